Background: an optimization exercise with open tools, aiming at small area, a short achievable clock period and few clock cycles per item. Do not read the settings as production practice.
Function was checked by simulation only, so behaviour that the tests miss may differ from the original.
Runs are listed by start time; runs that overlapped did not see each other's results, and the first one shown may already differ from the original design.
Not every run is shown, and edits may drop behaviour that the tests do not exercise.
Power and IR drop assume default switching activity.

===== flow/config.mk =====
export PLATFORM = sky130hd
export DESIGN_NAME = flood_duplicate_filter_core
export DESIGN_NICKNAME = flood_duplicate_filter_core
export VERILOG_FILES = /design/flow/design.v
export SDC_FILE = /design/flow/constraint.sdc
export NUM_CORES = 4
export LEC_CHECK = 0
export CAP_MARGIN = 20
export CORE_MARGIN = 2
export CORE_UTILIZATION = 40
export PLACE_DENSITY = 0.6
export SLEW_MARGIN = 20

===== flow/constraint.sdc =====
create_clock -name core_clock -period 4.5 [get_ports {clk}]
set_input_delay 0.9000 -clock core_clock [delete_from_list [all_inputs] [get_ports {clk}]]
set_output_delay 0.9000 -clock core_clock [all_outputs]
set_load 0.01 [all_outputs]

===== flow/design.v =====
`default_nettype none
package fdf_pkg;
	localparam int SEEN_DEPTH_DEF = 64;
	localparam int SEQ_BITS_DEF   = 16;
	localparam int ID_W    = 6;
	localparam int MASK_W  = 64;
	localparam int SEQ_W   = 16;
	localparam int DATA_W  = 32;
	localparam int CFG_IDX_W  = 2;
	localparam int CFG_DATA_W = 64;
	localparam logic [CFG_IDX_W-1:0] CFG_NODE_ID       = 2'd0;
	localparam logic [CFG_IDX_W-1:0] CFG_NEIGHBOR_MASK = 2'd1;
	typedef enum logic [1:0] {
		VERDICT_FORWARD      = 2'd0,
		VERDICT_NOT_NEIGHBOR = 2'd1,
		VERDICT_DUPLICATE    = 2'd2
	} fdf_verdict_t;
	typedef struct packed {
		logic [ID_W-1:0]   sender_id;
		logic [SEQ_W-1:0]  seq_in;
		logic [DATA_W-1:0] payload_in;
	} fdf_in_t;
	typedef struct packed {
		logic [1:0]        verdict;
		logic [ID_W-1:0]   fwd_id;
		logic [SEQ_W-1:0]  fwd_seq;
		logic [DATA_W-1:0] fwd_data;
	} fdf_out_t;
	typedef enum logic [1:0] {
		ST_IDLE,
		ST_CHECK,
		ST_SCAN,
		ST_DRAIN
	} fdf_state_t;
	typedef struct packed {
		logic         capture;
		logic         scan_clear;
		logic         scan_read;
		logic         record;
		logic         emit;
		fdf_verdict_t verdict;
	} fdf_cmd_t;
	typedef struct packed {
		logic neighbor;
		logic store_empty;
		logic scan_last;
		logic hit_now;
	} fdf_status_t;
endpackage
`default_nettype wire
`default_nettype none
module fdf_ctrl (
	input  wire logic                  clk,
	input  wire logic                  arst_n,
	input  wire logic                  start,
	input  wire fdf_pkg::fdf_status_t  status,
	output logic                       busy,
	output fdf_pkg::fdf_cmd_t          cmd
);
	fdf_pkg::fdf_state_t state_q;
	fdf_pkg::fdf_state_t state_next;
	always_ff @(posedge clk or negedge arst_n) begin
		if (!arst_n) begin
			state_q <= fdf_pkg::ST_IDLE;
		end else begin
			state_q <= state_next;
		end
	end
	always_comb begin
		state_next = state_q;
		cmd        = '0;
		cmd.verdict = fdf_pkg::VERDICT_FORWARD;
		busy       = 1'b1;
		unique case (state_q)
			fdf_pkg::ST_IDLE: begin
				busy = 1'b0;
				if (start) begin
					cmd.capture = 1'b1;
					state_next  = fdf_pkg::ST_CHECK;
				end
			end
			fdf_pkg::ST_CHECK: begin
				cmd.scan_clear = 1'b1;
				priority if (!status.neighbor) begin
					cmd.emit    = 1'b1;
					cmd.verdict = fdf_pkg::VERDICT_NOT_NEIGHBOR;
					state_next  = fdf_pkg::ST_IDLE;
				end else if (status.store_empty) begin
					cmd.record = 1'b1;
					cmd.emit   = 1'b1;
					state_next = fdf_pkg::ST_IDLE;
				end else begin
					state_next = fdf_pkg::ST_SCAN;
				end
			end
			fdf_pkg::ST_SCAN: begin
				cmd.scan_read = 1'b1;
				if (status.scan_last) begin
					state_next = fdf_pkg::ST_DRAIN;
				end
			end
			fdf_pkg::ST_DRAIN: begin
				cmd.emit   = 1'b1;
				state_next = fdf_pkg::ST_IDLE;
				if (status.hit_now) begin
					cmd.verdict = fdf_pkg::VERDICT_DUPLICATE;
				end else begin
					cmd.record = 1'b1;
				end
			end
		endcase
	end
endmodule
`default_nettype wire
`default_nettype none
module fdf_datapath #(
	parameter int SEEN_DEPTH = fdf_pkg::SEEN_DEPTH_DEF,
	parameter int SEQ_BITS   = fdf_pkg::SEQ_BITS_DEF
) (
	input  wire logic                              clk,
	input  wire logic                              arst_n,
	input  wire logic                              cfg_we,
	input  wire logic [fdf_pkg::CFG_IDX_W-1:0]     cfg_index,
	input  wire logic [fdf_pkg::CFG_DATA_W-1:0]    cfg_wdata,
	input  wire fdf_pkg::fdf_in_t                  item,
	input  wire fdf_pkg::fdf_cmd_t                 cmd,
	output fdf_pkg::fdf_status_t                   status,
	output logic                                   result_valid,
	output fdf_pkg::fdf_out_t                      result
);
	localparam int AW = (SEEN_DEPTH > 1) ? $clog2(SEEN_DEPTH) : 1;
	localparam int CW = $clog2(SEEN_DEPTH + 1);
	logic [fdf_pkg::ID_W-1:0]   node_id_q;
	logic [fdf_pkg::MASK_W-1:0] neighbor_q;
	fdf_pkg::fdf_in_t           item_q;
	logic [SEQ_BITS-1:0] seen_mem [SEEN_DEPTH];
	logic [SEQ_BITS-1:0] rd_data_s1;
	logic                rd_valid_s1;
	logic [CW-1:0]       fill_q;
	logic [AW-1:0]       slot_q;
	logic [CW-1:0]       idx_q;
	logic                hit_q;
	logic [SEQ_BITS-1:0] own_seq_q;
	logic [SEQ_BITS-1:0] own_seq_next;
	logic [SEQ_BITS+15:0] seq_wide;
	logic [SEQ_BITS-1:0]  seq_cut;
	logic [SEQ_BITS+15:0] own_wide;
	logic                 match;
	logic                 fwd;
	fdf_pkg::fdf_out_t result_q;
	logic              result_valid_q;
	assign seq_wide     = {{SEQ_BITS{1'b0}}, item_q.seq_in};
	assign seq_cut      = seq_wide[SEQ_BITS-1:0];
	assign own_seq_next = own_seq_q + SEQ_BITS'(1);
	assign own_wide     = {16'd0, own_seq_next};
	assign match        = rd_valid_s1 && (rd_data_s1 == seq_cut);
	assign fwd          = (cmd.verdict == fdf_pkg::VERDICT_FORWARD);
	assign status.neighbor    = neighbor_q[item_q.sender_id];
	assign status.store_empty = (fill_q == '0);
	assign status.scan_last   = ((idx_q + CW'(1)) == fill_q);
	assign status.hit_now     = hit_q | match;
	always_ff @(posedge clk or negedge arst_n) begin
		if (!arst_n) begin
			node_id_q  <= '0;
			neighbor_q <= '0;
		end else if (cfg_we) begin
			unique case (cfg_index)
				fdf_pkg::CFG_NODE_ID:       node_id_q  <= cfg_wdata[fdf_pkg::ID_W-1:0];
				fdf_pkg::CFG_NEIGHBOR_MASK: neighbor_q <= cfg_wdata;
				default: ;
			endcase
		end
	end
	always_ff @(posedge clk) begin
		if (cmd.capture) begin
			item_q <= item;
		end
	end
	always_ff @(posedge clk) begin
		if (cmd.record) begin
			seen_mem[slot_q] <= seq_cut;
		end
		rd_data_s1 <= seen_mem[idx_q[AW-1:0]];
	end
	always_ff @(posedge clk or negedge arst_n) begin
		if (!arst_n) begin
			fill_q      <= '0;
			slot_q      <= '0;
			idx_q       <= '0;
			hit_q       <= 1'b0;
			rd_valid_s1 <= 1'b0;
			own_seq_q   <= '0;
		end else begin
			rd_valid_s1 <= cmd.scan_read;
			if (cmd.scan_clear) begin
				idx_q <= '0;
				hit_q <= 1'b0;
			end else begin
				if (cmd.scan_read) begin
					idx_q <= idx_q + CW'(1);
				end
				hit_q <= hit_q | match;
			end
			if (cmd.record) begin
				slot_q    <= (slot_q == AW'(SEEN_DEPTH - 1)) ? '0 : slot_q + AW'(1);
				own_seq_q <= own_seq_next;
				if (fill_q != CW'(SEEN_DEPTH)) begin
					fill_q <= fill_q + CW'(1);
				end
			end
		end
	end
	always_ff @(posedge clk or negedge arst_n) begin
		if (!arst_n) begin
			result_valid_q <= 1'b0;
		end else begin
			result_valid_q <= cmd.emit;
		end
	end
	always_ff @(posedge clk) begin
		if (cmd.emit) begin
			result_q.verdict  <= cmd.verdict;
			result_q.fwd_id   <= node_id_q;
			result_q.fwd_seq  <= fwd ? own_wide[15:0] : '0;
			result_q.fwd_data <= fwd ? item_q.payload_in : '0;
		end
	end
	assign result_valid = result_valid_q;
	assign result       = result_q;
endmodule
`default_nettype wire
`default_nettype none
module flood_duplicate_filter_core #(
	parameter int SEEN_DEPTH = fdf_pkg::SEEN_DEPTH_DEF,
	parameter int SEQ_BITS   = fdf_pkg::SEQ_BITS_DEF
) (
	input  wire logic                              clk,
	input  wire logic                              arst_n,
	input  wire logic                              cfg_we,
	input  wire logic [fdf_pkg::CFG_IDX_W-1:0]     cfg_index,
	input  wire logic [fdf_pkg::CFG_DATA_W-1:0]    cfg_wdata,
	input  wire logic                              start,
	input  wire logic [53:0]                       item,
	output logic                                   busy,
	output logic                                   result_valid,
	output logic [55:0]                            result
);
	fdf_pkg::fdf_in_t  item_s;
	fdf_pkg::fdf_out_t result_s;
	assign item_s = item;
	assign result = result_s;
	fdf_pkg::fdf_cmd_t    cmd;
	fdf_pkg::fdf_status_t status;
	fdf_ctrl u_ctrl (
		.clk    (clk),
		.arst_n (arst_n),
		.start  (start),
		.status (status),
		.busy   (busy),
		.cmd    (cmd)
	);
	fdf_datapath #(
		.SEEN_DEPTH (SEEN_DEPTH),
		.SEQ_BITS   (SEQ_BITS)
	) u_datapath (
		.clk          (clk),
		.arst_n       (arst_n),
		.cfg_we       (cfg_we),
		.cfg_index    (cfg_index),
		.cfg_wdata    (cfg_wdata),
		.item         (item_s),
		.cmd          (cmd),
		.status       (status),
		.result_valid (result_valid),
		.result       (result_s)
	);
endmodule
`default_nettype wire

===== flow/run.sh =====
#!/bin/bash
# synth_recipe.tcl (not shown) runs the flow's synth.tcl, then flattens the netlist and writes it again
# the make line also repeats each setting of config.mk as NAME=value (left out here)
make -C /OpenROAD-flow-scripts/flow DESIGN_CONFIG=/design/flow/config.mk WORK_HOME=/design/flow/orfs CLKGATE_MAP_FILE= SYNTH_SCRIPT=/design/flow/synth_recipe.tcl finish

==> run notes, run 1 <==
main area contributors after synthesis -> edfxtp_1 70%, mux4_2 16%, dfrtp_1 5.7%
drt total wl -> 119900 um
routing usage on met2 -> 0.3112
busiest grt layer -> met2
clk_skew -> 28.52 ps
TritonCTS clock tree -> done
die width -> 352.8 um
Inserted Clock Buffers -> 130
Power Density -> 592.3 mW/mm^2
Layout Utilization -> 0.4753
Gate power share -> 0.260
vias post-DR -> 23270
slowest stage delay, CP -> 780 ps
Hold WC Path Type -> input port to async pin
Post-synth EDFFs -> 1134
num ports -> 182
status -> finished clean
adder and majority gate portion of the synthesized area -> 0.002572
syn nets -> 2289
P_int -> 24.07 mW
flops & latches, synth -> 1261
Relative slew margins -> 0.3276
crit-path max FO -> 10
gr ovfl total -> 0
Switch Pwr -> 9.793 mW
Synth area leader -> edfxtp_1
Max Clk Rate -> 255.5 MHz
Area Overhead vs Synth -> 17.52%
CTS-repair resized insts -> 0
CTS hold repair buffers -> 0
GR Util met3 -> 0.04217
largest net degree at the start of global routing -> 83
syn_area_per_cell -> 22.58 um^2
die area -> 0.1244 mm^2
root buf cell -> clkbuf_16
Switching Fraction -> 0.2892
total negative slack -> 0 ps
clock power share -> 0.308
largest family of logic cells by synthesized area -> multiplexers
Sink Count -> 1261
share of post-route cells with drive strength above 1 -> 0.2934
drt pass-1 iters -> 6
starting density of the core -> 0.4044
fin crit period -> 3914 ps
Total GRT Usage -> 0.1933
H-Tree Depth -> 4
CP Capture Type -> flop
post-synthesis mux area share -> 0.1818
setup bufs post-CTS -> 0
Synth Warn # -> 2
GPL Wtd Cong -> 0.8315
final hold violation count -> 0
critical path class -> flop to flop
vias per std cell -> 5.548
# setup viols final -> 0
VDD IR max -> 382.3 uV
PortBufs -> 181
register area share after synthesis -> 0.7636
worst path cell trace -> buf_4, mux2i_1, a22oi_1, a311o_1, a32oi_2, o2bb2ai_4, nand3b_2, nor2_1, buf_4
Reg power frac -> 0.432
max-slew violation count -> 0
detailed placement HPWL -> 74180 um
Worst Max-Slew Pin Slew -> 1009 ps
# rows -> 127
dominant synthesized flop cell -> edfxtp_1
post-synth top area share -> 0.6999
simple-gate area share of the yosys netlist -> 0.02487
DRC -> 0
most used cell, CP -> buf_4
DR iter-0 viols -> 2929
vias in the first global route -> 23850
Routed Antenna Nets -> 0
Nets -> 2615
asr flop ratio synth -> 0.08803
Die Ht -> 352.8 um
fin area -> 0.05717 mm^2
post-synthesis xor/xnor area fraction -> 0.01198
slowest CP cell -> nor2_1
CP required -> 4970 ps
met1 usage -> 0.2649
placed cell areas -> 0.05304 mm^2
ratio of final minimum period to clock period -> 0.8697
Clock Tree Buf Depth -> 3
first-pass GRT wire length -> 172700 um
crit path launch type -> flop
leakage power -> 18.28 nW
total of max-cap violations -> 0
Post-Synthesis Cells -> 2155
post-synthesis compound-gate area fraction -> 0.003961
antenna violations before repair -> 6
worst skew pair latency -> 760 ps
unrepaired setup endpoints after global routing -> no
Critical Path AT -> 4380 ps
Worst-path clk slew -> 60 ps
Post-Syn Area -> 0.04865 mm^2
Core Area -> 0.1203 mm^2
DR WL/cell -> 28.59 um
Distinct cells, synth -> 55
-- cell families after synthesis --
logic type                 Yosys count
adders and majority gates           10
xor gates and xnor gates            65
buffers and inverters              123
AOI/OAI and AO/OA                   26
DFF                               1261
and+or+nand+nor                    235
muxes                              435
-- routing by layer --
metal  routed length [um]  share of wire
met5                   23        0.00019
met2                58800           0.49
met3                 9216          0.077
met4                 3176          0.026
met1                48710           0.41
-- final timing paths --
| check | start | to | slack [ps] | depth (start not counted) |
|---|---|---|---|---|
| max reg2reg | u_datapath.item_q[48] | u_datapath.seen_mem[40][3] | 590 | 9 |
| max in group asynchronous | arst_n | u_datapath.node_id_q[5] | 3550 | 2 |
| min | arst_n | u_datapath.neighbor_q[27] | 200 | 1 |
| max | u_datapath.item_q[48] | u_datapath.seen_mem[40][3] | 590 | 9 |
| min reg2reg | u_datapath.node_id_q[5] | u_datapath.result_q[53] | 450 | 0 |
| min in group core_clock | u_datapath.node_id_q[5] | u_datapath.result_q[53] | 450 | 0 |
-- area by class of cell --
class                   count  area, um^2
fillers                  9823       63110
flip-flops and latches   1261       37160
multi-input cells         771       10990
clock buffers             163        3512
repair buffers            304        2824
well taps                1612        2017
clock inverters            68       615.6
inverters                  13       51.30
diodes                      2       5.005
-- flip-flops by register name (all words and copies together) (netlist names), named ones only --
signal                     cells
u_datapath.node_id_q           6
u_datapath.item_q             54
u_datapath.own_seq_q          16
u_datapath.slot_q              6
u_datapath.idx_q               7
u_datapath.seen_mem         1024
u_datapath.result_q           56
u_datapath.hit_q               1
u_datapath.neighbor_q         64
u_datapath.result_valid_q      1
u_ctrl.state_q                 1
u_datapath.fill_q              7
u_datapath.rd_valid_s1         1
u_datapath.rd_data_s1         16
-- metrics by stage --
step           total power, mW  worst slack, ps  hold slack [ps]  std cells
2_1_floorplan            20.03            748.2            421.0       2155
3_3_place_gp             23.65            619.0            429.2       3961
3_5_place_dp             23.80            507.2            432.9       3961
4_1_cts                  34.23            531.2            355.2       4192
5_1_grt                  35.04            253.8            252.8       4192
6_report                 33.86            586.3            197.8       4194
-- critical path, delay by kind of cell (launching register included) --
family	cells	cell delay (ps)
AND/OR/NAND/NOR	2	1230
multiplexers	1	90
AO/OA/AOI/OAI	4	980
buffers and inverters	2	580
flip-flops	1	730
-- synthesized netlist by cell type, types with 2 or more instances --
master       n
a21oi_1      6
a31oi_1      3
and2_1      35
and3_1       6
buf_1       17
buf_2       27
buf_6        6
clkbuf_1    59
dfrtp_1    111
dfxtp_1     16
edfxtp_1  1134
ha_1        10
inv_1       12
mux2_2      77
mux2_4       3
mux2i_1      5
mux4_2     350
nand2_1     30
nand2b_1     6
nand3_1     18
nand3_2      3
nand3b_1     6
nand3b_2     2
nand4_1      7
nand4b_2     2
nor2_1      82
nor2b_1      4
nor3_1      17
nor3b_1      5
nor4_1       4
o21a_1       2
o21ai_0      2
o22ai_1      4
xnor2_1     54
xor2_1      10
-- power groups by stage --
| stage | sequential [mW] | combinational, mW | clock, mW |
|---|---|---|---|
| 2_1_floorplan | 14.9 | 5.13 | 0 |
| 3_5_place_dp | 14.9 | 8.91 | 0 |
| 4_1_cts | 14.6 | 8.94 | 10.7 |
| 3_3_place_gp | 14.9 | 8.78 | 0 |
| 5_1_grt | 14.7 | 9.21 | 11.1 |
| 6_report | 14.6 | 8.80 | 10.4 |
-- layout by cell type (no fill, tap or decap), types with 7 or more instances in the layout --
master / count
edfxtp_1: 1134
and2_1: 34
inv_6: 7
dfrtp_1: 108
xnor2_1: 54
nor3_1: 17
clkbuf_16: 134
xor2_1: 10
nor2_1: 80
dfxtp_1: 16
buf_12: 7
clkbuf_1: 24
buf_4: 116
mux2_2: 77
mux4_2: 350
nand3_1: 18
bufinv_16: 8
inv_1: 11
ha_1: 10
clkinv_2: 13
clkdlybuf4s50_1: 180
clkinv_1: 25
clkinvlp_4: 8
nand4_1: 7
nand2_1: 30
Testbench counts, summed over its fixed seeds: cycles 676,972, packets 12,000.
==> run 2, diff against run 1 <==
==> flow/design.v (replaced) <==
`default_nettype none
package fdf_pkg;
	localparam int SEEN_DEPTH_DEF = 64;
	localparam int SEQ_BITS_DEF   = 16;
	localparam int ID_W    = 6;
	localparam int MASK_W  = 64;
	localparam int SEQ_W   = 16;
	localparam int DATA_W  = 32;
	localparam int CFG_IDX_W  = 2;
	localparam int CFG_DATA_W = 64;
	localparam logic [CFG_IDX_W-1:0] CFG_NODE_ID       = 2'd0;
	localparam logic [CFG_IDX_W-1:0] CFG_NEIGHBOR_MASK = 2'd1;
	typedef enum logic [1:0] {
		VERDICT_FORWARD      = 2'd0,
		VERDICT_NOT_NEIGHBOR = 2'd1,
		VERDICT_DUPLICATE    = 2'd2
	} fdf_verdict_t;
	typedef struct packed {
		logic [ID_W-1:0]   sender_id;
		logic [SEQ_W-1:0]  seq_in;
		logic [DATA_W-1:0] payload_in;
	} fdf_in_t;
	typedef struct packed {
		logic [1:0]        verdict;
		logic [ID_W-1:0]   fwd_id;
		logic [SEQ_W-1:0]  fwd_seq;
		logic [DATA_W-1:0] fwd_data;
	} fdf_out_t;
	typedef struct packed {
		logic         record;
		logic         emit;
		fdf_verdict_t verdict;
	} fdf_cmd_t;
	typedef struct packed {
		logic valid;
		logic neighbor;
		logic hit;
	} fdf_status_t;
endpackage
`default_nettype wire
`default_nettype none
module fdf_ctrl (
	input  wire fdf_pkg::fdf_status_t  status,
	output logic                       busy,
	output fdf_pkg::fdf_cmd_t          cmd
);
	assign busy = 1'b0;
	always_comb begin
		cmd         = '0;
		cmd.emit    = status.valid;
		cmd.record  = status.valid & status.neighbor & ~status.hit;
		if (!status.neighbor) begin
			cmd.verdict = fdf_pkg::VERDICT_NOT_NEIGHBOR;
		end else if (status.hit) begin
			cmd.verdict = fdf_pkg::VERDICT_DUPLICATE;
		end else begin
			cmd.verdict = fdf_pkg::VERDICT_FORWARD;
		end
	end
endmodule
`default_nettype wire
`default_nettype none
module fdf_datapath #(
	parameter int SEEN_DEPTH = fdf_pkg::SEEN_DEPTH_DEF,
	parameter int SEQ_BITS   = fdf_pkg::SEQ_BITS_DEF
) (
	input  wire logic                              clk,
	input  wire logic                              arst_n,
	input  wire logic                              cfg_we,
	input  wire logic [fdf_pkg::CFG_IDX_W-1:0]     cfg_index,
	input  wire logic [fdf_pkg::CFG_DATA_W-1:0]    cfg_wdata,
	input  wire logic                              start,
	input  wire fdf_pkg::fdf_in_t                  item,
	input  wire fdf_pkg::fdf_cmd_t                 cmd,
	output fdf_pkg::fdf_status_t                   status,
	output logic                                   result_valid,
	output fdf_pkg::fdf_out_t                      result
);
	localparam int CW = $clog2(SEEN_DEPTH + 1);
	logic [fdf_pkg::ID_W-1:0]   node_id_q;
	logic [fdf_pkg::MASK_W-1:0] neighbor_q;
	logic                       v1_q;
	fdf_pkg::fdf_in_t           it1_q;
	logic [SEQ_BITS-1:0]        seq1;
	logic                       v2_q;
	logic                       nb2_q;
	logic                       hit2_q;
	logic [SEQ_BITS-1:0]        seq2_q;
	logic [fdf_pkg::DATA_W-1:0] data2_q;
	logic [SEQ_BITS-1:0]   seen_q [SEEN_DEPTH];
	logic [CW-1:0]         fill_q;
	logic [SEEN_DEPTH-1:0] match;
	logic                  hit_keep;
	logic                  hit_shift;
	logic                  same2;
	logic [SEQ_BITS-1:0]   own_next_q;
	logic fwd;
	assign seq1 = SEQ_BITS'(it1_q.seq_in);
	assign fwd  = cmd.record;
	always_comb begin
		for (int e = 0; e < SEEN_DEPTH; e++) begin
			match[e] = (seen_q[e] == seq1) && (fill_q > CW'(e));
		end
	end
	assign same2     = (seq2_q == seq1);
	assign hit_keep  = |match;
	assign hit_shift = (|match[SEEN_DEPTH-2:0]) | same2;
	assign status.valid    = v2_q;
	assign status.neighbor = nb2_q;
	assign status.hit      = hit2_q;
	always_ff @(posedge clk or negedge arst_n) begin
		if (!arst_n) begin
			node_id_q  <= '0;
			neighbor_q <= '0;
		end else if (cfg_we) begin
			unique case (cfg_index)
				fdf_pkg::CFG_NODE_ID:       node_id_q  <= cfg_wdata[fdf_pkg::ID_W-1:0];
				fdf_pkg::CFG_NEIGHBOR_MASK: neighbor_q <= cfg_wdata;
				default: ;
			endcase
		end
	end
	always_ff @(posedge clk or negedge arst_n) begin
		if (!arst_n) begin
			v1_q       <= 1'b0;
			v2_q       <= 1'b0;
			fill_q     <= '0;
			own_next_q <= SEQ_BITS'(1);
		end else begin
			v1_q <= start;
			v2_q <= v1_q;
			if (fwd) begin
				own_next_q <= own_next_q + SEQ_BITS'(1);
				if (fill_q != CW'(SEEN_DEPTH)) begin
					fill_q <= fill_q + CW'(1);
				end
			end
		end
	end
	always_ff @(posedge clk) begin
		it1_q   <= item;
		nb2_q   <= neighbor_q[it1_q.sender_id];
		hit2_q  <= fwd ? hit_shift : hit_keep;
		seq2_q  <= seq1;
		data2_q <= it1_q.payload_in;
	end
	always_ff @(posedge clk) begin
		if (fwd) begin
			seen_q[0] <= seq2_q;
			for (int e = 1; e < SEEN_DEPTH; e++) begin
				seen_q[e] <= seen_q[e-1];
			end
		end
	end
	assign result_valid     = v2_q;
	assign result.verdict   = cmd.verdict;
	assign result.fwd_id    = node_id_q;
	assign result.fwd_seq   = (cmd.verdict == fdf_pkg::VERDICT_FORWARD) ? own_next_q : '0;
	assign result.fwd_data  = (cmd.verdict == fdf_pkg::VERDICT_FORWARD) ? data2_q : '0;
endmodule
`default_nettype wire
`default_nettype none
module flood_duplicate_filter_core #(
	parameter int SEEN_DEPTH = fdf_pkg::SEEN_DEPTH_DEF,
	parameter int SEQ_BITS   = fdf_pkg::SEQ_BITS_DEF
) (
	input  wire logic                              clk,
	input  wire logic                              arst_n,
	input  wire logic                              cfg_we,
	input  wire logic [fdf_pkg::CFG_IDX_W-1:0]     cfg_index,
	input  wire logic [fdf_pkg::CFG_DATA_W-1:0]    cfg_wdata,
	input  wire logic                              start,
	input  wire logic [53:0]                       item,
	output logic                                   busy,
	output logic                                   result_valid,
	output logic [55:0]                            result
);
	fdf_pkg::fdf_in_t  item_s;
	fdf_pkg::fdf_out_t result_s;
	assign item_s = item;
	assign result = result_s;
	fdf_pkg::fdf_status_t status;
	fdf_pkg::fdf_cmd_t    cmd;
	fdf_ctrl u_ctrl (
		.status (status),
		.busy   (busy),
		.cmd    (cmd)
	);
	fdf_datapath #(
		.SEEN_DEPTH (SEEN_DEPTH),
		.SEQ_BITS   (SEQ_BITS)
	) u_datapath (
		.clk          (clk),
		.arst_n       (arst_n),
		.cfg_we       (cfg_we),
		.cfg_index    (cfg_index),
		.cfg_wdata    (cfg_wdata),
		.start        (start),
		.item         (item_s),
		.cmd          (cmd),
		.status       (status),
		.result_valid (result_valid),
		.result       (result_s)
	);
endmodule
`default_nettype wire
==> run notes, run 2 <==
total of max-cap violations -> 0 (unchanged)
drt pass-1 iters -> 5 (-1)
antenna violations before repair -> 3 (-3)
Routed Antenna Nets -> 0 (unchanged)
P_int -> 21.35 mW (-11%)
# rows -> 130 (+2.4%)
# setup viols final -> 0 (unchanged)
first-pass GRT wire length -> 179900 um (+4.2%)
DR iter-0 viols -> 2450 (-16%)
worst hold margin -> 180.0 ps (-17.78 ps)
Critical Path AT -> 4270 ps (-110 ps)
Post-synth EDFFs -> 1024 (-9.7%)
num ports -> 182 (unchanged)
Worst-path clk slew -> 60 ps (about the same)
fin crit period -> 3663 ps (-250.6 ps)
CP Capture Type -> flop
Nets -> 3500 (+34%)
CTS hold repair buffers -> 0 (unchanged)
Sink Count -> 1223 (-3.0%)
H-Tree Depth -> 4 (unchanged)
dominant synthesized flop cell -> edfxtp_1
vias in the first global route -> 27050 (+13%)
GPL Wtd Cong -> 0.8845 (+6.4%)
Synth Warn # -> 3 (+1)
VDD IR max -> 352.1 uV (-7.9%)
Clock Tree Buf Depth -> 3 (unchanged)
vias post-DR -> 26400 (+13%)
CTS-repair resized insts -> 0 (unchanged)
post-synth top area share -> 0.6117 (-0.08821)
CP required -> 5110 ps (+140 ps)
status -> finished clean
PortBufs -> 180 (-0.55%)
worst skew pair latency -> 760 ps (about the same)
Core Area -> 0.1251 mm^2 (+4.0%)
root buf cell -> clkbuf_16
Power Density -> 493.4 mW/mm^2 (-17%)
clock power share -> 0.363 (+0.055)
ratio of final minimum period to clock period -> 0.8140 (-0.05570)
largest registers in the final layout -> u_datapath.seen_q: 1024 flops, u_datapath.neighbor_q: 64 flops, u_datapath.it1_q: 54 flops
Post-Synthesis Cells -> 3126 (+45%)
Die Ht -> 358.5 um (+1.6%)
final hold violation count -> 0 (unchanged)
max reg flops -> 1024 (unchanged)
gr ovfl total -> 0 (unchanged)
Total GRT Usage -> 0.1930 (-0.0003222)
total negative slack -> 0 ps (unchanged)
Gate power share -> 0.116 (-0.144)
crit path launch type -> flop
most frequent cells in the layout -> 1024 x edfxtp_1, 778 x xor2_1, 283 x xnor2_1, 201 x nor4_1, 179 x clkdlybuf4s50_1
clk_skew -> 26.79 ps (-1.727 ps)
unrepaired setup endpoints after global routing -> no
Setup crit start -> u_datapath.fill_q[1]
share of post-route cells with drive strength above 1 -> 0.1078 (-0.1856)
starting density of the core -> 0.4019 (-0.002585)
syn nets -> 3255 (+42%)
Switching Fraction -> 0.2599 (-0.02927)
TritonCTS clock tree -> done
Area Overhead vs Synth -> 16.31%
Max Clk Rate -> 273.0 MHz (+6.8%)
die area -> 0.1285 mm^2 (+3.3%)
leakage power -> 18.93 nW (+3.5%)
Distinct cells, synth -> 57 (+3.6%)
DR WL/cell -> 24.29 um (-15%)
Switch Pwr -> 7.498 mW (-23%)
DRC -> 0 (unchanged)
flops & latches, synth -> 1223 (-3.0%)
Worst Max-Slew Pin Slew -> 1123 ps (+113.9 ps)
asr flop ratio synth -> 0.07768 (-0.01035)
Synth area leader -> edfxtp_1
die width -> 358.5 um (+1.6%)
max-slew violation count -> 0 (unchanged)
largest register by flop count -> u_datapath.seen_q
Reg power frac -> 0.521 (+0.089)
largest net degree at the start of global routing -> 192 (+130%)
most frequent cells after synthesis -> 1024 x edfxtp_1, 778 x xor2_1, 283 x xnor2_1, 202 x nor4_1, 104 x dfxtp_1
vias per std cell -> 5.153 (-7.1%)
main area contributors after synthesis -> edfxtp_1 61%, xor2_1 14%, xnor2_1 4.9%
Post-Syn Area -> 0.05027 mm^2 (+3.3%)
Inserted Clock Buffers -> 131 (+0.77%)
Hold WC Path Type -> input port to async pin
detailed placement HPWL -> 83180 um (+12%)
critical path class -> flop to flop
crit-path max FO -> 17 (+7)
drt total wl -> 124400 um (+3.8%)
syn_area_per_cell -> 16.08 um^2 (-29%)
most frequent cell after synthesis -> edfxtp_1
setup bufs post-CTS -> 0 (unchanged)
commonest non-fill, non-tap cell in the layout -> edfxtp_1
register area share after synthesis -> 0.7005 (-0.06315)
Relative slew margins -> 0.2517 (-0.07596)
Worst R2R Start -> u_datapath.fill_q[1]
-- run 2: final timing paths --
kind	slack (ps)	depth (start not counted)	endpoint
worst min-delay path	180	1	u_datapath.neighbor_q[49]
worst min register to register	320	0	u_datapath.data2_q[2]
min in group core_clock	320	0	u_datapath.data2_q[2]
max in group asynchronous	3550	2	u_datapath.neighbor_q[44]
worst max register to register	840	8	u_datapath.hit2_q
worst max-delay path	840	8	u_datapath.hit2_q
-- run 2: power groups by stage --
| stage | logic, mW | clock network [mW] | registers (mW) |
|---|---|---|---|
| after floorplan | 2.18 | 0 | 15.3 |
| after global placement | 3.37 | 0 | 15.2 |
| after detailed placement | 3.36 | 0 | 15.2 |
| after CTS | 3.38 | 10.7 | 15.0 |
| after global routing | 3.64 | 11.1 | 15.2 |
| final | 3.34 | 10.5 | 15.0 |
-- run 2: per-stage QoR --
step | power [mW] | std cells | area, um^2 | setup WS, ps | utilization
after floorplan | 17.44 | 3126 | 50280 | -11890 | -
after global placement | 18.59 | 4888 | 54310 | 970.2 | 0.4342
after detailed placement | 18.60 | 4888 | 54320 | 1074 | 0.4342
after CTS | 29.11 | 5120 | 58450 | 1035 | 0.4673
after global routing | 29.93 | 5123 | 58460 | 630.4 | 0.4674
final | 28.85 | 5123 | 58460 | 836.9 | 0.4674
-- run 2: area by class of cell --
type | instances | area, um^2
fillers | 10660 | 66620
diodes | 3 | 7.507
repair buffers | 261 | 2749
flip-flops and latches | 1223 | 35270
well taps | 1650 | 2064
clock buffers | 185 | 3731
inverters | 6 | 26.28
multi-input cells | 1748 | 14210
clock inverters | 47 | 405.4
-- run 2: kinds of logic after synthesis --
group / synth area share
AOI/OAI and AO/OA: 0.01439
and+or+nand+nor: 0.05606
other: 0.00007460
muxes: 0.02569
DFF: 0.7005
buffers and inverters: 0.01720
xor gates and xnor gates: 0.1849
adders and majority gates: 0.001245
-- run 2: per-layer routing --
layer	track usage	part of all wire	wire length, um	up-vias
met1	0.2569	0.43	53590	13620
li1	-	-	-	11970
met3	0.04670	0.061	7532	164
met5	0	0	0	-
met4	0.05942	0.022	2798	0
met2	0.3128	0.49	60510	651
-- run 2: critical path: stages, from the launching register on --
cell and delay [ps]:
dfrtp_1 720, ha_1 510, nand3_1 370, o311ai_0 700, nor3_1 230, a221oi_1 450
nand3_1 140, nor4_1 290, nand3_1 100
Testbench counts for the RTL of run 2, summed over its fixed seeds: cycles 12,016, packets 12,000.
==> run 3, diff against run 2 <==
--- a/flow/config.mk
+++ b/flow/config.mk
@@ -8,5 +8,6 @@
 export CAP_MARGIN = 20
 export CORE_MARGIN = 2
-export CORE_UTILIZATION = 40
-export PLACE_DENSITY = 0.6
+export CORE_UTILIZATION = 55
+export PLACE_DENSITY = 0.65
+export SETUP_SLACK_MARGIN = 1.5
 export SLEW_MARGIN = 20
==> run notes, run 3 <==
post-synth top area share -> 0.6117 (unchanged)
gr ovfl total -> 0 (unchanged)
DR WL/cell -> 26.75 um (+10%)
DRC -> 0 (unchanged)
CTS hold repair buffers -> 0 (unchanged)
FF/Latch Area -> 0.03528 mm^2 (about the same)
Synth Warn # -> 3 (unchanged)
antenna violations before repair -> 7 (+4)
fin crit period -> 2969 ps (-693.6 ps)
Reg power frac -> 0.507 (-0.014)
final hold violation count -> 0 (unchanged)
status -> finished clean
Switching Fraction -> 0.2536 (-0.006342)
asr flop ratio synth -> 0.07768 (unchanged)
root buf cell -> clkbuf_16
Post-Syn Area -> 0.05027 mm^2 (unchanged)
worst skew pair latency -> 730 ps (-30 ps)
GPL Wtd Cong -> 0.9218 (+4.2%)
vias post-DR -> 27350 (+3.6%)
Max Clk Rate -> 336.8 MHz (+23%)
clock power share -> 0.373 (+0.010)
most frequent cells after synthesis -> 1024 x edfxtp_1, 778 x xor2_1, 283 x xnor2_1, 202 x nor4_1, 104 x dfxtp_1
num ports -> 182 (unchanged)
Area Overhead vs Synth -> 17.13%
flops & latches, synth -> 1223 (unchanged)
Die Ht -> 306.3 um (-15%)
Non-Filler Instances -> 4729 (-7.7%)
Worst Max-Slew Pin Slew -> 979.7 ps (-142.8 ps)
die area -> 0.09383 mm^2 (-27%)
crit-path max FO -> 16 (-1)
total power -> 29.54 mW (+2.4%)
Synth area leader -> edfxtp_1
max reg flops -> 1024 (unchanged)
multi-input logic area -> 0.01432 mm^2 (+0.74%)
Gate power share -> 0.120 (+0.004)
starting density of the core -> 0.5567 (+0.1549)
dominant synthesized flop cell -> edfxtp_1
Fill cells -> 6397 (-40%)
share of post-route cells with drive strength above 1 -> 0.1346 (+0.02679)
Placed Instances -> 4433 (-9.3%)
crit path launch type -> flop
Layout Utilization -> 0.6521 (+0.1847)
total of max-cap violations -> 0 (unchanged)
vias in the first global route -> 27930 (+3.3%)
worst hold margin -> 318.0 ps (+137.9 ps)
Distinct cells, synth -> 57 (unchanged)
Place WS -> 709.7 ps (-364.7 ps)
drt total wl -> 126500 um (+1.6%)
Post-synth EDFFs -> 1024 (unchanged)
Hold WC Path Type -> input port to async pin
largest registers in the final layout -> u_datapath.seen_q: 1024 flops, u_datapath.neighbor_q: 64 flops, u_datapath.it1_q: 54 flops
first-pass GRT wire length -> 181000 um (+0.63%)
vias per std cell -> 5.784 (+12%)
ratio of final minimum period to clock period -> 0.6599 (-0.1541)
# rows -> 110 (-15%)
critical path class -> flop to flop
Inserted Clock Buffers -> 132 (+0.76%)
Routed Antenna Nets -> 0 (unchanged)
CP Capture Type -> flop
register area share after synthesis -> 0.7005 (unchanged)
syn_area_per_cell -> 16.08 um^2 (unchanged)
main area contributors after synthesis -> edfxtp_1 61%, xor2_1 14%, xnor2_1 4.9%
Critical Path AT -> 3570 ps (-700 ps)
max-slew violation count -> 0 (unchanged)
fin area -> 0.05888 mm^2 (+0.70%)
placed cell areas -> 0.05382 mm^2 (-0.92%)
most frequent cell after synthesis -> edfxtp_1
Power Density -> 501.7 mW/mm^2 (+1.7%)
clk_skew -> 25.27 ps (-1.520 ps)
Relative slew margins -> 0.3418 (+0.09017)
unrepaired setup endpoints after global routing -> no
detailed placement HPWL -> 83390 um (+0.25%)
P_int -> 22.05 mW (+3.3%)
commonest non-fill, non-tap cell in the layout -> edfxtp_1
largest register by flop count -> u_datapath.seen_q
Core Area -> 0.09029 mm^2 (-28%)
TritonCTS clock tree -> done
die width -> 306.3 um (-15%)
Worst-path clk slew -> 60 ps (about the same)
Total GRT Usage -> 0.2646 (+0.07165)
# setup viols final -> 0 (unchanged)
total negative slack -> 0 ps (unchanged)
Sink Count -> 1223 (unchanged)
leakage power -> 19.66 nW (+3.9%)
Switch Pwr -> 7.490 mW (-0.11%)
VDD IR max -> 465.8 uV (+32%)
syn nets -> 3255 (unchanged)
Post-Synthesis Cells -> 3126 (unchanged)
drt pass-1 iters -> 5 (unchanged)
most frequent cells in the layout -> 1024 x edfxtp_1, 778 x xor2_1, 283 x xnor2_1, 199 x nor4_1, 138 x clkbuf_16
Clock Tree Buf Depth -> 3 (unchanged)
CP required -> 5100 ps (about the same)
Nets -> 3580 (+2.3%)
PortBufs -> 180 (unchanged)
Setup WS post-layout -> 1531 ps (+693.6 ps)
H-Tree Depth -> 4 (unchanged)
largest net degree at the start of global routing -> 160 (-17%)
DR iter-0 viols -> 2869 (+17%)
-- run 3: final cells by class --
class / count / share of cell area
timing repair buffer: 337 / 0.05789
clock buffer: 171 / 0.06097
antenna: 1 / 0.00004250
sequential: 1223 / 0.5993
multi-input combinational: 1751 / 0.2431
tap: 1176 / 0.02499
clock inverter: 64 / 0.01322
inverter: 6 / 0.0004463
-- run 3: kinds of logic (layout without fill, tap and decap cells) --
group | after synthesis | in the layout | synth area share
and+or+nand+nor | 478 | 481 | 0.05606
buffers and inverters | 155 | 578 | 0.01720
muxes | 92 | 92 | 0.02569
xor gates and xnor gates | 1061 | 1061 | 0.1849
AOI/OAI and AO/OA | 111 | 111 | 0.01439
DFF | 1223 | 1223 | 0.7005
adders and majority gates | 5 | 5 | 0.001245
other | 1 | 2 | 0.00007460
-- run 3: power groups by stage --
| stage | Sequential (mW) | Clock (mW) | Combinational (mW) |
|---|---|---|---|
| 2_1_floorplan | 15.3 | 0 | 2.18 |
| 3_3_place_gp | 15.2 | 0 | 3.34 |
| 3_5_place_dp | 15.2 | 0 | 3.38 |
| 4_1_cts | 15.0 | 11.2 | 3.44 |
| 5_1_grt | 15.1 | 11.6 | 3.84 |
| 6_report | 15.0 | 11.0 | 3.55 |
-- run 3: final timing paths --
path | startpoint | end | slack (ps) | depth (start not counted)
max | u_datapath.hit2_q | u_datapath.hit2_q | 1530 | 9
min | arst_n | u_datapath.node_id_q[3] | 320 | 1
max reg2reg | u_datapath.hit2_q | u_datapath.hit2_q | 1530 | 9
min reg2reg | u_datapath.it1_q[13] | u_datapath.data2_q[13] | 330 | 0
max in group asynchronous | arst_n | u_datapath.neighbor_q[16] | 3290 | 2
min in group core_clock | u_datapath.it1_q[13] | u_datapath.data2_q[13] | 330 | 0
-- run 3: worst max-delay path, cell delays in order (launching register included) --
cell and delay (ps):
dfxtp_4 440, nor2b_4 60, buf_12 140, buf_4 130
nand2_2 260, clkinvlp_4 620, a311oi_1 610, nand4_1 180
nor4_1 250, nand3_1 110
-- run 3: timing repair --
action / 4_1_cts / 5_1_grt
endpoints found under the hold margin: 0 / 0
setup buffers: 10 / 47
resized for setup: 63 / 14
setup endpoints to repair: 840 / 1
gates cloned: 3 / 0
-- run 3: layer usage --
layer	track usage	vias up	part of all wire
met1	0.3642	14040	0.43
met3	0.06097	206	0.075
met2	0.4202	989	0.47
met4	0.08550	4	0.029
met5	0	-	0.00022
li1	-	12110	-
==> run 4, diff against run 3 <==
--- a/flow/design.v
+++ b/flow/design.v
@@ -95,4 +95,8 @@
 	logic                  same2;
 	logic [SEQ_BITS-1:0]   own_next_q;
+	logic                  res_valid_q;
+	fdf_pkg::fdf_verdict_t res_verdict_q;
+	logic [SEQ_BITS-1:0]   res_seq_q;
+	logic [fdf_pkg::DATA_W-1:0] res_data_q;
 	logic fwd;
 	assign seq1 = SEQ_BITS'(it1_q.seq_in);
@@ -125,4 +129,5 @@
 			v1_q       <= 1'b0;
 			v2_q       <= 1'b0;
+			res_valid_q <= 1'b0;
 			fill_q     <= '0;
 			own_next_q <= SEQ_BITS'(1);
@@ -130,4 +135,5 @@
 			v1_q <= start;
 			v2_q <= v1_q;
+			res_valid_q <= v2_q;
 			if (fwd) begin
 				own_next_q <= own_next_q + SEQ_BITS'(1);
@@ -153,9 +159,14 @@
 		end
 	end
-	assign result_valid     = v2_q;
-	assign result.verdict   = cmd.verdict;
+	always_ff @(posedge clk) begin
+		res_verdict_q <= cmd.verdict;
+		res_seq_q     <= (cmd.verdict == fdf_pkg::VERDICT_FORWARD) ? own_next_q : '0;
+		res_data_q    <= (cmd.verdict == fdf_pkg::VERDICT_FORWARD) ? data2_q : '0;
+	end
+	assign result_valid     = res_valid_q;
+	assign result.verdict   = res_verdict_q;
 	assign result.fwd_id    = node_id_q;
-	assign result.fwd_seq   = (cmd.verdict == fdf_pkg::VERDICT_FORWARD) ? own_next_q : '0;
-	assign result.fwd_data  = (cmd.verdict == fdf_pkg::VERDICT_FORWARD) ? data2_q : '0;
+	assign result.fwd_seq   = res_seq_q;
+	assign result.fwd_data  = res_data_q;
 endmodule
 `default_nettype wire
==> run notes, run 4 <==
syn_area_per_cell -> 16.05 um^2 (-0.17%)
flops & latches, synth -> 1274 (+4.2%)
clock power share -> 0.348 (-0.025)
most frequent cell after synthesis -> edfxtp_1
vias post-DR -> 27730 (+1.4%)
gr ovfl total -> 0 (unchanged)
post-synth top area share -> 0.5992 (-0.01254)
Area Overhead vs Synth -> 15.15%
Switching Fraction -> 0.2570 (+0.003433)
fin crit period -> 3019 ps (+49.78 ps)
Critical Path AT -> 3680 ps (+110 ps)
commonest non-fill, non-tap cell in the layout -> edfxtp_1
Routed Antenna Nets -> 0 (unchanged)
Die Ht -> 309.5 um (+1.0%)
most frequent cells after synthesis -> 1024 x edfxtp_1, 636 x xor2_1, 425 x xnor2_1, 179 x nor4_1, 154 x dfxtp_1
Total GRT Usage -> 0.2703 (+0.005716)
P_int -> 21.89 mW (-0.70%)
die area -> 0.09577 mm^2 (+2.1%)
main area contributors after synthesis -> edfxtp_1 60%, xor2_1 11%, xnor2_1 7.3%
VDD IR max -> 329.5 uV (-29%)
DR WL/cell -> 26.88 um (+0.50%)
max-slew violation count -> 0 (unchanged)
Distinct cells, synth -> 56 (-1.8%)
CTS hold repair buffers -> 0 (unchanged)
Worst Max-Slew Pin Slew -> 1186 ps (+206.0 ps)
largest net degree at the start of global routing -> 157 (-1.9%)
worst hold margin -> 293.9 ps (-24.03 ps)
Max Clk Rate -> 331.2 MHz (-1.6%)
Power Density -> 498.7 mW/mm^2 (-0.60%)
crit path launch type -> flop
dominant synthesized flop cell -> edfxtp_1
antenna violations before repair -> 0 (-7)
Relative slew margins -> 0.1891 (-0.1527)
root buf cell -> clkbuf_16
most frequent cells in the layout -> 1024 x edfxtp_1, 636 x xor2_1, 425 x xnor2_1, 179 x clkdlybuf4s50_1, 176 x nor4_1
Reg power frac -> 0.526 (+0.019)
largest register by flop count -> u_datapath.seen_q
ratio of final minimum period to clock period -> 0.6709 (+0.01106)
Clock Tree Buf Depth -> 3 (unchanged)
total negative slack -> 0 ps (unchanged)
PortBufs -> 180 (unchanged)
Worst-path clk slew -> 60 ps (about the same)
Gate power share -> 0.126 (+0.006)
DR iter-0 viols -> 2729 (-4.9%)
max reg flops -> 1024 (unchanged)
Placed Instances -> 4566 (+3.0%)
clk_skew -> 19.22 ps (-6.046 ps)
register area share after synthesis -> 0.7061 (+0.005630)
Sink Count -> 1274 (+4.2%)
Synth area leader -> edfxtp_1
Post-Synthesis Cells -> 3197 (+2.3%)
CP Capture Type -> flop
critical path class -> flop to flop
Inserted Clock Buffers -> 132 (unchanged)
unrepaired setup endpoints after global routing -> yes
TritonCTS clock tree -> done
# rows -> 112 (+1.8%)
vias in the first global route -> 28010 (+0.28%)
share of post-route cells with drive strength above 1 -> 0.1111 (-0.02349)
crit-path max FO -> 36 (+20)
Hold WC Path Type -> input port to async pin
DRC -> 0 (unchanged)
Non-Filler Instances -> 4804 (+1.6%)
# setup viols final -> 0 (unchanged)
Core Area -> 0.09291 mm^2 (+2.9%)
num ports -> 182 (unchanged)
worst skew pair latency -> 730 ps (about the same)
drt total wl -> 129100 um (+2.1%)
Nets -> 3578 (-0.056%)
Switch Pwr -> 7.573 mW (+1.1%)
vias per std cell -> 5.772 (-0.22%)
syn nets -> 3325 (+2.2%)
first-pass GRT wire length -> 186600 um (+3.1%)
Place WS -> 1027 ps (+317.0 ps)
CP required -> 5160 ps (+60 ps)
H-Tree Depth -> 4 (unchanged)
starting density of the core -> 0.5523 (-0.004389)
Post-Syn Area -> 0.05132 mm^2 (+2.1%)
asr flop ratio synth -> 0.07535 (-0.002325)
Setup WS post-layout -> 1481 ps (-49.78 ps)
Fill cells -> 6662 (+4.1%)
Synth Warn # -> 3 (unchanged)
leakage power -> 18.98 nW (-3.4%)
Post-synth EDFFs -> 1024 (unchanged)
total of max-cap violations -> 0 (unchanged)
drt pass-1 iters -> 6 (+1)
status -> finished clean
final hold violation count -> 0 (unchanged)
GPL Wtd Cong -> 0.9949 (+7.9%)
detailed placement HPWL -> 87990 um (+5.5%)
die width -> 309.5 um (+1.0%)
largest registers in the final layout -> u_datapath.seen_q: 1024 flops, u_datapath.neighbor_q: 64 flops, u_datapath.it1_q: 54 flops
-- run 4: cell families after synthesis --
kind of cell / after synthesis / synth area share
AO/OA/AOI/OAI: 98 / 0.01258
flip-flops: 1274 / 0.7061
other: 1 / 0.00007307
multiplexers: 92 / 0.02480
adder cells (fa/ha/maj): 4 / 0.0009753
XOR/XNOR: 1061 / 0.1811
buffers and inverters: 156 / 0.01621
AND/OR/NAND/NOR: 511 / 0.05817
-- run 4: cell type report --
cell class              instances  area, um^2  area share
clock inverters                48       299.0    0.005061
diodes                          3       7.507   0.0001270
repair buffers                267        2789     0.04720
repair inverters                1       5.005  0.00008470
inverters                       5       22.52   0.0003811
clock buffers                 183        3715     0.06287
flip-flops and latches       1274       36300      0.6143
well taps                    1254        1569     0.02655
multi-input cells            1769       14380      0.2434
-- run 4: path summary, 6_finish.rpt --
kind | start | endpoint | slack [ps] | depth (start not counted)
max | u_datapath.it1_q[33] | u_datapath.hit2_q | 1480 | 8
min | arst_n | u_datapath.res_valid_q | 290 | 1
max reg2reg | u_datapath.it1_q[33] | u_datapath.hit2_q | 1480 | 8
min reg2reg | u_datapath.it1_q[20] | u_datapath.data2_q[20] | 320 | 0
max in group asynchronous | arst_n | u_datapath.neighbor_q[49] | 3210 | 2
min in group core_clock | u_datapath.it1_q[20] | u_datapath.data2_q[20] | 320 | 0
-- run 4: metal layers --
metal  global-route usage  share of wire  vias up
li1                     -              -    12190
met1               0.3695           0.41    14240
met2               0.4238           0.47     1058
met3              0.06879          0.086      234
met4              0.09381          0.034        0
met5                    0              0        -
-- run 4: worst max-delay path, cell delays in order, from the launching register on --
cell and delay [ps]:
dfxtp_4 530, buf_12 370, xnor2_1 250, nand4_1 140, a2111oi_0 1030, a21oi_1 200
nand4_1 240, nor4_2 80, nand4_1 80
-- run 4: timing repair --
item                                    in CTS  in global routing
endpoints found under the hold margin        0                  0
endpoints found under the setup margin     898                406
resized for setup                           11                 19
cloned                                       2                  1
setup buffers                                0                  0
-- run 4: power by group through the flow --
stage	registers [mW]	clock network [mW]	logic (mW)
final	15.5	10.2	3.73
after global placement	15.6	0	3.62
after detailed placement	15.7	0	3.67
after CTS	15.5	10.4	3.71
after global routing	15.6	10.9	4.01
after floorplan	15.9	0	2.22
-- run 4: per-stage QoR --
stage	area (um^2)	utilization	total power, mW
CTS	58990	0.6349	29.60
global placement	54920	0.5912	19.25
global route	59080	0.6359	30.51
finish	59090	0.6360	29.47
floorplan	51340	-	18.08
detailed placement	54920	0.5912	19.34
Testbench counts for the RTL of run 4, summed over its fixed seeds: cycles 12,024, packets 12,000.
==> run 5, diff against run 4 <==
--- a/flow/design.v
+++ b/flow/design.v
@@ -85,13 +85,19 @@
 	logic                       v2_q;
 	logic                       nb2_q;
-	logic                       hit2_q;
+	logic [SEEN_DEPTH-1:0]      match2_q;
 	logic [SEQ_BITS-1:0]        seq2_q;
 	logic [fdf_pkg::DATA_W-1:0] data2_q;
+	logic                       v3_q;
+	logic                       nb3_q;
+	logic                       hit3_q;
+	logic [SEQ_BITS-1:0]        seq3_q;
+	logic [fdf_pkg::DATA_W-1:0] data3_q;
 	logic [SEQ_BITS-1:0]   seen_q [SEEN_DEPTH];
 	logic [CW-1:0]         fill_q;
-	logic [SEEN_DEPTH-1:0] match;
+	logic [SEEN_DEPTH-1:0] match1;
+	logic                  same13;
+	logic                  same23;
 	logic                  hit_keep;
 	logic                  hit_shift;
-	logic                  same2;
 	logic [SEQ_BITS-1:0]   own_next_q;
 	logic                  res_valid_q;
@@ -104,13 +110,14 @@
 	always_comb begin
 		for (int e = 0; e < SEEN_DEPTH; e++) begin
-			match[e] = (seen_q[e] == seq1) && (fill_q > CW'(e));
-		end
-	end
-	assign same2     = (seq2_q == seq1);
-	assign hit_keep  = |match;
-	assign hit_shift = (|match[SEEN_DEPTH-2:0]) | same2;
-	assign status.valid    = v2_q;
-	assign status.neighbor = nb2_q;
-	assign status.hit      = hit2_q;
+			match1[e] = (seen_q[e] == seq1) && (fill_q > CW'(e));
+		end
+	end
+	assign same13 = (seq3_q == seq1);
+	assign same23    = (seq3_q == seq2_q);
+	assign hit_keep  = |match2_q;
+	assign hit_shift = (|match2_q[SEEN_DEPTH-2:0]) | same23;
+	assign status.valid    = v3_q;
+	assign status.neighbor = nb3_q;
+	assign status.hit      = hit3_q;
 	always_ff @(posedge clk or negedge arst_n) begin
 		if (!arst_n) begin
@@ -129,4 +136,5 @@
 			v1_q       <= 1'b0;
 			v2_q       <= 1'b0;
+			v3_q       <= 1'b0;
 			res_valid_q <= 1'b0;
 			fill_q     <= '0;
@@ -135,5 +143,6 @@
 			v1_q <= start;
 			v2_q <= v1_q;
-			res_valid_q <= v2_q;
+			v3_q <= v2_q;
+			res_valid_q <= v3_q;
 			if (fwd) begin
 				own_next_q <= own_next_q + SEQ_BITS'(1);
@@ -146,12 +155,16 @@
 	always_ff @(posedge clk) begin
 		it1_q   <= item;
-		nb2_q   <= neighbor_q[it1_q.sender_id];
-		hit2_q  <= fwd ? hit_shift : hit_keep;
-		seq2_q  <= seq1;
-		data2_q <= it1_q.payload_in;
+		nb2_q    <= neighbor_q[it1_q.sender_id];
+		match2_q <= fwd ? {match1[SEEN_DEPTH-2:0], same13} : match1;
+		seq2_q   <= seq1;
+		data2_q  <= it1_q.payload_in;
+		nb3_q    <= nb2_q;
+		hit3_q   <= fwd ? hit_shift : hit_keep;
+		seq3_q   <= seq2_q;
+		data3_q  <= data2_q;
 	end
 	always_ff @(posedge clk) begin
 		if (fwd) begin
-			seen_q[0] <= seq2_q;
+			seen_q[0] <= seq3_q;
 			for (int e = 1; e < SEEN_DEPTH; e++) begin
 				seen_q[e] <= seen_q[e-1];
@@ -162,5 +175,5 @@
 		res_verdict_q <= cmd.verdict;
 		res_seq_q     <= (cmd.verdict == fdf_pkg::VERDICT_FORWARD) ? own_next_q : '0;
-		res_data_q    <= (cmd.verdict == fdf_pkg::VERDICT_FORWARD) ? data2_q : '0;
+		res_data_q    <= (cmd.verdict == fdf_pkg::VERDICT_FORWARD) ? data3_q : '0;
 	end
 	assign result_valid     = res_valid_q;
--- a/flow/config.mk
+++ b/flow/config.mk
@@ -10,4 +10,4 @@
 export CORE_UTILIZATION = 55
 export PLACE_DENSITY = 0.65
-export SETUP_SLACK_MARGIN = 1.5
+export SETUP_SLACK_MARGIN = 2.5
 export SLEW_MARGIN = 20
==> run notes, run 5 <==
Critical Path AT -> 2900 ps (-780 ps)
register area share after synthesis -> 0.7069 (+0.0007918)
Die Ht -> 318.8 um (+3.0%)
asr flop ratio synth -> 0.06988 (-0.005468)
share of post-route cells with drive strength above 1 -> 0.2374 (+0.1263)
total of max-cap violations -> 0 (unchanged)
gr ovfl total -> 0 (unchanged)
DR iter-0 viols -> 4117 (+51%)
# diodes -> 0 (-3)
Synth Warn # -> 3 (unchanged)
total negative slack -> 0 ps (unchanged)
detailed placement HPWL -> 86340 um (-1.9%)
starting density of the core -> 0.5545 (+0.002177)
ratio of final minimum period to clock period -> 0.4905 (-0.1804)
DRC -> 0 (unchanged)
Post-Syn Area -> 0.05450 mm^2 (+6.2%)
Post-Synthesis Cells -> 3444 (+7.7%)
post-synth top area share -> 0.5643 (-0.03494)
VDD IR max -> 376.0 uV (+14%)
flops & latches, synth -> 1388 (+8.9%)
Core Area -> 0.09828 mm^2 (+5.8%)
DR WL/cell -> 29.11 um (+8.3%)
syn nets -> 3573 (+7.5%)
largest net degree at the start of global routing -> 109 (-31%)
Distinct cells, synth -> 61 (+8.9%)
Total GRT Usage -> 0.2930 (+0.02263)
CP Capture Type -> flop
reg2reg setup slack -> 2290 ps (+810 ps)
drt total wl -> 157200 um (+22%)
TritonCTS clock tree -> done
Clock Tree Buf Depth -> 3 (unchanged)
CTS hold repair buffers -> 0 (unchanged)
Worst-path clk slew -> 60 ps (about the same)
max reg flops -> 1024 (unchanged)
antenna violations before repair -> 1 (+1)
most frequent cells after synthesis -> 1024 x edfxtp_1, 691 x xnor2_1, 386 x xor2_1, 267 x dfxtp_1, 192 x nand4_1
num ports -> 182 (unchanged)
Nets -> 4123 (+15%)
reg2reg end -> u_datapath.match2_q[11]
first-pass GRT wire length -> 216500 um (+16%)
# rows -> 115 (+2.7%)
fin crit period -> 2207 ps (-811.8 ps)
critical path class -> flop to flop
drt pass-1 iters -> 6 (unchanged)
max-slew violation count -> 0 (unchanged)
Layout Utilization -> 0.6942 (+0.05822)
die width -> 318.8 um (+3.0%)
clk_skew -> 34.81 ps (+15.59 ps)
total power -> 32.49 mW (+10%)
Post-synth EDFFs -> 1024 (unchanged)
largest register by flop count -> u_datapath.seen_q
dominant synthesized flop cell -> edfxtp_1
syn_area_per_cell -> 15.82 um^2 (-1.4%)
unrepaired setup endpoints after global routing -> yes
status -> finished clean
crit path launch type -> flop
largest registers in the final layout -> u_datapath.seen_q: 1024 flops, u_datapath.match2_q: 64 flops, u_datapath.neighbor_q: 64 flops
die area -> 0.1016 mm^2 (+6.1%)
CP required -> 5190 ps (+30 ps)
Inserted Clock Buffers -> 144 (+9.1%)
PortBufs -> 180 (unchanged)
Reg2Reg Depth -> 9 (+1)
Max Clk Rate -> 453.0 MHz (+37%)
Relative slew margins -> 0.3941 (+0.2051)
Area Overhead vs Synth -> 25.19%
Worst R2R Start -> u_datapath.it1_q[35]
Power Density -> 476.2 mW/mm^2 (-4.5%)
vias in the first global route -> 31530 (+13%)
worst skew pair latency -> 750 ps (+20 ps)
final hold violation count -> 0 (unchanged)
# setup viols final -> 0 (unchanged)
main area contributors after synthesis -> edfxtp_1 56%, xnor2_1 11%, dfxtp_1 9.8%
Worst Max-Slew Pin Slew -> 906.8 ps (-278.9 ps)
H-Tree Depth -> 4 (unchanged)
root buf cell -> clkbuf_16
Routed Antenna Nets -> 0 (unchanged)
Sink Count -> 1388 (+8.9%)
Synth area leader -> edfxtp_1
leakage power -> 22.93 nW (+21%)
GPL Wtd Cong -> 0.8755 (-12%)
most frequent cell after synthesis -> edfxtp_1
crit-path max FO -> 5 (-86%)
vias per std cell -> 5.960 (+3.3%)
most frequent cells in the layout -> 1024 x edfxtp_1, 674 x xnor2_1, 376 x xor2_1, 226 x dfxtp_1, 212 x buf_4
vias post-DR -> 32200 (+16%)
Hold WC Path Type -> input port to async pin
commonest non-fill, non-tap cell in the layout -> edfxtp_1
==> run 5: cell types whose count changed in the layout (fill, tap and decap cells not counted), sizes merged, moves of 30 or more <==
cell	delta
xnor2	+266
clkbuf	+39
buf	+328
dfxtp	+113
nand4	+67
mux2i	+30
xor2	-250
nor4	-45
o21ai	+34
clkdlybuf4s50	-57
==> run 5: cell families after synthesis <==
kind of cell	after synthesis	share of synthesized area
buf+inv	167	0.01616
flops	1388	0.7069
other cells	1	0.00006881
fa+ha+maj	5	0.001148
compound gates	124	0.01467
simple gates	561	0.06034
mux	121	0.02762
xor+xnor	1077	0.1731
==> run 5: worst max path at each step <==
stage / start / end / slack (ps) / cells past startpoint
finish: u_datapath.it1_q[35] / u_datapath.match2_q[11] / 2290 / 9
global route: u_datapath.it1_q[35] / u_datapath.match2_q[11] / 2220 / 9
CTS: u_datapath.node_id_q[3] / result[51] / 2280 / 1
detailed placement: u_datapath.nb3_q / u_datapath.seen_q[15][1] / 1370 / 6
global placement: u_datapath.fill_q[3] / u_datapath.match2_q[44] / 1350 / 4
floorplan: u_datapath.nb3_q / u_datapath.seen_q[0][0] / 820 / 5
==> run 5: timing repair <==
action,CTS,global route
cloned,20,17
pin swaps,45,110
endpoints found under the hold margin,0,0
setup buffers,140,130
endpoints found under the setup margin,1156,528
gates resized for setup,457,206
==> run 5: stage by stage <==
stage / instances / hold slack (ps) / area, um^2 / setup WS [ps]
3_5_place_dp: 4828 / 312.1 / 58040 / 1366
6_report: 5402 / 216.3 / 68230 / 2293
3_3_place_gp: 4828 / 310.1 / 58040 / 1351
5_1_grt: 5402 / 258.1 / 68230 / 2216
2_1_floorplan: 3444 / 309.5 / 54550 / 819.3
4_1_cts: 5255 / 322.1 / 65630 / 2279
==> run 5: power breakdown <==
part | internal [mW] | switching (mW)
Combinational | 1.92 | 2.57
Sequential | 15.1 | 0.852
Clock | 6.99 | 5.03
==> run 5: layout make-up <==
| class | instances | area [um^2] |
|---|---|---|
| Sequential cell | 1388 | 38640 |
| Timing Repair inverter | 2 | 17.52 |
| Clock buffer | 203 | 4104 |
| Tap cell | 1287 | 1610 |
| Fill cell | 6393 | 30050 |
| Clock inverter | 64 | 686.9 |
| Timing Repair Buffer | 561 | 6696 |
| Inverter | 6 | 56.30 |
| Multi-Input combinational cell | 1891 | 16420 |
==> run 5: per-layer routing <==
layer	GRT usage	up-vias	part of all wire	wire length, um
met5	0	-	0	0
met1	0.4035	16480	0.40	62740
li1	-	13680	-	-
met3	0.05061	315	0.086	13590
met2	0.4761	1723	0.48	75060
met4	0.09626	0	0.037	5856
==> run 5: worst max-delay path, stage by stage, from the launching register on <==
cell and delay [ps]:
dfxtp_4 360, buf_12 130, buf_12 120, buf_16 130, buf_12 150, xor2_1 150, nor4_1 320, nand4_1 390
a21oi_2 250, mux2_4 170
Testbench counts for the RTL of run 5, summed over its fixed seeds: cycles 12,032, packets 12,000.
==> run 6, diff against run 5 <==
--- a/flow/design.v
+++ b/flow/design.v
@@ -80,4 +80,5 @@
 	logic [fdf_pkg::ID_W-1:0]   node_id_q;
 	logic [fdf_pkg::MASK_W-1:0] neighbor_q;
+	logic                       neighbor_set_q;
 	logic                       v1_q;
 	fdf_pkg::fdf_in_t           it1_q;
@@ -122,12 +123,17 @@
 	always_ff @(posedge clk or negedge arst_n) begin
 		if (!arst_n) begin
-			node_id_q  <= '0;
-			neighbor_q <= '0;
+			node_id_q      <= '0;
+			neighbor_set_q <= 1'b0;
 		end else if (cfg_we) begin
 			unique case (cfg_index)
-				fdf_pkg::CFG_NODE_ID:       node_id_q  <= cfg_wdata[fdf_pkg::ID_W-1:0];
-				fdf_pkg::CFG_NEIGHBOR_MASK: neighbor_q <= cfg_wdata;
+				fdf_pkg::CFG_NODE_ID:       node_id_q      <= cfg_wdata[fdf_pkg::ID_W-1:0];
+				fdf_pkg::CFG_NEIGHBOR_MASK: neighbor_set_q <= 1'b1;
 				default: ;
 			endcase
+		end
+	end
+	always_ff @(posedge clk) begin
+		if (cfg_we && cfg_index == fdf_pkg::CFG_NEIGHBOR_MASK) begin
+			neighbor_q <= cfg_wdata;
 		end
 	end
@@ -155,5 +161,5 @@
 	always_ff @(posedge clk) begin
 		it1_q   <= item;
-		nb2_q    <= neighbor_q[it1_q.sender_id];
+		nb2_q    <= neighbor_set_q & neighbor_q[it1_q.sender_id];
 		match2_q <= fwd ? {match1[SEEN_DEPTH-2:0], same13} : match1;
 		seq2_q   <= seq1;
--- a/flow/config.mk
+++ b/flow/config.mk
@@ -12,2 +12,3 @@
 export SETUP_SLACK_MARGIN = 2.5
 export SLEW_MARGIN = 20
+export TNS_END_PERCENT = 0
==> run notes, run 6 <==
DR WL/cell -> 27.06 um (-7.0%)
worst skew pair latency -> 760 ps (about the same)
Synth Warn # -> 3 (unchanged)
Die Ht -> 317.8 um (-0.31%)
total power -> 30.19 mW (-7.1%)
Core Area -> 0.09799 mm^2 (-0.29%)
vias in the first global route -> 30370 (-3.7%)
unrepaired setup endpoints after global routing -> yes
Critical Path AT -> 2820 ps (-80 ps)
Reg2Reg Depth -> 5 (-4)
# diodes -> 0 (unchanged)
Inserted Clock Buffers -> 143 (-0.69%)
asr flop ratio synth -> 0.02448 (-0.04541)
Worst Max-Slew Pin Slew -> 912.1 ps (+5.280 ps)
dominant synthesized flop cell -> edfxtp_1
Hold WC Path Type -> input port to async pin
Max Clk Rate -> 458.3 MHz (+1.2%)
root buf cell -> clkbuf_16
clk_skew -> 25.60 ps (-9.217 ps)
Post-synth EDFFs -> 1088 (+6.3%)
TritonCTS clock tree -> done
flops & latches, synth -> 1389 (+0.072%)
vias post-DR -> 29780 (-7.5%)
DR iter-0 viols -> 3300 (-20%)
Clock Tree Buf Depth -> 3 (unchanged)
Area Overhead vs Synth -> 18.38%
Relative slew margins -> 0.3919 (-0.002212)
ratio of final minimum period to clock period -> 0.4849 (-0.005618)
Distinct cells, synth -> 65 (+6.6%)
reg2reg end -> u_datapath.match2_q[13]
Synth area leader -> edfxtp_1
worst hold margin -> 291.8 ps (+75.51 ps)
drt pass-1 iters -> 6 (unchanged)
detailed placement HPWL -> 80460 um (-6.8%)
H-Tree Depth -> 4 (unchanged)
starting density of the core -> 0.5527 (-0.001857)
syn_area_per_cell -> 16.03 um^2 (+1.3%)
Nets -> 3845 (-6.7%)
main area contributors after synthesis -> edfxtp_1 60%, xnor2_1 11%, dfxtp_1 9.9%
most frequent cell after synthesis -> edfxtp_1
most frequent cells after synthesis -> 1088 x edfxtp_1, 673 x xnor2_1, 404 x xor2_1, 267 x dfxtp_1, 189 x nand4_1
share of post-route cells with drive strength above 1 -> 0.1508 (-0.08663)
Power Density -> 470.9 mW/mm^2 (-1.1%)
largest net degree at the start of global routing -> 138 (+27%)
Post-Syn Area -> 0.05415 mm^2 (-0.63%)
max reg flops -> 1024 (unchanged)
Routed Antenna Nets -> 0 (unchanged)
CP required -> 5140 ps (-50 ps)
reg2reg setup slack -> 2320 ps (+30 ps)
Sink Count -> 1389 (+0.072%)
gr ovfl total -> 0 (unchanged)
critical path class -> flop to flop
drt total wl -> 138500 um (-12%)
crit-path max FO -> 26 (+21)
Post-Synthesis Cells -> 3379 (-1.9%)
num ports -> 182 (unchanged)
syn nets -> 3508 (-1.8%)
total of max-cap violations -> 0 (unchanged)
leakage power -> 20.39 nW (-11%)
first-pass GRT wire length -> 199800 um (-7.7%)
Worst R2R Start -> u_datapath.fill_q[6]
register area share after synthesis -> 0.7177 (+0.01084)
# rows -> 115 (unchanged)
largest register by flop count -> u_datapath.seen_q
most frequent cells in the layout -> 1088 x edfxtp_1, 673 x xnor2_1, 404 x xor2_1, 247 x dfxtp_1, 189 x nand4_1
fin crit period -> 2182 ps (-25.28 ps)
CP Capture Type -> flop
# setup viols final -> 0 (unchanged)
status -> finished clean
post-synth top area share -> 0.6033 (+0.03905)
DRC -> 0 (unchanged)
max-slew violation count -> 0 (unchanged)
total negative slack -> 0 ps (unchanged)
Total GRT Usage -> 0.2685 (-0.02445)
die area -> 0.1010 mm^2 (-0.62%)
antenna violations before repair -> 5 (+4)
VDD IR max -> 415.1 uV (+10%)
CTS hold repair buffers -> 0 (unchanged)
commonest non-fill, non-tap cell in the layout -> edfxtp_1
die width -> 317.8 um (-0.31%)
vias per std cell -> 5.817 (-2.4%)
largest registers in the final layout -> u_datapath.seen_q: 1024 flops, u_datapath.match2_q: 64 flops, u_datapath.neighbor_q: 64 flops
Layout Utilization -> 0.6542 (-0.03998)
GPL Wtd Cong -> 0.8440 (-3.6%)
Worst-path clk slew -> 60 ps (about the same)
PortBufs -> 180 (unchanged)
crit path launch type -> flop
final hold violation count -> 0 (unchanged)
==> run 6: timing repair <==
item / CTS / global route
pin swaps: 3 / 16
setup buffers: 80 / 18
cloned: 8 / 6
resized for setup: 301 / 60
setup endpoints to repair: 1197 / 902
==> run 6: worst max path at each step <==
stage	startpoint	end	slack [ps]	cells after the start
final	u_datapath.fill_q[6]	u_datapath.match2_q[13]	2320	5
after global routing	u_datapath.fill_q[6]	u_datapath.match2_q[34]	2280	5
after CTS	u_datapath.node_id_q[0]	result[48]	2290	1
after detailed placement	u_datapath.nb3_q	u_datapath.seen_q[44][7]	1150	4
after global placement	u_datapath.nb3_q	u_datapath.seen_q[43][6]	1280	4
after floorplan	u_datapath.nb3_q	u_datapath.seen_q[0][0]	810	5
==> run 6: metal layers <==
layer,vias to the layer above,wire [um],part of all wire,global-route usage
li1,13040,-,-,-
met3,197,9584,0.069,0.04853
met4,4,3389,0.024,0.07968
met5,-,22,0.00016,0
met2,1124,67360,0.49,0.4369
met1,15420,58180,0.42,0.3719
==> run 6: critical path, cell delays in order (launching register included) <==
cell and delay (ps):
dfrtp_4 610, or2_4 400, nor2_4 330, o21ai_0 190, and3_1 250, mux2_2 280
==> run 6: power breakdown <==
part	internal, mW	switching [mW]	total, mW
clock	6.77	4.91	11.7
sequential	14.8	0.636	15.4
combinational	1.20	1.88	3.08
total	22.8	7.43	30.2
==> run 6: logic make-up (layout without fill, tap and decap cells) <==
| family | Yosys count | count (layout) | share of synthesized area |
|---|---|---|---|
| buf+inv | 165 | 615 | 0.01566 |
| simple gates | 554 | 558 | 0.05989 |
| compound gates | 126 | 126 | 0.01539 |
| other cells | 1 | 1 | 0.00006925 |
| fa+ha+maj | 5 | 5 | 0.001155 |
| xor+xnor | 1077 | 1077 | 0.1742 |
| mux | 62 | 62 | 0.01592 |
| flops | 1389 | 1389 | 0.7177 |
==> run 6: layout make-up <==
type,count,area [um^2]
Timing Repair inverter,4,55.05
Multi-Input combinational cell,1829,15060
Fill cell,6863,33880
Sequential cell,1389,38960
Clock buffer,200,4008
Tap cell,1287,1610
Clock inverter,62,636.9
Inverter,7,52.55
Timing Repair Buffer,342,3726
==> run 6: stage by stage <==
step,cells,setup slack (ps),instance area [um^2]
finish,5120,2318,64110
detailed placement,4746,1155,57630
floorplan,3379,813.3,54210
CTS,5096,2292,63510
global route,5120,2279,64110
global placement,4746,1285,57630
Testbench counts for the RTL of run 6, summed over its fixed seeds: cycles 12,032, packets 12,000.
==> run 7, diff against run 6 <==
--- a/flow/config.mk
+++ b/flow/config.mk
@@ -12,3 +12,3 @@
 export SETUP_SLACK_MARGIN = 2.5
 export SLEW_MARGIN = 20
-export TNS_END_PERCENT = 0
+export TNS_END_PERCENT = 20
==> run notes, run 7 <==
status -> finished clean
worst hold margin -> 298.4 ps (+6.581 ps)
Place WS -> 1155 ps (unchanged)
Nets -> 4017 (+4.5%)
asr flop ratio synth -> 0.02448 (unchanged)
CP Capture Type -> primary output
syn_area_per_cell -> 16.03 um^2 (unchanged)
vias per std cell -> 5.865 (+0.82%)
Clock Tree Buf Depth -> 3 (unchanged)
Synth Warn # -> 3 (unchanged)
Reg2Reg Depth -> 8 (+3)
crit path launch type -> flop
largest register by flop count -> u_datapath.seen_q
commonest non-fill, non-tap cell in the layout -> edfxtp_1
TritonCTS clock tree -> done
critical path class -> flop to primary output
root buf cell -> clkbuf_16
P_int -> 22.99 mW (+1.0%)
Placed Instances -> 4746 (unchanged)
largest registers in the final layout -> u_datapath.seen_q: 1024 flops, u_datapath.match2_q: 64 flops, u_datapath.neighbor_q: 64 flops
clk_skew -> 33.39 ps (+7.797 ps)
H-Tree Depth -> 4 (unchanged)
VDD IR max -> 419.4 uV (+1.0%)
Switch Pwr -> 7.687 mW (+3.4%)
Relative slew margins -> 0.3751 (-0.01685)
Power Density -> 458.6 mW/mm^2 (-2.6%)
Top delay family on crit path -> flip-flops
Reg power frac -> 0.503 (-0.008)
DR iter-0 viols -> 3775 (+14%)
vias post-DR -> 31040 (+4.2%)
dominant synthesized flop cell -> edfxtp_1
Distinct cells, synth -> 65 (unchanged)
flops & latches, synth -> 1389 (unchanged)
# rows -> 115 (unchanged)
syn nets -> 3508 (unchanged)
drt total wl -> 148600 um (+7.2%)
detailed placement HPWL -> 80460 um (unchanged)
Switching Fraction -> 0.2506 (+0.004317)
worst skew pair latency -> 770 ps (about the same)
Post-synth EDFFs -> 1088 (unchanged)
share of post-route cells with drive strength above 1 -> 0.2095 (+0.05869)
register area share after synthesis -> 0.7177 (unchanged)
Worst Max-Slew Pin Slew -> 937.4 ps (+25.27 ps)
vias in the first global route -> 30720 (+1.1%)
Post-Synthesis Cells -> 3379 (unchanged)
unrepaired setup endpoints after global routing -> yes
crit-path max FO -> 2 (-92%)
Total GRT Usage -> 0.2760 (+0.007455)
gr ovfl total -> 0 (unchanged)
GPL Wtd Cong -> 0.8440 (unchanged)
die width -> 317.8 um (unchanged)
leakage power -> 21.80 nW (+6.9%)
Gate power share -> 0.115 (+0.013)
post-synth top area share -> 0.6033 (unchanged)
drt pass-1 iters -> 5 (-1)
ratio of final minimum period to clock period -> 0.4804 (-0.004467)
starting density of the core -> 0.5527 (unchanged)
Worst-path clk slew -> 60 ps (about the same)
fin crit period -> 2162 ps (-20.10 ps)
total negative slack -> 0 ps (unchanged)
most frequent cell after synthesis -> edfxtp_1
Fill cells -> 6506 (-5.2%)
slowest stage delay, CP -> 380 ps (-230 ps)
Die Ht -> 317.8 um (unchanged)
worst path cell trace -> buf_2
Routed Antenna Nets -> 0 (unchanged)
Worst path depth -> 1 (-4)
Critical Path AT -> 1260 ps (-1560 ps)
WP buf/inv -> 1 (+1)
Area Overhead vs Synth -> 23.51%
# setup viols final -> 0 (unchanged)
Core Area -> 0.09799 mm^2 (unchanged)
Inserted Clock Buffers -> 143 (unchanged)
final hold violation count -> 0 (unchanged)
Setup WS post-layout -> 2338 ps (+20.10 ps)
first-pass GRT wire length -> 204600 um (+2.4%)
main area contributors after synthesis -> edfxtp_1 60%, xnor2_1 11%, dfxtp_1 9.9%
PortBufs -> 180 (unchanged)
total of max-cap violations -> 0 (unchanged)
Synth area leader -> edfxtp_1
DR WL/cell -> 28.07 um (+3.7%)
Sink Count -> 1389 (unchanged)
num ports -> 182 (unchanged)
max-slew violation count -> 0 (unchanged)
DRC -> 0 (unchanged)
largest net degree at the start of global routing -> 138 (unchanged)
Hold WC Path Type -> input port to async pin
die area -> 0.1010 mm^2 (unchanged)
antenna violations before repair -> 2 (-3)
clock power share -> 0.382 (-0.005)
Max Clk Rate -> 462.5 MHz (+0.93%)
most frequent cells in the layout -> 1088 x edfxtp_1, 662 x xnor2_1, 392 x xor2_1, 246 x dfxtp_1, 196 x buf_4
CP required -> 3600 ps (-1540 ps)
Non-Filler Instances -> 5293 (+3.4%)
slowest CP cell -> dfrtp_1
most frequent cells after synthesis -> 1088 x edfxtp_1, 673 x xnor2_1, 404 x xor2_1, 267 x dfxtp_1, 189 x nand4_1
Post-Syn Area -> 0.05415 mm^2 (unchanged)
max reg flops -> 1024 (unchanged)
run 7: cell counts after synthesis:
Identical to the previous run, type by type.
run 7: cell families after synthesis:
| logic type | synth area share |
|---|---|
| simple gates | 0.05989 |
| fa+ha+maj | 0.001155 |
| buf+inv | 0.01566 |
| flops | 0.7177 |
| xor+xnor | 0.1742 |
| mux | 0.01592 |
| compound gates | 0.01539 |
| other cells | 0.00006925 |
run 7: timing repair:
item                       in CTS  in global routing
cloned                         17                 14
setup buffers                 113                140
pin swaps                      20                111
gates resized for setup       343                221
setup endpoints to repair    1197                347
hold endpoints to repair        0                  0
hold buffers                    0                  0
run 7: worst reg2reg max path: stages, from the launching register on:
cell	delay, ps
dfxtp_4	370
buf_12	160
buf_16	170
buf_4	180
xnor2_1	180
nand4_1	350
a211oi_2	290
o2111ai_1	190
mux2i_1	180
run 7: metrics by stage:
| step | power, mW | cell area (um^2) | utilization |
|---|---|---|---|
| 6_report | 30.68 | 66890 | 0.6826 |
| 5_1_grt | 31.55 | 66880 | 0.6826 |
| 4_1_cts | 30.29 | 64330 | 0.6565 |
| 3_5_place_dp | 18.30 | 57630 | 0.5882 |
| 3_3_place_gp | 18.23 | 57630 | 0.5881 |
| 2_1_floorplan | 17.28 | 54210 | - |
run 7: routing by layer:
layer  wire length [um]  share of wire  track usage  vias to the layer above
met5                 51        0.00034            0                        -
met4               4447          0.030      0.08646                        4
met3              11760          0.079      0.04662                      253
met2              71820           0.48       0.4471                     1402
met1              60500           0.41       0.3843                    16010
li1                   -              -            -                    13370
run 7: layout make-up:
class | count | area [um^2] | share of cell area
Clock buffer | 200 | 4008 | 0.05992
Clock inverter | 62 | 636.9 | 0.009522
Tap cell | 1287 | 1610 | 0.02407
Sequential cell | 1389 | 38960 | 0.5825
Timing Repair Buffer | 513 | 5695 | 0.08515
Antenna cell | 1 | 2.502 | 0.00003741
Multi-Input combinational cell | 1830 | 15850 | 0.2370
Inverter | 7 | 56.30 | 0.0008418
Timing Repair inverter | 4 | 65.06 | 0.0009727
run 7: path summary, 6_finish.rpt:
kind | start | end | slack (ps)
min in group core_clock | u_datapath.it1_q[28] | u_datapath.data2_q[28] | 320
hold / removal | arst_n | u_datapath.fill_q[6] | 300
setup reg to reg | u_datapath.it1_q[35] | u_datapath.match2_q[52] | 2350
max in group asynchronous | arst_n | u_datapath.fill_q[4] | 3530
hold reg to reg | u_datapath.it1_q[28] | u_datapath.data2_q[28] | 320
setup / recovery | u_datapath.node_id_q[2] | result[50] | 2340
run 7: power groups by stage:
stage	Sequential [mW]	Combinational (mW)	Clock [mW]
5_1_grt	15.5	3.69	12.4
3_3_place_gp	15.8	2.47	0
3_5_place_dp	15.8	2.51	0
6_report	15.4	3.53	11.7
2_1_floorplan	15.4	1.84	0
4_1_cts	15.4	3.02	11.8
==> run 8, diff against run 7 <==
--- a/flow/design.v
+++ b/flow/design.v
@@ -81,6 +81,4 @@
 	logic [fdf_pkg::MASK_W-1:0] neighbor_q;
 	logic                       neighbor_set_q;
-	logic                       v1_q;
-	fdf_pkg::fdf_in_t           it1_q;
 	logic [SEQ_BITS-1:0]        seq1;
 	logic                       v2_q;
@@ -107,5 +105,5 @@
 	logic [fdf_pkg::DATA_W-1:0] res_data_q;
 	logic fwd;
-	assign seq1 = SEQ_BITS'(it1_q.seq_in);
+	assign seq1 = SEQ_BITS'(item.seq_in);
 	assign fwd  = cmd.record;
 	always_comb begin
@@ -140,5 +138,4 @@
 	always_ff @(posedge clk or negedge arst_n) begin
 		if (!arst_n) begin
-			v1_q       <= 1'b0;
 			v2_q       <= 1'b0;
 			v3_q       <= 1'b0;
@@ -147,6 +144,5 @@
 			own_next_q <= SEQ_BITS'(1);
 		end else begin
-			v1_q <= start;
-			v2_q <= v1_q;
+			v2_q <= start;
 			v3_q <= v2_q;
 			res_valid_q <= v3_q;
@@ -160,9 +156,8 @@
 	end
 	always_ff @(posedge clk) begin
-		it1_q   <= item;
-		nb2_q    <= neighbor_set_q & neighbor_q[it1_q.sender_id];
+		nb2_q    <= neighbor_set_q & neighbor_q[item.sender_id];
 		match2_q <= fwd ? {match1[SEEN_DEPTH-2:0], same13} : match1;
 		seq2_q   <= seq1;
-		data2_q  <= it1_q.payload_in;
+		data2_q  <= item.payload_in;
 		nb3_q    <= nb2_q;
 		hit3_q   <= fwd ? hit_shift : hit_keep;
--- a/flow/config.mk
+++ b/flow/config.mk
@@ -12,3 +12,3 @@
 export SETUP_SLACK_MARGIN = 2.5
 export SLEW_MARGIN = 20
-export TNS_END_PERCENT = 20
+export TNS_END_PERCENT = 0
==> run notes, run 8 <==
slowest stage delay, CP -> 540 ps (+160 ps)
vias post-DR -> 29060 (-6.4%)
Fill cells -> 6920 (+6.4%)
detailed placement HPWL -> 85190 um (+5.9%)
Layout Utilization -> 0.6405 (-0.04211)
Post-synth EDFFs -> 1088 (unchanged)
first-pass GRT wire length -> 194800 um (-4.8%)
Distinct cells, synth -> 64 (-1.5%)
slowest CP cell -> or4_1
syn nets -> 3459 (-1.4%)
fin area -> 0.06167 mm^2 (-7.8%)
Worst Max-Slew Pin Slew -> 1171 ps (+233.7 ps)
leakage power -> 19.44 nW (-11%)
CP required -> 5190 ps (+1590 ps)
die area -> 0.09912 mm^2 (-1.9%)
VDD IR max -> 326.7 uV (-22%)
Synth area leader -> edfxtp_1
Inserted Clock Buffers -> 140 (-2.1%)
crit-path max FO -> 12 (+10)
most frequent cells after synthesis -> 1088 x edfxtp_1, 728 x xnor2_1, 349 x xor2_1, 213 x dfxtp_1, 200 x nand4_1
# setup viols final -> 0 (unchanged)
most used cell, CP -> buf_4
Post-Synthesis Cells -> 3330 (-1.5%)
Die Ht -> 314.8 um (-0.93%)
Clock Tree Buf Depth -> 3 (unchanged)
antenna violations before repair -> 0 (-2)
gr ovfl total -> 0 (unchanged)
clk_skew -> 25.49 ps (-7.901 ps)
largest register by flop count -> u_datapath.seen_q
total negative slack -> 0 ps (unchanged)
Synth Warn # -> 3 (unchanged)
asr flop ratio synth -> 0.02474 (+0.0002596)
Routed Antenna Nets -> 0 (unchanged)
GPL Wtd Cong -> 0.8916 (+5.6%)
Worst-path clk slew -> 60 ps (about the same)
syn_area_per_cell -> 15.96 um^2 (-0.43%)
total of max-cap violations -> 0 (unchanged)
crit path launch type -> input port
DR iter-0 viols -> 3182 (-16%)
DRC -> 0 (unchanged)
root buf cell -> clkbuf_16
largest net degree at the start of global routing -> 114 (-17%)
critical path class -> input port to flop
Total GRT Usage -> 0.2668 (-0.009191)
Relative slew margins -> 0.2121 (-0.1630)
status -> finished clean
starting density of the core -> 0.5519 (-0.0007487)
placed cell areas -> 0.05668 mm^2 (-1.6%)
worst hold margin -> 314.7 ps (+16.26 ps)
TritonCTS clock tree -> done
drt total wl -> 131600 um (-11%)
post-synth top area share -> 0.6148 (+0.01153)
# diodes -> 0 (-1)
main area contributors after synthesis -> edfxtp_1 61%, xnor2_1 12%, dfxtp_1 8.0%
max-slew violation count -> 0 (unchanged)
Critical Path AT -> 2900 ps (+1640 ps)
dominant synthesized flop cell -> edfxtp_1
Hold WC Path Type -> flop to flop
num ports -> 182 (unchanged)
fin crit period -> 2212 ps (+50.08 ps)
WP buf/inv -> 2 (+1)
flops & latches, synth -> 1334 (-4.0%)
worst skew pair latency -> 760 ps (about the same)
reg2reg setup slack -> 2320 ps (-30 ps)
Area Overhead vs Synth -> 16.05%
PortBufs -> 180 (unchanged)
die width -> 314.8 um (-0.93%)
H-Tree Depth -> 4 (unchanged)
Post-Syn Area -> 0.05314 mm^2 (-1.9%)
largest registers in the final layout -> u_datapath.seen_q: 1024 flops, u_datapath.match2_q: 64 flops, u_datapath.neighbor_q: 64 flops
vias in the first global route -> 30010 (-2.3%)
share of post-route cells with drive strength above 1 -> 0.1242 (-0.08529)
register area share after synthesis -> 0.7106 (-0.007092)
ratio of final minimum period to clock period -> 0.4916 (+0.01113)
total power -> 29.44 mW (-4.0%)
most frequent cells in the layout -> 1088 x edfxtp_1, 728 x xnor2_1, 349 x xor2_1, 212 x dfxtp_1, 200 x nand4_1
CP Capture Type -> flop
DR WL/cell -> 26.33 um (-6.2%)
unrepaired setup endpoints after global routing -> yes
Core Area -> 0.09628 mm^2 (-1.7%)
Sink Count -> 1334 (-4.0%)
final hold violation count -> 0 (unchanged)
most frequent cell after synthesis -> edfxtp_1
vias per std cell -> 5.817 (-0.81%)
Max Clk Rate -> 452.1 MHz (-2.3%)
max reg flops -> 1024 (unchanged)
Power Density -> 477.4 mW/mm^2 (+4.1%)
Nets -> 3734 (-7.0%)
commonest non-fill, non-tap cell in the layout -> edfxtp_1
# rows -> 114 (-0.87%)
drt pass-1 iters -> 6 (+1)
Top delay family on crit path -> simple AND/OR/NAND/NOR gates
worst path cell trace -> buf_4, buf_4, xnor2_1, nand4_1, or4_1, nor4_2, a21o_1
[run 8: what timing repair did]
item	in CTS	in global routing
pin swaps	0	0
gates resized for setup	255	29
hold buffers	0	0
gates cloned	4	2
setup buffers	8	1
setup endpoints to repair	1062	916
[run 8: layer usage]
metal	vias up	part of all wire	global-route usage
met5	-	0	0
met4	0	0.024	0.08030
met3	216	0.073	0.04644
met2	1236	0.48	0.4309
met1	14860	0.42	0.3729
li1	12750	-	-
[run 8: logic make-up (layout without fill, tap and decap cells)]
| kind of cell | after synthesis | after routing | synth area share |
|---|---|---|---|
| DFF | 1334 | 1334 | 0.7106 |
| buffers and inverters | 163 | 553 | 0.01698 |
| muxes | 63 | 63 | 0.01622 |
| other | 1 | 1 | 0.00007057 |
| xor gates and xnor gates | 1077 | 1077 | 0.1775 |
| AOI/OAI and AO/OA | 111 | 111 | 0.01349 |
| and+or+nand+nor | 576 | 576 | 0.06390 |
| adders and majority gates | 5 | 5 | 0.001177 |
[run 8: worst paths after layout]
check	to	cells after the start	startpoint
max reg2reg	u_datapath.match2_q[57]	6	u_datapath.fill_q[1]
min	u_datapath.data3_q[20]	0	u_datapath.data2_q[20]
max in group asynchronous	u_datapath.fill_q[2]	1	arst_n
max	u_datapath.match2_q[57]	7	item[43]
min in group asynchronous	u_datapath.own_next_q[11]	1	arst_n
min reg2reg	u_datapath.data3_q[20]	0	u_datapath.data2_q[20]
[run 8: worst reg2reg max path: stages (launching register included)]
cell,delay (ps)
dfrtp_1,380
buf_4,230
or3_1,540
and2_1,360
o2111ai_1,280
nor4_2,90
a21o_1,190
[run 8: cell type report]
class	count	area (um^2)	share of cell area
clock buffers	208	4105	0.06657
repair buffers	286	3042	0.04932
multi-input cells	1833	14660	0.2377
inverters	7	42.54	0.0006899
repair inverters	3	26.28	0.0004261
flip-flops and latches	1334	37770	0.6125
clock inverters	49	424.2	0.006878
well taps	1276	1597	0.02589
[run 8: per-stage QoR]
stage | setup slack, ps | cells
after floorplan | 876.7 | 3330
after global placement | 1227 | 4724
after detailed placement | 1241 | 4724
after CTS | 2289 | 4993
after global routing | 2247 | 4996
final | 2288 | 4996
[run 8: report_power, final]
part | internal (mW) | switching (mW)
logic | 1.21 | 2.07
registers | 14.3 | 0.558
clock network | 6.53 | 4.79
Testbench counts for the RTL of run 8, summed over its fixed seeds: cycles 12,024, packets 12,000.
==> run 9, diff against run 8 <==
--- a/flow/config.mk
+++ b/flow/config.mk
@@ -9,4 +9,5 @@
 export CORE_MARGIN = 2
 export CORE_UTILIZATION = 55
+export CTS_BUF_LIST = sky130_fd_sc_hd__clkbuf_4 sky130_fd_sc_hd__clkbuf_8
 export PLACE_DENSITY = 0.65
 export SETUP_SLACK_MARGIN = 2.5
==> run notes, run 9 <==
fin area -> 0.06119 mm^2 (-0.78%)
post-synth top area share -> 0.6148 (unchanged)
syn_area_per_cell -> 15.96 um^2 (unchanged)
flops & latches, synth -> 1334 (unchanged)
Layout Utilization -> 0.6355 (-0.004977)
gr ovfl total -> 0 (unchanged)
Post-Syn Area -> 0.05314 mm^2 (unchanged)
crit-path max FO -> 33 (+21)
Worst path depth -> 7 (unchanged)
most frequent cell after synthesis -> edfxtp_1
simple-gate area share of the yosys netlist -> 0.06390 (unchanged)
largest register by flop count -> u_datapath.seen_q
Reg2Reg Depth -> 6 (unchanged)
DR WL/cell -> 25.63 um (-2.7%)
Worst Max-Slew Pin Slew -> 1107 ps (-64.02 ps)
largest family of logic cells by synthesized area -> XOR/XNOR gates
main area contributors after synthesis -> edfxtp_1 61%, xnor2_1 12%, dfxtp_1 8.0%
reg2reg setup slack -> 2130 ps (-190 ps)
reg2reg end -> u_datapath.match2_q[63]
drt pass-1 iters -> 6 (unchanged)
GPL Wtd Cong -> 0.8916 (unchanged)
detailed placement HPWL -> 85190 um (unchanged)
status -> finished clean
worst hold margin -> 197.7 ps (-117.0 ps)
leakage power -> 19.45 nW (about the same)
Synth Warn # -> 3 (unchanged)
max reg flops -> 1024 (unchanged)
VDD IR max -> 305.4 uV (-6.5%)
total negative slack -> 0 ps (unchanged)
num ports -> 182 (unchanged)
antenna violations before repair -> 4 (+4)
Post-Synthesis Cells -> 3330 (unchanged)
final hold violation count -> 0 (unchanged)
starting density of the core -> 0.5519 (unchanged)
Top delay family on crit path -> simple AND/OR/NAND/NOR gates
syn nets -> 3459 (unchanged)
register area share after synthesis -> 0.7106 (unchanged)
clk_skew -> 35.55 ps (+10.06 ps)
max-slew violation count -> 0 (unchanged)
crit path launch type -> input port
most frequent cells in the layout -> 1088 x edfxtp_1, 728 x xnor2_1, 349 x xor2_1, 245 x clkbuf_8, 212 x dfxtp_1
Setup crit start -> item[32]
CP required -> 5340 ps (+150 ps)
DRC -> 0 (unchanged)
PortBufs -> 180 (unchanged)
Relative slew margins -> 0.2551 (+0.04307)
Hold WC Path Type -> input port to async pin
most frequent cells after synthesis -> 1088 x edfxtp_1, 728 x xnor2_1, 349 x xor2_1, 213 x dfxtp_1, 200 x nand4_1
H-Tree Depth -> 4 (unchanged)
Worst R2R Start -> u_datapath.fill_q[0]
largest net degree at the start of global routing -> 114 (unchanged)
share of post-route cells with drive strength above 1 -> 0.1521 (+0.02795)
placed cell areas -> 0.05668 mm^2 (unchanged)
adder and majority gate portion of the synthesized area -> 0.001177 (unchanged)
dominant synthesized flop cell -> edfxtp_1
Routed Antenna Nets -> 0 (unchanged)
post-synthesis mux area share -> 0.01622 (unchanged)
WP buf/inv -> 2 (unchanged)
Max Clk Rate -> 416.7 MHz (-7.8%)
Die Ht -> 314.8 um (unchanged)
fin crit period -> 2400 ps (+188.0 ps)
Power Density -> 466.6 mW/mm^2 (-2.2%)
Critical Path AT -> 3240 ps (+340 ps)
post-synthesis xor/xnor area fraction -> 0.1775 (unchanged)
Placed Instances -> 4724 (unchanged)
drt total wl -> 131300 um (-0.17%)
asr flop ratio synth -> 0.02474 (unchanged)
Synth area leader -> edfxtp_1
commonest non-fill, non-tap cell in the layout -> edfxtp_1
Post-synth EDFFs -> 1088 (unchanged)
critical path class -> input port to flop
vias in the first global route -> 30300 (+0.97%)
critical path endpoint -> u_datapath.match2_q[36]
die area -> 0.09912 mm^2 (unchanged)
vias per std cell -> 5.736 (-1.4%)
Clock Tree Buf Depth -> 3 (unchanged)
DR iter-0 viols -> 2993 (-5.9%)
Core Area -> 0.09628 mm^2 (unchanged)
slowest CP cell -> nor4_1
# rows -> 114 (unchanged)
CP Capture Type -> flop
ratio of final minimum period to clock period -> 0.5334 (+0.04177)
root buf cell -> clkbuf_8
unrepaired setup endpoints after global routing -> yes
first-pass GRT wire length -> 195100 um (+0.16%)
post-synthesis compound-gate area fraction -> 0.01349 (unchanged)
Sink Count -> 1334 (unchanged)
Worst-path clk slew -> 60 ps (about the same)
worst path cell trace -> buf_4, buf_12, xnor2_1, nand4_1, nor4_1, nand3_1, a21bo_1
Area Overhead vs Synth -> 15.15%
slowest stage delay, CP -> 720 ps (+180 ps)
Distinct cells, synth -> 64 (unchanged)
Nets -> 3799 (+1.7%)
Inserted Clock Buffers -> 210 (+50%)
worst skew pair latency -> 900 ps (+140 ps)
largest registers in the final layout -> u_datapath.seen_q: 1024 flops, u_datapath.match2_q: 64 flops, u_datapath.neighbor_q: 64 flops
Non-Filler Instances -> 5124 (+2.6%)
Total GRT Usage -> 0.2663 (-0.0004638)
TritonCTS clock tree -> done
# setup viols final -> 0 (unchanged)
die width -> 314.8 um (unchanged)
total of max-cap violations -> 0 (unchanged)
vias post-DR -> 29390 (+1.1%)
==> run 9: final cells by class <==
class | instances | area [um^2]
sequential | 1334 | 37770
fill | 7064 | 35090
multi-input combinational | 1833 | 14570
clock buffer | 322 | 3944
timing repair buffer | 282 | 2829
tap | 1276 | 1597
clock inverter | 65 | 407.9
inverter | 7 | 52.55
timing repair inverter | 2 | 17.52
antenna | 3 | 7.507
==> run 9: worst min path at each step <==
stage	start	end	slack (ps)	depth (start not counted)
after global placement	u_datapath.data2_q[22]	u_datapath.data3_q[22]	310	0
after CTS	arst_n	u_datapath.node_id_q[4]	140	1
after detailed placement	u_datapath.data2_q[22]	u_datapath.data3_q[22]	310	0
after global routing	arst_n	u_datapath.node_id_q[4]	190	1
after floorplan	u_datapath.nb2_q	u_datapath.nb3_q	310	0
final	arst_n	u_datapath.own_next_q[13]	200	1
==> run 9: metal layers <==
metal | share of wire | GRT usage
met2 | 0.48 | 0.4248
met3 | 0.070 | 0.05065
met4 | 0.025 | 0.08355
met1 | 0.43 | 0.3728
met5 | 0.00020 | 0
==> run 9: where the power goes <==
| part | total [mW] | switching (mW) | internal, mW | leakage (nW) |
|---|---|---|---|---|
| combinational | 3.20 | 2.04 | 1.16 | 5.61 |
| clock | 10.5 | 4.80 | 5.71 | 2.33 |
| sequential | 14.8 | 0.566 | 14.3 | 11.5 |
==> run 9: cell families (layout without fill, tap and decap cells) <==
logic type / after synthesis / in the layout
AO/OA/AOI/OAI: 111 / 111
XOR/XNOR: 1077 / 1077
adder cells (fa/ha/maj): 5 / 5
buffers and inverters: 163 / 678
flip-flops: 1334 / 1334
multiplexers: 63 / 63
other: 1 / 4
AND/OR/NAND/NOR: 576 / 576
==> run 9: stage by stage <==
step                      power (mW)  setup slack, ps
after floorplan                16.83            876.7
after global placement         18.14             1227
after detailed placement       18.18             1241
after CTS                      28.69             2119
after global routing           29.56             2109
final                          28.55             2100
==> run 9: repair_timing <==
item	CTS	global route
setup buffers	5	0
hold buffers	0	0
hold endpoints to repair	0	0
cloned	2	2
setup endpoints to repair	1050	1108
resized for setup	192	25
==> run 10, diff against run 9 <==
--- a/flow/config.mk
+++ b/flow/config.mk
@@ -8,8 +8,7 @@
 export CAP_MARGIN = 20
 export CORE_MARGIN = 2
-export CORE_UTILIZATION = 55
-export CTS_BUF_LIST = sky130_fd_sc_hd__clkbuf_4 sky130_fd_sc_hd__clkbuf_8
-export PLACE_DENSITY = 0.65
-export SETUP_SLACK_MARGIN = 2.5
+export CORE_UTILIZATION = 70
+export PLACE_DENSITY = 0.75
+export SETUP_SLACK_MARGIN = 2.4
 export SLEW_MARGIN = 20
 export TNS_END_PERCENT = 0
==> run notes, run 10 <==
status -> finished clean
Post-synth EDFFs -> 1088 (unchanged)
main area contributors after synthesis -> edfxtp_1 61%, xnor2_1 12%, dfxtp_1 8.0%
num ports -> 182 (unchanged)
PortBufs -> 180 (unchanged)
post-synth top area share -> 0.6148 (unchanged)
Nets -> 3719 (-2.1%)
most frequent cells after synthesis -> 1088 x edfxtp_1, 728 x xnor2_1, 349 x xor2_1, 213 x dfxtp_1, 200 x nand4_1
Total GRT Usage -> 0.3277 (+0.06139)
Inserted Clock Buffers -> 135 (-36%)
Die Ht -> 279.5 um (-11%)
Critical Path AT -> 2890 ps (-350 ps)
starting density of the core -> 0.7032 (+0.1513)
slowest stage delay, CP -> 560 ps (-160 ps)
syn_area_per_cell -> 15.96 um^2 (unchanged)
placed cell areas -> 0.05627 mm^2 (-0.72%)
multi-input logic area -> 0.01467 mm^2 (+0.70%)
clk_skew -> 23.89 ps (-11.66 ps)
root buf cell -> clkbuf_16
ratio of final minimum period to clock period -> 0.5011 (-0.03226)
Relative slew margins -> 0.2994 (+0.04428)
largest registers in the final layout -> u_datapath.seen_q: 1024 flops, u_datapath.match2_q: 64 flops, u_datapath.neighbor_q: 64 flops
DR WL/cell -> 27.35 um (+6.7%)
die width -> 279.5 um (-11%)
commonest non-fill, non-tap cell in the layout -> edfxtp_1
GPL Wtd Cong -> 0.8851 (-0.73%)
max reg flops -> 1024 (unchanged)
register area share after synthesis -> 0.7106 (unchanged)
dominant synthesized flop cell -> edfxtp_1
Place WS -> 1101 ps (-140.0 ps)
most used cell, CP -> o21ai_0
antenna violations before repair -> 4 (unchanged)
FF/Latch Area -> 0.03778 mm^2 (about the same)
Hold WC Path Type -> input port to async pin
syn nets -> 3459 (unchanged)
vias in the first global route -> 30070 (-0.78%)
Area Overhead vs Synth -> 14.85%
die area -> 0.07813 mm^2 (-21%)
fin crit period -> 2255 ps (-145.2 ps)
gr ovfl total -> 0 (unchanged)
Power Density -> 475.3 mW/mm^2 (+1.9%)
# setup viols final -> 0 (unchanged)
total power -> 29.01 mW (+1.6%)
total of max-cap violations -> 0 (unchanged)
Distinct cells, synth -> 64 (unchanged)
Clock Tree Buf Depth -> 3 (unchanged)
total negative slack -> 0 ps (unchanged)
CTS hold repair buffers -> 0 (unchanged)
Worst-path clk slew -> 70 ps (about the same)
largest register by flop count -> u_datapath.seen_q
flops & latches, synth -> 1334 (unchanged)
most frequent cells in the layout -> 1088 x edfxtp_1, 728 x xnor2_1, 349 x xor2_1, 211 x dfxtp_1, 200 x nand4_1
Setup WS post-layout -> 2245 ps (+145.2 ps)
H-Tree Depth -> 4 (unchanged)
TritonCTS clock tree -> done
Synth area leader -> edfxtp_1
DR iter-0 viols -> 3373 (+13%)
unrepaired setup endpoints after global routing -> yes
worst path cell trace -> clkbuf_8, buf_12, xnor2_1, nand4_1, nor4_1, o21ai_0, o21ai_0
DRC -> 0 (unchanged)
most frequent cell after synthesis -> edfxtp_1
Core Area -> 0.07557 mm^2 (-22%)
CP Capture Type -> flop
crit path launch type -> input port
detailed placement HPWL -> 82180 um (-3.5%)
max-slew violation count -> 0 (unchanged)
fin area -> 0.06103 mm^2 (-0.26%)
asr flop ratio synth -> 0.02474 (unchanged)
drt total wl -> 128100 um (-2.5%)
Synth Warn # -> 3 (unchanged)
Post-Syn Area -> 0.05314 mm^2 (unchanged)
final hold violation count -> 0 (unchanged)
largest net degree at the start of global routing -> 97 (-15%)
Sink Count -> 1334 (unchanged)
slowest CP cell -> nor4_1
worst hold margin -> 264.6 ps (+66.95 ps)
Routed Antenna Nets -> 0 (unchanged)
crit-path max FO -> 26 (-21%)
Worst Max-Slew Pin Slew -> 1049 ps (-58.48 ps)
CP required -> 5140 ps (-200 ps)
share of post-route cells with drive strength above 1 -> 0.1061 (-0.04604)
drt pass-1 iters -> 5 (-1)
worst skew pair latency -> 740 ps (-160 ps)
vias per std cell -> 6.302 (+9.9%)
first-pass GRT wire length -> 188100 um (-3.6%)
# rows -> 101 (-11%)
vias post-DR -> 29520 (+0.43%)
Post-Synthesis Cells -> 3330 (unchanged)
Fill cells -> 4038 (-43%)
Max Clk Rate -> 443.5 MHz (+6.4%)
critical path class -> input port to flop
leakage power -> 19.40 nW (-0.25%)
VDD IR max -> 457.7 uV (+50%)
==> run 10: cell counts after synthesis <==
No cell type changed its count.
==> run 10: through the flow <==
stage	std cells	utilization
after floorplan	3330	-
after global placement	4411	0.7446
after detailed placement	4411	0.7446
after CTS	4668	0.8027
after global routing	4683	0.8075
final	4684	0.8076
==> run 10: worst paths after layout <==
kind / start / end / slack (ps) / cells after the start
min: arst_n / u_datapath.node_id_q[0] / 260 / 1
max in group asynchronous: arst_n / u_datapath.fill_q[2] / 3570 / 1
max reg2reg: u_datapath.fill_q[0] / u_datapath.match2_q[56] / 2260 / 5
min reg2reg: u_datapath.data2_q[5] / u_datapath.data3_q[5] / 320 / 0
max: item[32] / u_datapath.match2_q[20] / 2250 / 7
min in group core_clock: u_datapath.data2_q[5] / u_datapath.data3_q[5] / 320 / 0
==> run 10: logic make-up after synthesis <==
logic type / share of synthesized area
AOI/OAI and AO/OA: 0.01349
muxes: 0.01622
xor gates and xnor gates: 0.1775
adders and majority gates: 0.001177
DFF: 0.7106
other: 0.00007057
and+or+nand+nor: 0.06390
buffers and inverters: 0.01698
==> run 10: area by class of cell <==
| cell class | instances | area share |
|---|---|---|
| Sequential cell | 1334 | 0.6190 |
| Multi-Input combinational cell | 1835 | 0.2403 |
| Clock buffer | 189 | 0.06110 |
| Timing Repair Buffer | 276 | 0.04865 |
| Tap cell | 978 | 0.02005 |
| Clock inverter | 62 | 0.009738 |
| Inverter | 7 | 0.0008611 |
| Timing Repair inverter | 1 | 0.0001435 |
| Antenna cell | 2 | 0.00008201 |
==> run 10: report_power, final <==
group          internal (mW)  leakage (nW)  switching [mW]
sequential              14.3          11.5           0.628
clock                   6.21          2.11            4.71
combinational           1.19          5.78            1.98
total                   21.7          19.4            7.32
==> run 10: timing repair <==
item / CTS / global route
setup buffers: 3 / 11
endpoints found under the setup margin: 1183 / 623
pin swaps: 0 / 1
gates cloned: 3 / 3
resized for setup: 86 / 92
==> run 10: metal layers <==
metal	vias up	wire, um	global-route usage
met3	262	10850	0.06222
li1	12720	-	-
met5	-	46	0
met4	6	3985	0.1290
met2	1546	62850	0.5305
met1	14980	50370	0.4459
==> run 10: worst max-delay path, delay by kind of cell <==
family                    cells  cell delay (ps)
and+or+nand+nor               2              650
buffers and inverters         2              640
AOI/OAI and AO/OA             2              480
xor gates and xnor gates      1              150
==> run 11, diff against run 10 <==
--- a/flow/config.mk
+++ b/flow/config.mk
@@ -9,4 +9,6 @@
 export CORE_MARGIN = 2
 export CORE_UTILIZATION = 70
+export CTS_CLUSTER_DIAMETER = 50
+export CTS_CLUSTER_SIZE = 24
 export PLACE_DENSITY = 0.75
 export SETUP_SLACK_MARGIN = 2.4
==> run notes, run 11 <==
Routed Antenna Nets -> 0 (unchanged)
# rows -> 101 (unchanged)
largest net degree at the start of global routing -> 97 (unchanged)
vias post-DR -> 29110 (-1.4%)
Clock Tree Buf Depth -> 3 (unchanged)
Distinct cells, synth -> 64 (unchanged)
largest registers in the final layout -> u_datapath.seen_q: 1024 flops, u_datapath.match2_q: 64 flops, u_datapath.neighbor_q: 64 flops
commonest non-fill, non-tap cell in the layout -> edfxtp_1
GR Util met3 -> 0.05229 (-0.009925)
worst hold margin -> 312.5 ps (+47.87 ps)
Synth Warn # -> 3 (unchanged)
most frequent cells after synthesis -> 1088 x edfxtp_1, 728 x xnor2_1, 349 x xor2_1, 213 x dfxtp_1, 200 x nand4_1
num ports -> 182 (unchanged)
H-Tree Depth -> 3 (-1)
ratio of final minimum period to clock period -> 0.5046 (+0.003480)
total power -> 28.43 mW (-2.0%)
crit-path max FO -> 26 (unchanged)
vias in the first global route -> 29540 (-1.7%)
drt pass-1 iters -> 7 (+2)
die width -> 279.5 um (unchanged)
register area share after synthesis -> 0.7106 (unchanged)
Non-Filler Instances -> 4647 (-0.79%)
DR iter-0 viols -> 3454 (+2.4%)
most frequent cell after synthesis -> edfxtp_1
status -> finished clean
critical path class -> input port to flop
largest register by flop count -> u_datapath.seen_q
vias per std cell -> 6.264 (-0.60%)
Hold WC Path Type -> input port to async pin
Worst Max-Slew Pin Slew -> 971.3 ps (-77.37 ps)
Setup WS post-layout -> 2229 ps (-15.66 ps)
Post-Syn Area -> 0.05314 mm^2 (unchanged)
max reg flops -> 1024 (unchanged)
Relative slew margins -> 0.3496 (+0.05016)
gr ovfl total -> 0 (unchanged)
met1 usage -> 0.4492 (+0.003311)
crit path launch type -> input port
placed cell areas -> 0.05627 mm^2 (unchanged)
root buf cell -> clkbuf_16
DR WL/cell -> 27.17 um (-0.65%)
syn nets -> 3459 (unchanged)
Sink Count -> 1334 (unchanged)
clk_skew -> 38.05 ps (+14.16 ps)
unrepaired setup endpoints after global routing -> yes
syn_area_per_cell -> 15.96 um^2 (unchanged)
VDD IR max -> 400.6 uV (-12%)
post-synth top area share -> 0.6148 (unchanged)
drt total wl -> 126300 um (-1.4%)
Worst-path clk slew -> 80 ps (about the same)
PortBufs -> 180 (unchanged)
starting density of the core -> 0.7032 (unchanged)
CP required -> 5110 ps (-30 ps)
TritonCTS clock tree -> done
Total GRT Usage -> 0.3232 (-0.004529)
first-pass GRT wire length -> 186600 um (-0.81%)
antenna violations before repair -> 3 (-1)
worst skew pair latency -> 720 ps (-20 ps)
GPL Wtd Cong -> 0.8851 (unchanged)
DRC -> 0 (unchanged)
CP Capture Type -> flop
Post-synth EDFFs -> 1088 (unchanged)
Synth area leader -> edfxtp_1
fin area -> 0.06069 mm^2 (-0.56%)
busiest grt layer -> met2
total of max-cap violations -> 0 (unchanged)
detailed placement HPWL -> 82180 um (unchanged)
Placed Instances -> 4411 (unchanged)
Die Ht -> 279.5 um (unchanged)
most frequent cells in the layout -> 1088 x edfxtp_1, 728 x xnor2_1, 349 x xor2_1, 211 x dfxtp_1, 200 x nand4_1
die area -> 0.07813 mm^2 (unchanged)
dominant synthesized flop cell -> edfxtp_1
fin crit period -> 2271 ps (+15.66 ps)
Inserted Clock Buffers -> 114 (-16%)
Power Density -> 468.5 mW/mm^2 (-1.4%)
Place WS -> 1101 ps (unchanged)
max-slew violation count -> 0 (unchanged)
flops & latches, synth -> 1334 (unchanged)
asr flop ratio synth -> 0.02474 (unchanged)
Nets -> 3694 (-0.67%)
Post-Synthesis Cells -> 3330 (unchanged)
Layout Utilization -> 0.8031 (-0.004486)
Max Clk Rate -> 440.4 MHz (-0.69%)
routing usage on met2 -> 0.5249 (-0.005599)
share of post-route cells with drive strength above 1 -> 0.1124 (+0.006252)
total negative slack -> 0 ps (unchanged)
Critical Path AT -> 2880 ps (about the same)
# setup viols final -> 0 (unchanged)
main area contributors after synthesis -> edfxtp_1 61%, xnor2_1 12%, dfxtp_1 8.0%
final hold violation count -> 0 (unchanged)
Area Overhead vs Synth -> 14.21%
leakage power -> 19.21 nW (-0.94%)
Core Area -> 0.07557 mm^2 (unchanged)
## run 11: cell counts after synthesis
Identical to the previous run, type by type.
## run 11: kinds of logic after synthesis
logic type | Yosys count | synth area share
XOR/XNOR | 1077 | 0.1775
multiplexers | 63 | 0.01622
AND/OR/NAND/NOR | 576 | 0.06390
buffers and inverters | 163 | 0.01698
other | 1 | 0.00007057
adder cells (fa/ha/maj) | 5 | 0.001177
AO/OA/AOI/OAI | 111 | 0.01349
flip-flops | 1334 | 0.7106
## run 11: final cells by class
cell class | count | area (um^2)
Antenna cell | 2 | 5.005
Clock buffer | 117 | 2917
Clock inverter | 101 | 1131
Fill cell | 4089 | 14880
Inverter | 7 | 42.54
Multi-Input combinational cell | 1835 | 14680
Sequential cell | 1334 | 37780
Tap cell | 978 | 1224
Timing Repair Buffer | 272 | 2905
Timing Repair inverter | 1 | 8.758
## run 11: repair_timing
item                        CTS  global route
cloned                        3             1
hold buffers                  0             0
gates resized for setup     111            54
pin swaps                     0             1
hold endpoints to repair      0             0
setup endpoints to repair  1183           601
setup buffers                 4             8
## run 11: critical path: stages
cell and delay [ps]:
clkbuf_8 320, buf_12 310, xnor2_1 150, nand4_1 90, nor4_1 560, o21ai_0 270, o21ai_0 220
## run 11: path summary, 6_finish.rpt
kind                                  startpoint                      end  slack, ps  cells past startpoint
max                                     item[32]  u_datapath.match2_q[20]       2230                      7
min                                       arst_n  u_datapath.node_id_q[1]        310                      1
max reg2reg                 u_datapath.fill_q[3]  u_datapath.match2_q[58]       2250                      6
min reg2reg                u_datapath.data2_q[7]    u_datapath.data3_q[7]        320                      0
max in group asynchronous                 arst_n     u_datapath.fill_q[2]       3530                      1
min in group core_clock    u_datapath.data2_q[7]    u_datapath.data3_q[7]        320                      0
## run 11: power breakdown
part	internal, mW	switching, mW	leakage (nW)
Clock	5.22	5.18	1.96
Combinational	1.17	1.98	5.75
Sequential	14.3	0.621	11.5
## run 11: per-layer routing
metal  share of wire  vias up
met5         0.00012        -
met4           0.030        2
met3           0.087      234
met2            0.49     1467
met1            0.40    14710
li1                -    12690
==> run 12, diff against run 11 <==
==> flow/config.mk (replaced) <==
export PLATFORM = sky130hd
export DESIGN_NAME = flood_duplicate_filter_core
export DESIGN_NICKNAME = flood_duplicate_filter_core
export VERILOG_FILES = /design/flow/design.v
export SDC_FILE = /design/flow/constraint.sdc
export NUM_CORES = 4
export LEC_CHECK = 0
export ABC_AREA = 1
export CAP_MARGIN = 20
export CORE_MARGIN = 2
export CORE_UTILIZATION = 55
export PLACE_DENSITY = 0.65
export SETUP_SLACK_MARGIN = 2.5
export SLEW_MARGIN = 20
export TNS_END_PERCENT = 0
==> run notes, run 12 <==
vias post-DR -> 33640 (+16%)
starting density of the core -> 0.5544 (-0.1488)
slowest stage delay, CP -> 520 ps (-40 ps)
register area share after synthesis -> 0.6931 (-0.01753)
Area Overhead vs Synth -> 13.90%
Gate power share -> 0.110 (about the same)
Synth Warn # -> 3 (unchanged)
P_int -> 21.75 mW (+5.3%)
worst skew pair latency -> 750 ps (+30 ps)
most used cell, CP -> nand3_1
Worst-path clk slew -> 60 ps (-20 ps)
post-synth top area share -> 0.5997 (-0.01516)
main area contributors after synthesis -> edfxtp_1 60%, xnor2_1 9.7%, dfxtp_1 7.8%
Worst R2R Start -> u_datapath.v3_q
worst path cell trace -> nand3_4, clkinv_16, nand3_1, nor4_2, nand3_2, nand3_1
clk_skew -> 28.11 ps (-9.942 ps)
Post-synth EDFFs -> 1088 (unchanged)
first-pass GRT wire length -> 216300 um (+16%)
die width -> 318.7 um (+14%)
Synth area leader -> edfxtp_1
fin crit period -> 2209 ps (-61.85 ps)
antenna violations before repair -> 2 (-1)
flops & latches, synth -> 1334 (unchanged)
Clock Tree Buf Depth -> 3 (unchanged)
Layout Utilization -> 0.6314 (-0.1717)
total negative slack -> 0 ps (unchanged)
max-slew violation count -> 0 (unchanged)
most frequent cell after synthesis -> edfxtp_1
Post-Syn Area -> 0.05448 mm^2 (+2.5%)
total of max-cap violations -> 0 (unchanged)
crit path launch type -> flop
most frequent cells after synthesis -> 1088 x edfxtp_1, 605 x xnor2_1, 516 x nand2_1, 333 x nor2_1, 213 x dfxtp_1
# rows -> 115 (+14%)
CP Capture Type -> flop
Setup WS post-layout -> 2291 ps (+61.85 ps)
Relative slew margins -> 0.2648 (-0.08473)
placed cell areas -> 0.05718 mm^2 (+1.6%)
commonest non-fill, non-tap cell in the layout -> edfxtp_1
Post-Synthesis Cells -> 4123 (+24%)
largest register by flop count -> u_datapath.seen_q
Place WS -> 1228 ps (+127.1 ps)
reg2reg end -> u_datapath.hit3_q
root buf cell -> clkbuf_16
Routed Antenna Nets -> 0 (unchanged)
syn_area_per_cell -> 13.21 um^2 (-17%)
clock power share -> 0.389 (+0.023)
dominant synthesized flop cell -> edfxtp_1
Power Density -> 471.6 mW/mm^2 (+0.66%)
DR WL/cell -> 25.91 um (-4.7%)
largest registers in the final layout -> u_datapath.seen_q: 1024 flops, u_datapath.match2_q: 64 flops, u_datapath.neighbor_q: 64 flops
Fill cells -> 7378 (+80%)
detailed placement HPWL -> 91760 um (+12%)
largest net degree at the start of global routing -> 166 (+71%)
die area -> 0.1016 mm^2 (+30%)
Die Ht -> 318.7 um (+14%)
drt pass-1 iters -> 6 (-1)
DR iter-0 viols -> 4570 (+32%)
CP required -> 5140 ps (+30 ps)
Setup crit start -> u_datapath.v3_q
ratio of final minimum period to clock period -> 0.4908 (-0.01374)
drt total wl -> 148700 um (+18%)
GPL Wtd Cong -> 0.8652 (-2.2%)
syn nets -> 4252 (+23%)
Distinct cells, synth -> 55 (-14%)
vias per std cell -> 5.860 (-6.5%)
Reg power frac -> 0.501 (-0.023)
TritonCTS clock tree -> done
final hold violation count -> 0 (unchanged)
most frequent cells in the layout -> 1088 x edfxtp_1, 605 x xnor2_1, 512 x nand2_1, 330 x nor2_1, 212 x dfxtp_1
slowest CP cell -> dfrtp_2
Total GRT Usage -> 0.2923 (-0.03085)
Switch Pwr -> 7.511 mW (-3.5%)
total power -> 29.26 mW (+2.9%)
Placed Instances -> 5455 (+24%)
Sink Count -> 1334 (unchanged)
Max Clk Rate -> 452.7 MHz (+2.8%)
critical path class -> flop to flop
reg2reg setup slack -> 2290 ps (+40 ps)
share of post-route cells with drive strength above 1 -> 0.1020 (-0.01040)
largest family of logic cells by synthesized area -> XOR/XNOR gates
leakage power -> 20.70 nW (+7.8%)
status -> finished clean
gr ovfl total -> 0 (unchanged)
vias in the first global route -> 32460 (+9.9%)
critical path endpoint -> u_datapath.hit3_q
Switching Fraction -> 0.2567 (-0.01703)
Non-Filler Instances -> 5741 (+24%)
adder and majority gate portion of the synthesized area -> 0.001148 (-0.00002904)
DRC -> 0 (unchanged)
Reg2Reg Depth -> 6 (unchanged)
PortBufs -> 180 (unchanged)
worst hold margin -> 279.2 ps (-33.31 ps)
crit-path max FO -> 53 (+100%)
num ports -> 182 (unchanged)
H-Tree Depth -> 4 (+1)
VDD IR max -> 369.2 uV (-7.8%)
fin area -> 0.06205 mm^2 (+2.2%)
post-synthesis xor/xnor area fraction -> 0.1228 (-0.05470)
post-synthesis mux area share -> 0.004731 (-0.01149)
max reg flops -> 1024 (unchanged)
# setup viols final -> 0 (unchanged)
asr flop ratio synth -> 0.02474 (unchanged)
unrepaired setup endpoints after global routing -> yes
Core Area -> 0.09828 mm^2 (+30%)
Critical Path AT -> 2850 ps (-30 ps)
post-synthesis compound-gate area fraction -> 0.03610 (+0.02261)
Inserted Clock Buffers -> 141 (+24%)
simple-gate area share of the yosys netlist -> 0.1103 (+0.04644)
Nets -> 4465 (+21%)
Worst Max-Slew Pin Slew -> 1103 ps (+131.5 ps)
Hold WC Path Type -> input port to async pin
## run 12: cell types whose count changed in the layout (fill, tap and decap cells not counted), sizes merged, moves of 59 or more
cell / before / now
xor2: 349 / 159
o22ai: 1 / 60
nor4: 131 / 42
nand3: 54 / 165
clkbuf: 126 / 208
xnor2: 728 / 605
o21ai: 45 / 152
inv: 67 / 165
nand2: 43 / 525
nor2: 25 / 343
## run 12: cell families after synthesis
kind of cell             after synthesis
flip-flops                          1334
AO/OA/AOI/OAI                        323
adder cells (fa/ha/maj)                5
AND/OR/NAND/NOR                     1328
multiplexers                          25
XOR/XNOR                             764
buffers and inverters                343
other                                  1
## run 12: worst max-delay path, delay by kind of cell (launching register included)
kind                   cells  cell delay, ps
DFF                        1             520
and+or+nand+nor            5            1220
buffers and inverters      1             180
## run 12: layout make-up
| type | count | area, um^2 | area share |
|---|---|---|---|
| Inverter | 167 | 699.4 | 0.01127 |
| Clock inverter | 53 | 401.6 | 0.006472 |
| Multi-Input combinational cell | 2447 | 15110 | 0.2436 |
| Timing Repair Buffer | 242 | 2285 | 0.03682 |
| Clock buffer | 207 | 4128 | 0.06652 |
| Timing Repair inverter | 3 | 40.04 | 0.0006452 |
| Sequential cell | 1334 | 37770 | 0.6087 |
| Antenna cell | 1 | 2.502 | 0.00004033 |
| Tap cell | 1287 | 1610 | 0.02595 |
## run 12: how the worst min path moves through the flow
stage / slack [ps] / cells after the start / end
global route: 310 / 1 / u_datapath.node_id_q[3]
global placement: 310 / 0 / u_datapath.data3_q[11]
detailed placement: 310 / 0 / u_datapath.data3_q[13]
finish: 280 / 1 / u_datapath.node_id_q[3]
floorplan: 310 / 0 / u_datapath.nb3_q
CTS: 260 / 1 / u_datapath.res_valid_q
## run 12: timing repair
| action | CTS | global route |
|---|---|---|
| hold buffers | 0 | 0 |
| resized for setup | 257 | 35 |
| setup buffers | 12 | 6 |
| gates cloned | 5 | 1 |
| pin swaps | 2 | 2 |
| endpoints found under the setup margin | 1160 | 895 |
## run 12: layer usage
metal,GRT usage,part of all wire
met4,0.1072,0.034
met5,0,0
met1,0.4114,0.41
met2,0.4596,0.46
met3,0.05099,0.088
## run 12: power by group through the flow
stage	sequential (mW)	combinational [mW]	clock, mW
3_3_place_gp	14.9	3.04	0
2_1_floorplan	14.7	1.90	0
4_1_cts	14.6	3.13	11.5
6_report	14.7	3.23	11.4
3_5_place_dp	14.9	3.06	0
5_1_grt	14.7	3.43	12.0
==> run 13, diff against run 12 <==
--- a/flow/design.v
+++ b/flow/design.v
@@ -78,4 +78,5 @@
 );
 	localparam int CW = $clog2(SEEN_DEPTH + 1);
+	localparam int NP = (SEEN_DEPTH - 2) / 2;
 	logic [fdf_pkg::ID_W-1:0]   node_id_q;
 	logic [fdf_pkg::MASK_W-1:0] neighbor_q;
@@ -84,5 +85,8 @@
 	logic                       v2_q;
 	logic                       nb2_q;
-	logic [SEEN_DEPTH-1:0]      match2_q;
+	logic [NP-1:0]              pair2_q;
+	logic [1:0]                 top2_q;
+	logic                       same2_q;
+	logic                       shift2_q;
 	logic [SEQ_BITS-1:0]        seq2_q;
 	logic [fdf_pkg::DATA_W-1:0] data2_q;
@@ -95,4 +99,6 @@
 	logic [CW-1:0]         fill_q;
 	logic [SEEN_DEPTH-1:0] match1;
+	logic [NP-1:0]         pair1;
+	logic                  hit_low;
 	logic                  same13;
 	logic                  same23;
@@ -111,9 +117,13 @@
 			match1[e] = (seen_q[e] == seq1) && (fill_q > CW'(e));
 		end
+		for (int j = 0; j < NP; j++) begin
+			pair1[j] = match1[2*j] | match1[2*j+1];
+		end
 	end
 	assign same13 = (seq3_q == seq1);
 	assign same23    = (seq3_q == seq2_q);
-	assign hit_keep  = |match2_q;
-	assign hit_shift = (|match2_q[SEEN_DEPTH-2:0]) | same23;
+	assign hit_low   = |pair2_q;
+	assign hit_keep  = hit_low | top2_q[0] | (shift2_q ? same2_q : top2_q[1]);
+	assign hit_shift = hit_low | same23    | (shift2_q ? same2_q : top2_q[0]);
 	assign status.valid    = v3_q;
 	assign status.neighbor = nb3_q;
@@ -157,5 +167,8 @@
 	always_ff @(posedge clk) begin
 		nb2_q    <= neighbor_set_q & neighbor_q[item.sender_id];
-		match2_q <= fwd ? {match1[SEEN_DEPTH-2:0], same13} : match1;
+		pair2_q  <= pair1;
+		top2_q   <= match1[SEEN_DEPTH-1:SEEN_DEPTH-2];
+		same2_q  <= same13;
+		shift2_q <= fwd;
 		seq2_q   <= seq1;
 		data2_q  <= item.payload_in;
--- a/flow/config.mk
+++ b/flow/config.mk
@@ -6,5 +6,4 @@
 export NUM_CORES = 4
 export LEC_CHECK = 0
-export ABC_AREA = 1
 export CAP_MARGIN = 20
 export CORE_MARGIN = 2
==> run notes, run 13 <==
Reg2Reg Depth -> 4 (-2)
Fill cells -> 6646 (-9.9%)
Post-synth EDFFs -> 1088 (unchanged)
Synth area leader -> edfxtp_1
vias post-DR -> 27660 (-18%)
critical path class -> flop to primary output
Power Density -> 480.5 mW/mm^2 (+1.9%)
vias per std cell -> 5.749 (-1.9%)
crit-path max FO -> 1 (-98%)
worst path cell trace -> clkdlybuf4s15_2
Critical Path AT -> 1260 ps (-1590 ps)
WP buf/inv -> 1 (unchanged)
reg2reg setup slack -> 2340 ps (+50 ps)
CP required -> 3600 ps (-1540 ps)
routed wl met3 -> 8823 um (-32%)
DRC -> 0 (unchanged)
leakage power -> 18.89 nW (-8.8%)
Worst R2R Start -> u_datapath.fill_q[3]
Max Clk Rate -> 462.2 MHz (+2.1%)
largest register by flop count -> u_datapath.seen_q
H-Tree Depth -> 4 (unchanged)
clk_skew -> 29.98 ps (+1.871 ps)
simple-gate area share of the yosys netlist -> 0.05712 (-0.05323)
most frequent cells in the layout -> 1088 x edfxtp_1, 603 x xnor2_1, 474 x xor2_1, 184 x dfxtp_1, 180 x nand4_1
root buf cell -> clkbuf_16
ratio of final minimum period to clock period -> 0.4808 (-0.01003)
max reg flops -> 1024 (unchanged)
max-slew violation count -> 0 (unchanged)
final hold violation count -> 0 (unchanged)
asr flop ratio synth -> 0.02529 (+0.0005497)
# diodes -> 0 (-1)
Distinct cells, synth -> 58 (+5.5%)
DRT met1 WL -> 52250 um (-15%)
syn_area_per_cell -> 16.21 um^2 (+23%)
commonest non-fill, non-tap cell in the layout -> edfxtp_1
Die Ht -> 310.4 um (-2.6%)
main area contributors after synthesis -> edfxtp_1 63%, xnor2_1 10%, xor2_1 8.0%
Setup WS post-layout -> 2336 ps (+45.14 ps)
detailed placement HPWL -> 80180 um (-13%)
CP Capture Type -> primary output
Sink Count -> 1305 (-2.2%)
post-synth top area share -> 0.6328 (+0.03316)
Post-Syn Area -> 0.05163 mm^2 (-5.2%)
slowest CP cell -> dfxtp_1
Inserted Clock Buffers -> 136 (-3.5%)
drt pass-1 iters -> 6 (unchanged)
TritonCTS clock tree -> done
DR iter-0 viols -> 3043 (-33%)
# rows -> 112 (-2.6%)
starting density of the core -> 0.5540 (about the same)
DR WL/cell -> 25.79 um (-0.46%)
Clock Tree Buf Depth -> 3 (unchanged)
Worst-path clk slew -> 60 ps (about the same)
num ports -> 182 (unchanged)
Routed Antenna Nets -> 0 (unchanged)
met2 routed WL -> 60240 um (-13%)
post-synthesis mux area share -> 0.009888 (+0.005157)
Post-Synthesis Cells -> 3185 (-23%)
GPL Wtd Cong -> 0.8566 (-0.99%)
gr ovfl total -> 0 (unchanged)
PortBufs -> 180 (unchanged)
placed cell areas -> 0.05520 mm^2 (-3.5%)
Nets -> 3577 (-20%)
Core Area -> 0.09319 mm^2 (-5.2%)
post-synthesis compound-gate area fraction -> 0.01461 (-0.02149)
vias in the first global route -> 28270 (-13%)
fin crit period -> 2164 ps (-45.14 ps)
Place WS -> 1009 ps (-218.3 ps)
highest routed metal layer -> met4
Top delay family on crit path -> flip-flops
unrepaired setup endpoints after global routing -> yes
register area share after synthesis -> 0.7202 (+0.02709)
largest family of logic cells by synthesized area -> XOR/XNOR gates
dominant synthesized flop cell -> edfxtp_1
most frequent cell after synthesis -> edfxtp_1
CTS hold repair buffers -> 0 (unchanged)
Relative slew margins -> 0.3183 (+0.05347)
post-synthesis xor/xnor area fraction -> 0.1827 (+0.05989)
status -> finished clean
Area Overhead vs Synth -> 15.77%
first-pass GRT wire length -> 182000 um (-16%)
drt total wl -> 124100 um (-17%)
slowest stage delay, CP -> 310 ps (-210 ps)
die area -> 0.09633 mm^2 (-5.2%)
syn nets -> 3314 (-22%)
adder and majority gate portion of the synthesized area -> 0.001212 (+0.00006350)
crit path launch type -> flop
most frequent cells after synthesis -> 1088 x edfxtp_1, 603 x xnor2_1, 474 x xor2_1, 184 x dfxtp_1, 180 x nand4_1
Synth Warn # -> 3 (unchanged)
Hold WC Path Type -> input port to async pin
fin area -> 0.05977 mm^2 (-3.7%)
die width -> 310.4 um (-2.6%)
flops & latches, synth -> 1305 (-2.2%)
Total GRT Usage -> 0.2590 (-0.03335)
total negative slack -> 0 ps (unchanged)
antenna violations before repair -> 0 (-2)
Worst Max-Slew Pin Slew -> 1013 ps (-89.56 ps)
share of post-route cells with drive strength above 1 -> 0.1175 (+0.01556)
# setup viols final -> 0 (unchanged)
total of max-cap violations -> 0 (unchanged)
reg2reg end -> u_datapath.pair2_q[4]
VDD IR max -> 366.9 uV (-0.63%)
worst skew pair latency -> 750 ps (about the same)
largest net degree at the start of global routing -> 146 (-12%)
largest registers in the final layout -> u_datapath.seen_q: 1024 flops, u_datapath.neighbor_q: 64 flops
run 13: cell types whose count changed after synthesis, moves of 25 or more:
cell / previous run / this run
nand2_1: 516 / 29
xor2_1: 159 / 474
nor2_1: 333 / 19
inv_1: 148 / 4
nand3_1: 162 / 23
o21ai_0: 128 / 21
nor4_1: 40 / 135
o22ai_1: 60 / 4
and2_1: 1 / 53
buf_4: 38 / 1
dfxtp_1: 213 / 184
or2_2: 28 / 3
run 13: layout make-up:
cell class | count | area (um^2) | area share
clock inverter | 53 | 585.6 | 0.009798
inverter | 4 | 15.01 | 0.0002512
tap | 1254 | 1569 | 0.02625
sequential | 1305 | 37190 | 0.6223
multi-input combinational | 1730 | 13850 | 0.2318
timing repair buffer | 271 | 2620 | 0.04384
clock buffer | 194 | 3933 | 0.06580
run 13: kinds of logic (layout without fill, tap and decap cells):
| group | after synthesis | after routing |
|---|---|---|
| AOI/OAI and AO/OA | 122 | 122 |
| xor gates and xnor gates | 1077 | 1077 |
| adders and majority gates | 5 | 5 |
| buffers and inverters | 152 | 522 |
| DFF | 1305 | 1305 |
| muxes | 27 | 27 |
| other | 1 | 1 |
| and+or+nand+nor | 496 | 498 |
run 13: metrics by stage:
step | hold WS (ps) | cells | utilization | power (mW)
2_1_floorplan | 309.6 | 3185 | - | 16.35
5_1_grt | 323.0 | 4811 | 0.6413 | 29.63
3_3_place_gp | 310.5 | 4554 | 0.5923 | 17.48
6_report | 307.1 | 4811 | 0.6413 | 28.72
3_5_place_dp | 312.1 | 4554 | 0.5923 | 17.55
4_1_cts | 281.4 | 4805 | 0.6421 | 28.83
run 13: worst max-delay path by stage:
stage                         startpoint                   endpoint  slack [ps]  cells after the start
4_1_cts        u_datapath.res_data_q[24]                 result[24]        2270                      1
6_report        u_datapath.res_seq_q[15]                 result[47]        2340                      1
5_1_grt          u_datapath.node_id_q[0]                 result[48]        2290                      1
3_3_place_gp                    item[43]      u_datapath.pair2_q[7]         860                      7
3_5_place_dp                    item[43]      u_datapath.pair2_q[7]        1010                      7
2_1_floorplan          u_datapath.hit3_q  u_datapath.own_next_q[15]         510                      6
run 13: per-layer routing:
metal / vias to the layer above / GRT usage
li1: 12190 / -
met1: 14180 / 0.3610
met2: 1105 / 0.4169
met3: 181 / 0.04904
met4: 0 / 0.07729
met5: - / 0
run 13: report_power, final:
| group | switching, mW | total, mW | internal, mW |
|---|---|---|---|
| registers | 0.536 | 14.5 | 14.0 |
| clock network | 4.60 | 11.3 | 6.73 |
| logic | 1.82 | 2.86 | 1.05 |
| total | 6.95 | 28.7 | 21.8 |
run 13: what timing repair did:
item	in CTS	in global routing
setup buffers	1	6
endpoints found under the setup margin	1073	806
gates cloned	3	0
pin swaps	0	1
resized for setup	166	83
Testbench counts for the RTL of run 13, summed over its fixed seeds: cycles 12,024, packets 12,000.
==> run 14, diff against run 13 <==
--- a/flow/design.v
+++ b/flow/design.v
@@ -78,5 +78,6 @@
 );
 	localparam int CW = $clog2(SEEN_DEPTH + 1);
-	localparam int NP = (SEEN_DEPTH - 2) / 2;
+	localparam int GS = 4;
+	localparam int NP = (SEEN_DEPTH - 2 + GS - 1) / GS;
 	logic [fdf_pkg::ID_W-1:0]   node_id_q;
 	logic [fdf_pkg::MASK_W-1:0] neighbor_q;
@@ -85,5 +86,5 @@
 	logic                       v2_q;
 	logic                       nb2_q;
-	logic [NP-1:0]              pair2_q;
+	logic [NP-1:0]              grp2_q;
 	logic [1:0]                 top2_q;
 	logic                       same2_q;
@@ -99,5 +100,5 @@
 	logic [CW-1:0]         fill_q;
 	logic [SEEN_DEPTH-1:0] match1;
-	logic [NP-1:0]         pair1;
+	logic [NP-1:0]         grp1;
 	logic                  hit_low;
 	logic                  same13;
@@ -117,11 +118,12 @@
 			match1[e] = (seen_q[e] == seq1) && (fill_q > CW'(e));
 		end
-		for (int j = 0; j < NP; j++) begin
-			pair1[j] = match1[2*j] | match1[2*j+1];
+		grp1 = '0;
+		for (int e = 0; e < SEEN_DEPTH - 2; e++) begin
+			grp1[e / GS] = grp1[e / GS] | match1[e];
 		end
 	end
 	assign same13 = (seq3_q == seq1);
 	assign same23    = (seq3_q == seq2_q);
-	assign hit_low   = |pair2_q;
+	assign hit_low   = |grp2_q;
 	assign hit_keep  = hit_low | top2_q[0] | (shift2_q ? same2_q : top2_q[1]);
 	assign hit_shift = hit_low | same23    | (shift2_q ? same2_q : top2_q[0]);
@@ -167,5 +169,5 @@
 	always_ff @(posedge clk) begin
 		nb2_q    <= neighbor_set_q & neighbor_q[item.sender_id];
-		pair2_q  <= pair1;
+		grp2_q  <= grp1;
 		top2_q   <= match1[SEEN_DEPTH-1:SEEN_DEPTH-2];
 		same2_q  <= same13;
==> run notes, run 14 <==
worst path cell trace -> buf_2
slowest stage delay, CP -> 390 ps (+80 ps)
post-synthesis mux area share -> 0.01024 (+0.0003558)
VDD IR max -> 341.7 uV (-6.9%)
Worst R2R Start -> u_datapath.fill_q[2]
slowest CP cell -> dfrtp_1
Setup crit start -> u_datapath.node_id_q[4]
vias post-DR -> 27540 (-0.42%)
total of max-cap violations -> 0 (unchanged)
# rows -> 112 (unchanged)
commonest non-fill, non-tap cell in the layout -> edfxtp_1
largest family of logic cells by synthesized area -> XOR/XNOR gates
PortBufs -> 180 (unchanged)
crit path launch type -> flop
Fill cells -> 6629 (-0.26%)
num ports -> 182 (unchanged)
Gate power share -> 0.106 (+0.006)
die area -> 0.09596 mm^2 (-0.39%)
Critical Path AT -> 1260 ps (about the same)
Inserted Clock Buffers -> 137 (+0.74%)
Switch Pwr -> 6.958 mW (about the same)
final hold violation count -> 0 (unchanged)
worst skew pair latency -> 750 ps (about the same)
antenna violations before repair -> 2 (+2)
Max Clk Rate -> 462.7 MHz (+0.12%)
adder and majority gate portion of the synthesized area -> 0.0009733 (-0.0002385)
# setup viols final -> 0 (unchanged)
Relative slew margins -> 0.3776 (+0.05926)
drt total wl -> 124600 um (+0.40%)
Routed Antenna Nets -> 0 (unchanged)
worst hold margin -> 297.3 ps (-9.812 ps)
Total GRT Usage -> 0.2601 (+0.001121)
Synth Warn # -> 3 (unchanged)
Area Overhead vs Synth -> 16.38%
critical path class -> flop to primary output
WP buf/inv -> 1 (unchanged)
most frequent cells in the layout -> 1088 x edfxtp_1, 542 x xnor2_1, 535 x xor2_1, 169 x dfxtp_1, 155 x nand4_1
Reg power frac -> 0.508 (+0.002)
clk_skew -> 27.09 ps (-2.887 ps)
clock power share -> 0.386 (-0.008)
post-synthesis compound-gate area fraction -> 0.01438 (-0.0002337)
Hold WC Path Type -> input port to async pin
DR WL/cell -> 25.89 um (+0.38%)
detailed placement HPWL -> 80800 um (+0.77%)
Sink Count -> 1290 (-1.1%)
asr flop ratio synth -> 0.02558 (+0.0002940)
Clock Tree Buf Depth -> 3 (unchanged)
post-synthesis xor/xnor area fraction -> 0.1834 (+0.0007291)
Switching Fraction -> 0.2455 (+0.003374)
gr ovfl total -> 0 (unchanged)
Post-Synthesis Cells -> 3160 (-0.78%)
leakage power -> 19.04 nW (+0.82%)
register area share after synthesis -> 0.7172 (-0.002966)
P_int -> 21.39 mW (-1.7%)
syn nets -> 3288 (-0.78%)
max reg flops -> 1024 (unchanged)
total negative slack -> 0 ps (unchanged)
Synth area leader -> edfxtp_1
ratio of final minimum period to clock period -> 0.4802 (-0.0005756)
Post-Syn Area -> 0.05142 mm^2 (-0.40%)
dominant synthesized flop cell -> edfxtp_1
first-pass GRT wire length -> 182300 um (+0.15%)
Top delay family on crit path -> flip-flops
share of post-route cells with drive strength above 1 -> 0.1259 (+0.008434)
vias in the first global route -> 28090 (-0.64%)
Power Density -> 473.6 mW/mm^2 (-1.4%)
root buf cell -> clkbuf_16
most frequent cells after synthesis -> 1088 x edfxtp_1, 542 x xnor2_1, 535 x xor2_1, 169 x dfxtp_1, 164 x nor4_1
drt pass-1 iters -> 6 (unchanged)
Distinct cells, synth -> 61 (+5.2%)
CP required -> 3600 ps (about the same)
H-Tree Depth -> 4 (unchanged)
flops & latches, synth -> 1290 (-1.1%)
GPL Wtd Cong -> 0.8730 (+1.9%)
Layout Utilization -> 0.6432 (+0.001826)
largest net degree at the start of global routing -> 100 (-32%)
vias per std cell -> 5.723 (-0.44%)
die width -> 309.8 um (-0.19%)
most frequent cell after synthesis -> edfxtp_1
largest register by flop count -> u_datapath.seen_q
Worst Max-Slew Pin Slew -> 933.6 ps (-79.55 ps)
Core Area -> 0.09305 mm^2 (-0.15%)
CP Capture Type -> primary output
largest registers in the final layout -> u_datapath.seen_q: 1024 flops, u_datapath.neighbor_q: 64 flops
fin crit period -> 2161 ps (-2.590 ps)
crit-path max FO -> 2 (+1)
TritonCTS clock tree -> done
DR iter-0 viols -> 2895 (-4.9%)
main area contributors after synthesis -> edfxtp_1 64%, xnor2_1 9.2%, xor2_1 9.1%
simple-gate area share of the yosys netlist -> 0.05774 (+0.0006173)
Die Ht -> 309.8 um (-0.19%)
starting density of the core -> 0.5526 (-0.001371)
syn_area_per_cell -> 16.27 um^2 (+0.39%)
unrepaired setup endpoints after global routing -> yes
post-synth top area share -> 0.6354 (+0.002525)
Post-synth EDFFs -> 1088 (unchanged)
DRC -> 0 (unchanged)
max-slew violation count -> 0 (unchanged)
Nets -> 3577 (unchanged)
Worst-path clk slew -> 60 ps (about the same)
status -> finished clean
-- run 14: cells by family (layout without fill, tap and decap cells) --
kind of cell	Yosys count	in the layout
flops	1290	1290
xor+xnor	1077	1077
simple gates	503	503
buf+inv	147	544
compound gates	112	112
mux	26	26
fa+ha+maj	4	4
other cells	1	2
-- run 14: routing by layer --
layer	wire length [um]	share of wire	vias up	global-route usage
met5	0	0	-	0
met4	3360	0.027	0	0.08347
met3	8392	0.067	182	0.04652
met2	61930	0.50	984	0.4362
met1	50890	0.41	14190	0.3463
li1	-	-	12180	-
-- run 14: stage by stage --
step / instance area (um^2) / setup slack (ps) / std cells / power [mW]
detailed placement: 54940 / 1123 / 4537 / 17.40
finish: 59850 / 2339 / 4812 / 28.34
global placement: 54940 / 1085 / 4537 / 17.35
global route: 59840 / 2292 / 4811 / 29.26
CTS: 59650 / 2290 / 4794 / 28.40
floorplan: 51470 / 1166 / 3160 / 16.24
-- run 14: worst paths after layout --
check                                             to  slack [ps]  cells past startpoint
max                                       result[52]        2340                      1
min                        u_datapath.neighbor_set_q         300                      1
max reg2reg                    u_datapath.grp2_q[10]        2340                      5
min reg2reg                   u_datapath.data3_q[10]         320                      0
max in group asynchronous       u_datapath.fill_q[5]        3500                      1
min in group core_clock       u_datapath.data3_q[10]         320                      0
-- run 14: final cells by class --
type / instances / area (um^2) / area share
repair buffers: 287 / 2967 / 0.04957
multi-input cells: 1723 / 13970 / 0.2334
repair inverters: 4 / 55.05 / 0.0009199
inverters: 6 / 48.80 / 0.0008154
clock buffers: 189 / 3877 / 0.06479
diodes: 1 / 2.502 / 0.00004181
clock inverters: 58 / 462.9 / 0.007736
flip-flops and latches: 1290 / 36900 / 0.6165
well taps: 1254 / 1569 / 0.02622
-- run 14: power groups by stage --
stage               logic, mW  clock network, mW  registers, mW
global placement         2.71                  0           14.6
floorplan                1.75                  0           14.5
CTS                      2.85               11.1           14.4
finish                   3.01               10.9           14.4
detailed placement       2.74                  0           14.7
global route             3.21               11.6           14.5
-- run 14: repair_timing --
item	in CTS	in global routing
gates resized for setup	247	70
cloned	5	2
setup buffers	5	15
pin swaps	2	2
setup endpoints to repair	1153	996
hold buffers	0	0
Testbench counts for the RTL of run 14, summed over its fixed seeds: cycles 12,024, packets 12,000.
==> run 15, diff against run 14 <==
--- a/flow/design.v
+++ b/flow/design.v
@@ -78,6 +78,5 @@
 );
 	localparam int CW = $clog2(SEEN_DEPTH + 1);
-	localparam int GS = 4;
-	localparam int NP = (SEEN_DEPTH - 2 + GS - 1) / GS;
+	localparam int NP = (SEEN_DEPTH - 2) / 2;
 	logic [fdf_pkg::ID_W-1:0]   node_id_q;
 	logic [fdf_pkg::MASK_W-1:0] neighbor_q;
@@ -86,5 +85,5 @@
 	logic                       v2_q;
 	logic                       nb2_q;
-	logic [NP-1:0]              grp2_q;
+	logic [NP-1:0]              pair2_q;
 	logic [1:0]                 top2_q;
 	logic                       same2_q;
@@ -100,5 +99,5 @@
 	logic [CW-1:0]         fill_q;
 	logic [SEEN_DEPTH-1:0] match1;
-	logic [NP-1:0]         grp1;
+	logic [NP-1:0]         pair1;
 	logic                  hit_low;
 	logic                  same13;
@@ -118,12 +117,11 @@
 			match1[e] = (seen_q[e] == seq1) && (fill_q > CW'(e));
 		end
-		grp1 = '0;
-		for (int e = 0; e < SEEN_DEPTH - 2; e++) begin
-			grp1[e / GS] = grp1[e / GS] | match1[e];
+		for (int j = 0; j < NP; j++) begin
+			pair1[j] = match1[2*j] | match1[2*j+1];
 		end
 	end
 	assign same13 = (seq3_q == seq1);
 	assign same23    = (seq3_q == seq2_q);
-	assign hit_low   = |grp2_q;
+	assign hit_low   = |pair2_q;
 	assign hit_keep  = hit_low | top2_q[0] | (shift2_q ? same2_q : top2_q[1]);
 	assign hit_shift = hit_low | same23    | (shift2_q ? same2_q : top2_q[0]);
@@ -169,5 +167,5 @@
 	always_ff @(posedge clk) begin
 		nb2_q    <= neighbor_set_q & neighbor_q[item.sender_id];
-		grp2_q  <= grp1;
+		pair2_q  <= pair1;
 		top2_q   <= match1[SEEN_DEPTH-1:SEEN_DEPTH-2];
 		same2_q  <= same13;
--- a/flow/config.mk
+++ b/flow/config.mk
@@ -6,4 +6,5 @@
 export NUM_CORES = 4
 export LEC_CHECK = 0
+export ABC_AREA = 1
 export CAP_MARGIN = 20
 export CORE_MARGIN = 2
==> run notes, run 15 <==
Place WS -> 1141 ps (+18.06 ps)
Total GRT Usage -> 0.2827 (+0.02264)
Clock Tree Buf Depth -> 3 (unchanged)
syn_area_per_cell -> 13.49 um^2 (-17%)
VDD IR max -> 429.5 uV (+26%)
Max Clk Rate -> 436.0 MHz (-5.8%)
Synth Warn # -> 3 (unchanged)
Area Overhead vs Synth -> 14.24%
Die Ht -> 315.3 um (+1.8%)
# rows -> 114 (+1.8%)
final hold violation count -> 0 (unchanged)
syn nets -> 4080 (+24%)
antenna violations before repair -> 2 (unchanged)
GPL Wtd Cong -> 0.9173 (+5.1%)
worst hold margin -> 282.8 ps (-14.51 ps)
Worst Max-Slew Pin Slew -> 1083 ps (+149.4 ps)
Inserted Clock Buffers -> 139 (+1.5%)
main area contributors after synthesis -> edfxtp_1 61%, xnor2_1 7.2%, dfxtp_1 6.9%
total negative slack -> 0 ps (unchanged)
Hold WC Path Type -> input port to async pin
die width -> 315.3 um (+1.8%)
ratio of final minimum period to clock period -> 0.5096 (+0.02942)
DRC -> 0 (unchanged)
Relative slew margins -> 0.2769 (-0.1007)
root buf cell -> clkbuf_16
asr flop ratio synth -> 0.02529 (-0.0002940)
post-synthesis xor/xnor area fraction -> 0.1182 (-0.06529)
most frequent cell after synthesis -> edfxtp_1
Non-Filler Instances -> 5569 (+16%)
gr ovfl total -> 0 (unchanged)
fin area -> 0.06089 mm^2 (+1.7%)
Post-Synthesis Cells -> 3951 (+25%)
Core Area -> 0.09642 mm^2 (+3.6%)
drt total wl -> 142600 um (+14%)
worst skew pair latency -> 750 ps (about the same)
Critical Path AT -> 2990 ps (+1730 ps)
post-synthesis mux area share -> 0.001268 (-0.008976)
DR iter-0 viols -> 3979 (+37%)
# setup viols final -> 0 (unchanged)
DR WL/cell -> 25.61 um (-1.1%)
die area -> 0.09941 mm^2 (+3.6%)
dominant synthesized flop cell -> edfxtp_1
most frequent cells in the layout -> 1088 x edfxtp_1, 483 x nand2_1, 439 x xnor2_1, 280 x xor2_1, 245 x nor2_1
crit path launch type -> input port
crit-path max FO -> 30 (+28)
largest family of logic cells by synthesized area -> XOR/XNOR gates
register area share after synthesis -> 0.6976 (-0.01962)
clk_skew -> 21.36 ps (-5.732 ps)
Post-Syn Area -> 0.05330 mm^2 (+3.6%)
post-synthesis compound-gate area fraction -> 0.04061 (+0.02623)
num ports -> 182 (unchanged)
simple-gate area share of the yosys netlist -> 0.1099 (+0.05212)
Routed Antenna Nets -> 0 (unchanged)
TritonCTS clock tree -> done
drt pass-1 iters -> 6 (unchanged)
CP required -> 5200 ps (+1600 ps)
largest register by flop count -> u_datapath.seen_q
H-Tree Depth -> 4 (unchanged)
max-slew violation count -> 0 (unchanged)
Nets -> 4305 (+20%)
status -> finished clean
share of post-route cells with drive strength above 1 -> 0.1247 (-0.001269)
detailed placement HPWL -> 91350 um (+13%)
CP Capture Type -> flop
unrepaired setup endpoints after global routing -> yes
vias in the first global route -> 31710 (+13%)
max reg flops -> 1024 (unchanged)
CTS hold repair buffers -> 0 (unchanged)
placed cell areas -> 0.05624 mm^2 (+2.4%)
Worst-path clk slew -> 60 ps (about the same)
first-pass GRT wire length -> 204800 um (+12%)
post-synth top area share -> 0.6130 (-0.02237)
fin crit period -> 2293 ps (+132.4 ps)
Synth area leader -> edfxtp_1
vias post-DR -> 32650 (+19%)
Placed Instances -> 5294 (+17%)
largest net degree at the start of global routing -> 132 (+32%)
Distinct cells, synth -> 49 (-20%)
Setup WS post-layout -> 2207 ps (-132.4 ps)
flops & latches, synth -> 1305 (+1.2%)
commonest non-fill, non-tap cell in the layout -> edfxtp_1
Post-synth EDFFs -> 1088 (unchanged)
most frequent cells after synthesis -> 1088 x edfxtp_1, 486 x nand2_1, 439 x xnor2_1, 280 x xor2_1, 253 x nor2_1
Sink Count -> 1305 (+1.2%)
starting density of the core -> 0.5528 (about the same)
PortBufs -> 180 (unchanged)
vias per std cell -> 5.864 (+2.5%)
critical path class -> input port to flop
largest registers in the final layout -> u_datapath.seen_q: 1024 flops, u_datapath.neighbor_q: 64 flops
leakage power -> 20.43 nW (+7.3%)
adder and majority gate portion of the synthesized area -> 0.001174 (+0.0002005)
total of max-cap violations -> 0 (unchanged)
Power Density -> 475.4 mW/mm^2 (+0.39%)
-- run 15: cell types whose count changed after synthesis, sizes merged, moves of 38 or more --
| cell | delta |
|---|---|
| nand2 | +459 |
| xor2 | -255 |
| nor2 | +234 |
| inv | +149 |
| nand3 | +114 |
| or2 | +108 |
| xnor2 | -103 |
| o21ai | +74 |
| nor4 | -72 |
| o22ai | +53 |
| and2 | -46 |
| a22o | +38 |
-- run 15: cell families (layout without fill, tap and decap cells) --
group,count (synthesis),in the layout
flip-flops,1305,1305
multiplexers,6,6
adder cells (fa/ha/maj),5,5
AO/OA/AOI/OAI,328,328
AND/OR/NAND/NOR,1260,1260
XOR/XNOR,719,719
other,1,3
buffers and inverters,327,667
-- run 15: layout make-up --
type | count | area [um^2]
flip-flops and latches | 1305 | 37190
fillers | 7308 | 35530
multi-input cells | 2319 | 14540
clock buffers | 185 | 3845
repair buffers | 253 | 2357
well taps | 1276 | 1597
clock inverters | 71 | 691.9
inverters | 154 | 639.4
repair inverters | 4 | 30.03
diodes | 2 | 5.005
-- run 15: worst paths after layout --
check	from	end	slack (ps)	cells past startpoint
hold reg to reg	u_datapath.data2_q[16]	u_datapath.data3_q[16]	320	0
max in group asynchronous	arst_n	u_datapath.fill_q[0]	3580	1
min in group core_clock	u_datapath.data2_q[16]	u_datapath.data3_q[16]	320	0
hold / removal	arst_n	u_datapath.node_id_q[2]	280	1
setup reg to reg	u_datapath.fill_q[3]	u_datapath.pair2_q[23]	2270	8
setup / recovery	item[40]	u_datapath.pair2_q[28]	2210	7
-- run 15: critical path, stage by stage --
cell and delay [ps]:
clkbuf_8 410, buf_4 380, xnor2_1 160, nand4_1 460
a21oi_4 450, nand3_1 120, nand2_1 70
-- run 15: stage by stage --
stage | power [mW] | util
final | 28.95 | 0.6315
after global routing | 29.79 | 0.6314
after CTS | 28.93 | 0.6289
after detailed placement | 17.65 | 0.5832
after global placement | 17.62 | 0.5832
after floorplan | 16.29 | -
-- run 15: timing repair --
action | 4_1_cts | 5_1_grt
setup endpoints to repair | 1022 | 1072
setup buffers | 3 | 7
gates resized for setup | 261 | 25
gates cloned | 1 | 6
pin swaps | 1 | 2
hold endpoints to repair | 0 | 0
-- run 15: metal layers --
layer | GRT usage | vias to the layer above | wire (um) | part of all wire
met2 | 0.4458 | 1678 | 67140 | 0.47
met4 | 0.09823 | 2 | 4149 | 0.029
li1 | - | 14470 | - | -
met3 | 0.05782 | 269 | 13340 | 0.094
met1 | 0.3940 | 16230 | 57960 | 0.41
met5 | 0 | - | 13 | 0.000091
-- run 15: report_power, final --
| group | internal [mW] | switching, mW |
|---|---|---|
| clock | 6.57 | 4.79 |
| combinational | 0.955 | 2.24 |
| sequential | 13.9 | 0.532 |
| total | 21.4 | 7.56 |
Testbench counts for the RTL of run 15, summed over its fixed seeds: cycles 12,024, packets 12,000.
==> run 16, diff against run 15 <==
--- a/flow/config.mk
+++ b/flow/config.mk
@@ -6,5 +6,4 @@
 export NUM_CORES = 4
 export LEC_CHECK = 0
-export ABC_AREA = 1
 export CAP_MARGIN = 20
 export CORE_MARGIN = 2
@@ -13,3 +12,3 @@
 export SETUP_SLACK_MARGIN = 2.5
 export SLEW_MARGIN = 20
-export TNS_END_PERCENT = 0
+export TNS_END_PERCENT = 10
==> run notes, run 16 <==
status -> finished clean
main area contributors after synthesis -> edfxtp_1 63%, xnor2_1 10%, xor2_1 8.0%
syn nets -> 3314 (-19%)
Nets -> 3597 (-16%)
Sink Count -> 1305 (unchanged)
Top delay family on crit path -> flip-flops
TritonCTS clock tree -> done
clk_skew -> 24.63 ps (+3.272 ps)
Setup WS post-layout -> 2331 ps (+124.9 ps)
largest registers in the final layout -> u_datapath.seen_q: 1024 flops, u_datapath.neighbor_q: 64 flops
flops & latches, synth -> 1305 (unchanged)
drt pass-1 iters -> 5 (-1)
Reg power frac -> 0.507 (+0.010)
simple-gate area share of the yosys netlist -> 0.05712 (-0.05274)
routing usage on met2 -> 0.4172 (-0.02862)
fin crit period -> 2169 ps (-124.9 ps)
vias post-DR -> 27600 (-15%)
Distinct cells, synth -> 58 (+18%)
adder and majority gate portion of the synthesized area -> 0.001212 (+0.00003800)
Worst Max-Slew Pin Slew -> 958.6 ps (-124.5 ps)
asr flop ratio synth -> 0.02529 (unchanged)
DRC -> 0 (unchanged)
post-synthesis mux area share -> 0.009888 (+0.008620)
num ports -> 182 (unchanged)
WP buf/inv -> 1 (-1)
# setup viols final -> 0 (unchanged)
unrepaired setup endpoints after global routing -> yes
Relative slew margins -> 0.3609 (+0.08402)
clock power share -> 0.385 (-0.007)
critical path class -> flop to primary output
Worst-path clk slew -> 60 ps (about the same)
VDD IR max -> 417.8 uV (-2.7%)
Total GRT Usage -> 0.2547 (-0.02801)
DR WL/cell -> 25.50 um (-0.41%)
final hold violation count -> 0 (unchanged)
largest register by flop count -> u_datapath.seen_q
Area Overhead vs Synth -> 16.53%
Routed Antenna Nets -> 0 (unchanged)
Hold WC Path Type -> input port to async pin
DR iter-0 viols -> 2858 (-28%)
most frequent cells in the layout -> 1088 x edfxtp_1, 603 x xnor2_1, 474 x xor2_1, 180 x nand4_1, 166 x dfxtp_1
slowest CP cell -> dfrtp_1
P_int -> 21.65 mW (+1.2%)
root buf cell -> clkbuf_16
worst skew pair latency -> 740 ps (about the same)
largest family of logic cells by synthesized area -> XOR/XNOR gates
die area -> 0.09633 mm^2 (-3.1%)
die width -> 310.4 um (-1.6%)
total of max-cap violations -> 0 (unchanged)
CP Capture Type -> primary output
met1 usage -> 0.3502 (-0.04373)
CP required -> 3600 ps (-1600 ps)
PortBufs -> 180 (unchanged)
Switch Pwr -> 7.060 mW (-6.6%)
reg2reg setup slack -> 2400 ps (+130 ps)
Synth Warn # -> 3 (unchanged)
antenna violations before repair -> 0 (-2)
Gate power share -> 0.108 (-0.002)
crit-path max FO -> 2 (-93%)
starting density of the core -> 0.5540 (+0.001240)
leakage power -> 19.03 nW (-6.8%)
Max Clk Rate -> 461.1 MHz (+5.8%)
crit path launch type -> flop
Power Density -> 477.2 mW/mm^2 (+0.36%)
Clock Tree Buf Depth -> 3 (unchanged)
Switching Fraction -> 0.2459 (-0.01521)
H-Tree Depth -> 4 (unchanged)
Critical Path AT -> 1270 ps (-1720 ps)
register area share after synthesis -> 0.7202 (+0.02259)
Post-Synthesis Cells -> 3185 (-19%)
ratio of final minimum period to clock period -> 0.4819 (-0.02775)
Core Area -> 0.09319 mm^2 (-3.4%)
drt total wl -> 123300 um (-14%)
vias per std cell -> 5.707 (-2.7%)
slowest stage delay, CP -> 390 ps (-70 ps)
first-pass GRT wire length -> 179800 um (-12%)
Synth area leader -> edfxtp_1
post-synthesis compound-gate area fraction -> 0.01461 (-0.02600)
share of post-route cells with drive strength above 1 -> 0.1346 (+0.009957)
Post-synth EDFFs -> 1088 (unchanged)
Die Ht -> 310.4 um (-1.6%)
commonest non-fill, non-tap cell in the layout -> edfxtp_1
post-synthesis xor/xnor area fraction -> 0.1827 (+0.06456)
max-slew violation count -> 0 (unchanged)
most frequent cell after synthesis -> edfxtp_1
# rows -> 112 (-1.8%)
GPL Wtd Cong -> 0.8453 (-7.8%)
max reg flops -> 1024 (unchanged)
worst hold margin -> 283.5 ps (+0.6380 ps)
dominant synthesized flop cell -> edfxtp_1
CTS hold repair buffers -> 0 (unchanged)
most frequent cells after synthesis -> 1088 x edfxtp_1, 603 x xnor2_1, 474 x xor2_1, 184 x dfxtp_1, 180 x nand4_1
GR Util met3 -> 0.04952 (-0.008305)
detailed placement HPWL -> 80590 um (-12%)
vias in the first global route -> 28130 (-11%)
syn_area_per_cell -> 16.21 um^2 (+20%)
gr ovfl total -> 0 (unchanged)
Post-Syn Area -> 0.05163 mm^2 (-3.1%)
placed cell areas -> 0.05519 mm^2 (-1.9%)
worst path cell trace -> buf_2
Inserted Clock Buffers -> 136 (-2.2%)
fin area -> 0.06016 mm^2 (-1.2%)
total negative slack -> 0 ps (unchanged)
Place WS -> 1181 ps (+39.30 ps)
busiest grt layer -> met2
post-synth top area share -> 0.6328 (+0.01985)
largest net degree at the start of global routing -> 158 (+20%)
Fill cells -> 6643 (-9.1%)
==> run 16: cell type report <==
type	instances	area, um^2	area share
tap	1254	1569	0.02608
inverter	4	22.52	0.0003743
multi-input combinational	1731	13980	0.2324
clock inverter	54	380.4	0.006322
sequential	1305	37220	0.6187
timing repair buffer	290	2929	0.04869
antenna	1	2.502	0.00004159
clock buffer	196	4055	0.06740
==> run 16: final timing paths <==
kind,end,from,cells past startpoint
min,u_datapath.own_next_q[11],arst_n,1
max,result[51],u_datapath.node_id_q[3],1
max reg2reg,u_datapath.pair2_q[5],u_datapath.fill_q[2],4
max in group asynchronous,u_datapath.fill_q[5],arst_n,1
min in group core_clock,u_datapath.data3_q[3],u_datapath.data2_q[3],0
min reg2reg,u_datapath.data3_q[3],u_datapath.data2_q[3],0
==> run 16: cell families after synthesis <==
family | Yosys count
mux | 27
flops | 1305
buf+inv | 152
other cells | 1
simple gates | 496
compound gates | 122
fa+ha+maj | 5
xor+xnor | 1077
==> run 16: routing by layer <==
layer,wire length [um],part of all wire
met5,0,0
met4,2571,0.021
met3,8145,0.066
met2,60720,0.49
met1,51870,0.42
==> run 16: through the flow <==
stage          std cells  power (mW)    util
2_1_floorplan       3185       16.35       -
3_3_place_gp        4553       17.53  0.5921
3_5_place_dp        4553       17.60  0.5922
4_1_cts             4812       28.67  0.6407
5_1_grt             4834       29.61  0.6456
6_report            4835       28.71  0.6456
==> run 16: what timing repair did <==
action / 4_1_cts / 5_1_grt
gates cloned: 2 / 1
setup endpoints to repair: 1032 / 604
resized for setup: 316 / 71
pin swaps: 0 / 5
setup buffers: 7 / 21
==> run 16: power by group through the flow <==
stage               sequential [mW]  clock [mW]  combinational, mW
floorplan                      14.6           0               1.71
global placement               14.8           0               2.77
detailed placement             14.8           0               2.81
CTS                            14.6        11.3               2.87
global route                   14.6        11.7               3.27
finish                         14.6        11.1               3.09
==> run 17, diff against run 16 <==
--- a/flow/design.v
+++ b/flow/design.v
@@ -77,5 +77,5 @@
 	output fdf_pkg::fdf_out_t                      result
 );
-	localparam int CW = $clog2(SEEN_DEPTH + 1);
+	localparam int NB = SEEN_DEPTH / 8;
 	localparam int NP = (SEEN_DEPTH - 2) / 2;
 	logic [fdf_pkg::ID_W-1:0]   node_id_q;
@@ -97,5 +97,7 @@
 	logic [fdf_pkg::DATA_W-1:0] data3_q;
 	logic [SEQ_BITS-1:0]   seen_q [SEEN_DEPTH];
-	logic [CW-1:0]         fill_q;
+	logic [NB-1:0]         blk_full_q;
+	logic [6:0]            part_q;
+	logic [SEEN_DEPTH-1:0] valid;
 	logic [SEEN_DEPTH-1:0] match1;
 	logic [NP-1:0]         pair1;
@@ -115,5 +117,11 @@
 	always_comb begin
 		for (int e = 0; e < SEEN_DEPTH; e++) begin
-			match1[e] = (seen_q[e] == seq1) && (fill_q > CW'(e));
+			if (e < 8) begin
+				valid[e] = blk_full_q[0] | ((e % 8 == 7) ? 1'b0 : part_q[e % 8]);
+			end else begin
+				valid[e] = blk_full_q[e / 8] |
+					(blk_full_q[e / 8 - 1] & ((e % 8 == 7) ? 1'b0 : part_q[e % 8]));
+			end
+			match1[e] = (seen_q[e] == seq1) && valid[e];
 		end
 		for (int j = 0; j < NP; j++) begin
@@ -151,5 +159,6 @@
 			v3_q       <= 1'b0;
 			res_valid_q <= 1'b0;
-			fill_q     <= '0;
+			blk_full_q <= '0;
+			part_q     <= '0;
 			own_next_q <= SEQ_BITS'(1);
 		end else begin
@@ -159,6 +168,11 @@
 			if (fwd) begin
 				own_next_q <= own_next_q + SEQ_BITS'(1);
-				if (fill_q != CW'(SEEN_DEPTH)) begin
-					fill_q <= fill_q + CW'(1);
+				if (!blk_full_q[NB-1]) begin
+					if (part_q[6]) begin
+						part_q     <= '0;
+						blk_full_q <= {blk_full_q[NB-2:0], 1'b1};
+					end else begin
+						part_q     <= {part_q[5:0], 1'b1};
+					end
 				end
 			end
==> run notes, run 17 <==
status -> finished clean
Power Density -> 475.5 mW/mm^2 (-0.35%)
most frequent cell after synthesis -> edfxtp_1
share of post-route cells with drive strength above 1 -> 0.1071 (-0.02754)
most frequent cells after synthesis -> 1088 x edfxtp_1, 608 x xnor2_1, 463 x xor2_1, 184 x dfxtp_1, 151 x nand4_1
Clock Tree Buf Depth -> 3 (unchanged)
Fill cells -> 6783 (+2.1%)
unrepaired setup endpoints after global routing -> yes
DR WL/cell -> 24.83 um (-2.7%)
main area contributors after synthesis -> edfxtp_1 63%, xnor2_1 10%, xor2_1 7.9%
flops & latches, synth -> 1313 (+0.61%)
Post-synth EDFFs -> 1088 (unchanged)
CP Capture Type -> primary output
GPL Wtd Cong -> 0.8372 (-0.96%)
syn_area_per_cell -> 16.25 um^2 (+0.23%)
fin crit period -> 2187 ps (+18.46 ps)
commonest non-fill, non-tap cell in the layout -> edfxtp_1
Worst Max-Slew Pin Slew -> 1131 ps (+172.8 ps)
Setup crit start -> u_datapath.res_seq_q[3]
CP required -> 3600 ps (about the same)
reg2reg setup slack -> 2440 ps (+40 ps)
Total GRT Usage -> 0.2482 (-0.006580)
Sink Count -> 1313 (+0.61%)
max-slew violation count -> 0 (unchanged)
DR iter-0 viols -> 2551 (-11%)
worst skew pair latency -> 740 ps (about the same)
first-pass GRT wire length -> 175700 um (-2.3%)
num ports -> 182 (unchanged)
multi-input logic area -> 0.01350 mm^2 (-3.4%)
crit path launch type -> flop
Worst-path clk slew -> 50 ps (about the same)
final hold violation count -> 0 (unchanged)
post-synthesis mux area share -> 0.01244 (+0.002550)
syn nets -> 3295 (-0.57%)
Nets -> 3524 (-2.0%)
adder and majority gate portion of the synthesized area -> 0.0002429 (-0.0009688)
post-synth top area share -> 0.6344 (+0.001522)
Distinct cells, synth -> 46 (-21%)
root buf cell -> clkbuf_16
largest family of logic cells by synthesized area -> XOR/XNOR gates
drt total wl -> 118300 um (-4.0%)
CTS hold repair buffers -> 0 (unchanged)
Hold WC Path Type -> input port to async pin
starting density of the core -> 0.5535 (about the same)
met1 usage -> 0.3242 (-0.02608)
drt pass-1 iters -> 5 (unchanged)
slowest CP cell -> dfxtp_1
die width -> 310.0 um (-0.12%)
reg2reg end -> u_datapath.pair2_q[25]
vias in the first global route -> 27790 (-1.2%)
Synth area leader -> edfxtp_1
PortBufs -> 180 (unchanged)
Reg2Reg Depth -> 4 (unchanged)
slowest stage delay, CP -> 290 ps (-100 ps)
DRC -> 0 (unchanged)
antenna violations before repair -> 4 (+4)
detailed placement HPWL -> 73200 um (-9.2%)
Post-Syn Area -> 0.05150 mm^2 (-0.24%)
Worst path depth -> 1 (unchanged)
simple-gate area share of the yosys netlist -> 0.05561 (-0.001515)
asr flop ratio synth -> 0.03123 (+0.005939)
VDD IR max -> 443.9 uV (+6.3%)
Max Clk Rate -> 457.2 MHz (-0.84%)
vias per std cell -> 5.636 (-1.3%)
die area -> 0.09611 mm^2 (-0.24%)
Layout Utilization -> 0.6391 (-0.006490)
TritonCTS clock tree -> done
Area Overhead vs Synth -> 15.47%
largest register by flop count -> u_datapath.seen_q
dominant synthesized flop cell -> edfxtp_1
H-Tree Depth -> 4 (unchanged)
crit-path max FO -> 1 (-1)
FF/Latch Area -> 0.03741 mm^2 (+0.50%)
worst path cell trace -> dlygate4sd2_1
register area share after synthesis -> 0.7258 (+0.005619)
Inserted Clock Buffers -> 138 (+1.5%)
routing usage on met2 -> 0.4264 (+0.009292)
GR Util met3 -> 0.03984 (-0.009672)
clk_skew -> 31.35 ps (+6.722 ps)
gr ovfl total -> 0 (unchanged)
post-synthesis compound-gate area fraction -> 0.01028 (-0.004338)
busiest grt layer -> met2
most frequent cells in the layout -> 1088 x edfxtp_1, 608 x xnor2_1, 463 x xor2_1, 165 x dfxtp_1, 151 x nand4_1
ratio of final minimum period to clock period -> 0.4860 (+0.004102)
# setup viols final -> 0 (unchanged)
Worst R2R Start -> u_datapath.part_q[3]
Critical Path AT -> 1290 ps (+20 ps)
vias post-DR -> 26860 (-2.7%)
Core Area -> 0.09305 mm^2 (-0.15%)
Top delay family on crit path -> flip-flops
critical path class -> flop to primary output
max reg flops -> 1024 (unchanged)
Routed Antenna Nets -> 0 (unchanged)
Relative slew margins -> 0.2457 (-0.1152)
largest net degree at the start of global routing -> 141 (-11%)
total of max-cap violations -> 0 (unchanged)
Die Ht -> 310.0 um (-0.12%)
Synth Warn # -> 3 (unchanged)
leakage power -> 18.75 nW (-1.5%)
WP buf/inv -> 1 (unchanged)
# rows -> 112 (unchanged)
largest registers in the final layout -> u_datapath.seen_q: 1024 flops, u_datapath.neighbor_q: 64 flops
post-synthesis xor/xnor area fraction -> 0.1821 (-0.0005809)
critical path endpoint -> result[35]
Post-Synthesis Cells -> 3170 (-0.47%)
total negative slack -> 0 ps (unchanged)
run 17: stage by stage:
| stage | instances | total power [mW] | setup WS [ps] | hold WS [ps] | area (um^2) |
|---|---|---|---|---|---|
| 3_5_place_dp | 4508 | 17.34 | 1326 | 312.1 | 54850 |
| 3_3_place_gp | 4508 | 17.29 | 1346 | 311.6 | 54850 |
| 2_1_floorplan | 3170 | 16.28 | 899.2 | 309.6 | 51530 |
| 4_1_cts | 4764 | 28.44 | 2225 | 327.0 | 59330 |
| 5_1_grt | 4766 | 29.19 | 2271 | 186.1 | 59470 |
| 6_report | 4766 | 28.28 | 2313 | 171.4 | 59470 |
run 17: kinds of logic (layout without fill, tap and decap cells):
| family | count (synthesis) | after routing |
|---|---|---|
| buffers and inverters | 149 | 489 |
| muxes | 40 | 40 |
| adders and majority gates | 1 | 1 |
| other | 1 | 2 |
| AOI/OAI and AO/OA | 94 | 94 |
| and+or+nand+nor | 501 | 502 |
| DFF | 1313 | 1313 |
| xor gates and xnor gates | 1071 | 1071 |
run 17: cell type report:
type | count | area share
well taps | 1254 | 0.02638
clock inverters | 48 | 0.006038
repair inverters | 1 | 0.0002735
flip-flops and latches | 1313 | 0.6290
repair buffers | 234 | 0.04145
diodes | 1 | 0.00004208
multi-input cells | 1709 | 0.2271
inverters | 2 | 0.0005681
clock buffers | 204 | 0.06916
run 17: power by group:
group,internal [mW],leakage (nW),switching [mW]
Sequential,14.1,11.3,0.822
Clock,6.56,2.20,4.60
Combinational,0.911,5.21,1.27
run 17: routing by layer:
metal  part of all wire  vias up  wire length [um]
li1                   -    11960                 -
met3              0.056      199              6630
met4              0.025        0              2998
met5                  0        -                 0
met2               0.51      869             59780
met1               0.41    13840             48910
run 17: worst min-delay path by stage:
stage                     cells after the start              startpoint                 endpoint
after floorplan                               0   u_datapath.data2_q[0]    u_datapath.data3_q[0]
after global placement                        0  u_datapath.data2_q[24]   u_datapath.data3_q[24]
after detailed placement                      0  u_datapath.data2_q[22]   u_datapath.data3_q[22]
after CTS                                     0   u_datapath.data2_q[3]    u_datapath.data3_q[3]
after global routing                          1                  arst_n  u_datapath.node_id_q[2]
final                                         1                  arst_n  u_datapath.node_id_q[3]
run 17: timing repair:
item / 4_1_cts / 5_1_grt
resized for setup: 91 / 188
cloned: 1 / 1
endpoints found under the setup margin: 1035 / 603
setup buffers: 3 / 0
Testbench counts for the RTL of run 17, summed over its fixed seeds: cycles 12,024, packets 12,000.
==> run 18, diff against run 17 <==
--- a/flow/config.mk
+++ b/flow/config.mk
@@ -9,4 +9,6 @@
 export CORE_MARGIN = 2
 export CORE_UTILIZATION = 55
+export CTS_CLUSTER_DIAMETER = 60
+export CTS_CLUSTER_SIZE = 20
 export PLACE_DENSITY = 0.65
 export SETUP_SLACK_MARGIN = 2.5
==> run notes, run 18 <==
TritonCTS clock tree -> done
Synth area leader -> edfxtp_1
final hold violation count -> 0 (unchanged)
status -> finished clean
drt total wl -> 117400 um (-0.77%)
vias in the first global route -> 27360 (-1.5%)
flops & latches, synth -> 1313 (unchanged)
DRT met1 WL -> 49200 um (+0.57%)
clock power share -> 0.356 (-0.039)
Worst Max-Slew Pin Slew -> 1099 ps (-32.90 ps)
Post-Synthesis Cells -> 3170 (unchanged)
largest net degree at the start of global routing -> 141 (unchanged)
total of max-cap violations -> 0 (unchanged)
total power -> 26.52 mW (-6.2%)
crit-path max FO -> 6 (+5)
most frequent cells after synthesis -> 1088 x edfxtp_1, 608 x xnor2_1, 463 x xor2_1, 184 x dfxtp_1, 151 x nand4_1
drt pass-1 iters -> 5 (unchanged)
ratio of final minimum period to clock period -> 0.4798 (-0.006187)
Inserted Clock Buffers -> 101 (-27%)
Post-Syn Area -> 0.05150 mm^2 (unchanged)
num ports -> 182 (unchanged)
GPL Wtd Cong -> 0.8372 (unchanged)
vias per std cell -> 5.623 (-0.22%)
Reg2Reg Depth -> 4 (unchanged)
routed wl met3 -> 6028 um (-9.1%)
Nets -> 3487 (-1.0%)
CP Capture Type -> flop
P_int -> 19.74 mW (-8.5%)
Power Density -> 452.6 mW/mm^2 (-4.8%)
Synth Warn # -> 3 (unchanged)
total negative slack -> 0 ps (unchanged)
PortBufs -> 180 (unchanged)
Worst-path clk slew -> 80 ps (+30 ps)
clk_skew -> 22.68 ps (-8.672 ps)
Place WS -> 1326 ps (unchanged)
Relative slew margins -> 0.2661 (+0.02035)
main area contributors after synthesis -> edfxtp_1 63%, xnor2_1 10%, xor2_1 7.9%
Area Overhead vs Synth -> 13.78%
Total GRT Usage -> 0.2450 (-0.003125)
Max Clk Rate -> 463.1 MHz (+1.3%)
vias post-DR -> 26450 (-1.5%)
VDD IR max -> 335.0 uV (-25%)
Switch Pwr -> 6.783 mW (+1.3%)
CTS hold repair buffers -> 0 (unchanged)
H-Tree Depth -> 3 (-1)
Hold WC Path Type -> input port to async pin
DRC -> 0 (unchanged)
reg2reg setup slack -> 2450 ps (about the same)
most frequent cells in the layout -> 1088 x edfxtp_1, 608 x xnor2_1, 463 x xor2_1, 171 x dfxtp_1, 151 x nand4_1
worst skew pair latency -> 690 ps (-50 ps)
largest register by flop count -> u_datapath.seen_q
Setup crit start -> cfg_we
max reg flops -> 1024 (unchanged)
share of post-route cells with drive strength above 1 -> 0.09803 (-0.009064)
fin crit period -> 2159 ps (-27.84 ps)
Core Area -> 0.09305 mm^2 (unchanged)
most frequent cell after synthesis -> edfxtp_1
Clock Tree Buf Depth -> 3 (unchanged)
starting density of the core -> 0.5535 (unchanged)
Critical Path AT -> 2730 ps (+1440 ps)
die area -> 0.09611 mm^2 (unchanged)
root buf cell -> clkbuf_16
gr ovfl total -> 0 (unchanged)
dominant synthesized flop cell -> edfxtp_1
largest registers in the final layout -> u_datapath.seen_q: 1024 flops, u_datapath.neighbor_q: 64 flops
Setup WS post-layout -> 2341 ps (+27.84 ps)
DR WL/cell -> 24.97 um (+0.56%)
Sink Count -> 1313 (unchanged)
worst hold margin -> 213.8 ps (+42.42 ps)
met2 routed WL -> 59570 um (-0.35%)
Worst R2R Start -> u_datapath.hit3_q
reg2reg end -> u_datapath.seen_q[16][0]
commonest non-fill, non-tap cell in the layout -> edfxtp_1
antenna violations before repair -> 2 (-2)
critical path class -> input port to flop
syn_area_per_cell -> 16.25 um^2 (unchanged)
highest routed metal layer -> met4
Die Ht -> 310.0 um (unchanged)
Gate power share -> 0.082 (+0.005)
detailed placement HPWL -> 73200 um (unchanged)
max-slew violation count -> 0 (unchanged)
Layout Utilization -> 0.6298 (-0.009319)
first-pass GRT wire length -> 174000 um (-0.98%)
register area share after synthesis -> 0.7258 (unchanged)
critical path endpoint -> u_datapath.node_id_q[4]
crit path launch type -> input port
Switching Fraction -> 0.2557 (+0.01893)
Distinct cells, synth -> 46 (unchanged)
Routed Antenna Nets -> 0 (unchanged)
Post-synth EDFFs -> 1088 (unchanged)
# setup viols final -> 0 (unchanged)
Reg power frac -> 0.562 (+0.034)
leakage power -> 18.29 nW (-2.5%)
DR iter-0 viols -> 2448 (-4.0%)
syn nets -> 3295 (unchanged)
post-synth top area share -> 0.6344 (unchanged)
die width -> 310.0 um (unchanged)
# rows -> 112 (unchanged)
CP required -> 5070 ps (+1470 ps)
asr flop ratio synth -> 0.03123 (unchanged)
unrepaired setup endpoints after global routing -> yes
-- run 18: cell counts after synthesis --
No cell type changed its count.
-- run 18: timing repair --
item	in CTS	in global routing
pin swaps	0	3
resized for setup	74	166
cloned	1	1
setup buffers	3	0
setup endpoints to repair	1042	501
-- run 18: kinds of logic after synthesis --
logic type | count (synthesis) | share of synthesized area
compound gates | 94 | 0.01028
xor+xnor | 1071 | 0.1821
fa+ha+maj | 1 | 0.0002429
buf+inv | 149 | 0.01341
flops | 1313 | 0.7258
mux | 40 | 0.01244
other cells | 1 | 0.00007281
simple gates | 501 | 0.05561
-- run 18: worst min path at each step --
| stage | startpoint | to | slack (ps) | depth (start not counted) |
|---|---|---|---|---|
| after floorplan | u_datapath.data2_q[0] | u_datapath.data3_q[0] | 310 | 0 |
| after global placement | u_datapath.data2_q[24] | u_datapath.data3_q[24] | 310 | 0 |
| after CTS | u_datapath.data2_q[6] | u_datapath.data3_q[6] | 330 | 0 |
| after detailed placement | u_datapath.data2_q[22] | u_datapath.data3_q[22] | 310 | 0 |
| after global routing | arst_n | u_datapath.own_next_q[12] | 230 | 1 |
| final | arst_n | u_datapath.node_id_q[3] | 210 | 1 |
-- run 18: metrics by stage --
| step | cells | instance area, um^2 |
|---|---|---|
| global route | 4703 | 58600 |
| global placement | 4508 | 54850 |
| finish | 4703 | 58600 |
| CTS | 4701 | 58360 |
| floorplan | 3170 | 51530 |
| detailed placement | 4508 | 54850 |
-- run 18: worst max-delay path, stage by stage --
cell	delay, ps
clkdlybuf4s50_1	510
nor3b_1	900
mux2_2	420
-- run 18: final cells by class --
| type | instances | area [um^2] |
|---|---|---|
| inverter | 2 | 33.78 |
| tap | 1254 | 1569 |
| clock buffer | 116 | 2689 |
| antenna | 1 | 2.502 |
| timing repair inverter | 1 | 16.27 |
| timing repair buffer | 234 | 2557 |
| sequential | 1313 | 37400 |
| fill | 6865 | 34450 |
| clock inverter | 73 | 808.3 |
| multi-input combinational | 1709 | 13520 |
-- run 18: power by group through the flow --
stage | registers (mW) | clock network, mW | logic [mW]
global route | 15.0 | 10.1 | 2.38
floorplan | 14.7 | 0 | 1.54
finish | 14.9 | 9.44 | 2.18
global placement | 15.1 | 0 | 2.15
CTS | 14.9 | 9.62 | 2.18
detailed placement | 15.2 | 0 | 2.19
-- run 18: per-layer routing --
layer | vias to the layer above | GRT usage
met1 | 13640 | 0.3219
met4 | 0 | 0.07336
met5 | - | 0
li1 | 11880 | -
met2 | 766 | 0.4254
met3 | 161 | 0.03453
==> run 19, diff against run 18 <==
--- a/flow/config.mk
+++ b/flow/config.mk
@@ -8,9 +8,7 @@
 export CAP_MARGIN = 20
 export CORE_MARGIN = 2
-export CORE_UTILIZATION = 55
-export CTS_CLUSTER_DIAMETER = 60
-export CTS_CLUSTER_SIZE = 20
-export PLACE_DENSITY = 0.65
+export CORE_UTILIZATION = 62
+export PLACE_DENSITY = 0.7
 export SETUP_SLACK_MARGIN = 2.5
 export SLEW_MARGIN = 20
-export TNS_END_PERCENT = 10
+export TNS_END_PERCENT = 25
==> run notes, run 19 <==
antenna violations before repair -> 1 (-1)
die area -> 0.08539 mm^2 (-11%)
Switch Pwr -> 6.649 mW (-2.0%)
starting density of the core -> 0.6272 (+0.07374)
Inserted Clock Buffers -> 136 (+35%)
vias per std cell -> 5.871 (+4.4%)
leakage power -> 18.81 nW (+2.9%)
most frequent cells in the layout -> 1088 x edfxtp_1, 608 x xnor2_1, 463 x xor2_1, 176 x dfxtp_1, 151 x nand4_1
Nets -> 3550 (+1.8%)
slowest CP cell -> dfrtp_1
Switching Fraction -> 0.2372 (-0.01858)
Relative slew margins -> 0.2703 (+0.004297)
largest register by flop count -> u_datapath.seen_q
status -> finished clean
vias post-DR -> 27050 (+2.3%)
root buf cell -> clkbuf_16
largest registers in the final layout -> u_datapath.seen_q: 1024 flops, u_datapath.neighbor_q: 64 flops
DRC -> 0 (unchanged)
detailed placement HPWL -> 73030 um (-0.24%)
DR iter-0 viols -> 2503 (+2.2%)
Sink Count -> 1313 (unchanged)
largest net degree at the start of global routing -> 121 (-14%)
commonest non-fill, non-tap cell in the layout -> edfxtp_1
WP buf/inv -> 1 (unchanged)
Hold WC Path Type -> flop to flop
Clock Tree Buf Depth -> 3 (unchanged)
total negative slack -> 0 ps (unchanged)
Distinct cells, synth -> 46 (unchanged)
critical path class -> flop to primary output
most frequent cell after synthesis -> edfxtp_1
total of max-cap violations -> 0 (unchanged)
Power Density -> 473.8 mW/mm^2 (+4.7%)
Gate power share -> 0.081 (about the same)
Place WS -> 1309 ps (-17.26 ps)
drt pass-1 iters -> 5 (unchanged)
Routed Antenna Nets -> 0 (unchanged)
final hold violation count -> 0 (unchanged)
Synth area leader -> edfxtp_1
Top delay family on crit path -> flip-flops
gr ovfl total -> 0 (unchanged)
Worst Max-Slew Pin Slew -> 1094 ps (-4.070 ps)
# rows -> 105 (-6.3%)
max reg flops -> 1024 (unchanged)
unrepaired setup endpoints after global routing -> yes
# setup viols final -> 0 (unchanged)
TritonCTS clock tree -> done
syn nets -> 3295 (unchanged)
num ports -> 182 (unchanged)
Core Area -> 0.08211 mm^2 (-12%)
Reg power frac -> 0.529 (-0.033)
DR WL/cell -> 25.61 um (+2.6%)
Synth Warn # -> 3 (unchanged)
Setup WS post-layout -> 2362 ps (+20.70 ps)
CTS hold repair buffers -> 0 (unchanged)
max-slew violation count -> 0 (unchanged)
Post-synth EDFFs -> 1088 (unchanged)
CP required -> 3600 ps (-1470 ps)
Critical Path AT -> 1240 ps (-1490 ps)
post-synth top area share -> 0.6344 (unchanged)
clk_skew -> 24.76 ps (+2.080 ps)
ratio of final minimum period to clock period -> 0.4752 (-0.004600)
P_int -> 21.39 mW (+8.3%)
Area Overhead vs Synth -> 14.91%
flops & latches, synth -> 1313 (unchanged)
dominant synthesized flop cell -> edfxtp_1
syn_area_per_cell -> 16.25 um^2 (unchanged)
worst skew pair latency -> 720 ps (+30 ps)
most frequent cells after synthesis -> 1088 x edfxtp_1, 608 x xnor2_1, 463 x xor2_1, 184 x dfxtp_1, 151 x nand4_1
worst hold margin -> 326.9 ps (+113.1 ps)
Worst-path clk slew -> 60 ps (-20 ps)
share of post-route cells with drive strength above 1 -> 0.1131 (+0.01509)
Post-Syn Area -> 0.05150 mm^2 (unchanged)
vias in the first global route -> 28100 (+2.7%)
die width -> 292.2 um (-5.7%)
fin crit period -> 2138 ps (-20.70 ps)
PortBufs -> 180 (unchanged)
slowest stage delay, CP -> 390 ps (-510 ps)
Die Ht -> 292.2 um (-5.7%)
asr flop ratio synth -> 0.03123 (unchanged)
CP Capture Type -> primary output
crit-path max FO -> 2 (-4)
VDD IR max -> 368.4 uV (+10%)
GPL Wtd Cong -> 0.8436 (+0.76%)
first-pass GRT wire length -> 174400 um (+0.24%)
crit path launch type -> flop
main area contributors after synthesis -> edfxtp_1 63%, xnor2_1 10%, xor2_1 7.9%
worst path cell trace -> buf_6
Max Clk Rate -> 467.6 MHz (+0.97%)
clock power share -> 0.389 (+0.033)
register area share after synthesis -> 0.7258 (unchanged)
Total GRT Usage -> 0.2760 (+0.03095)
Post-Synthesis Cells -> 3170 (unchanged)
H-Tree Depth -> 4 (+1)
drt total wl -> 118000 um (+0.51%)
-- run 19: cell counts after synthesis --
Identical to the previous run, type by type.
-- run 19: worst paths after layout --
check	startpoint	end	slack [ps]	depth (start not counted)
min in group asynchronous	arst_n	u_datapath.node_id_q[2]	350	1
setup / recovery	u_datapath.node_id_q[3]	result[51]	2360	1
max in group asynchronous	arst_n	u_datapath.part_q[2]	3430	1
hold reg to reg	u_datapath.data2_q[9]	u_datapath.data3_q[9]	330	0
hold / removal	u_datapath.data2_q[9]	u_datapath.data3_q[9]	330	0
setup reg to reg	u_datapath.pair2_q[5]	u_datapath.hit3_q	2420	5
-- run 19: final cells by class --
class	instances	area, um^2
Antenna cell	1	2.502
Timing Repair inverter	2	27.53
Clock buffer	199	3966
Fill cell	5196	22930
Multi-Input combinational cell	1709	13510
Sequential cell	1313	37390
Tap cell	1070	1339
Inverter	2	33.78
Clock inverter	50	382.9
Timing Repair Buffer	261	2524
-- run 19: cells by family after synthesis --
group,Yosys count,synth area share
compound gates,94,0.01028
xor+xnor,1071,0.1821
fa+ha+maj,1,0.0002429
buf+inv,149,0.01341
flops,1313,0.7258
mux,40,0.01244
other cells,1,0.00007281
simple gates,501,0.05561
-- run 19: per-layer routing --
layer / vias to the layer above / global-route usage / share of wire
li1: 12020 / - / -
met1: 13850 / 0.3609 / 0.40
met2: 1002 / 0.4638 / 0.50
met3: 184 / 0.05979 / 0.068
met4: 0 / 0.09039 / 0.024
met5: - / 0 / 0
-- run 19: per-stage QoR --
stage                 util  power (mW)  std cells  area (um^2)
floorplan                -       16.28       3170        51530
global placement    0.6660       17.26       4345        54690
detailed placement  0.6660       17.33       4345        54690
CTS                 0.7205       28.16       4602        59160
global route        0.7207       28.92       4606        59180
finish              0.7207       28.04       4607        59180
-- run 19: timing repair --
item	CTS	global route
gates cloned	1	4
endpoints found under the setup margin	1161	435
resized for setup	195	105
setup buffers	7	0
pin swaps	3	2
-- run 19: power groups by stage --
stage	clock network, mW	registers [mW]	logic [mW]
3_5_place_dp	0	15.1	2.26
6_report	10.9	14.8	2.27
4_1_cts	11.1	14.8	2.27
3_3_place_gp	0	15.0	2.21
5_1_grt	11.6	14.9	2.46
2_1_floorplan	0	14.7	1.54
==> run 20, diff against run 19 <==
--- a/flow/design.v
+++ b/flow/design.v
@@ -110,4 +110,5 @@
 	logic                  res_valid_q;
 	fdf_pkg::fdf_verdict_t res_verdict_q;
+	logic [fdf_pkg::ID_W-1:0] res_id_q;
 	logic [SEQ_BITS-1:0]   res_seq_q;
 	logic [fdf_pkg::DATA_W-1:0] res_data_q;
@@ -202,4 +203,5 @@
 	always_ff @(posedge clk) begin
 		res_verdict_q <= cmd.verdict;
+		res_id_q      <= node_id_q;
 		res_seq_q     <= (cmd.verdict == fdf_pkg::VERDICT_FORWARD) ? own_next_q : '0;
 		res_data_q    <= (cmd.verdict == fdf_pkg::VERDICT_FORWARD) ? data3_q : '0;
@@ -207,5 +209,5 @@
 	assign result_valid     = res_valid_q;
 	assign result.verdict   = res_verdict_q;
-	assign result.fwd_id    = node_id_q;
+	assign result.fwd_id    = res_id_q;
 	assign result.fwd_seq   = res_seq_q;
 	assign result.fwd_data  = res_data_q;
==> run notes, run 20 <==
DRC -> 0 (unchanged)
FF/Latch Area -> 0.03752 mm^2 (+0.35%)
post-synth top area share -> 0.6329 (-0.001476)
Routed Antenna Nets -> 0 (unchanged)
Synth Warn # -> 3 (unchanged)
antenna violations before repair -> 2 (+1)
H-Tree Depth -> 4 (unchanged)
starting density of the core -> 0.6277 (about the same)
CTS hold repair buffers -> 0 (unchanged)
# rows -> 105 (unchanged)
Power Density -> 470.7 mW/mm^2 (-0.65%)
PortBufs -> 180 (unchanged)
unrepaired setup endpoints after global routing -> yes
CP Capture Type -> primary output
die width -> 292.6 um (+0.12%)
Switching Fraction -> 0.2388 (+0.001677)
VDD IR max -> 394.0 uV (+6.9%)
max-slew violation count -> 0 (unchanged)
total of max-cap violations -> 0 (unchanged)
most frequent cell after synthesis -> edfxtp_1
most frequent cells in the layout -> 1088 x edfxtp_1, 608 x xnor2_1, 463 x xor2_1, 177 x dfxtp_1, 151 x nand4_1
Hold WC Path Type -> input port to async pin
reg2reg setup slack -> 2480 ps (+60 ps)
placed cell areas -> 0.05481 mm^2 (+0.23%)
main area contributors after synthesis -> edfxtp_1 63%, xnor2_1 10%, xor2_1 7.9%
clk_skew -> 19.35 ps (-5.411 ps)
vias in the first global route -> 27790 (-1.1%)
final hold violation count -> 0 (unchanged)
register area share after synthesis -> 0.7265 (about the same)
total negative slack -> 0 ps (unchanged)
syn nets -> 3301 (+0.18%)
root buf cell -> clkbuf_16
CP required -> 3600 ps (about the same)
multi-input logic area -> 0.01352 mm^2 (about the same)
Top delay family on crit path -> flip-flops
Setup crit start -> u_datapath.res_id_q[5]
Worst Max-Slew Pin Slew -> 1008 ps (-86.51 ps)
Core Area -> 0.08224 mm^2 (+0.16%)
leakage power -> 18.80 nW (about the same)
Die Ht -> 292.6 um (+0.12%)
DR iter-0 viols -> 2610 (+4.3%)
Post-Syn Area -> 0.05162 mm^2 (+0.23%)
worst hold margin -> 271.2 ps (-55.68 ps)
GPL Wtd Cong -> 0.8501 (+0.77%)
commonest non-fill, non-tap cell in the layout -> edfxtp_1
vias per std cell -> 5.905 (+0.57%)
Critical Path AT -> 1220 ps (-20 ps)
flops & latches, synth -> 1319 (+0.46%)
syn_area_per_cell -> 16.25 um^2 (about the same)
Sink Count -> 1319 (+0.46%)
largest registers in the final layout -> u_datapath.seen_q: 1024 flops, u_datapath.neighbor_q: 64 flops
# setup viols final -> 0 (unchanged)
critical path class -> flop to primary output
ratio of final minimum period to clock period -> 0.4720 (-0.003244)
fin crit period -> 2124 ps (-14.60 ps)
crit-path max FO -> 1 (-1)
slowest stage delay, CP -> 300 ps (-90 ps)
Synth area leader -> edfxtp_1
drt total wl -> 117600 um (-0.31%)
Worst R2R Start -> u_datapath.pair2_q[13]
Post-Synthesis Cells -> 3176 (+0.19%)
Fill cells -> 5208 (+0.23%)
WP buf/inv -> 1 (unchanged)
worst skew pair latency -> 720 ps (about the same)
slowest CP cell -> dfxtp_1
Nets -> 3547 (-0.085%)
vias post-DR -> 27170 (+0.44%)
Reg power frac -> 0.535 (+0.006)
Post-synth EDFFs -> 1088 (unchanged)
drt pass-1 iters -> 8 (+3)
Inserted Clock Buffers -> 135 (-0.74%)
worst path cell trace -> dlymetal6s2s_1
Max Clk Rate -> 470.8 MHz (+0.69%)
asr flop ratio synth -> 0.03108 (-0.0001420)
DR WL/cell -> 25.57 um (-0.18%)
Total GRT Usage -> 0.2721 (-0.003920)
Worst-path clk slew -> 60 ps (about the same)
clock power share -> 0.384 (-0.005)
status -> finished clean
TritonCTS clock tree -> done
share of post-route cells with drive strength above 1 -> 0.1156 (+0.002459)
crit path launch type -> flop
dominant synthesized flop cell -> edfxtp_1
Clock Tree Buf Depth -> 3 (unchanged)
die area -> 0.08559 mm^2 (+0.23%)
Gate power share -> 0.081 (about the same)
gr ovfl total -> 0 (unchanged)
largest register by flop count -> u_datapath.seen_q
num ports -> 182 (unchanged)
Distinct cells, synth -> 46 (unchanged)
P_int -> 21.22 mW (-0.77%)
max reg flops -> 1024 (unchanged)
largest net degree at the start of global routing -> 134 (+11%)
Switch Pwr -> 6.659 mW (+0.15%)
fin area -> 0.05924 mm^2 (about the same)
first-pass GRT wire length -> 172700 um (-0.98%)
most frequent cells after synthesis -> 1088 x edfxtp_1, 608 x xnor2_1, 463 x xor2_1, 190 x dfxtp_1, 151 x nand4_1
detailed placement HPWL -> 73060 um (about the same)
Relative slew margins -> 0.3280 (+0.05767)
Area Overhead vs Synth -> 14.75%
==> run 20: cell types whose count changed after synthesis, sizes merged <==
cell	change
dfxtp	+6
==> run 20: cell families (layout without fill, tap and decap cells) <==
logic type / Yosys count / in the layout / synth area share
adders and majority gates: 1 / 1 / 0.0002423
buffers and inverters: 149 / 502 / 0.01338
other: 1 / 2 / 0.00007264
muxes: 40 / 40 / 0.01241
DFF: 1319 / 1319 / 0.7265
xor gates and xnor gates: 1071 / 1071 / 0.1817
AOI/OAI and AO/OA: 94 / 94 / 0.01025
and+or+nand+nor: 501 / 502 / 0.05548
==> run 20: metal layers <==
| metal | share of wire | track usage | vias to the layer above | routed length, um |
|---|---|---|---|---|
| met4 | 0.023 | 0.08843 | 0 | 2689 |
| li1 | - | - | 12010 | - |
| met1 | 0.41 | 0.3647 | 13960 | 48020 |
| met5 | 0 | 0 | - | 0 |
| met2 | 0.51 | 0.4604 | 1013 | 59520 |
| met3 | 0.063 | 0.04272 | 180 | 7404 |
==> run 20: path summary, 6_finish.rpt <==
check                                     endpoint  cells after the start
setup / recovery                        result[53]                      1
hold / removal             u_datapath.node_id_q[2]                      2
setup reg to reg                 u_datapath.hit3_q                      5
hold reg to reg              u_datapath.data3_q[7]                      0
max in group asynchronous     u_datapath.part_q[6]                      2
min in group core_clock      u_datapath.data3_q[7]                      0
==> run 20: stage by stage <==
step | cells | setup WS (ps) | util | power [mW]
6_report | 4601 | 2376 | 0.7203 | 27.88
5_1_grt | 4601 | 2334 | 0.7203 | 28.72
4_1_cts | 4593 | 1938 | 0.7193 | 28.02
3_5_place_dp | 4344 | 1325 | 0.6665 | 17.38
3_3_place_gp | 4344 | 1328 | 0.6664 | 17.31
2_1_floorplan | 3176 | 899.2 | - | 16.35
==> run 20: final cells by class <==
| type | instances | share of cell area |
|---|---|---|
| sequential | 1319 | 0.6334 |
| timing repair buffer | 254 | 0.04340 |
| clock inverter | 64 | 0.007899 |
| multi-input combinational | 1709 | 0.2282 |
| antenna | 1 | 0.00004224 |
| timing repair inverter | 1 | 0.0002746 |
| inverter | 2 | 0.0005703 |
| clock buffer | 181 | 0.06364 |
| tap | 1070 | 0.02260 |
==> run 20: what timing repair did <==
action | in CTS | in global routing
cloned | 1 | 5
setup buffers | 3 | 2
gates resized for setup | 7 | 241
endpoints found under the setup margin | 1129 | 509
pin swaps | 4 | 2
==> run 20: power by group through the flow <==
stage	Sequential, mW	Clock (mW)	Combinational [mW]
after floorplan	14.8	0	1.54
after CTS	14.9	10.9	2.27
final	14.9	10.7	2.26
after global routing	15.0	11.3	2.44
after detailed placement	15.1	0	2.24
after global placement	15.1	0	2.18
Testbench counts for the RTL of run 20, summed over its fixed seeds: cycles 12,024, packets 12,000.
==> run 21, diff against run 20 <==
--- a/flow/config.mk
+++ b/flow/config.mk
@@ -9,4 +9,6 @@
 export CORE_MARGIN = 2
 export CORE_UTILIZATION = 62
+export CTS_CLUSTER_DIAMETER = 60
+export CTS_CLUSTER_SIZE = 20
 export PLACE_DENSITY = 0.7
 export SETUP_SLACK_MARGIN = 2.5
==> run notes, run 21 <==
status -> finished clean
total power -> 25.85 mW (-7.3%)
Hold WC Path Type -> input port to async pin
H-Tree Depth -> 3 (-1)
antenna violations before repair -> 2 (unchanged)
FF/Latch Area -> 0.03752 mm^2 (about the same)
dominant synthesized flop cell -> edfxtp_1
met1 usage -> 0.3580 (-0.006674)
Post-Syn Area -> 0.05162 mm^2 (unchanged)
CTS hold repair buffers -> 0 (unchanged)
Die Ht -> 292.6 um (unchanged)
Nets -> 3506 (-1.2%)
Post-synth EDFFs -> 1088 (unchanged)
Power Density -> 444.5 mW/mm^2 (-5.6%)
busiest grt layer -> met2
Post-Synthesis Cells -> 3176 (unchanged)
total negative slack -> 0 ps (unchanged)
commonest non-fill, non-tap cell in the layout -> edfxtp_1
drt pass-1 iters -> 5 (-3)
Distinct cells, synth -> 46 (unchanged)
Area Overhead vs Synth -> 12.66%
Relative slew margins -> 0.2904 (-0.03759)
worst skew pair latency -> 680 ps (-40 ps)
most frequent cells after synthesis -> 1088 x edfxtp_1, 608 x xnor2_1, 463 x xor2_1, 190 x dfxtp_1, 151 x nand4_1
flops & latches, synth -> 1319 (unchanged)
post-synthesis xor/xnor area fraction -> 0.1817 (unchanged)
GPL Wtd Cong -> 0.8501 (unchanged)
largest family of logic cells by synthesized area -> XOR/XNOR gates
fin crit period -> 2071 ps (-52.73 ps)
drt total wl -> 117100 um (-0.44%)
# setup viols final -> 0 (unchanged)
ratio of final minimum period to clock period -> 0.4603 (-0.01172)
Fill cells -> 5322 (+2.2%)
DR iter-0 viols -> 2605 (-0.19%)
CP required -> 5050 ps (+1450 ps)
reg2reg setup slack -> 2490 ps (about the same)
crit-path max FO -> 12 (+11)
largest net degree at the start of global routing -> 134 (unchanged)
first-pass GRT wire length -> 170400 um (-1.3%)
VDD IR max -> 291.4 uV (-26%)
fin area -> 0.05816 mm^2 (-1.8%)
PortBufs -> 180 (unchanged)
Place WS -> 1325 ps (unchanged)
gr ovfl total -> 0 (unchanged)
vias in the first global route -> 27350 (-1.6%)
routing usage on met2 -> 0.4583 (-0.002086)
syn nets -> 3301 (unchanged)
# rows -> 105 (unchanged)
register area share after synthesis -> 0.7265 (unchanged)
simple-gate area share of the yosys netlist -> 0.05548 (unchanged)
Clock Tree Buf Depth -> 3 (unchanged)
Reg2Reg Depth -> 4 (-1)
slowest stage delay, CP -> 490 ps (+190 ps)
share of post-route cells with drive strength above 1 -> 0.1046 (-0.01096)
Synth Warn # -> 3 (unchanged)
asr flop ratio synth -> 0.03108 (unchanged)
most used cell, CP -> mux4_2
post-synth top area share -> 0.6329 (unchanged)
die area -> 0.08559 mm^2 (unchanged)
worst path cell trace -> dlymetal6s2s_1, mux4_2, mux4_2, nand2b_4, o2111ai_2, o21ai_2
TritonCTS clock tree -> done
total of max-cap violations -> 0 (unchanged)
Sink Count -> 1319 (unchanged)
max-slew violation count -> 0 (unchanged)
Worst Max-Slew Pin Slew -> 1064 ps (+56.38 ps)
Setup WS post-layout -> 2429 ps (+52.73 ps)
adder and majority gate portion of the synthesized area -> 0.0002424 (unchanged)
main area contributors after synthesis -> edfxtp_1 63%, xnor2_1 10%, xor2_1 7.9%
post-synthesis compound-gate area fraction -> 0.01025 (unchanged)
largest registers in the final layout -> u_datapath.seen_q: 1024 flops, u_datapath.neighbor_q: 64 flops
DRC -> 0 (unchanged)
Worst-path clk slew -> 80 ps (+20 ps)
detailed placement HPWL -> 73060 um (unchanged)
max reg flops -> 1024 (unchanged)
Top delay family on crit path -> multiplexers
multi-input logic area -> 0.01352 mm^2 (about the same)
syn_area_per_cell -> 16.25 um^2 (unchanged)
starting density of the core -> 0.6277 (unchanged)
crit path launch type -> input port
Setup crit start -> item[50]
critical path class -> input port to flop
post-synthesis mux area share -> 0.01241 (unchanged)
Routed Antenna Nets -> 0 (unchanged)
num ports -> 182 (unchanged)
Critical Path AT -> 2620 ps (+1400 ps)
Max Clk Rate -> 482.8 MHz (+2.5%)
root buf cell -> clkbuf_16
die width -> 292.6 um (unchanged)
Core Area -> 0.08224 mm^2 (unchanged)
reg2reg end -> u_datapath.seen_q[16][6]
most frequent cells in the layout -> 1088 x edfxtp_1, 608 x xnor2_1, 463 x xor2_1, 177 x dfxtp_1, 151 x nand4_1
largest register by flop count -> u_datapath.seen_q
Total GRT Usage -> 0.2681 (-0.003955)
vias per std cell -> 5.929 (+0.40%)
clk_skew -> 27.27 ps (+7.922 ps)
final hold violation count -> 0 (unchanged)
WP buf/inv -> 1 (unchanged)
Inserted Clock Buffers -> 93 (-31%)
vias post-DR -> 26860 (-1.1%)
slowest CP cell -> dlymetal6s2s_1
leakage power -> 18.28 nW (-2.8%)
Synth area leader -> edfxtp_1
Worst R2R Start -> u_datapath.hit3_q
most frequent cell after synthesis -> edfxtp_1
placed cell areas -> 0.05481 mm^2 (unchanged)
DR WL/cell -> 25.85 um (+1.1%)
CP Capture Type -> flop
unrepaired setup endpoints after global routing -> yes
GR Util met3 -> 0.04242 (-0.0003035)
Worst path depth -> 6 (+5)
==> run 21: changes by cell type in the layout (fill, tap and decap cells not counted), moves of 3 or more <==
cell	before	now
clkinv_4	0	6
clkinvlp_4	5	1
clkinv_2	22	5
clkbuf_16	144	100
inv_8	0	9
clkbuf_2	7	3
buf_8	1	4
bufinv_16	4	1
clkinv_1	23	2
clkinv_8	5	11
clkbuf_8	14	5
buf_4	48	45
inv_6	5	12
clkbuf_1	28	21
==> run 21: power breakdown <==
group	switching (mW)	leakage, nW	internal [mW]
Combinational	1.32	5.37	0.932
Sequential	0.756	11.4	14.1
Clock	4.41	1.53	4.28
==> run 21: cell type report <==
| class | count | share of cell area |
|---|---|---|
| sequential | 1319 | 0.6452 |
| multi-input combinational | 1710 | 0.2325 |
| timing repair buffer | 254 | 0.04468 |
| clock buffer | 120 | 0.04337 |
| tap | 1070 | 0.02302 |
| clock inverter | 54 | 0.01028 |
| inverter | 2 | 0.0005809 |
| timing repair inverter | 1 | 0.0002797 |
| antenna | 1 | 0.00004303 |
==> run 21: layer usage <==
layer / vias up / part of all wire
li1: 11910 / -
met1: 13800 / 0.40
met2: 963 / 0.50
met3: 181 / 0.070
met4: 2 / 0.026
met5: - / 0.00015
==> run 21: per-stage QoR <==
stage          std cells  hold slack [ps]    util
4_1_cts             4522            308.4  0.7057
6_report            4531            314.5  0.7072
5_1_grt             4531            325.0  0.7072
3_3_place_gp        4344            310.7  0.6664
2_1_floorplan       3176            309.6       -
3_5_place_dp        4344            312.1  0.6665
==> run 21: cells by family after synthesis <==
logic type,after synthesis
AO/OA/AOI/OAI,94
XOR/XNOR,1071
adder cells (fa/ha/maj),1
buffers and inverters,149
flip-flops,1319
multiplexers,40
other,1
AND/OR/NAND/NOR,501
==> run 21: how the worst max path moves through the flow <==
stage / to / slack (ps)
floorplan: u_datapath.own_next_q[12] / 900
global placement: u_datapath.nb2_q / 1330
detailed placement: u_datapath.nb2_q / 1330
CTS: result[52] / 1990
global route: u_datapath.nb2_q / 2330
finish: u_datapath.nb2_q / 2430
==> run 21: what timing repair did <==
item / CTS / global route
pin swaps: 3 / 0
setup buffers: 3 / 2
gates resized for setup: 7 / 249
gates cloned: 1 / 6
setup endpoints to repair: 1102 / 529
==> run 22, diff against run 21 <==
--- a/flow/config.mk
+++ b/flow/config.mk
@@ -8,8 +8,8 @@
 export CAP_MARGIN = 20
 export CORE_MARGIN = 2
-export CORE_UTILIZATION = 62
+export CORE_UTILIZATION = 67
 export CTS_CLUSTER_DIAMETER = 60
 export CTS_CLUSTER_SIZE = 20
-export PLACE_DENSITY = 0.7
+export PLACE_DENSITY = 0.72
 export SETUP_SLACK_MARGIN = 2.5
 export SLEW_MARGIN = 20
==> run notes, run 22 <==
CTS hold repair buffers -> 0 (unchanged)
largest net degree at the start of global routing -> 152 (+13%)
Post-Syn Area -> 0.05162 mm^2 (unchanged)
starting density of the core -> 0.6786 (+0.05088)
share of post-route cells with drive strength above 1 -> 0.09799 (-0.006637)
status -> finished clean
post-synthesis xor/xnor area fraction -> 0.1817 (unchanged)
worst path cell trace -> dlygate4sd2_1, buf_12, mux4_1, mux4_2, nand2b_4, o2111ai_2, o21ai_2
vias per std cell -> 5.992 (+1.1%)
die area -> 0.07929 mm^2 (-7.4%)
most frequent cells after synthesis -> 1088 x edfxtp_1, 608 x xnor2_1, 463 x xor2_1, 190 x dfxtp_1, 151 x nand4_1
max reg flops -> 1024 (unchanged)
Area Overhead vs Synth -> 11.66%
CP required -> 5030 ps (-20 ps)
Max Clk Rate -> 485.9 MHz (+0.64%)
Post-synth EDFFs -> 1088 (unchanged)
vias in the first global route -> 27120 (-0.84%)
largest register by flop count -> u_datapath.seen_q
Die Ht -> 281.6 um (-3.8%)
CP Capture Type -> flop
clk_skew -> 20.92 ps (-6.352 ps)
max-slew violation count -> 0 (unchanged)
H-Tree Depth -> 3 (unchanged)
crit-path max FO -> 6 (-6)
DRC -> 0 (unchanged)
fin area -> 0.05764 mm^2 (-0.88%)
Core Area -> 0.07608 mm^2 (-7.5%)
VDD IR max -> 493.4 uV (+69%)
GPL Wtd Cong -> 0.8628 (+1.5%)
Total GRT Usage -> 0.2898 (+0.02168)
TritonCTS clock tree -> done
critical path class -> input port to flop
total negative slack -> 0 ps (unchanged)
Inserted Clock Buffers -> 83 (-11%)
# rows -> 101 (-3.8%)
final hold violation count -> 0 (unchanged)
Power Density -> 435.3 mW/mm^2 (-2.1%)
Synth Warn # -> 3 (unchanged)
syn_area_per_cell -> 16.25 um^2 (unchanged)
ratio of final minimum period to clock period -> 0.4573 (-0.002931)
# diodes -> 0 (-1)
Nets -> 3484 (-0.63%)
reg2reg setup slack -> 2500 ps (about the same)
main area contributors after synthesis -> edfxtp_1 63%, xnor2_1 10%, xor2_1 7.9%
adder and majority gate portion of the synthesized area -> 0.0002424 (unchanged)
detailed placement HPWL -> 70400 um (-3.6%)
post-synthesis compound-gate area fraction -> 0.01025 (unchanged)
PortBufs -> 180 (unchanged)
syn nets -> 3301 (unchanged)
Relative slew margins -> 0.2897 (-0.0006990)
register area share after synthesis -> 0.7265 (unchanged)
# setup viols final -> 0 (unchanged)
Distinct cells, synth -> 46 (unchanged)
vias post-DR -> 26720 (-0.54%)
num ports -> 182 (unchanged)
Worst-path clk slew -> 80 ps (about the same)
die width -> 281.6 um (-3.8%)
unrepaired setup endpoints after global routing -> yes
flops & latches, synth -> 1319 (unchanged)
Reg2Reg Depth -> 5 (+1)
most frequent cell after synthesis -> edfxtp_1
post-synthesis mux area share -> 0.01241 (unchanged)
largest family of logic cells by synthesized area -> XOR/XNOR gates
post-synth top area share -> 0.6329 (unchanged)
reg2reg end -> u_datapath.hit3_q
Post-Synthesis Cells -> 3176 (unchanged)
Critical Path AT -> 2590 ps (-30 ps)
commonest non-fill, non-tap cell in the layout -> edfxtp_1
Sink Count -> 1319 (unchanged)
leakage power -> 18.02 nW (-1.4%)
Worst Max-Slew Pin Slew -> 1065 ps (+1.048 ps)
drt pass-1 iters -> 8 (+3)
worst hold margin -> 255.3 ps (-59.24 ps)
crit path launch type -> input port
root buf cell -> clkbuf_16
slowest CP cell -> mux4_1
dominant synthesized flop cell -> edfxtp_1
largest registers in the final layout -> u_datapath.seen_q: 1024 flops, u_datapath.neighbor_q: 64 flops
slowest stage delay, CP -> 540 ps (+50 ps)
gr ovfl total -> 0 (unchanged)
Routed Antenna Nets -> 0 (unchanged)
most frequent cells in the layout -> 1088 x edfxtp_1, 607 x xnor2_1, 463 x xor2_1, 170 x dfxtp_1, 151 x nand4_1
first-pass GRT wire length -> 168500 um (-1.1%)
antenna violations before repair -> 2 (unchanged)
drt total wl -> 114000 um (-2.7%)
DR iter-0 viols -> 2750 (+5.6%)
simple-gate area share of the yosys netlist -> 0.05548 (unchanged)
Worst R2R Start -> u_datapath.pair2_q[8]
Hold WC Path Type -> input port to async pin
Clock Tree Buf Depth -> 3 (unchanged)
Synth area leader -> edfxtp_1
asr flop ratio synth -> 0.03108 (unchanged)
total of max-cap violations -> 0 (unchanged)
DR WL/cell -> 25.56 um (-1.1%)
worst skew pair latency -> 650 ps (-30 ps)
fin crit period -> 2058 ps (-13.19 ps)
placed cell areas -> 0.05467 mm^2 (-0.27%)
==> run 22: cell counts after synthesis <==
No cell type changed its count.
==> run 22: what timing repair did <==
item / in CTS / in global routing
pin swaps: 0 / 6
setup buffers: 5 / 2
gates resized for setup: 99 / 244
cloned: 2 / 3
setup endpoints to repair: 1086 / 494
==> run 22: area by class of cell <==
| type | count | area (um^2) |
|---|---|---|
| fillers | 4538 | 18430 |
| repair inverters | 3 | 38.79 |
| multi-input cells | 1709 | 13540 |
| well taps | 1030 | 1289 |
| clock buffers | 121 | 2355 |
| inverters | 2 | 33.78 |
| repair buffers | 241 | 2500 |
| flip-flops and latches | 1319 | 37540 |
| clock inverters | 34 | 356.6 |
==> run 22: critical path, delay by kind of cell <==
kind,cells,cell delay (ps)
multiplexers,2,1000
AO/OA/AOI/OAI,2,160
AND/OR/NAND/NOR,1,150
buffers and inverters,2,370
==> run 22: cell families after synthesis <==
family,after synthesis
xor+xnor,1071
flops,1319
fa+ha+maj,1
buf+inv,149
simple gates,501
other cells,1
mux,40
compound gates,94
==> run 22: metal layers <==
| layer | global-route usage | part of all wire |
|---|---|---|
| met4 | 0.09152 | 0.025 |
| met2 | 0.4854 | 0.50 |
| met5 | 0 | 0 |
| met3 | 0.05287 | 0.076 |
| met1 | 0.3902 | 0.40 |
==> run 22: worst max-delay path by stage <==
stage / cells after the start / startpoint / end / slack (ps)
floorplan: 6 / u_datapath.hit3_q / u_datapath.own_next_q[12] / 900
global placement: 7 / item[49] / u_datapath.nb2_q / 1340
detailed placement: 7 / item[49] / u_datapath.nb2_q / 1350
CTS: 1 / u_datapath.res_valid_q / result_valid / 2350
global route: 7 / item[49] / u_datapath.nb2_q / 2390
finish: 7 / item[49] / u_datapath.nb2_q / 2440
==> run 22: power breakdown <==
group / internal [mW] / total [mW] / switching, mW
Clock: 3.93 / 7.94 / 4.01
Sequential: 14.1 / 14.9 / 0.777
Combinational: 0.925 / 2.23 / 1.30
Total: 19.0 / 25.1 / 6.09
==> run 22: stage by stage <==
stage / setup slack [ps] / power, mW / cells / util
floorplan: 899.2 / 16.35 / 3176 / -
global placement: 1339 / 17.29 / 4292 / 0.7186
detailed placement: 1347 / 17.37 / 4292 / 0.7186
CTS: 2347 / 25.16 / 4454 / 0.7559
global route: 2391 / 25.87 / 4459 / 0.7577
finish: 2442 / 25.09 / 4459 / 0.7577
==> run 23, diff against run 22 <==
--- a/flow/config.mk
+++ b/flow/config.mk
@@ -8,8 +8,8 @@
 export CAP_MARGIN = 20
 export CORE_MARGIN = 2
-export CORE_UTILIZATION = 67
-export CTS_CLUSTER_DIAMETER = 60
-export CTS_CLUSTER_SIZE = 20
-export PLACE_DENSITY = 0.72
+export CORE_UTILIZATION = 62
+export CTS_CLUSTER_DIAMETER = 50
+export CTS_CLUSTER_SIZE = 24
+export PLACE_DENSITY = 0.7
 export SETUP_SLACK_MARGIN = 2.5
 export SLEW_MARGIN = 20
==> run notes, run 23 <==
status -> finished clean
Sink Count -> 1319 (unchanged)
Place WS -> 1325 ps (-21.67 ps)
Setup WS post-layout -> 2390 ps (-52.19 ps)
GPL Wtd Cong -> 0.8501 (-1.5%)
drt total wl -> 117900 um (+3.5%)
Total GRT Usage -> 0.2712 (-0.01857)
post-synth top area share -> 0.6329 (unchanged)
syn_area_per_cell -> 16.25 um^2 (unchanged)
Inserted Clock Buffers -> 117 (+41%)
Switching Fraction -> 0.2513 (+0.008736)
Fill cells -> 5152 (+14%)
share of post-route cells with drive strength above 1 -> 0.1226 (+0.02459)
die width -> 292.6 um (+3.9%)
unrepaired setup endpoints after global routing -> yes
WP buf/inv -> 1 (-1)
Area Overhead vs Synth -> 15.17%
Routed Antenna Nets -> 0 (unchanged)
Reg power frac -> 0.528 (-0.067)
Hold WC Path Type -> input port to async pin
largest register by flop count -> u_datapath.seen_q
total of max-cap violations -> 0 (unchanged)
final hold violation count -> 0 (unchanged)
max-slew violation count -> 0 (unchanged)
vias post-DR -> 26890 (+0.65%)
Die Ht -> 292.6 um (+3.9%)
Non-Filler Instances -> 4579 (+2.7%)
P_int -> 21.17 mW (+11%)
register area share after synthesis -> 0.7265 (unchanged)
clock power share -> 0.392 (+0.076)
H-Tree Depth -> 3 (unchanged)
vias per std cell -> 5.873 (-2.0%)
Distinct cells, synth -> 46 (unchanged)
commonest non-fill, non-tap cell in the layout -> edfxtp_1
PortBufs -> 180 (unchanged)
Nets -> 3530 (+1.3%)
CTS hold repair buffers -> 0 (unchanged)
Worst-path clk slew -> 80 ps (about the same)
largest registers in the final layout -> u_datapath.seen_q: 1024 flops, u_datapath.neighbor_q: 64 flops
worst path cell trace -> dlymetal6s2s_1
Post-Syn Area -> 0.05162 mm^2 (unchanged)
detailed placement HPWL -> 73060 um (+3.8%)
total power -> 28.28 mW (+13%)
Synth Warn # -> 3 (unchanged)
antenna violations before repair -> 2 (unchanged)
CP required -> 3600 ps (-1430 ps)
Relative slew margins -> 0.3044 (+0.01468)
leakage power -> 18.86 nW (+4.7%)
critical path class -> flop to primary output
most frequent cells after synthesis -> 1088 x edfxtp_1, 608 x xnor2_1, 463 x xor2_1, 190 x dfxtp_1, 151 x nand4_1
Critical Path AT -> 1210 ps (-1380 ps)
syn nets -> 3301 (unchanged)
crit-path max FO -> 1 (-5)
fin crit period -> 2110 ps (+52.19 ps)
Placed Instances -> 4344 (+1.2%)
# setup viols final -> 0 (unchanged)
most frequent cell after synthesis -> edfxtp_1
max reg flops -> 1024 (unchanged)
Synth area leader -> edfxtp_1
Worst Max-Slew Pin Slew -> 1043 ps (-22.03 ps)
Core Area -> 0.08224 mm^2 (+8.1%)
worst skew pair latency -> 700 ps (+50 ps)
slowest CP cell -> dfxtp_1
die area -> 0.08559 mm^2 (+7.9%)
starting density of the core -> 0.6277 (-0.05088)
crit path launch type -> flop
root buf cell -> clkbuf_16
Post-synth EDFFs -> 1088 (unchanged)
placed cell areas -> 0.05481 mm^2 (+0.27%)
clk_skew -> 29.51 ps (+8.588 ps)
asr flop ratio synth -> 0.03108 (unchanged)
DR iter-0 viols -> 2466 (-10%)
DRC -> 0 (unchanged)
Gate power share -> 0.080 (-0.009)
main area contributors after synthesis -> edfxtp_1 63%, xnor2_1 10%, xor2_1 7.9%
Power Density -> 475.7 mW/mm^2 (+9.3%)
first-pass GRT wire length -> 172500 um (+2.3%)
vias in the first global route -> 27700 (+2.1%)
TritonCTS clock tree -> done
VDD IR max -> 377.1 uV (-24%)
Post-Synthesis Cells -> 3176 (unchanged)
num ports -> 182 (unchanged)
largest net degree at the start of global routing -> 134 (-12%)
worst hold margin -> 284.7 ps (+29.45 ps)
total negative slack -> 0 ps (unchanged)
ratio of final minimum period to clock period -> 0.4689 (+0.01160)
fin area -> 0.05945 mm^2 (+3.1%)
Clock Tree Buf Depth -> 3 (unchanged)
Max Clk Rate -> 473.9 MHz (-2.5%)
Layout Utilization -> 0.7229 (-0.03481)
most frequent cells in the layout -> 1088 x edfxtp_1, 608 x xnor2_1, 463 x xor2_1, 176 x dfxtp_1, 151 x nand4_1
DR WL/cell -> 25.75 um (+0.76%)
drt pass-1 iters -> 6 (-2)
CP Capture Type -> primary output
Switch Pwr -> 7.107 mW (+17%)
flops & latches, synth -> 1319 (unchanged)
# rows -> 105 (+4.0%)
dominant synthesized flop cell -> edfxtp_1
gr ovfl total -> 0 (unchanged)
slowest stage delay, CP -> 310 ps (-230 ps)
Top delay family on crit path -> flip-flops
==> run 23: cell counts after synthesis <==
Identical to the previous run, type by type.
==> run 23: path summary, 6_finish.rpt <==
path | depth (start not counted) | from | slack (ps) | end
max in group asynchronous | 2 | arst_n | 3740 | u_datapath.part_q[0]
hold reg to reg | 0 | u_datapath.data2_q[31] | 320 | u_datapath.data3_q[31]
hold / removal | 2 | arst_n | 280 | u_datapath.res_valid_q
setup / recovery | 1 | u_datapath.res_id_q[5] | 2390 | result[53]
setup reg to reg | 4 | u_datapath.hit3_q | 2430 | u_datapath.seen_q[19][8]
min in group core_clock | 0 | u_datapath.data2_q[31] | 320 | u_datapath.data3_q[31]
==> run 23: power by group through the flow <==
stage / Clock [mW] / Sequential, mW / Combinational (mW)
6_report: 11.1 / 14.9 / 2.27
5_1_grt: 11.7 / 15.0 / 2.45
4_1_cts: 11.2 / 14.9 / 2.27
3_5_place_dp: 0 / 15.1 / 2.24
3_3_place_gp: 0 / 15.1 / 2.18
2_1_floorplan: 0 / 14.8 / 1.54
==> run 23: metal layers <==
layer  up-vias  track usage  share of wire  wire (um)
met5         -            0              0          0
met4         0      0.09243          0.030       3522
met3       201      0.05137          0.070       8249
met2       994       0.4587           0.50      59040
met1     13710       0.3557           0.40      47120
li1      11990            -              -          -
==> run 23: what timing repair did <==
action / in CTS / in global routing
pin swaps: 0 / 1
hold endpoints to repair: 0 / 0
cloned: 1 / 6
resized for setup: 0 / 257
endpoints found under the setup margin: 1133 / 649
setup buffers: 3 / 2
==> run 23: kinds of logic after synthesis <==
group,after synthesis,share of synthesized area
multiplexers,40,0.01241
AO/OA/AOI/OAI,94,0.01025
buffers and inverters,149,0.01338
adder cells (fa/ha/maj),1,0.0002423
flip-flops,1319,0.7265
XOR/XNOR,1071,0.1817
other,1,0.00007264
AND/OR/NAND/NOR,501,0.05548
==> run 23: area by class of cell <==
cell class	count	area (um^2)	share of cell area
clock inverters	94	1356	0.02281
well taps	1070	1339	0.02252
flip-flops and latches	1319	37530	0.6312
repair inverters	1	16.27	0.0002736
diodes	1	2.502	0.00004209
multi-input cells	1709	13520	0.2275
inverters	2	33.78	0.0005682
clock buffers	128	3043	0.05118
repair buffers	255	2613	0.04394
==> run 24, diff against run 23 <==
--- a/flow/design.v
+++ b/flow/design.v
@@ -84,5 +84,5 @@
 	logic [SEQ_BITS-1:0]        seq1;
 	logic                       v2_q;
-	logic                       nb2_q;
+	logic [fdf_pkg::ID_W-1:0]   sender2_q;
 	logic [NP-1:0]              pair2_q;
 	logic [1:0]                 top2_q;
@@ -181,5 +181,5 @@
 	end
 	always_ff @(posedge clk) begin
-		nb2_q    <= neighbor_set_q & neighbor_q[item.sender_id];
+		sender2_q <= item.sender_id;
 		pair2_q  <= pair1;
 		top2_q   <= match1[SEEN_DEPTH-1:SEEN_DEPTH-2];
@@ -188,5 +188,5 @@
 		seq2_q   <= seq1;
 		data2_q  <= item.payload_in;
-		nb3_q    <= nb2_q;
+		nb3_q    <= neighbor_set_q & neighbor_q[sender2_q];
 		hit3_q   <= fwd ? hit_shift : hit_keep;
 		seq3_q   <= seq2_q;
--- a/flow/config.mk
+++ b/flow/config.mk
@@ -8,8 +8,8 @@
 export CAP_MARGIN = 20
 export CORE_MARGIN = 2
-export CORE_UTILIZATION = 62
-export CTS_CLUSTER_DIAMETER = 50
-export CTS_CLUSTER_SIZE = 24
-export PLACE_DENSITY = 0.7
+export CORE_UTILIZATION = 67
+export CTS_CLUSTER_DIAMETER = 60
+export CTS_CLUSTER_SIZE = 20
+export PLACE_DENSITY = 0.72
 export SETUP_SLACK_MARGIN = 2.5
 export SLEW_MARGIN = 20
==> run notes, run 24 <==
status -> finished clean
post-synth top area share -> 0.6317 (-0.001225)
main area contributors after synthesis -> edfxtp_1 63%, xnor2_1 10%, xor2_1 7.8%
crit-path max FO -> 1 (unchanged)
flops & latches, synth -> 1324 (+0.38%)
total of max-cap violations -> 0 (unchanged)
Worst-path clk slew -> 80 ps (about the same)
Post-Syn Area -> 0.05172 mm^2 (+0.19%)
starting density of the core -> 0.6788 (+0.05106)
crit path launch type -> flop
Post-Synthesis Cells -> 3181 (+0.16%)
Synth area leader -> edfxtp_1
Core Area -> 0.07620 mm^2 (-7.3%)
CTS hold repair buffers -> 0 (unchanged)
Placed Instances -> 4304 (-0.92%)
num ports -> 182 (unchanged)
root buf cell -> clkbuf_16
largest register by flop count -> u_datapath.seen_q
Hold WC Path Type -> input port to async pin
most frequent cells after synthesis -> 1088 x edfxtp_1, 608 x xnor2_1, 463 x xor2_1, 195 x dfxtp_1, 151 x nand4_1
slowest stage delay, CP -> 320 ps (about the same)
worst hold margin -> 269.7 ps (-14.98 ps)
fin crit period -> 2097 ps (-12.77 ps)
ratio of final minimum period to clock period -> 0.4661 (-0.002838)
placed cell areas -> 0.05481 mm^2 (unchanged)
worst path cell trace -> clkdlybuf4s15_2
Sink Count -> 1324 (+0.38%)
final hold violation count -> 0 (unchanged)
max reg flops -> 1024 (unchanged)
largest net degree at the start of global routing -> 118 (-12%)
DR iter-0 viols -> 3012 (+22%)
# rows -> 101 (-3.8%)
commonest non-fill, non-tap cell in the layout -> edfxtp_1
Clock Tree Buf Depth -> 3 (unchanged)
Max Clk Rate -> 476.8 MHz (+0.61%)
H-Tree Depth -> 3 (unchanged)
dominant synthesized flop cell -> edfxtp_1
WP buf/inv -> 1 (unchanged)
Inserted Clock Buffers -> 85 (-27%)
# setup viols final -> 0 (unchanged)
die area -> 0.07944 mm^2 (-7.2%)
detailed placement HPWL -> 71850 um (-1.6%)
GPL Wtd Cong -> 0.8642 (+1.7%)
unrepaired setup endpoints after global routing -> yes
most frequent cell after synthesis -> edfxtp_1
Post-synth EDFFs -> 1088 (unchanged)
TritonCTS clock tree -> done
antenna violations before repair -> 4 (+2)
CP Capture Type -> primary output
Routed Antenna Nets -> 0 (unchanged)
DR WL/cell -> 26.09 um (+1.3%)
Top delay family on crit path -> flip-flops
asr flop ratio synth -> 0.03097 (-0.0001174)
die width -> 281.8 um (-3.7%)
first-pass GRT wire length -> 171200 um (-0.74%)
Power Density -> 436.8 mW/mm^2 (-8.2%)
syn nets -> 3306 (+0.15%)
Area Overhead vs Synth -> 11.75%
Total GRT Usage -> 0.2943 (+0.02306)
Die Ht -> 281.8 um (-3.7%)
vias per std cell -> 6.036 (+2.8%)
slowest CP cell -> dfxtp_1
fin area -> 0.05780 mm^2 (-2.8%)
gr ovfl total -> 0 (unchanged)
critical path class -> flop to primary output
Relative slew margins -> 0.2413 (-0.06316)
VDD IR max -> 383.7 uV (+1.7%)
PortBufs -> 180 (unchanged)
vias post-DR -> 26990 (+0.35%)
drt pass-1 iters -> 5 (-1)
Worst Max-Slew Pin Slew -> 1138 ps (+94.74 ps)
syn_area_per_cell -> 16.26 um^2 (about the same)
leakage power -> 18.00 nW (-4.6%)
DRC -> 0 (unchanged)
worst skew pair latency -> 650 ps (-50 ps)
clk_skew -> 22.28 ps (-7.234 ps)
CP required -> 3600 ps (about the same)
max-slew violation count -> 0 (unchanged)
total negative slack -> 0 ps (unchanged)
register area share after synthesis -> 0.7270 (about the same)
Nets -> 3494 (-1.0%)
Distinct cells, synth -> 46 (unchanged)
most frequent cells in the layout -> 1088 x edfxtp_1, 608 x xnor2_1, 463 x xor2_1, 183 x dfxtp_1, 151 x nand4_1
drt total wl -> 116700 um (-1.1%)
Critical Path AT -> 1200 ps (about the same)
Synth Warn # -> 3 (unchanged)
largest registers in the final layout -> u_datapath.seen_q: 1024 flops, u_datapath.neighbor_q: 64 flops
vias in the first global route -> 27350 (-1.3%)
share of post-route cells with drive strength above 1 -> 0.08956 (-0.03302)
Non-Filler Instances -> 4471 (-2.4%)
[run 24: changes by cell type in the layout (fill, tap and decap cells not counted), sizes merged, moves of 2 or more]
cell / before / now
clkinvlp: 6 / 1
clkdlybuf4s50: 103 / 106
dfxtp: 190 / 195
clkdlybuf4s15: 0 / 27
clkinv: 43 / 15
clkbuf: 138 / 132
dlymetal6s2s: 2 / 0
bufinv: 16 / 1
inv: 32 / 18
buf: 140 / 106
[run 24: stage by stage]
step / util / worst slack, ps / power, mW
2_1_floorplan: - / 899.2 / 16.41
3_3_place_gp: 0.7193 / 1392 / 17.40
3_5_place_dp: 0.7193 / 1393 / 17.47
4_1_cts: 0.7568 / 2373 / 25.29
5_1_grt: 0.7585 / 2354 / 26.03
6_report: 0.7585 / 2403 / 25.25
[run 24: logic make-up after synthesis]
| kind of cell | share of synthesized area |
|---|---|
| flops | 0.7270 |
| fa+ha+maj | 0.0002419 |
| buf+inv | 0.01335 |
| mux | 0.01239 |
| xor+xnor | 0.1814 |
| other cells | 0.00007250 |
| simple gates | 0.05537 |
| compound gates | 0.01023 |
[run 24: final timing paths]
path                                           end  depth (start not counted)                     start  slack (ps)
setup / recovery                         result[5]                          1  u_datapath.res_data_q[5]        2400
hold / removal             u_datapath.node_id_q[4]                          1                    arst_n         270
setup reg to reg                 u_datapath.hit3_q                          5     u_datapath.pair2_q[0]        2410
hold reg to reg             u_datapath.data3_q[17]                          0    u_datapath.data2_q[17]         330
max in group asynchronous     u_datapath.part_q[6]                          1                    arst_n        3760
min in group core_clock     u_datapath.data3_q[17]                          0    u_datapath.data2_q[17]         330
[run 24: metal layers]
layer,track usage,wire length [um],vias up
met5,0,7,-
met4,0.08702,2999,2
met3,0.05245,9485,193
met2,0.4914,57970,1154
met1,0.4002,46210,13760
li1,-,-,11880
[run 24: report_power, final]
part | total, mW | switching [mW] | leakage [nW] | internal, mW
logic | 2.27 | 1.34 | 5.27 | 0.937
registers | 15.0 | 0.795 | 11.4 | 14.2
clock network | 7.99 | 4.13 | 1.31 | 3.86
[run 24: area by class of cell]
class	count	area [um^2]
clock inverters	31	310.3
fillers	4536	18400
repair buffers	246	2620
inverters	2	33.78
multi-input cells	1708	13500
well taps	1030	1289
diodes	2	5.005
clock buffers	126	2395
flip-flops and latches	1324	37620
repair inverters	2	27.53
[run 24: timing repair]
action / 4_1_cts / 5_1_grt
pin swaps: 1 / 3
cloned: 2 / 2
gates resized for setup: 156 / 110
endpoints found under the setup margin: 1173 / 289
setup buffers: 2 / 2
Testbench counts for the RTL of run 24, summed over its fixed seeds: cycles 12,024, packets 12,000.
==> run 25, diff against run 24 <==
--- a/flow/config.mk
+++ b/flow/config.mk
@@ -8,8 +8,8 @@
 export CAP_MARGIN = 20
 export CORE_MARGIN = 2
-export CORE_UTILIZATION = 67
+export CORE_UTILIZATION = 72
 export CTS_CLUSTER_DIAMETER = 60
 export CTS_CLUSTER_SIZE = 20
-export PLACE_DENSITY = 0.72
+export PLACE_DENSITY = 0.78
 export SETUP_SLACK_MARGIN = 2.5
 export SLEW_MARGIN = 20
==> run notes, run 25 <==
share of post-route cells with drive strength above 1 -> 0.09268 (+0.003123)
Post-Syn Area -> 0.05172 mm^2 (unchanged)
Fill cells -> 3834 (-15%)
ratio of final minimum period to clock period -> 0.4794 (+0.01330)
vias per std cell -> 6.190 (+2.6%)
Critical Path AT -> 2620 ps (+1420 ps)
critical path class -> flop to flop
Power Density -> 433.2 mW/mm^2 (-0.82%)
drt pass-1 iters -> 5 (unchanged)
Total GRT Usage -> 0.3130 (+0.01872)
most frequent cells in the layout -> 1088 x edfxtp_1, 608 x xnor2_1, 463 x xor2_1, 171 x dfxtp_1, 151 x nand4_1
Worst Max-Slew Pin Slew -> 974.6 ps (-163.5 ps)
Post-synth EDFFs -> 1088 (unchanged)
flops & latches, synth -> 1324 (unchanged)
DR iter-0 viols -> 3015 (+0.10%)
largest register by flop count -> u_datapath.seen_q
busiest grt layer -> met2
total power -> 24.89 mW (-1.4%)
register area share after synthesis -> 0.7270 (unchanged)
PortBufs -> 180 (unchanged)
root buf cell -> clkbuf_16
max reg flops -> 1024 (unchanged)
Distinct cells, synth -> 46 (unchanged)
GR Util met3 -> 0.04743 (-0.005023)
Routed Antenna Nets -> 0 (unchanged)
Setup WS post-layout -> 2343 ps (-59.84 ps)
drt total wl -> 115800 um (-0.73%)
main area contributors after synthesis -> edfxtp_1 63%, xnor2_1 10%, xor2_1 7.8%
Synth area leader -> edfxtp_1
gr ovfl total -> 0 (unchanged)
Inserted Clock Buffers -> 82 (-3.5%)
largest registers in the final layout -> u_datapath.seen_q: 1024 flops, u_datapath.neighbor_q: 64 flops
first-pass GRT wire length -> 171700 um (+0.28%)
Place WS -> 1572 ps (+178.8 ps)
largest net degree at the start of global routing -> 113 (-4.2%)
Worst-path clk slew -> 80 ps (about the same)
vias in the first global route -> 27740 (+1.4%)
Nets -> 3493 (-0.029%)
# setup viols final -> 0 (unchanged)
starting density of the core -> 0.7248 (+0.04602)
Die Ht -> 272.0 um (-3.5%)
most frequent cells after synthesis -> 1088 x edfxtp_1, 608 x xnor2_1, 463 x xor2_1, 195 x dfxtp_1, 151 x nand4_1
Core Area -> 0.07136 mm^2 (-6.3%)
Sink Count -> 1324 (unchanged)
H-Tree Depth -> 3 (unchanged)
CP required -> 4970 ps (+1370 ps)
detailed placement HPWL -> 72680 um (+1.2%)
CP Capture Type -> flop
multi-input logic area -> 0.01349 mm^2 (about the same)
asr flop ratio synth -> 0.03097 (unchanged)
VDD IR max -> 375.3 uV (-2.2%)
syn nets -> 3306 (unchanged)
total negative slack -> 0 ps (unchanged)
Relative slew margins -> 0.3503 (+0.1090)
Post-Synthesis Cells -> 3181 (unchanged)
Area Overhead vs Synth -> 11.09%
routing usage on met2 -> 0.5213 (+0.02988)
crit path launch type -> flop
final hold violation count -> 0 (unchanged)
post-synth top area share -> 0.6317 (unchanged)
DRC -> 0 (unchanged)
Synth Warn # -> 3 (unchanged)
die width -> 272.0 um (-3.5%)
Hold WC Path Type -> input port to async pin
max-slew violation count -> 0 (unchanged)
dominant synthesized flop cell -> edfxtp_1
DR WL/cell -> 26.42 um (+1.3%)
antenna violations before repair -> 3 (-1)
num ports -> 182 (unchanged)
worst skew pair latency -> 650 ps (about the same)
placed cell areas -> 0.05473 mm^2 (-0.16%)
leakage power -> 17.93 nW (-0.40%)
CTS hold repair buffers -> 0 (unchanged)
unrepaired setup endpoints after global routing -> yes
vias post-DR -> 27130 (+0.54%)
FF/Latch Area -> 0.03764 mm^2 (about the same)
fin crit period -> 2157 ps (+59.84 ps)
syn_area_per_cell -> 16.26 um^2 (unchanged)
Max Clk Rate -> 463.6 MHz (-2.8%)
clk_skew -> 30.21 ps (+7.935 ps)
met1 usage -> 0.4303 (+0.03011)
# rows -> 98 (-3.0%)
most frequent cell after synthesis -> edfxtp_1
Clock Tree Buf Depth -> 3 (unchanged)
total of max-cap violations -> 0 (unchanged)
commonest non-fill, non-tap cell in the layout -> edfxtp_1
status -> finished clean
GPL Wtd Cong -> 0.8768 (+1.5%)
TritonCTS clock tree -> done
die area -> 0.07400 mm^2 (-6.8%)
fin area -> 0.05746 mm^2 (-0.59%)
crit-path max FO -> 3 (+2)
run 25: cell types whose count changed in the layout (fill, tap and decap cells not counted), moves of 4 or more:
| cell | change |
|---|---|
| buf_6 | +16 |
| clkdlybuf4s15_2 | -11 |
| clkbuf_1 | +4 |
| buf_2 | -4 |
| buf_12 | -4 |
| inv_6 | -4 |
| dfxtp_1 | -12 |
| clkdlybuf4s15_1 | -16 |
| clkinv_4 | -7 |
| clkbuf_2 | +13 |
| dfxtp_2 | +12 |
| dlygate4sd2_1 | +8 |
run 25: path summary, 6_finish.rpt:
path / start / endpoint / slack, ps / depth (start not counted)
setup / recovery: u_datapath.seq3_q[15] / u_datapath.hit3_q / 2340 / 5
min in group core_clock: u_datapath.data2_q[14] / u_datapath.data3_q[14] / 330 / 0
hold reg to reg: u_datapath.data2_q[14] / u_datapath.data3_q[14] / 330 / 0
hold / removal: arst_n / u_datapath.blk_full_q[0] / 260 / 1
setup reg to reg: u_datapath.seq3_q[15] / u_datapath.hit3_q / 2340 / 5
max in group asynchronous: arst_n / u_datapath.part_q[1] / 3810 / 1
run 25: through the flow:
stage               std cells  hold WS (ps)    util
floorplan                3181         309.6       -
global placement         4226         311.6  0.7669
detailed placement       4226         312.1  0.7669
CTS                      4376         329.9  0.8025
global route             4383         280.0  0.8052
finish                   4383         258.8  0.8052
run 25: cells by family (layout without fill, tap and decap cells):
group	after synthesis	after routing	share of synthesized area
flops	1324	1324	0.7270
xor+xnor	1071	1071	0.1814
simple gates	501	501	0.05537
buf+inv	149	399	0.01335
compound gates	94	94	0.01023
mux	40	40	0.01239
fa+ha+maj	1	1	0.0002419
other cells	1	3	0.00007250
run 25: per-layer routing:
metal	share of wire	up-vias	wire [um]
li1	-	11860	-
met1	0.39	13800	45190
met2	0.50	1273	57340
met3	0.082	204	9534
met4	0.032	2	3751
met5	0.000095	-	11
run 25: area by class of cell:
cell class                      count  share of cell area
Sequential cell                  1324              0.6550
Multi-Input combinational cell   1708              0.2348
Timing Repair Buffer              249             0.04462
Clock buffer                      126             0.04039
Tap cell                          950             0.02069
Clock inverter                     21            0.003549
Inverter                            2           0.0005879
Timing Repair inverter              1           0.0002831
Antenna cell                        2          0.00008710
run 25: power by group:
group	internal [mW]	total, mW	switching, mW
combinational	0.927	2.26	1.34
clock	3.70	7.67	3.97
sequential	14.2	15.0	0.767
total	18.8	24.9	6.08
run 25: critical path: stages (launching register included):
cell      delay [ps]
dfxtp_1          470
xnor2_1          170
nand4_1          180
nor4_2           690
a31oi_2          180
o211ai_1         290
run 25: repair_timing:
item / CTS / global route
setup buffers: 2 / 4
setup endpoints to repair: 1173 / 447
pin swaps: 3 / 4
gates resized for setup: 67 / 226
cloned: 1 / 1
==> run 26, diff against run 25 <==
--- a/flow/config.mk
+++ b/flow/config.mk
@@ -8,9 +8,9 @@
 export CAP_MARGIN = 20
 export CORE_MARGIN = 2
-export CORE_UTILIZATION = 72
+export CORE_UTILIZATION = 67
 export CTS_CLUSTER_DIAMETER = 60
 export CTS_CLUSTER_SIZE = 20
-export PLACE_DENSITY = 0.78
-export SETUP_SLACK_MARGIN = 2.5
+export PLACE_DENSITY = 0.72
+export SETUP_SLACK_MARGIN = 2.6
 export SLEW_MARGIN = 20
-export TNS_END_PERCENT = 25
+export TNS_END_PERCENT = 40
==> run notes, run 26 <==
status -> finished clean
Relative slew margins -> 0.3245 (-0.02580)
Reg power frac -> 0.593 (-0.008)
worst path cell trace -> nor4_4, nand4_1, a211o_1, a31oi_1, o211ai_1
Core Area -> 0.07620 mm^2 (+6.8%)
slowest stage delay, CP -> 410 ps (-280 ps)
WP buf/inv -> 0 (unchanged)
asr flop ratio synth -> 0.03097 (unchanged)
Worst-path clk slew -> 80 ps (about the same)
post-synthesis compound-gate area fraction -> 0.01023 (unchanged)
commonest non-fill, non-tap cell in the layout -> edfxtp_1
largest net degree at the start of global routing -> 119 (+5.3%)
adder and majority gate portion of the synthesized area -> 0.0002419 (unchanged)
antenna violations before repair -> 4 (+1)
largest register by flop count -> u_datapath.seen_q
# rows -> 101 (+3.1%)
Post-Syn Area -> 0.05172 mm^2 (unchanged)
Switch Pwr -> 6.274 mW (+3.2%)
P_int -> 19.02 mW (+1.1%)
die area -> 0.07944 mm^2 (+7.4%)
unrepaired setup endpoints after global routing -> yes
gr ovfl total -> 0 (unchanged)
CP required -> 4940 ps (-30 ps)
Worst Max-Slew Pin Slew -> 1013 ps (+38.70 ps)
VDD IR max -> 381.8 uV (+1.7%)
Hold WC Path Type -> input port to async pin
clk_skew -> 19.78 ps (-10.43 ps)
DRC -> 0 (unchanged)
Clock Tree Buf Depth -> 3 (unchanged)
Switching Fraction -> 0.2481 (+0.003919)
vias per std cell -> 6.059 (-2.1%)
first-pass GRT wire length -> 171500 um (-0.10%)
CP Capture Type -> flop
simple-gate area share of the yosys netlist -> 0.05537 (unchanged)
total of max-cap violations -> 0 (unchanged)
Fill cells -> 4520 (+18%)
Routed Antenna Nets -> 0 (unchanged)
Power Density -> 436.5 mW/mm^2 (+0.76%)
max-slew violation count -> 0 (unchanged)
vias post-DR -> 27090 (-0.15%)
num ports -> 182 (unchanged)
syn_area_per_cell -> 16.26 um^2 (unchanged)
Distinct cells, synth -> 46 (unchanged)
Area Overhead vs Synth -> 12.01%
Post-synth EDFFs -> 1088 (unchanged)
final hold violation count -> 0 (unchanged)
Setup WS post-layout -> 2363 ps (+20.60 ps)
drt total wl -> 118200 um (+2.1%)
fin crit period -> 2137 ps (-20.60 ps)
Top delay family on crit path -> simple AND/OR/NAND/NOR gates
register area share after synthesis -> 0.7270 (unchanged)
detailed placement HPWL -> 71850 um (-1.1%)
most frequent cell after synthesis -> edfxtp_1
largest family of logic cells by synthesized area -> XOR/XNOR gates
FF/Latch Area -> 0.03764 mm^2 (about the same)
Total GRT Usage -> 0.2948 (-0.01819)
post-synthesis xor/xnor area fraction -> 0.1814 (unchanged)
# diodes -> 0 (-2)
share of post-route cells with drive strength above 1 -> 0.1006 (+0.007868)
die width -> 281.8 um (+3.6%)
main area contributors after synthesis -> edfxtp_1 63%, xnor2_1 10%, xor2_1 7.8%
Synth Warn # -> 3 (unchanged)
crit-path max FO -> 1 (-2)
post-synthesis mux area share -> 0.01239 (unchanged)
PortBufs -> 180 (unchanged)
GPL Wtd Cong -> 0.8642 (-1.4%)
DR iter-0 viols -> 2926 (-3.0%)
critical path class -> flop to flop
multi-input logic area -> 0.01353 mm^2 (+0.28%)
dominant synthesized flop cell -> edfxtp_1
Die Ht -> 281.8 um (+3.6%)
Post-Synthesis Cells -> 3181 (unchanged)
# setup viols final -> 0 (unchanged)
starting density of the core -> 0.6788 (-0.04602)
post-synth top area share -> 0.6317 (unchanged)
most frequent cells in the layout -> 1088 x edfxtp_1, 608 x xnor2_1, 463 x xor2_1, 175 x dfxtp_1, 151 x nand4_1
crit path launch type -> flop
H-Tree Depth -> 3 (unchanged)
TritonCTS clock tree -> done
total negative slack -> 0 ps (unchanged)
leakage power -> 18.11 nW (+0.99%)
Max Clk Rate -> 468.0 MHz (+0.96%)
worst skew pair latency -> 660 ps (about the same)
Place WS -> 1393 ps (-178.8 ps)
DR WL/cell -> 26.44 um (about the same)
slowest CP cell -> nor4_4
max reg flops -> 1024 (unchanged)
root buf cell -> clkbuf_16
placed cell areas -> 0.05481 mm^2 (+0.16%)
Gate power share -> 0.092 (about the same)
largest registers in the final layout -> u_datapath.seen_q: 1024 flops, u_datapath.neighbor_q: 64 flops
Sink Count -> 1324 (unchanged)
drt pass-1 iters -> 5 (unchanged)
ratio of final minimum period to clock period -> 0.4748 (-0.004578)
flops & latches, synth -> 1324 (unchanged)
fin area -> 0.05793 mm^2 (+0.83%)
vias in the first global route -> 27370 (-1.3%)
most frequent cells after synthesis -> 1088 x edfxtp_1, 608 x xnor2_1, 463 x xor2_1, 195 x dfxtp_1, 151 x nand4_1
syn nets -> 3306 (unchanged)
Inserted Clock Buffers -> 85 (+3.7%)
Synth area leader -> edfxtp_1
Critical Path AT -> 2580 ps (-40 ps)
clock power share -> 0.316 (+0.008)
Nets -> 3496 (+0.086%)
[run 26: cell types whose count changed in the layout (fill, tap and decap cells not counted), moves of 7 or more]
cell           delta
dlygate4sd2_1     -8
clkbuf_2         -13
clkinv_4          +7
buf_4             -8
buf_2            +23
[run 26: cells by family (layout without fill, tap and decap cells)]
family,after synthesis,in the layout
AO/OA/AOI/OAI,94,94
XOR/XNOR,1071,1071
adder cells (fa/ha/maj),1,1
buffers and inverters,149,409
flip-flops,1324,1324
multiplexers,40,40
other,1,1
AND/OR/NAND/NOR,501,501
[run 26: worst paths after layout]
kind	start	endpoint	slack, ps	depth (start not counted)
worst max register to register	u_datapath.pair2_q[14]	u_datapath.hit3_q	2360	5
worst min-delay path	arst_n	u_datapath.node_id_q[4]	270	1
worst min register to register	u_datapath.data2_q[17]	u_datapath.data3_q[17]	330	0
max in group asynchronous	arst_n	u_datapath.part_q[2]	3770	1
min in group core_clock	u_datapath.data2_q[17]	u_datapath.data3_q[17]	330	0
worst max-delay path	u_datapath.pair2_q[14]	u_datapath.hit3_q	2360	5
[run 26: cell type report]
cell class / instances / area share
Clock buffer: 126 / 0.04134
Multi-Input combinational cell: 1708 / 0.2335
Clock inverter: 31 / 0.005356
Sequential cell: 1324 / 0.6497
Tap cell: 1030 / 0.02224
Timing Repair inverter: 2 / 0.0004751
Inverter: 2 / 0.0005831
Timing Repair Buffer: 248 / 0.04678
[run 26: timing repair]
| action | in CTS | in global routing |
|---|---|---|
| cloned | 3 | 4 |
| setup buffers | 3 | 0 |
| hold buffers | 0 | 0 |
| pin swaps | 2 | 4 |
| hold endpoints to repair | 0 | 0 |
| setup endpoints to repair | 1190 | 790 |
| gates resized for setup | 239 | 126 |
[run 26: stage by stage]
stage	power (mW)	hold WS [ps]	util	instances
finish	25.29	266.5	0.7603	4471
global route	26.08	293.4	0.7603	4471
CTS	25.29	327.6	0.7556	4467
detailed placement	17.47	312.1	0.7193	4304
global placement	17.40	310.7	0.7193	4304
floorplan	16.41	309.6	-	3181
[run 26: metal layers]
metal	routed length [um]	global-route usage	up-vias
li1	-	-	11870
met2	58370	0.4916	1156
met3	9701	0.05254	212
met5	7	0	-
met4	3322	0.08729	2
met1	46810	0.4015	13850
[run 26: power by group through the flow]
stage / Sequential (mW) / Clock (mW) / Combinational [mW]
finish: 15.0 / 7.98 / 2.32
global route: 15.0 / 8.53 / 2.50
CTS: 15.0 / 8.08 / 2.26
detailed placement: 15.2 / 0 / 2.24
global placement: 15.2 / 0 / 2.20
floorplan: 14.9 / 0 / 1.55
==> run 27, diff against run 26 <==
--- a/flow/design.v
+++ b/flow/design.v
@@ -84,5 +84,5 @@
 	logic [SEQ_BITS-1:0]        seq1;
 	logic                       v2_q;
-	logic [fdf_pkg::ID_W-1:0]   sender2_q;
+	logic                       nb2_q;
 	logic [NP-1:0]              pair2_q;
 	logic [1:0]                 top2_q;
@@ -181,5 +181,5 @@
 	end
 	always_ff @(posedge clk) begin
-		sender2_q <= item.sender_id;
+		nb2_q    <= neighbor_set_q & neighbor_q[item.sender_id];
 		pair2_q  <= pair1;
 		top2_q   <= match1[SEEN_DEPTH-1:SEEN_DEPTH-2];
@@ -188,5 +188,5 @@
 		seq2_q   <= seq1;
 		data2_q  <= item.payload_in;
-		nb3_q    <= neighbor_set_q & neighbor_q[sender2_q];
+		nb3_q    <= nb2_q;
 		hit3_q   <= fwd ? hit_shift : hit_keep;
 		seq3_q   <= seq2_q;
==> run notes, run 27 <==
largest register by flop count -> u_datapath.seen_q
syn_area_per_cell -> 16.25 um^2 (about the same)
first-pass GRT wire length -> 168500 um (-1.7%)
VDD IR max -> 490.0 uV (+28%)
unrepaired setup endpoints after global routing -> yes
final hold violation count -> 0 (unchanged)
Sink Count -> 1319 (-0.38%)
Gate power share -> 0.091 (about the same)
most frequent cells after synthesis -> 1088 x edfxtp_1, 608 x xnor2_1, 463 x xor2_1, 190 x dfxtp_1, 151 x nand4_1
detailed placement HPWL -> 70400 um (-2.0%)
register area share after synthesis -> 0.7265 (about the same)
worst hold margin -> 258.9 ps (-7.545 ps)
flops & latches, synth -> 1319 (-0.38%)
vias per std cell -> 5.999 (-1.0%)
DRC -> 0 (unchanged)
DR WL/cell -> 25.68 um (-2.9%)
status -> finished clean
clk_skew -> 22.77 ps (+2.990 ps)
busiest grt layer -> met2
Worst Max-Slew Pin Slew -> 793.8 ps (-219.4 ps)
share of post-route cells with drive strength above 1 -> 0.1105 (+0.009947)
gr ovfl total -> 0 (unchanged)
crit-path max FO -> 1 (unchanged)
max-slew violation count -> 0 (unchanged)
PortBufs -> 180 (unchanged)
routing usage on met2 -> 0.4855 (-0.006115)
CP Capture Type -> flop
fin crit period -> 2032 ps (-104.3 ps)
total power -> 25.16 mW (-0.52%)
Switching Fraction -> 0.2430 (-0.005033)
largest net degree at the start of global routing -> 152 (+28%)
DR iter-0 viols -> 2723 (-6.9%)
Total GRT Usage -> 0.2898 (-0.004998)
Hold WC Path Type -> input port to async pin
Core Area -> 0.07608 mm^2 (-0.17%)
max reg flops -> 1024 (unchanged)
vias post-DR -> 26880 (-0.80%)
Nets -> 3503 (+0.20%)
starting density of the core -> 0.6786 (about the same)
Area Overhead vs Synth -> 12.46%
Power Density -> 433.4 mW/mm^2 (-0.73%)
total of max-cap violations -> 0 (unchanged)
CTS hold repair buffers -> 0 (unchanged)
GR Util met3 -> 0.05287 (+0.0003315)
met1 usage -> 0.3902 (-0.01134)
worst skew pair latency -> 660 ps (about the same)
Distinct cells, synth -> 46 (unchanged)
drt pass-1 iters -> 6 (+1)
die width -> 281.6 um (about the same)
critical path class -> flop to flop
Clock Tree Buf Depth -> 3 (unchanged)
most frequent cell after synthesis -> edfxtp_1
GPL Wtd Cong -> 0.8628 (-0.16%)
Synth area leader -> edfxtp_1
post-synth top area share -> 0.6329 (+0.001225)
crit path launch type -> flop
clock power share -> 0.316 (about the same)
Synth Warn # -> 3 (unchanged)
Post-Synthesis Cells -> 3176 (-0.16%)
# setup viols final -> 0 (unchanged)
root buf cell -> clkbuf_16
Post-synth EDFFs -> 1088 (unchanged)
num ports -> 182 (unchanged)
commonest non-fill, non-tap cell in the layout -> edfxtp_1
most frequent cells in the layout -> 1088 x edfxtp_1, 603 x xnor2_1, 463 x xor2_1, 164 x dfxtp_1, 151 x nand4_1
# rows -> 101 (unchanged)
leakage power -> 18.20 nW (+0.53%)
TritonCTS clock tree -> done
total negative slack -> 0 ps (unchanged)
antenna violations before repair -> 2 (-2)
Critical Path AT -> 2420 ps (-160 ps)
Fill cells -> 4464 (-1.2%)
P_int -> 19.04 mW (+0.14%)
Routed Antenna Nets -> 0 (unchanged)
largest registers in the final layout -> u_datapath.seen_q: 1024 flops, u_datapath.neighbor_q: 64 flops
ratio of final minimum period to clock period -> 0.4516 (-0.02318)
CP required -> 4890 ps (-50 ps)
die area -> 0.07929 mm^2 (-0.19%)
Reg power frac -> 0.593 (about the same)
Relative slew margins -> 0.4708 (+0.1463)
H-Tree Depth -> 3 (unchanged)
Switch Pwr -> 6.115 mW (-2.5%)
dominant synthesized flop cell -> edfxtp_1
vias in the first global route -> 27120 (-0.89%)
Worst-path clk slew -> 80 ps (about the same)
main area contributors after synthesis -> edfxtp_1 63%, xnor2_1 10%, xor2_1 7.9%
Inserted Clock Buffers -> 83 (-2.4%)
asr flop ratio synth -> 0.03108 (+0.0001174)
Die Ht -> 281.6 um (about the same)
syn nets -> 3301 (-0.15%)
Max Clk Rate -> 492.1 MHz (+5.1%)
drt total wl -> 115000 um (-2.7%)
Post-Syn Area -> 0.05162 mm^2 (-0.19%)
-- run 27: routing by layer --
| metal | wire [um] | up-vias |
|---|---|---|
| met5 | 0 | - |
| met4 | 3190 | 0 |
| met3 | 8669 | 182 |
| met2 | 56740 | 1072 |
| met1 | 46440 | 13730 |
| li1 | - | 11890 |
-- run 27: cells by family (layout without fill, tap and decap cells) --
group                    Yosys count  after routing  synth area share
AND/OR/NAND/NOR                  501            502           0.05548
adder cells (fa/ha/maj)            1              1         0.0002423
multiplexers                      40             40           0.01241
flip-flops                      1319           1319            0.7265
XOR/XNOR                        1071           1071            0.1817
buffers and inverters            149            420           0.01338
other                              1              3        0.00007264
AO/OA/AOI/OAI                     94             94           0.01025
-- run 27: worst max-delay path, cell delays in order, from the launching register on --
cell and delay [ps]:
dfxtp_1 330, nor3_1 370, nand4_1 290, a211o_1 290, a31oi_1 150, o211ai_1 350
-- run 27: final cells by class --
class / instances / area [um^2] / area share
Antenna cell: 2 / 5.005 / 0.00008621
Clock buffer: 121 / 2355 / 0.04056
Clock inverter: 34 / 356.6 / 0.006143
Inverter: 2 / 33.78 / 0.0005819
Multi-Input combinational cell: 1709 / 13620 / 0.2345
Sequential cell: 1319 / 37560 / 0.6470
Tap cell: 1030 / 1289 / 0.02220
Timing Repair Buffer: 260 / 2801 / 0.04826
Timing Repair inverter: 3 / 38.79 / 0.0006681
-- run 27: repair_timing --
action / 4_1_cts / 5_1_grt
gates resized for setup: 102 / 302
pin swaps: 0 / 12
setup buffers: 5 / 19
cloned: 2 / 5
setup endpoints to repair: 1185 / 872
-- run 27: power by group through the flow --
stage / logic, mW / registers (mW) / clock network [mW]
2_1_floorplan: 1.54 / 14.8 / 0
3_3_place_gp: 2.16 / 15.1 / 0
3_5_place_dp: 2.21 / 15.2 / 0
4_1_cts: 2.22 / 14.9 / 8.05
5_1_grt: 2.46 / 15.0 / 8.48
6_report: 2.28 / 14.9 / 7.95
-- run 27: per-stage QoR --
step                std cells  utilization  area (um^2)  setup WS (ps)
floorplan                3176            -        51650          899.2
global placement         4292       0.7186        54670           1339
detailed placement       4292       0.7186        54670           1347
CTS                      4454       0.7562        57530           2347
global route             4478       0.7630        58050           2432
finish                   4480       0.7631        58050           2468
-- run 27: worst paths after layout --
check                                       start                  endpoint  slack [ps]  depth (start not counted)
min in group core_clock    u_datapath.data2_q[24]    u_datapath.data3_q[24]         330                          0
max in group asynchronous                  arst_n  u_datapath.blk_full_q[3]        3790                          1
max                        u_datapath.pair2_q[19]         u_datapath.hit3_q        2470                          5
min                                        arst_n   u_datapath.node_id_q[0]         260                          1
min reg2reg                u_datapath.data2_q[24]    u_datapath.data3_q[24]         330                          0
max reg2reg                u_datapath.pair2_q[19]         u_datapath.hit3_q        2470                          5
Testbench counts for the RTL of run 27, summed over its fixed seeds: cycles 12,024, packets 12,000.

[port drivers added, routing unchanged]
The results above use ideal ports. As a check the final layouts listed here were re-extracted and re-timed, cells and wires unchanged.
Step 1 assumes that a clkbuf_16 drives the clock port and a buf_2 every other input.
Step 2, shift: input delay + t, output delay - t, t = (earliest + latest rising clock arrival at the registers) / 2. This alone moves slack from input paths to output paths.
Three values: no drivers, after step 1, after step 2; two values: the first two.
run | t (ns) | setup WS [ns] | hold WS [ns] | worst data-port slew with drivers (ns) | cell pins on the clock port's net
run 1 | 0.817 | 0.586 / 0.586 / 0.586 | 0.198 / 0.172 / 0.452 | 0.11 | 1
run 2 | 0.819 | 0.837 / 0.837 / 0.837 | 0.180 / 0.156 / 0.321 | 0.09 | 1
run 3 | 0.788 | 1.531 / 1.531 / 1.531 | 0.318 / 0.275 / 0.325 | 0.08 | 1
run 4 | 0.785 | 1.481 / 1.481 / 1.481 | 0.294 / 0.247 / 0.320 | 0.06 | 1
run 5 | 0.812 | 2.293 / 2.257 / 1.814 | 0.216 / 0.182 / 0.321 | 0.08 | 1
run 6 | 0.823 | 2.318 / 2.263 / 1.771 | 0.292 / 0.246 / 0.324 | 0.05 | 1
run 7 | 0.817 | 2.338 / 2.270 / 1.783 | 0.298 / 0.263 / 0.324 | 0.06 | 1
run 8 | 0.819 | 2.288 / 2.246 / 1.514 | 0.315 / 0.274 / 0.315 | 0.06 | 1
run 9 | 0.946 | 2.100 / 2.132 / 1.189 | 0.198 / 0.159 / 0.321 | 0.06 | 1
run 10 | 0.796 | 2.245 / 2.194 / 1.468 | 0.265 / 0.218 / 0.323 | 0.07 | 1
run 11 | 0.768 | 2.229 / 2.203 / 1.494 | 0.313 / 0.265 / 0.320 | 0.07 | 1
run 12 | 0.805 | 2.291 / 2.277 / 1.555 | 0.279 / 0.233 / 0.325 | 0.08 | 1
run 13 | 0.806 | 2.336 / 2.263 / 1.622 | 0.307 / 0.262 / 0.324 | 0.06 | 1
run 14 | 0.802 | 2.339 / 2.273 / 1.510 | 0.297 / 0.261 / 0.325 | 0.11 | 1
run 15 | 0.821 | 2.207 / 2.249 / 1.428 | 0.283 / 0.231 / 0.323 | 0.07 | 1
run 16 | 0.799 | 2.331 / 2.266 / 1.646 | 0.283 / 0.243 / 0.324 | 0.07 | 1
run 17 | 0.789 | 2.313 / 2.249 / 1.618 | 0.171 / 0.134 / 0.324 | 0.07 | 1
run 18 | 0.750 | 2.341 / 2.277 / 1.635 | 0.214 / 0.173 / 0.326 | 0.07 | 1
run 19 | 0.778 | 2.362 / 2.294 / 1.693 | 0.327 / 0.312 / 0.327 | 0.07 | 1
run 20 | 0.782 | 2.376 / 2.304 / 1.773 | 0.271 / 0.220 / 0.323 | 0.07 | 1
run 21 | 0.726 | 2.429 / 2.383 / 1.740 | 0.314 / 0.273 / 0.321 | 0.08 | 1
run 22 | 0.715 | 2.442 / 2.400 / 1.773 | 0.255 / 0.211 / 0.327 | 0.09 | 1
run 23 | 0.748 | 2.390 / 2.326 / 1.831 | 0.285 / 0.242 / 0.317 | 0.07 | 1
run 24 | 0.708 | 2.403 / 2.341 / 1.779 | 0.270 / 0.236 / 0.330 | 0.07 | 1
run 25 | 0.703 | 2.343 / 2.332 / 1.782 | 0.259 / 0.231 / 0.329 | 0.09 | 1
run 26 | 0.710 | 2.363 / 2.363 / 1.827 | 0.266 / 0.232 / 0.326 | 0.08 | 1
run 27 | 0.716 | 2.468 / 2.402 / 1.853 | 0.259 / 0.215 / 0.326 | 0.10 | 1
After both steps every run listed still meets setup and hold. For run 9, which loses most, drivers alone change the setup slack by +0.032 ns; drivers and shift together by -0.911 ns.
